Background: an optimization exercise with open tools, aiming at small area. Do not read the settings as production practice. Where RTL was checked, it was by simulation tests only, not by an equivalence proof against the original. Runs are listed by start time; runs that overlapped did not see each other's results, and the first one shown may already differ from the original design. Not every run is shown, and edits may drop behaviour that the tests do not exercise. No functional check of the RTL was part of runs 1, 3, 4 and 9 to 12. Power and IR drop assume default switching activity. No driver is modelled on the clock port, so clocking that relies on it looks cheaper here than on a real chip.

--- flow/design.v ---
module real_mem_to_reg #(
    parameter int DATA_W = 16,
    parameter int MEM_AW = 7,
    parameter int REG_AW = 4
) (
    input  logic              CLK,
    input  logic              RESET_N,
    input  logic [DATA_W-1:0] AData,
    input  logic              MemWrite,
    input  logic [DATA_W-1:0] MemData,
    input  logic              IRWrite,
    input  logic [DATA_W-1:0] IRData,
    input  logic              RegWrite,
    output logic [DATA_W-1:0] AccOut
);
    localparam int MEM_DEPTH = 2 ** MEM_AW;
    localparam int REG_DEPTH = 2 ** REG_AW;
    logic [DATA_W-1:0] ir;
    logic [DATA_W-1:0] mem  [MEM_DEPTH];
    logic [DATA_W-1:0] regs [REG_DEPTH];
    logic [MEM_AW-1:0] mem_addr;
    logic [REG_AW-1:0] reg_idx;
    logic [DATA_W-1:0] mem_out;
    logic unused_bits;
    assign unused_bits = ^{AData[DATA_W-1:MEM_AW], ir[DATA_W-1:REG_AW]};
    assign mem_addr = AData[MEM_AW-1:0];
    assign reg_idx  = ir[REG_AW-1:0];
    assign mem_out  = mem[mem_addr];
    assign AccOut   = regs[reg_idx];
    always_ff @(posedge CLK or negedge RESET_N) begin
        if (!RESET_N) begin
            ir <= '0;
        end else if (IRWrite) begin
            ir <= IRData;
        end
    end
    always_ff @(posedge CLK or negedge RESET_N) begin
        if (!RESET_N) begin
            for (int i = 0; i < MEM_DEPTH; i++) begin
                mem[i] <= '0;
            end
        end else if (MemWrite) begin
            mem[mem_addr] <= MemData;
        end
    end
    always_ff @(posedge CLK or negedge RESET_N) begin
        if (!RESET_N) begin
            for (int i = 0; i < REG_DEPTH; i++) begin
                regs[i] <= '0;
            end
        end else if (RegWrite) begin
            regs[reg_idx] <= mem_out;
        end
    end
endmodule
--- flow/run.sh ---
#!/bin/bash
# synth_recipe.tcl (not shown) runs the flow's synth.tcl, then flattens the netlist and writes it again
# the make line also repeats each setting of config.mk as NAME=value (left out here)
make -C /OpenROAD-flow-scripts/flow DESIGN_CONFIG=/design/flow/config.mk WORK_HOME=/design/flow/orfs CLKGATE_MAP_FILE= SYNTH_SCRIPT=/design/flow/synth_recipe.tcl finish
--- flow/config.mk ---
export PLATFORM = sky130hd
export DESIGN_NAME = real_mem_to_reg
export DESIGN_NICKNAME = real_mem_to_reg
export VERILOG_FILES = /design/flow/design.v
export SDC_FILE = /design/flow/constraint.sdc
export NUM_CORES = 4
export LEC_CHECK = 0
export CAP_MARGIN = 20
export CORE_MARGIN = 2
export CORE_UTILIZATION = 35
export SLEW_MARGIN = 20
--- flow/constraint.sdc ---
create_clock -name core_clock -period 8.0 [get_ports {CLK}]
set_input_delay 1.6000 -clock core_clock [delete_from_list [all_inputs] [get_ports {CLK}]]
set_output_delay 1.6000 -clock core_clock [all_outputs]
set_load 0.01 [all_outputs]
==> key figures, run 1 <==
Synth
  – Sequential element share of the synthesized area: 55.5%
  – Synth top area share: 55.5%
  – Synth area leader: dfrtp_1
  – Top FF cell, synth: dfrtp_1
  – Synth Register Bits: 2308
  – Avg Cell Area, Syn: 12.5 sq um
  – Synth cell types: 77
  – EDFF count, synth: 0
  – Synthesized area: 0.104 sq mm
  – Fraction of registers with async set/reset: 100%
  – Yosys warns: 3
  – Net count after synthesis: 8392
  – Post-Syn Instances: 8339
  – Area contributors post-synth: dfrtp_1, mux2_2, a22oi_1

Finish
  – Final instance area: 0.118 sq mm
  – Commonest cells after routing, fill and taps aside: dfrtp_1, mux2_2, nand3_1
  – P&R area growth vs syn: 13.6%
  – Share of layout cells above drive strength 1: 36.5%
  – Fill count: 27800
  – Commonest non-fill, non-tap cell in the layout: dfrtp_1
  – NumNets Final: 8280

Placed design
  – Gp weighted congestion: 1.01
  – Post-DP HPWL: 301000 um
  – Cell Area, Placed: 0.110 sq mm
  – PortBufs: 47

Worst setup path
  – CP endpoint kind: flop
  – Required @ worst endpoint: 8770 ps
  – Critical Path Source Type: input pin
  – Critical setup path kind: in2reg
  – Arrival @ worst endpoint: 6870 ps
  – Crit Path Max Fanout: 27

Timing
  – Post-layout min period: 6100 ps
  – Worst-margin pin slew: 1400 ps
  – Slew margin rel.: 6.95%
  – RSZ-0062 raised after global routing: no
  – Final setup fails: 0
  – Setup TNS: 0 ps
  – Layout Skew: 95.8 ps
  – Period utilization: 76.3%
  – Max-slew violations: 0
  – Fin. Hold Viols: 0
  – Fmax: 164 MHz

Die
  – Die area: 0.302 sq mm
  – IO Count: 69
  – Core Area: 0.296 sq mm
  – Number of core rows: 200
  – DIE WIDTH: 549 um
  – Height of the die: 549 um
  – Starting Density: 35.1%

Clock network
  – Setup Fix Bufs, Post-CTS: 0
  – Hold buffers post-CTS: 0
  – CTS root buf: clkbuf_16
  – Post-CTS sizing: 0
  – CTS tree: built
  – Inserted Clock Buffers: 240
  – Clock Latency Late Sink: 980 ps
  – Clock Tree Buf Depth: 4
  – Clock-pin slew on the worst setup and hold paths: 60 ps
  – CTS Sinks: 2308
  – Deepest level of the CTS H-tree: 4

GRT
  – GRT overflow: 0
  – First-pass GRT wire length: 674000 um
  – Antenna violations before repair: 59
  – Overall Global Routing Usage: 32.2%
  – Number of global-route vias before repair: 78800
  – Largest net degree at the start of global routing: 186

Detailed routing
  – Vias: 84100
  – DR pass1 iterations: 8
  – Vias per cell: 6.79
  – DRC violations left: 0
  – Drt total wl: 498000 um
  – ANT nets after route: 0
  – DR iter-0 viols: 13900
  – Wire length per cell: 40.2 um

Outcome
  – Status: timing/DRC/antenna clean

Pwr
  – Cell Pwr Density: 233 mW/mm^2
  – Leakage power: 53.9 nW
  – Total power draw: 0.0275 W
  – Peak VDD IR: 0.198 mV

Worst hold path
  – Worst Hold Class: reg2reg

Run
  – Max cap viols: 0
==> sequential cells by signal, summed over array words and instances, names as in the netlist <==
register	flops
ir	4
mem	2048
regs	256
==> kinds of logic (layout without fill, tap and decap cells) <==
group	after synthesis	count (layout)	share of synthesized area [%]
AO/OA/AOI/OAI	1297	1297	9.23
XOR/XNOR	2	2	0.0168
buffers and inverters	839	899	3.51
flip-flops	2308	2308	55.5
multiplexers	2090	2090	22.6
other	0	36	0
AND/OR/NAND/NOR	1803	1803	9.12
==> report_power, final <==
| group | total (W) | internal (W) | switching, W | leakage [nW] |
|---|---|---|---|---|
| sequential | 0.0135 | 0.0128 | 0.000637 | 31.4 |
| combinational | 0.00283 | 0.00108 | 0.00174 | 18.7 |
| clock | 0.0112 | 0.00620 | 0.00497 | 3.76 |
==> per-layer routing <==
layer / track usage, % / part of all wire (%) / vias up / routed length (um)
li1: - / - / 30900 / -
met1: 39.5 / 36 / 43700 / 178000
met2: 43.8 / 40 / 7299 / 198000
met3: 15.2 / 15 / 2125 / 75700
met4: 23.9 / 9.0 / 40 / 44900
met5: 1.09 / 0.066 / - / 327
==> path summary, 6_finish.rpt <==
| check | start | end | slack, ps | depth (start not counted) |
|---|---|---|---|---|
| max in group asynchronous | RESET_N | mem[84][8] | 5270 | 3 |
| worst min-delay path | regs[12][15] | regs[12][15] | 480 | 2 |
| worst max register to register | mem[28][7] | regs[11][7] | 3790 | 8 |
| worst max-delay path | AData[6] | regs[3][2] | 1900 | 10 |
| min in group asynchronous | RESET_N | mem[121][3] | 710 | 1 |
| worst min register to register | regs[12][15] | regs[12][15] | 480 | 2 |
==> critical path, stage by stage <==
cell	delay (ps)
buf_2	840
buf_4	400
nand3b_1	180
buf_4	560
buf_4	370
a21oi_1	110
a2111oi_0	740
nand4_1	620
nor4_4	1090
o31ai_1	210
==> layout make-up <==
cell class                 count  area (sq um)  share of cell area, %
timing repair buffer         481          4390                   3.71
tap                         3939          4930                   4.17
sequential                  2308         57800                   48.9
clock inverter                71           703                  0.595
multi-input combinational   5192         43400                   36.7
inverter                       4          15.0                 0.0127
clock buffer                 343          6870                   5.82
antenna                       36          90.1                 0.0762
==> stage by stage <==
step | hold WS, ps | instances | setup WS, ps | util (%)
4_1_cts | 480 | 12300 | 2310 | 39.7
3_3_place_gp | 459 | 11900 | 1190 | 37.2
5_1_grt | 494 | 12300 | 2120 | 39.8
2_1_floorplan | 449 | 8339 | 3430 | -
3_5_place_dp | 466 | 11900 | 1380 | 37.2
6_report | 479 | 12400 | 1900 | 39.9
==> cell usage after synthesis, types with 6 or more instances <==
library cell  number
nand4bb_1          6
a22o_1            59
nor2_1           167
o21ai_0          131
and3_1            63
a2111oi_0         22
o2111ai_1          6
nor4bb_1          11
and4_1            18
o211ai_1          80
buf_1             76
mux2_2          2070
a221oi_1          24
nand4b_1          11
a32oi_1           79
o2bb2ai_1          7
nor4_4             8
nand2b_1           6
nand2_1          387
nor3_1            26
mux2i_1           20
a22oi_1          472
a31oi_1           10
or4_1             24
and4b_1           16
o22ai_1           90
buf_4             19
buf_2            261
clkbuf_1         464
nor4b_1            8
dfrtp_1         2308
nand4_1          210
and3b_1           11
a32o_1            21
a222oi_1          46
nand3_1          703
nor4_1            67
nor2b_1            7
buf_6             14
a21oi_1           83
a221o_1            9
and2_1            22
o22a_1            22
o31ai_1          101
==> run 2, diff against run 1 <==
==> flow/design.v (replaced) <==
module real_mem_to_reg #(
    parameter int DATA_W = 16,
    parameter int MEM_AW = 7,
    parameter int REG_AW = 4
) (
    input  logic              CLK,
    input  logic              RESET_N,
    input  logic [DATA_W-1:0] AData,
    input  logic              MemWrite,
    input  logic [DATA_W-1:0] MemData,
    input  logic              IRWrite,
    input  logic [DATA_W-1:0] IRData,
    input  logic              RegWrite,
    output logic [DATA_W-1:0] AccOut
);
    localparam int MEM_DEPTH = 2 ** MEM_AW;
    localparam int REG_DEPTH = 2 ** REG_AW;
    logic [REG_AW-1:0] ir;
    logic [DATA_W-1:0] mem  [MEM_DEPTH];
    logic [MEM_DEPTH-1:0] mem_vld;
    logic [DATA_W-1:0] regs [REG_DEPTH];
    logic [REG_DEPTH-1:0] reg_vld;
    logic [MEM_AW-1:0] mem_addr;
    logic [DATA_W-1:0] mem_out;
    logic              mem_out_vld;
    assign mem_addr    = AData[MEM_AW-1:0];
    assign mem_out     = mem[mem_addr];
    assign mem_out_vld = mem_vld[mem_addr];
    assign AccOut      = regs[ir] & {DATA_W{reg_vld[ir]}};
    always_ff @(posedge CLK or negedge RESET_N) begin
        if (!RESET_N) begin
            ir <= '0;
        end else if (IRWrite) begin
            ir <= IRData[REG_AW-1:0];
        end
    end
    always_ff @(posedge CLK) begin
        for (int i = 0; i < MEM_DEPTH; i++) begin
            if (MemWrite && mem_addr == MEM_AW'(i)) mem[i] <= MemData;
        end
    end
    always_ff @(posedge CLK or negedge RESET_N) begin
        if (!RESET_N) begin
            mem_vld <= '0;
        end else begin
            for (int i = 0; i < MEM_DEPTH; i++) begin
                if (MemWrite && mem_addr == MEM_AW'(i)) mem_vld[i] <= 1'b1;
            end
        end
    end
    always_ff @(posedge CLK) begin
        for (int i = 0; i < REG_DEPTH; i++) begin
            if (RegWrite && ir == REG_AW'(i)) regs[i] <= mem_out;
        end
    end
    always_ff @(posedge CLK or negedge RESET_N) begin
        if (!RESET_N) begin
            reg_vld <= '0;
        end else begin
            for (int i = 0; i < REG_DEPTH; i++) begin
                if (RegWrite && ir == REG_AW'(i)) reg_vld[i] <= mem_out_vld;
            end
        end
    end
endmodule
==> run 2 against run 1 <==
  * Still clean on timing, DRC and antenna
  * Global-route usage up 0.78 points
  * Cell count fell by 26%
  * Clock skew increased by 28 ps
  * Fmax shrank 4.0%
  * Register-to-register slack improved by 300 ps
  * Total power is 0.69% lower
  * Synthesized area shrank 12%
  * Critical path type unchanged
  * Largest cell class unchanged
==> key figures, run 2 <==
Outcome
  – Status: timing/DRC/antenna clean

Die
  – Height of the die: 514 um
  – Number of core rows: 187
  – Core Area: 0.259 sq mm
  – IO Count: 69
  – DIE WIDTH: 514 um
  – Die area: 0.264 sq mm
  – Starting Density: 35.1%

Finish
  – Footprint of the multi-input gates: 0.0173 sq mm
  – P&R area growth vs syn: 16.6%
  – Commonest cells after routing, fill and taps aside: edfxtp_1, a22oi_1, buf_4
  – Commonest non-fill, non-tap cell in the layout: edfxtp_1
  – Top reg by flops: mem
  – NumNets Final: 5551
  – Fill count: 23000
  – Reg area: 0.0729 sq mm
  – Largest regs: mem (2048), regs (256), mem_vld (128)
  – Share of layout cells above drive strength 1: 19.9%
  – Finished Layout Cells: 9137
  – Max reg flops: 2048

Timing
  – Fmax: 157 MHz
  – Worst-margin pin slew: 1370 ps
  – Max-slew violations: 0
  – Post-layout min period: 6350 ps
  – RSZ-0062 raised after global routing: no
  – Period utilization: 79.4%
  – Slew margin rel.: 8.26%
  – Final setup fails: 0
  – Setup TNS: 0 ps
  – Layout Skew: 124 ps
  – Final worst slack: 1650 ps
  – Fin. Hold Viols: 0

Synth
  – EDFF count, synth: 2304
  – Synth area leader: edfxtp_1
  – Area contributors post-synth: edfxtp_1, a22oi_1, dfrtp_1
  – Top cells by count, synth: edfxtp_1, a22oi_1, nor2_1
  – Sequential element share of the synthesized area: 80.1%
  – Yosys warns: 3
  – Synth top area share: 76.0%
  – Fraction of registers with async set/reset: 6.04%
  – Top-count cell post-synth: edfxtp_1
  – Largest family of logic cells by synthesized area: compound AO/OA/AOI/OAI gates
  – Synth Register Bits: 2452
  – Avg Cell Area, Syn: 17.8 sq um
  – Adder-cell area share of the yosys netlist: 0%
  – Post-Syn Instances: 5119
  – Mux cell area share after synthesis: 1.43%
  – Complex-gate fraction of the synthesized area: 11.5%
  – Top FF cell, synth: edfxtp_1
  – Synthesized area: 0.0910 sq mm
  – Post-synthesis xor/xnor area fraction: 0%
  – Synth cell types: 73
  – Net count after synthesis: 5172
  – Simple-Gate Fraction of Synth Area: 5.39%

Worst setup path
  – CP endpoint kind: flop
  – Slowest stage cell, crit path: nor4b_4
  – Critical setup path kind: in2reg
  – CP max stage delay: 1150 ps
  – Arrival @ worst endpoint: 7110 ps
  – Crit-path cells: buf_2 > buf_4 > nor4b_4 > buf_12 > a222oi_1 > o22ai_1 > nor2_1 > and3_1 > a21oi_1 > buf_4
  – Critical Path Source Type: input pin
  – Crit Path Max Fanout: 37
  – Cell mode on critical path: buf_4
  – Required @ worst endpoint: 8760 ps

Detailed routing
  – Vias: 63800
  – ANT nets after route: 0
  – DRC violations left: 0
  – DR pass1 iterations: 7
  – Drt total wl: 448000 um
  – Vias per cell: 6.98
  – Wire length per cell: 49.0 um
  – DR iter-0 viols: 14800

Clock network
  – Clock Latency Late Sink: 970 ps
  – Hold buffers post-CTS: 0
  – CTS Sinks: 2452
  – Post-CTS sizing: 0
  – Deepest level of the CTS H-tree: 4
  – Setup Fix Bufs, Post-CTS: 0
  – Clock Tree Buf Depth: 3
  – Clock-pin slew on the worst setup and hold paths: 60 ps
  – CTS tree: built
  – CTS root buf: clkbuf_16
  – Inserted Clock Buffers: 236

Placed design
  – Gp weighted congestion: 1.07
  – PortBufs: 47
  – Setup WS pre-CTS: 1430 ps
  – Post-DP HPWL: 277000 um
  – Cells after DPL: 8657

GRT
  – Largest net degree at the start of global routing: 90
  – Number of global-route vias before repair: 56700
  – First-pass GRT wire length: 571000 um
  – GRT overflow: 0
  – Antenna violations before repair: 47
  – Overall Global Routing Usage: 33.0%

Pwr
  – Internal power: 0.0209 W
  – Switching power: 0.00641 W
  – Peak VDD IR: 0.249 mV
  – Sequential share of power: 52.7%
  – Sw frac: 23.5%
  – Leakage power: 34.1 nW
  – Cell Pwr Density: 257 mW/mm^2
  – Comb pwr share: 5.9%
  – Clock share of power: 41.4%

Run
  – Max cap viols: 0

Worst hold path
  – Worst Hold Class: reg2reg
==> run 2: cell count changes in the layout (fill, tap and decap cells not counted), moves of 46 or more <==
cell	change
nand3_1	-625
nand4_1	-136
o21ai_0	-113
mux2_2	-2038
o31ai_1	-98
a22oi_1	+247
o211ai_1	-67
or2_2	+125
edfxtp_1	+2304
o22ai_1	+53
nand2_1	-259
clkinv_1	+46
a221oi_1	+53
dfrtp_1	-2160
==> run 2: cells by family (layout without fill, tap and decap cells) <==
logic type,count (synthesis),in the layout
flops,2452,2452
buf+inv,313,896
mux,80,80
other cells,0,33
simple gates,894,894
compound gates,1380,1380
==> run 2: power by group through the flow <==
stage | Combinational [W] | Sequential, W | Clock [W]
CTS | 0.00151 | 0.0144 | 0.0112
detailed placement | 0.00151 | 0.0147 | 0
global route | 0.00159 | 0.0144 | 0.0117
finish | 0.00160 | 0.0144 | 0.0113
global placement | 0.00148 | 0.0146 | 0
floorplan | 0.000620 | 0.0146 | 0
==> run 2: final timing paths <==
path,from,end,slack (ps),depth (start not counted)
max,AData[2],regs[2][14],1650,10
min,mem_vld[9],mem_vld[9],460,1
max reg2reg,mem[105][1],regs[6][1],4090,6
min reg2reg,mem_vld[9],mem_vld[9],460,1
max in group asynchronous,RESET_N,mem_vld[9],5840,2
min in group asynchronous,RESET_N,mem_vld[39],700,1
==> run 2: layer usage <==
metal	wire, um	GRT usage [%]
met2	179000	44.9
met4	44100	25.9
met1	145000	39.7
met5	184	0.183
met3	79900	16.1
==> run 2: final cells by class <==
cell class	count	share of cell area, %
Sequential cell	2452	68.7
Clock inverter	131	1.19
Clock buffer	311	6.11
Timing Repair Buffer	451	3.58
Multi-Input combinational cell	2354	16.3
Antenna cell	33	0.0778
Inverter	3	0.0106
Tap cell	3402	4.01
==> run 2: worst max-delay path: cells and delay by family <==
| kind | cells | cell delay, ps |
|---|---|---|
| compound gates | 3 | 1950 |
| buf+inv | 4 | 1860 |
| simple gates | 3 | 1610 |
==> run 2: through the flow <==
stage / util (%) / instance area [sq um] / hold slack (ps) / total power [W]
floorplan: - / 91000 / 434 / 0.0152
global route: 40.9 / 106000 / 477 / 0.0277
global placement: 37.8 / 98000 / 444 / 0.0161
finish: 40.9 / 106000 / 462 / 0.0273
CTS: 40.9 / 106000 / 464 / 0.0271
detailed placement: 37.9 / 98200 / 449 / 0.0162
==> run 3, diff against run 2 <==
==> flow/design.v (replaced) <==
module rmr_aoi222 (input logic a0, b0, a1, b1, a2, b2, output logic y);
    assign y = ~((a0 & b0) | (a1 & b1) | (a2 & b2));
endmodule
module rmr_aoi22 (input logic a0, b0, a1, b1, output logic y);
    assign y = ~((a0 & b0) | (a1 & b1));
endmodule
module rmr_nand4 (input logic a, b, c, d, output logic y);
    assign y = ~(a & b & c & d);
endmodule
module rmr_nand3 (input logic a, b, c, output logic y);
    assign y = ~(a & b & c);
endmodule
module rmr_nand2 (input logic a, b, output logic y);
    assign y = ~(a & b);
endmodule
module rmr_nor4 (input logic a, b, c, d, output logic y);
    assign y = ~(a | b | c | d);
endmodule
module rmr_nor3 (input logic a, b, c, output logic y);
    assign y = ~(a | b | c);
endmodule
module rmr_nor2 (input logic a, b, output logic y);
    assign y = ~(a | b);
endmodule
module rmr_or2 (input logic a, b, output logic y);
    assign y = a | b;
endmodule
module rmr_and3 (input logic a, b, c, output logic y);
    assign y = a & b & c;
endmodule
module rmr_sel128 (input logic [127:0] sel, input logic [127:0] d, output logic y);
    logic [42:0] n1;
    logic [10:0] p2;
    logic [2:0]  n3;
    for (genvar g = 0; g < 42; g++) begin : g_l1
        rmr_aoi222 u (.a0(sel[3*g]), .b0(d[3*g]), .a1(sel[3*g+1]), .b1(d[3*g+1]),
                      .a2(sel[3*g+2]), .b2(d[3*g+2]), .y(n1[g]));
    end
    rmr_aoi22 u_l1_last (.a0(sel[126]), .b0(d[126]), .a1(sel[127]), .b1(d[127]), .y(n1[42]));
    for (genvar g = 0; g < 10; g++) begin : g_l2
        rmr_nand4 u (.a(n1[4*g]), .b(n1[4*g+1]), .c(n1[4*g+2]), .d(n1[4*g+3]), .y(p2[g]));
    end
    rmr_nand3 u_l2_last (.a(n1[40]), .b(n1[41]), .c(n1[42]), .y(p2[10]));
    rmr_nor4 u_l3_0 (.a(p2[0]), .b(p2[1]), .c(p2[2]), .d(p2[3]), .y(n3[0]));
    rmr_nor4 u_l3_1 (.a(p2[4]), .b(p2[5]), .c(p2[6]), .d(p2[7]), .y(n3[1]));
    rmr_nor3 u_l3_2 (.a(p2[8]), .b(p2[9]), .c(p2[10]), .y(n3[2]));
    rmr_nand3 u_l4 (.a(n3[0]), .b(n3[1]), .c(n3[2]), .y(y));
endmodule
module rmr_sel16 (input logic [15:0] sel, input logic [15:0] d, output logic y);
    logic [5:0] n1;
    logic [1:0] p2;
    for (genvar g = 0; g < 5; g++) begin : g_l1
        rmr_aoi222 u (.a0(sel[3*g]), .b0(d[3*g]), .a1(sel[3*g+1]), .b1(d[3*g+1]),
                      .a2(sel[3*g+2]), .b2(d[3*g+2]), .y(n1[g]));
    end
    rmr_nand2 u_l1_last (.a(sel[15]), .b(d[15]), .y(n1[5]));
    rmr_nand3 u_l2_0 (.a(n1[0]), .b(n1[1]), .c(n1[2]), .y(p2[0]));
    rmr_nand3 u_l2_1 (.a(n1[3]), .b(n1[4]), .c(n1[5]), .y(p2[1]));
    rmr_or2 u_l3 (.a(p2[0]), .b(p2[1]), .y(y));
endmodule
module real_mem_to_reg #(
    parameter int DATA_W = 16,
    parameter int MEM_AW = 7,
    parameter int REG_AW = 4
) (
    input  logic              CLK,
    input  logic              RESET_N,
    input  logic [DATA_W-1:0] AData,
    input  logic              MemWrite,
    input  logic [DATA_W-1:0] MemData,
    input  logic              IRWrite,
    input  logic [DATA_W-1:0] IRData,
    input  logic              RegWrite,
    output logic [DATA_W-1:0] AccOut
);
    localparam int MEM_DEPTH = 2 ** MEM_AW;
    localparam int REG_DEPTH = 2 ** REG_AW;
    logic [REG_AW-1:0] ir;
    logic [MEM_DEPTH-1:0][DATA_W-1:0] mem;
    logic [MEM_DEPTH-1:0] mem_vld;
    logic [REG_DEPTH-1:0][DATA_W-1:0] regs;
    logic [REG_DEPTH-1:0] reg_vld;
    logic [MEM_AW-1:0] mem_addr;
    assign mem_addr = AData[MEM_AW-1:0];
    logic [7:0]  lo, lo_we_n;
    logic [15:0] hi, hi_n;
    logic [3:0]  ir_lo, ir_lo_we_n, ir_hi, ir_hi_n;
    always_comb begin
        for (int l = 0; l < 8; l++) begin
            lo[l]      = mem_addr[2:0] == 3'(l);
            lo_we_n[l] = ~(MemWrite && mem_addr[2:0] == 3'(l));
        end
        for (int h = 0; h < 16; h++) begin
            hi[h]   = mem_addr[6:3] == 4'(h);
            hi_n[h] = ~(mem_addr[6:3] == 4'(h));
        end
        for (int k = 0; k < 4; k++) begin
            ir_lo[k]      = ir[1:0] == 2'(k);
            ir_lo_we_n[k] = ~(RegWrite && ir[1:0] == 2'(k));
            ir_hi[k]      = ir[3:2] == 2'(k);
            ir_hi_n[k]    = ~(ir[3:2] == 2'(k));
        end
    end
    logic [MEM_DEPTH-1:0] mem_we, mem_vld_d, mem_sel;
    for (genvar i = 0; i < MEM_DEPTH; i++) begin : g_mword
        rmr_nor2 u_we  (.a(lo_we_n[i%8]), .b(hi_n[i/8]), .y(mem_we[i]));
        rmr_or2  u_vld (.a(mem_vld[i]), .b(mem_we[i]), .y(mem_vld_d[i]));
        rmr_and3 u_sel (.a(lo[i%8]), .b(hi[i/8]), .c(mem_vld[i]), .y(mem_sel[i]));
    end
    logic [REG_DEPTH-1:0] reg_we, reg_vld_d, reg_sel;
    for (genvar j = 0; j < REG_DEPTH; j++) begin : g_rword
        rmr_nor2 u_we  (.a(ir_lo_we_n[j%4]), .b(ir_hi_n[j/4]), .y(reg_we[j]));
        rmr_or2  u_vld (.a(reg_vld[j]), .b(reg_we[j]), .y(reg_vld_d[j]));
        rmr_and3 u_sel (.a(ir_lo[j%4]), .b(ir_hi[j/4]), .c(reg_vld[j]), .y(reg_sel[j]));
    end
    logic [DATA_W-1:0] mem_out;
    for (genvar b = 0; b < DATA_W; b++) begin : g_bit
        logic [MEM_DEPTH-1:0] mcol;
        logic [REG_DEPTH-1:0] rcol;
        for (genvar i = 0; i < MEM_DEPTH; i++) begin : g_mc
            assign mcol[i] = mem[i][b];
        end
        for (genvar j = 0; j < REG_DEPTH; j++) begin : g_rc
            assign rcol[j] = regs[j][b];
        end
        rmr_sel128 u_mrd (.sel(mem_sel), .d(mcol), .y(mem_out[b]));
        rmr_sel16  u_rrd (.sel(reg_sel), .d(rcol), .y(AccOut[b]));
    end
    always_ff @(posedge CLK or negedge RESET_N) begin
        if (!RESET_N) begin
            ir <= '0;
        end else if (IRWrite) begin
            ir <= IRData[REG_AW-1:0];
        end
    end
    always_ff @(posedge CLK or negedge RESET_N) begin
        if (!RESET_N) begin
            mem_vld <= '0;
            reg_vld <= '0;
        end else begin
            mem_vld <= mem_vld_d;
            reg_vld <= reg_vld_d;
        end
    end
    for (genvar i = 0; i < MEM_DEPTH; i++) begin : g_mem
        always_ff @(posedge CLK) begin
            if (mem_we[i]) mem[i] <= MemData;
        end
    end
    for (genvar j = 0; j < REG_DEPTH; j++) begin : g_reg
        always_ff @(posedge CLK) begin
            if (reg_we[j]) regs[j] <= mem_out;
        end
    end
endmodule
--- a/flow/config.mk
+++ b/flow/config.mk
@@ -7,5 +7,8 @@
 export LEC_CHECK = 0
 export CAP_MARGIN = 20
 export CORE_MARGIN = 2
-export CORE_UTILIZATION = 35
+export CORE_UTILIZATION = 50
+export CTS_BUF_LIST = sky130_fd_sc_hd__clkbuf_4 sky130_fd_sc_hd__clkbuf_8
 export SLEW_MARGIN = 20
+export SYNTH_HIERARCHICAL = 1
+export SYNTH_MINIMUM_KEEP_SIZE = 0
==> run 3 against run 2 <==
  * Combinational power decreased by 53%
  * First-iteration DRC count decreased by 42%
  * Non-clock buffer count decreased by 204
  * Flip-flop and latch count unchanged
  * Hold slack got worse by 11 ps
  * Utilization increased by 17 points
  * Clock skew decreased by 40 ps
  * Largest cell class unchanged
  * Sequential share of layout area increased by 5.5 points
  * Cell count decreased by 21%
  * Sequential power about the same
==> key figures, run 3 <==
Pwr
  – Internal power: 0.0203 W
  – Leakage power: 32.4 nW
  – Switching power: 0.00530 W
  – Peak VDD IR: 0.195 mV
  – Cell Pwr Density: 261 mW/mm^2
  – Sequential share of power: 55.8%
  – Sw frac: 20.7%
  – Total power draw: 0.0256 W
  – Clock share of power: 41.3%
  – Comb pwr share: 2.9%

Detailed routing
  – DRC violations left: 0
  – DR pass1 iterations: 6
  – Drt total wl: 227000 um
  – ANT nets after route: 0
  – Vias: 47700
  – DR iter-0 viols: 8580
  – Vias per cell: 6.63
  – Wire length per cell: 31.5 um

Worst setup path
  – CP endpoint kind: flop
  – R2r worst-path depth: 5
  – Arrival @ worst endpoint: 6410 ps
  – Critical Path Source Type: input pin
  – Reg-to-reg endpoint: regs[194]
  – CP startpoint: AData[0]
  – Crit Path Max Fanout: 16
  – Required @ worst endpoint: 8550 ps
  – Reg2reg start: mem_vld[12]
  – R2r setup slk: 3830 ps
  – Critical setup path kind: in2reg

Synth
  – Area contributors post-synth: edfxtp_1, a222oi_1, dfrtp_1
  – Top-count cell post-synth: edfxtp_1
  – Synthesized area: 0.0857 sq mm
  – Yosys warns: 7
  – Synth cell types: 35
  – Top cells by count, synth: edfxtp_1, a222oi_1, nand4_1
  – EDFF count, synth: 2304
  – Top FF cell, synth: edfxtp_1
  – Synth area leader: edfxtp_1
  – Avg Cell Area, Syn: 21.2 sq um
  – Net count after synthesis: 4092
  – Synth Register Bits: 2452
  – Synth top area share: 80.7%
  – Sequential element share of the synthesized area: 85.1%
  – Fraction of registers with async set/reset: 6.04%
  – Post-Syn Instances: 4039

Clock network
  – Clock Latency Late Sink: 1090 ps
  – CTS tree: built
  – CTS Sinks: 2452
  – Inserted Clock Buffers: 399
  – Hold buffers post-CTS: 0
  – Post-CTS sizing: 0
  – CTS root buf: clkbuf_8
  – Clock-pin slew on the worst setup and hold paths: 60 ps
  – Setup Fix Bufs, Post-CTS: 0
  – Deepest level of the CTS H-tree: 5
  – Clock Tree Buf Depth: 4

Finish
  – Largest regs: mem (2048), regs (256), mem_vld (128)
  – Reg area: 0.0729 sq mm
  – Commonest cells after routing, fill and taps aside: edfxtp_1, a222oi_1, clkbuf_8
  – Fill count: 12600
  – P&R area growth vs syn: 14.6%
  – Commonest non-fill, non-tap cell in the layout: edfxtp_1
  – Final Util: 57.8%
  – Max reg flops: 2048
  – Footprint of the multi-input gates: 0.0128 sq mm
  – Share of layout cells above drive strength 1: 18.8%
  – Top reg by flops: mem
  – NumNets Final: 4725

Timing
  – Worst-margin pin slew: 1240 ps
  – Slew margin rel.: 17.3%
  – Fin. Hold Viols: 0
  – Max-slew violations: 0
  – Final setup fails: 0
  – Period utilization: 73.2%
  – Hold slack final: 451 ps
  – Setup TNS: 0 ps
  – RSZ-0062 raised after global routing: no
  – Layout Skew: 83.6 ps
  – Fmax: 171 MHz
  – Post-layout min period: 5860 ps

GRT
  – Overall Global Routing Usage: 25.5%
  – First-pass GRT wire length: 321000 um
  – Number of global-route vias before repair: 45200
  – Largest net degree at the start of global routing: 129
  – Antenna violations before repair: 12
  – GRT overflow: 0

Die
  – DIE WIDTH: 418 um
  – Number of core rows: 151
  – Starting Density: 50.5%
  – Die area: 0.175 sq mm
  – IO Count: 69
  – Height of the die: 418 um
  – Core Area: 0.170 sq mm

Worst hold path
  – Hold path depth: 1
  – Worst Hold Class: reg2reg
  – Hold wc startpoint: mem_vld[116]
  – Hold path endpoint: mem_vld[116]

Placed design
  – Gp weighted congestion: 0.881
  – Post-DP HPWL: 132000 um
  – PortBufs: 47

Run
  – Max cap viols: 0

Outcome
  – Status: timing/DRC/antenna clean
==> run 3: cells by family (layout without fill, tap and decap cells) <==
family	count (synthesis)	in the layout	share of synthesized area, %
DFF	2452	2452	85.1
and+or+nand+nor	800	800	5.76
AOI/OAI and AO/OA	768	768	9.02
buffers and inverters	15	941	0.107
muxes	4	4	0.0526
other	0	9	0
==> run 3: through the flow <==
| stage | instance area [sq um] | instances | worst slack (ps) |
|---|---|---|---|
| detailed placement | 90400 | 6488 | 1190 |
| CTS | 98100 | 7182 | 2290 |
| global route | 98200 | 7186 | 2150 |
| finish | 98200 | 7192 | 2140 |
| global placement | 90400 | 6488 | 1170 |
| floorplan | 85700 | 4039 | 4230 |
==> run 3: power groups by stage <==
| stage | Combinational (W) | Sequential, W | Clock, W |
|---|---|---|---|
| after floorplan | 0.000266 | 0.0146 | 0 |
| after global placement | 0.000720 | 0.0146 | 0 |
| after detailed placement | 0.000743 | 0.0146 | 0 |
| after CTS | 0.000744 | 0.0143 | 0.0108 |
| after global routing | 0.000795 | 0.0143 | 0.0113 |
| final | 0.000745 | 0.0143 | 0.0106 |
==> run 3: layout make-up <==
type                            instances  area share (%)
Sequential cell                      2452            74.2
Multi-Input combinational cell       1572            13.0
Clock buffer                          593            7.32
Tap cell                             2218            2.83
Timing Repair Buffer                  247            2.00
Clock inverter                        101           0.601
Antenna cell                            9          0.0229
==> run 3: Yosys stat by module (local to each module, per instance), a selection <==
module	flip-flops and latches	cell area (sq um)	cells	copies in the design
rmr_nand2	0	3.75	1	16
rmr_or2	0	6.26	1	160
rmr_and3	0	6.26	1	144
rmr_aoi22	0	12.5	1	16
rmr_nor3	0	10.0	1	16
rmr_nand3	0	5.00	1	64
rmr_nand4	0	6.26	1	160
rmr_aoi222	0	10.0	1	752
rmr_nor4	0	12.5	1	32
real_mem_to_reg	2452	73600	2535	1
rmr_nor2	0	3.75	1	144
==> run 3: routing by layer <==
metal  part of all wire, %  global-route usage, %
met1                    41                   37.6
met2                    46                   38.1
met3                   9.1                   4.60
met4                   3.5                   9.90
met5                 0.011                      0
==> run 3: how the worst max path moves through the flow <==
stage	to	slack (ps)
floorplan	regs[0]	4230
global placement	regs[194]	1170
detailed placement	regs[226]	1190
CTS	regs[226]	2290
global route	regs[194]	2150
finish	regs[184]	2140
==> run 3: critical path: stages <==
cell and delay, ps:
clkdlybuf4s50_1 700, and3_1 760, and3_1 670, a222oi_1 610, nand4_1 330, nor4_2 980
nand3_1 750
==> run 4, diff against run 3 <==
--- a/flow/config.mk
+++ b/flow/config.mk
@@ -8,7 +8,10 @@
 export CAP_MARGIN = 20
 export CORE_MARGIN = 2
 export CORE_UTILIZATION = 50
-export CTS_BUF_LIST = sky130_fd_sc_hd__clkbuf_4 sky130_fd_sc_hd__clkbuf_8
+export CTS_BUF_LIST = sky130_fd_sc_hd__clkbuf_8 sky130_fd_sc_hd__clkbuf_16
+export CTS_CLUSTER_DIAMETER = 100
+export CTS_CLUSTER_SIZE = 30
+export GPL_TIMING_DRIVEN = 0
 export SLEW_MARGIN = 20
 export SYNTH_HIERARCHICAL = 1
 export SYNTH_MINIMUM_KEEP_SIZE = 0
==> run 4 against run 3 <==
  * Still clean on timing, DRC and antenna
  * Via count is 3.9% lower
  * Critical path depth grew 3
  * Utilization shrank 1.9 points
  * Routed wire length is 1.3% higher
  * Synthesized cell count did not move
  * Global-route usage up 0.37 points
  * Critical endpoint is now regs[68]
  * Highest routed layer is now met4
==> key figures, run 4 <==
Die
  – Number of core rows: 151
  – Die area: 0.175 sq mm
  – Height of the die: 418 um
  – Starting Density: 50.5%
  – Core Area: 0.170 sq mm
  – IO Count: 69
  – DIE WIDTH: 418 um

Worst setup path
  – Cell mode on critical path: buf_2
  – Arrival @ worst endpoint: 6480 ps
  – Required @ worst endpoint: 8270 ps
  – Critical setup path kind: in2reg
  – Slowest stage cell, crit path: nor4_2
  – CP max stage delay: 830 ps
  – Critical Path Source Type: input pin
  – Crit Path Max Fanout: 16
  – CP endpoint kind: flop
  – Crit-path cells: clkdlybuf4s50_1 > buf_2 > buf_2 > nor4b_2 > buf_2 > and3_1 > a222oi_1 > nand4_1 > nor4_2 > nand3_1

Pwr
  – Cell Pwr Density: 221 mW/mm^2
  – Leakage power: 30.2 nW
  – Peak VDD IR: 0.161 mV

Finish
  – Reg area: 0.0729 sq mm
  – Commonest cells after routing, fill and taps aside: edfxtp_1, a222oi_1, nand4_1
  – Commonest non-fill, non-tap cell in the layout: edfxtp_1
  – Largest regs: mem (2048), regs (256), mem_vld (128)
  – Fill count: 12700
  – Share of layout cells above drive strength 1: 12.5%
  – Finished Layout Cells: 6672
  – Max reg flops: 2048
  – NumNets Final: 4424
  – P&R area growth vs syn: 10.8%
  – Final instance area: 0.0949 sq mm
  – Footprint of the multi-input gates: 0.0132 sq mm
  – Top reg by flops: mem

Synth
  – Synth area leader: edfxtp_1
  – Synthesized area: 0.0857 sq mm
  – Top-count cell post-synth: edfxtp_1
  – EDFF count, synth: 2304
  – Synth Register Bits: 2452
  – Synth top area share: 80.7%
  – Synth cell types: 35
  – Top cells by count, synth: edfxtp_1, a222oi_1, nand4_1
  – Sequential element share of the synthesized area: 85.1%
  – Top FF cell, synth: edfxtp_1
  – Avg Cell Area, Syn: 21.2 sq um
  – Yosys warns: 7
  – Area contributors post-synth: edfxtp_1, a222oi_1, dfrtp_1
  – Net count after synthesis: 4092
  – Post-Syn Instances: 4039
  – Fraction of registers with async set/reset: 6.04%

Timing
  – Slew margin rel.: 32.5%
  – Worst-margin pin slew: 1010 ps
  – RSZ-0062 raised after global routing: no
  – Max-slew violations: 0
  – Post-layout min period: 6200 ps
  – Fin. Hold Viols: 0
  – Fmax: 161 MHz
  – Period utilization: 77.5%
  – Final setup fails: 0
  – Layout Skew: 60.1 ps
  – Hold slack final: 466 ps

Clock network
  – Inserted Clock Buffers: 92
  – Deepest level of the CTS H-tree: 3
  – Clock Latency Late Sink: 770 ps
  – CTS tree: built
  – Hold buffers post-CTS: 0
  – CTS root buf: clkbuf_16
  – Clock-pin slew on the worst setup and hold paths: 110 ps
  – Post-CTS sizing: 0
  – Setup Fix Bufs, Post-CTS: 0
  – CTS Sinks: 2452
  – Clock Tree Buf Depth: 3

Detailed routing
  – DR iter-0 viols: 9137
  – ANT nets after route: 0
  – Wire length per cell: 34.4 um
  – DR pass1 iterations: 10
  – Drt total wl: 230000 um
  – DRC violations left: 0
  – Vias per cell: 6.87
  – Vias: 45800

Worst hold path
  – Worst Hold Class: reg2reg

Placed design
  – Gp weighted congestion: 0.821
  – PortBufs: 47
  – Cell Area, Placed: 0.0922 sq mm
  – Cells after DPL: 6495
  – Post-DP HPWL: 146000 um

GRT
  – First-pass GRT wire length: 320000 um
  – Number of global-route vias before repair: 43200
  – GRT overflow: 0
  – Antenna violations before repair: 11
  – Overall Global Routing Usage: 25.9%
  – Largest net degree at the start of global routing: 87

Outcome
  – Status: timing/DRC/antenna clean

Run
  – Max cap viols: 0
run 4: cell counts after synthesis:
No cell type changed its count.
run 4: cells by family after synthesis:
group                  share of synthesized area (%)
AO/OA/AOI/OAI                                   9.02
flip-flops                                      85.1
buffers and inverters                          0.107
multiplexers                                  0.0526
AND/OR/NAND/NOR                                 5.76
run 4: stage by stage:
stage	setup TNS [ps]	setup slack (ps)	total power (W)	util, %
4_1_cts	0	1970	0.0211	55.9
6_report	0	1800	0.0210	55.9
5_1_grt	0	1750	0.0216	55.9
2_1_floorplan	0	4230	0.0148	-
3_5_place_dp	0	1150	0.0154	54.3
3_3_place_gp	-655590	-2060	0.0154	52.4
run 4: critical path, delay by kind of cell:
kind | cells | cell delay (ps)
compound gates | 1 | 640
buf+inv | 4 | 1530
simple gates | 5 | 2650
run 4: layout make-up:
type / instances / share of cell area (%)
clock buffer: 94 / 2.48
multi-input combinational: 1572 / 13.9
antenna: 5 / 0.0132
clock inverter: 78 / 0.411
sequential: 2452 / 76.8
buffer: 15 / 0.0962
timing repair buffer: 238 / 3.35
tap: 2218 / 2.92
run 4: worst paths after layout:
| path | from | to | slack (ps) | cells after the start |
|---|---|---|---|---|
| worst max register to register | mem_vld[15] | regs[68] | 3930 | 5 |
| max in group asynchronous | RESET_N | mem_vld[10] | 6240 | 3 |
| worst min register to register | mem_vld[82] | mem_vld[82] | 470 | 1 |
| worst min-delay path | mem_vld[82] | mem_vld[82] | 470 | 1 |
| min in group asynchronous | RESET_N | ir[2] | 630 | 1 |
| worst max-delay path | AData[5] | regs[68] | 1800 | 10 |
run 4: modules after synthesis, one instance, submodules excluded, excerpt:
module	area (sq um)	cells inside	flip-flops and latches
rmr_nor3	10.0	1	0
rmr_aoi22	12.5	1	0
rmr_and3	6.26	1	0
rmr_aoi222	10.0	1	0
real_mem_to_reg	73600	2535	2452
rmr_nand4	6.26	1	0
rmr_nor4	12.5	1	0
rmr_nor2	3.75	1	0
rmr_nand3	5.00	1	0
rmr_or2	6.26	1	0
rmr_nand2	3.75	1	0
run 4: power breakdown:
group | internal [W] | switching, W | leakage (nW)
Clock | 0.00222 | 0.00368 | 1.59
Sequential | 0.0142 | 0.0000669 | 22.7
Combinational | 0.000235 | 0.000578 | 5.89
Total | 0.0167 | 0.00432 | 30.2
run 4: per-layer routing:
| layer | up-vias | track usage (%) | routed length (um) |
|---|---|---|---|
| met5 | - | 0 | 0 |
| met4 | 0 | 6.76 | 5910 |
| met3 | 234 | 4.74 | 24100 |
| met2 | 2418 | 40.7 | 109000 |
| met1 | 24200 | 37.6 | 90900 |
| li1 | 19000 | - | - |
==> run 5, diff against run 4 <==
--- a/flow/design.v
+++ b/flow/design.v
@@ -1,8 +1,5 @@
 module rmr_aoi222 (input logic a0, b0, a1, b1, a2, b2, output logic y);
     assign y = ~((a0 & b0) | (a1 & b1) | (a2 & b2));
-endmodule
-module rmr_aoi22 (input logic a0, b0, a1, b1, output logic y);
-    assign y = ~((a0 & b0) | (a1 & b1));
 endmodule
 module rmr_nand4 (input logic a, b, c, d, output logic y);
     assign y = ~(a & b & c & d);
@@ -13,14 +10,14 @@
 module rmr_nand2 (input logic a, b, output logic y);
     assign y = ~(a & b);
 endmodule
-module rmr_nor4 (input logic a, b, c, d, output logic y);
-    assign y = ~(a | b | c | d);
+module rmr_or4 (input logic a, b, c, d, output logic y);
+    assign y = a | b | c | d;
 endmodule
-module rmr_nor3 (input logic a, b, c, output logic y);
-    assign y = ~(a | b | c);
+module rmr_or3 (input logic a, b, c, output logic y);
+    assign y = a | b | c;
 endmodule
-module rmr_nor2 (input logic a, b, output logic y);
-    assign y = ~(a | b);
+module rmr_and2 (input logic a, b, output logic y);
+    assign y = a & b;
 endmodule
 module rmr_or2 (input logic a, b, output logic y);
     assign y = a | b;
@@ -29,22 +26,22 @@
     assign y = a & b & c;
 endmodule
 module rmr_sel128 (input logic [127:0] sel, input logic [127:0] d, output logic y);
-    logic [42:0] n1;
+    logic [43:0] n1;
     logic [10:0] p2;
-    logic [2:0]  n3;
+    logic [2:0]  p3;
     for (genvar g = 0; g < 42; g++) begin : g_l1
         rmr_aoi222 u (.a0(sel[3*g]), .b0(d[3*g]), .a1(sel[3*g+1]), .b1(d[3*g+1]),
                       .a2(sel[3*g+2]), .b2(d[3*g+2]), .y(n1[g]));
     end
-    rmr_aoi22 u_l1_last (.a0(sel[126]), .b0(d[126]), .a1(sel[127]), .b1(d[127]), .y(n1[42]));
-    for (genvar g = 0; g < 10; g++) begin : g_l2
+    rmr_nand2 u_l1_126 (.a(sel[126]), .b(d[126]), .y(n1[42]));
+    rmr_nand2 u_l1_127 (.a(sel[127]), .b(d[127]), .y(n1[43]));
+    for (genvar g = 0; g < 11; g++) begin : g_l2
         rmr_nand4 u (.a(n1[4*g]), .b(n1[4*g+1]), .c(n1[4*g+2]), .d(n1[4*g+3]), .y(p2[g]));
     end
-    rmr_nand3 u_l2_last (.a(n1[40]), .b(n1[41]), .c(n1[42]), .y(p2[10]));
-    rmr_nor4 u_l3_0 (.a(p2[0]), .b(p2[1]), .c(p2[2]), .d(p2[3]), .y(n3[0]));
-    rmr_nor4 u_l3_1 (.a(p2[4]), .b(p2[5]), .c(p2[6]), .d(p2[7]), .y(n3[1]));
-    rmr_nor3 u_l3_2 (.a(p2[8]), .b(p2[9]), .c(p2[10]), .y(n3[2]));
-    rmr_nand3 u_l4 (.a(n3[0]), .b(n3[1]), .c(n3[2]), .y(y));
+    rmr_or4 u_l3_0 (.a(p2[0]), .b(p2[1]), .c(p2[2]), .d(p2[3]), .y(p3[0]));
+    rmr_or4 u_l3_1 (.a(p2[4]), .b(p2[5]), .c(p2[6]), .d(p2[7]), .y(p3[1]));
+    rmr_or3 u_l3_2 (.a(p2[8]), .b(p2[9]), .c(p2[10]), .y(p3[2]));
+    rmr_or3 u_l4 (.a(p3[0]), .b(p3[1]), .c(p3[2]), .y(y));
 endmodule
 module rmr_sel16 (input logic [15:0] sel, input logic [15:0] d, output logic y);
     logic [5:0] n1;
@@ -82,34 +79,32 @@
     logic [REG_DEPTH-1:0] reg_vld;
     logic [MEM_AW-1:0] mem_addr;
     assign mem_addr = AData[MEM_AW-1:0];
-    logic [7:0]  lo, lo_we_n;
-    logic [15:0] hi, hi_n;
-    logic [3:0]  ir_lo, ir_lo_we_n, ir_hi, ir_hi_n;
+    logic [7:0]  lo, lo_we;
+    logic [15:0] hi;
+    logic [3:0]  ir_lo, ir_lo_we, ir_hi;
     always_comb begin
         for (int l = 0; l < 8; l++) begin
             lo[l]      = mem_addr[2:0] == 3'(l);
-            lo_we_n[l] = ~(MemWrite && mem_addr[2:0] == 3'(l));
+            lo_we[l] = MemWrite && mem_addr[2:0] == 3'(l);
         end
         for (int h = 0; h < 16; h++) begin
             hi[h]   = mem_addr[6:3] == 4'(h);
-            hi_n[h] = ~(mem_addr[6:3] == 4'(h));
         end
         for (int k = 0; k < 4; k++) begin
             ir_lo[k]      = ir[1:0] == 2'(k);
-            ir_lo_we_n[k] = ~(RegWrite && ir[1:0] == 2'(k));
+            ir_lo_we[k] = RegWrite && ir[1:0] == 2'(k);
             ir_hi[k]      = ir[3:2] == 2'(k);
-            ir_hi_n[k]    = ~(ir[3:2] == 2'(k));
         end
     end
     logic [MEM_DEPTH-1:0] mem_we, mem_vld_d, mem_sel;
     for (genvar i = 0; i < MEM_DEPTH; i++) begin : g_mword
-        rmr_nor2 u_we  (.a(lo_we_n[i%8]), .b(hi_n[i/8]), .y(mem_we[i]));
+        rmr_and2 u_we  (.a(lo_we[i%8]), .b(hi[i/8]), .y(mem_we[i]));
         rmr_or2  u_vld (.a(mem_vld[i]), .b(mem_we[i]), .y(mem_vld_d[i]));
         rmr_and3 u_sel (.a(lo[i%8]), .b(hi[i/8]), .c(mem_vld[i]), .y(mem_sel[i]));
     end
     logic [REG_DEPTH-1:0] reg_we, reg_vld_d, reg_sel;
     for (genvar j = 0; j < REG_DEPTH; j++) begin : g_rword
-        rmr_nor2 u_we  (.a(ir_lo_we_n[j%4]), .b(ir_hi_n[j/4]), .y(reg_we[j]));
+        rmr_and2 u_we  (.a(ir_lo_we[j%4]), .b(ir_hi[j/4]), .y(reg_we[j]));
         rmr_or2  u_vld (.a(reg_vld[j]), .b(reg_we[j]), .y(reg_vld_d[j]));
         rmr_and3 u_sel (.a(ir_lo[j%4]), .b(ir_hi[j/4]), .c(reg_vld[j]), .y(reg_sel[j]));
     end
==> flow/flow/run.sh (new file) <==
#!/bin/bash
# Standard layout, with clock tree synthesis run without dummy loads.
set -euo pipefail
export CTS_ARGS="-sink_clustering_enable -repair_clock_nets -dont_use_dummy_load -sink_clustering_size 25 -sink_clustering_max_diameter 80 -buf_list {sky130_fd_sc_hd__clkbuf_8 sky130_fd_sc_hd__clkbuf_16}"
bash standard.sh > standard_make.log 2>&1
==> flow/standard.sh (new file) <==
#!/bin/bash
# synth_recipe.tcl (not shown) runs the flow's synth.tcl, then flattens the netlist and writes it again
# the make line also repeats each setting of config.mk as NAME=value (left out here)
make -C /OpenROAD-flow-scripts/flow DESIGN_CONFIG=/design/flow/config.mk WORK_HOME=/design/flow/orfs CLKGATE_MAP_FILE= SYNTH_SCRIPT=/design/flow/synth_recipe.tcl "${@:-finish}"
==> flow/config.mk (replaced) <==
export PLATFORM = sky130hd
export DESIGN_NAME = real_mem_to_reg
export DESIGN_NICKNAME = real_mem_to_reg
export VERILOG_FILES = /design/flow/design.v
export SDC_FILE = /design/flow/constraint.sdc
export NUM_CORES = 4
export LEC_CHECK = 0
export CAP_MARGIN = 10
export CORE_MARGIN = 2
export CORE_UTILIZATION = 50
export CTS_BUF_LIST = sky130_fd_sc_hd__clkbuf_8 sky130_fd_sc_hd__clkbuf_16
export CTS_CLUSTER_DIAMETER = 80
export CTS_CLUSTER_SIZE = 25
export GPL_TIMING_DRIVEN = 0
export SLEW_MARGIN = 10
export SYNTH_HIERARCHICAL = 1
export SYNTH_MINIMUM_KEEP_SIZE = 0
removed: flow/run.sh
==> run 5 against run 4 <==
  * Cell area shrank 2.3%
  * Flip-flop and latch count stayed put
  * Critical path depth is 1 lower
  * Setup slack improved by 400 ps
  * Synthesized area is the same
  * Non-clock buffer count is 159 lower
  * Clock skew up 32 ps
  * Fmax grew 6.9%
  * Largest power group unchanged
==> key figures, run 5 <==
Placed design
  – PortBufs: 47
  – Setup WS pre-CTS: 1440 ps
  – Post-DP HPWL: 132000 um
  – Gp weighted congestion: 0.802

Worst setup path
  – Arrival @ worst endpoint: 6210 ps
  – CP endpoint kind: flop
  – R2r worst-path depth: 5
  – Critical Path Source Type: input pin
  – CP startpoint: AData[1]
  – Required @ worst endpoint: 8410 ps
  – R2r setup slk: 4060 ps
  – Crit Path Max Fanout: 16
  – Critical setup path kind: in2reg
  – Reg-to-reg endpoint: regs[19]
  – Reg2reg start: mem_vld[87]

Pwr
  – Leakage power: 29.5 nW
  – Cell Pwr Density: 229 mW/mm^2
  – Internal power: 0.0170 W
  – Switching power: 0.00426 W
  – Sw frac: 20.1%
  – Peak VDD IR: 0.171 mV
  – Sequential share of power: 67.3%
  – Total power draw: 0.0212 W
  – Comb pwr share: 3.7%
  – Clock share of power: 29.0%

Timing
  – Layout Skew: 92.5 ps
  – RSZ-0062 raised after global routing: no
  – Fmax: 172 MHz
  – Final setup fails: 0
  – Setup TNS: 0 ps
  – Fin. Hold Viols: 0
  – Final worst slack: 2200 ps
  – Max-slew violations: 0
  – Worst-margin pin slew: 1210 ps
  – Period utilization: 72.5%
  – Slew margin rel.: 19.5%
  – Post-layout min period: 5800 ps

Synth
  – Top-count cell post-synth: edfxtp_1
  – Top cells by count, synth: edfxtp_1, a222oi_1, nand4_1
  – Synthesized area: 0.0857 sq mm
  – Synth top area share: 80.7%
  – Synth Register Bits: 2452
  – Area contributors post-synth: edfxtp_1, a222oi_1, dfrtp_1
  – Avg Cell Area, Syn: 21.3 sq um
  – Post-Syn Instances: 4027
  – Fraction of registers with async set/reset: 6.04%
  – Yosys warns: 7
  – Synth cell types: 27
  – Top FF cell, synth: edfxtp_1
  – Sequential element share of the synthesized area: 85.1%
  – Net count after synthesis: 4080
  – EDFF count, synth: 2304
  – Synth area leader: edfxtp_1

Clock network
  – Clock Tree Buf Depth: 3
  – Hold buffers post-CTS: 0
  – CTS root buf: clkbuf_16
  – Clock-pin slew on the worst setup and hold paths: 80 ps
  – CTS Sinks: 2452
  – Inserted Clock Buffers: 114
  – Setup Fix Bufs, Post-CTS: 0
  – Post-CTS sizing: 0
  – Clock Latency Late Sink: 780 ps
  – CTS tree: built
  – Deepest level of the CTS H-tree: 3

Die
  – Starting Density: 50.5%
  – Number of core rows: 151
  – Core Area: 0.170 sq mm
  – DIE WIDTH: 418 um
  – Height of the die: 418 um
  – IO Count: 69
  – Die area: 0.175 sq mm

Detailed routing
  – DR pass1 iterations: 9
  – Wire length per cell: 34.1 um
  – Drt total wl: 221000 um
  – Vias per cell: 6.89
  – Vias: 44600
  – DR iter-0 viols: 8410
  – DRC violations left: 0
  – ANT nets after route: 0

Worst hold path
  – Hold wc startpoint: mem_vld[77]
  – Worst Hold Class: reg2reg
  – Hold path depth: 1
  – Hold path endpoint: mem_vld[77]

GRT
  – GRT overflow: 0
  – Overall Global Routing Usage: 24.8%
  – Number of global-route vias before repair: 41800
  – Antenna violations before repair: 26
  – Largest net degree at the start of global routing: 96
  – First-pass GRT wire length: 308000 um

Run
  – Max cap viols: 0

Finish
  – Largest regs: mem (2048), regs (256), mem_vld (128)
  – Commonest cells after routing, fill and taps aside: edfxtp_1, a222oi_1, nand4_1
  – NumNets Final: 4283
  – Share of layout cells above drive strength 1: 4.85%
  – Max reg flops: 2048
  – P&R area growth vs syn: 8.26%
  – Top reg by flops: mem
  – Commonest non-fill, non-tap cell in the layout: edfxtp_1

Outcome
  – Status: timing/DRC/antenna clean
## run 5: cell count changes after synthesis, sizes merged, moves of 31 or more
| cell | previous run | this run |
|---|---|---|
| or3 | 0 | 32 |
| nor2 | 146 | 2 |
| or4 | 1 | 32 |
| nand2 | 17 | 48 |
| and2 | 2 | 146 |
| nand3 | 65 | 32 |
| nor4 | 33 | 1 |
## run 5: worst max path at each step
stage | to | cells past startpoint
2_1_floorplan | regs[0] | 7
3_3_place_gp | mem_vld[93] | 1
3_5_place_dp | regs[207] | 9
4_1_cts | regs[207] | 9
5_1_grt | regs[247] | 12
6_report | regs[207] | 9
## run 5: power by group through the flow
stage	Clock, W	Combinational (W)	Sequential, W
4_1_cts	0.00627	0.000791	0.0143
5_1_grt	0.00667	0.000835	0.0143
3_5_place_dp	0	0.000790	0.0146
2_1_floorplan	0	0.000262	0.0146
3_3_place_gp	0	0.000723	0.0147
6_report	0.00617	0.000787	0.0143
## run 5: cell type report
cell class                      count  area [sq um]
Antenna cell                       24          60.1
Buffer                              7          71.3
Clock buffer                      114          2850
Fill cell                       12900         77100
Multi-Input combinational cell   1568         12800
Sequential cell                  2452         72900
Tap cell                         2218          2780
Timing Repair Buffer               87          1340
## run 5: worst max-delay path: stages
cell and delay (ps):
clkdlybuf4s50_1 640, buf_6 210, and3b_2 430, buf_16 260, and3_1 420, a222oi_1 750
nand4_1 340, or4_1 780, or3_1 710
## run 5: layer usage
| metal | share of wire (%) | up-vias | global-route usage (%) |
|---|---|---|---|
| li1 | - | 18600 | - |
| met1 | 41 | 23500 | 36.9 |
| met2 | 48 | 2159 | 39.1 |
| met3 | 8.7 | 245 | 3.17 |
| met4 | 2.5 | 0 | 6.63 |
| met5 | 0 | - | 0 |
## run 5: cells by family after synthesis
kind of cell | after synthesis | share of synthesized area (%)
simple gates | 812 | 6.02
flops | 2452 | 85.1
compound gates | 752 | 8.78
buf+inv | 7 | 0.0832
mux | 4 | 0.0526
## run 5: modules after synthesis, one instance, submodules excluded, a selection
module      flops+latches  cell area (sq um)  cells  times used
rmr_or2                 0               6.26      1         160
rmr_and2                0               6.26      1         144
rmr_aoi222              0               10.0      1         752
rmr_or3                 0               6.26      1          32
rmr_nand3               0               5.00      1          32
rmr_or4                 0               7.51      1          32
rmr_and3                0               6.26      1         144
## run 5: through the flow
step | hold WS [ps] | instance area (sq um) | utilization (%) | cells
after global routing | 469 | 92700 | 54.6 | 6447
after global placement | 438 | 88900 | 52.4 | 6292
after detailed placement | 440 | 89900 | 52.9 | 6332
final | 459 | 92800 | 54.6 | 6470
after CTS | 461 | 92700 | 54.6 | 6446
after floorplan | 424 | 85700 | - | 4027
==> run 6, diff against run 5 <==
==> flow/run.sh (new file) <==
#!/bin/bash
# synth_recipe.tcl (not shown) runs the flow's synth.tcl, then flattens the netlist and writes it again
# the make line also repeats each setting of config.mk as NAME=value (left out here)
make -C /OpenROAD-flow-scripts/flow DESIGN_CONFIG=/design/flow/config.mk WORK_HOME=/design/flow/orfs CLKGATE_MAP_FILE= SYNTH_SCRIPT=/design/flow/synth_recipe.tcl finish
removed: flow/flow/run.sh
removed: flow/standard.sh
==> run 6 against run 5 <==
  * Fmax increased by 1.1%
  * Sequential power about the same
  * Largest power group unchanged
  * Sequential share of layout area decreased by 0.74 points
  * Cell count increased by 1.6%
  * Synthesized cell count unchanged
  * Setup slack improved by 64 ps
  * Largest cell class unchanged
  * First-iteration DRC count increased by 0.61%
  * Hold slack about the same
  * Combinational power about the same
  * Die area unchanged
  * Total power increased by 3.5%
  * Global-route usage about the same
==> key figures, run 6 <==
GRT
  – Overall Global Routing Usage: 24.8%
  – First-pass GRT wire length: 309000 um
  – GRT overflow: 0
  – Largest net degree at the start of global routing: 96
  – Number of global-route vias before repair: 41900
  – Antenna violations before repair: 26

Worst setup path
  – Delay-heaviest family, CP: simple AND/OR/NAND/NOR gates
  – Arrival @ worst endpoint: 6160 ps
  – Crit-path cells: clkdlybuf4s50_1 > buf_6 > and3b_2 > buf_16 > and3_1 > a222oi_1 > nand4_1 > or4_1 > or3_1
  – CP endpoint kind: flop
  – CP bufs+invs: 3
  – CP max stage delay: 770 ps
  – Critical Path Source Type: input pin
  – Crit Path Max Fanout: 16
  – Required @ worst endpoint: 8430 ps
  – Slowest stage cell, crit path: a222oi_1
  – Critical setup path kind: in2reg

Pwr
  – Cell Pwr Density: 235 mW/mm^2
  – Sw frac: 20.5%
  – Comb pwr share: 3.6%
  – Total power draw: 0.0220 W
  – Clock share of power: 31.4%
  – Internal power: 0.0175 W
  – Leakage power: 30.2 nW
  – Peak VDD IR: 0.177 mV
  – Sequential share of power: 65.0%
  – Switching power: 0.00451 W

Synth
  – Fraction of registers with async set/reset: 6.04%
  – Post-Syn Instances: 4027
  – Top cells by count, synth: edfxtp_1, a222oi_1, nand4_1
  – Top-count cell post-synth: edfxtp_1
  – Synthesized area: 0.0857 sq mm
  – Synth area leader: edfxtp_1
  – Synth Register Bits: 2452
  – Post-synthesis xor/xnor area fraction: 0%
  – Largest family of logic cells by synthesized area: compound AO/OA/AOI/OAI gates
  – Sequential element share of the synthesized area: 85.1%
  – Mux cell area share after synthesis: 0.0526%
  – Net count after synthesis: 4080
  – Complex-gate fraction of the synthesized area: 8.78%
  – Synth cell types: 27
  – Simple-Gate Fraction of Synth Area: 6.02%
  – Adder-cell area share of the yosys netlist: 0%
  – Top FF cell, synth: edfxtp_1
  – Synth top area share: 80.7%
  – Area contributors post-synth: edfxtp_1, a222oi_1, dfrtp_1
  – Yosys warns: 7
  – EDFF count, synth: 2304
  – Avg Cell Area, Syn: 21.3 sq um

Finish
  – Max reg flops: 2048
  – Final instance area: 0.0937 sq mm
  – Finished Layout Cells: 6575
  – Share of layout cells above drive strength 1: 5.66%
  – Footprint of the multi-input gates: 0.0128 sq mm
  – Fill count: 12800
  – P&R area growth vs syn: 9.29%
  – Commonest non-fill, non-tap cell in the layout: edfxtp_1
  – Commonest cells after routing, fill and taps aside: edfxtp_1, a222oi_1, nand4_1
  – Final Util: 55.1%
  – Reg area: 0.0729 sq mm
  – NumNets Final: 4283
  – Top reg by flops: mem
  – Largest regs: mem (2048), regs (256), mem_vld (128)

Die
  – DIE WIDTH: 418 um
  – IO Count: 69
  – Starting Density: 50.5%
  – Height of the die: 418 um
  – Die area: 0.175 sq mm
  – Core Area: 0.170 sq mm
  – Number of core rows: 151

Timing
  – Period utilization: 71.7%
  – Final setup fails: 0
  – RSZ-0062 raised after global routing: no
  – Layout Skew: 53.0 ps
  – Fmax: 174 MHz
  – Fin. Hold Viols: 0
  – Post-layout min period: 5740 ps
  – Slew margin rel.: 15.5%
  – Worst-margin pin slew: 1270 ps
  – Max-slew violations: 0
  – Final worst slack: 2260 ps

Detailed routing
  – Vias per cell: 6.83
  – Drt total wl: 221000 um
  – DR iter-0 viols: 8461
  – WL met1: 89600 um
  – Met3 wire length: 19900 um
  – ANT nets after route: 0
  – Routed met2 length: 106000 um
  – DR pass1 iterations: 9
  – Wire length per cell: 33.6 um
  – Vias: 44900
  – Top sig layer: met4
  – DRC violations left: 0

Placed design
  – Setup WS pre-CTS: 1440 ps
  – Post-DP HPWL: 132000 um
  – PortBufs: 47
  – Cell Area, Placed: 0.0899 sq mm
  – Gp weighted congestion: 0.802
  – Cells after DPL: 6332

Clock network
  – CTS root buf: clkbuf_16
  – Deepest level of the CTS H-tree: 3
  – Clock Latency Late Sink: 790 ps
  – Clock-pin slew on the worst setup and hold paths: 90 ps
  – Inserted Clock Buffers: 114
  – CTS Sinks: 2452
  – CTS tree: built
  – Clock Tree Buf Depth: 3
  – Hold buffers post-CTS: 0
  – Setup Fix Bufs, Post-CTS: 0
  – Post-CTS sizing: 0

Outcome
  – Status: timing/DRC/antenna clean

Worst hold path
  – Worst Hold Class: reg2reg

Run
  – Max cap viols: 0
[run 6: changes by cell type in the layout (fill, tap and decap cells not counted), moves of 2 or more]
| cell | before | now |
|---|---|---|
| bufinv_16 | 0 | 8 |
| clkbuf_16 | 114 | 116 |
| clkbuf_8 | 0 | 8 |
| clkinv_1 | 0 | 2 |
| clkinv_16 | 0 | 2 |
| clkinv_2 | 0 | 6 |
| clkinv_4 | 0 | 2 |
| clkinv_8 | 0 | 2 |
| clkinvlp_4 | 0 | 2 |
| inv_1 | 0 | 62 |
| inv_6 | 0 | 6 |
[run 6: per-module statistics from Yosys, one instance, submodules excluded, excerpt]
module | cell area, sq um | flip-flops and latches | copies in the design
rmr_and2 | 6.26 | 0 | 144
rmr_nand2 | 3.75 | 0 | 48
rmr_nand4 | 6.26 | 0 | 176
rmr_aoi222 | 10.0 | 0 | 752
rmr_or4 | 7.51 | 0 | 32
rmr_or2 | 6.26 | 0 | 160
real_mem_to_reg | 73500 | 2452 | 1
rmr_nand3 | 5.00 | 0 | 32
rmr_and3 | 6.26 | 0 | 144
rmr_or3 | 6.26 | 0 | 32
[run 6: through the flow]
step | setup TNS (ps) | hold slack, ps
6_report | 0 | 459
3_3_place_gp | -669110 | 438
4_1_cts | 0 | 463
2_1_floorplan | 0 | 424
5_1_grt | 0 | 472
3_5_place_dp | 0 | 440
[run 6: final cells by class]
cell class	count	area share [%]
Sequential cell	2452	77.8
Buffer	7	0.0761
Multi-Input combinational cell	1568	13.6
Clock buffer	124	3.22
Antenna cell	25	0.0668
Clock inverter	94	0.774
Timing Repair Buffer	87	1.43
Tap cell	2218	2.96
[run 6: layer usage]
metal / vias to the layer above / global-route usage [%]
li1: 18800 / -
met1: 23700 / 36.9
met2: 2264 / 39.3
met3: 235 / 3.05
met4: 0 / 6.52
met5: - / 0
[run 6: path summary, 6_finish.rpt]
path                               from      endpoint  cells after the start  slack, ps
setup / recovery               AData[1]     regs[207]                      9       2260
hold / removal             mem_vld[115]  mem_vld[115]                      1        460
setup reg to reg            mem_vld[87]      regs[19]                      5       3970
hold reg to reg            mem_vld[115]  mem_vld[115]                      1        460
max in group asynchronous       RESET_N   mem_vld[35]                      2       6250
min in group asynchronous       RESET_N         ir[1]                      1        750
[run 6: cells by family (layout without fill, tap and decap cells)]
logic type             count (synthesis)  count (layout)
flip-flops                          2452            2452
AND/OR/NAND/NOR                      812             812
AO/OA/AOI/OAI                        752             752
buffers and inverters                  7             312
multiplexers                           4               4
other                                  0              25
[run 6: power by group through the flow]
| stage | sequential [W] | clock [W] | combinational [W] |
|---|---|---|---|
| 2_1_floorplan | 0.0146 | 0 | 0.000262 |
| 3_3_place_gp | 0.0147 | 0 | 0.000723 |
| 3_5_place_dp | 0.0146 | 0 | 0.000790 |
| 4_1_cts | 0.0143 | 0.00703 | 0.000790 |
| 5_1_grt | 0.0143 | 0.00744 | 0.000835 |
| 6_report | 0.0143 | 0.00692 | 0.000786 |
==> run 7, diff against run 6 <==
==> flow/design.v (replaced) <==
module rmr_o22ai (input logic a1, a2, b1, b2, output logic y);
    assign y = ~((a1 | a2) & (b1 | b2));
endmodule
module rmr_aoi222 (input logic a0, b0, a1, b1, a2, b2, output logic y);
    assign y = ~((a0 & b0) | (a1 & b1) | (a2 & b2));
endmodule
module rmr_nand4 (input logic a, b, c, d, output logic y);
    assign y = ~(a & b & c & d);
endmodule
module rmr_nand3 (input logic a, b, c, output logic y);
    assign y = ~(a & b & c);
endmodule
module rmr_nand2 (input logic a, b, output logic y);
    assign y = ~(a & b);
endmodule
module rmr_or4 (input logic a, b, c, d, output logic y);
    assign y = a | b | c | d;
endmodule
module rmr_or3 (input logic a, b, c, output logic y);
    assign y = a | b | c;
endmodule
module rmr_or2 (input logic a, b, output logic y);
    assign y = a | b;
endmodule
module rmr_and2 (input logic a, b, output logic y);
    assign y = a & b;
endmodule
module rmr_and3 (input logic a, b, c, output logic y);
    assign y = a & b & c;
endmodule
module rmr_xor2 (input logic a, b, output logic y);
    assign y = a ^ b;
endmodule
module rmr_sel128 (input logic [127:0] sel, input logic [127:0] d, input logic extra, output logic y);
    logic [43:0] n1;
    logic [10:0] p2;
    logic [2:0]  p3;
    for (genvar g = 0; g < 42; g++) begin : g_l1
        rmr_aoi222 u (.a0(sel[3*g]), .b0(d[3*g]), .a1(sel[3*g+1]), .b1(d[3*g+1]),
                      .a2(sel[3*g+2]), .b2(d[3*g+2]), .y(n1[g]));
    end
    rmr_nand2 u_l1_126 (.a(sel[126]), .b(d[126]), .y(n1[42]));
    rmr_nand2 u_l1_127 (.a(sel[127]), .b(d[127]), .y(n1[43]));
    for (genvar g = 0; g < 11; g++) begin : g_l2
        rmr_nand4 u (.a(n1[4*g]), .b(n1[4*g+1]), .c(n1[4*g+2]), .d(n1[4*g+3]), .y(p2[g]));
    end
    rmr_or4 u_l3_0 (.a(p2[0]), .b(p2[1]), .c(p2[2]), .d(p2[3]), .y(p3[0]));
    rmr_or4 u_l3_1 (.a(p2[4]), .b(p2[5]), .c(p2[6]), .d(p2[7]), .y(p3[1]));
    rmr_or3 u_l3_2 (.a(p2[8]), .b(p2[9]), .c(p2[10]), .y(p3[2]));
    rmr_or4 u_l4 (.a(p3[0]), .b(p3[1]), .c(p3[2]), .d(extra), .y(y));
endmodule
module rmr_sel16 (input logic [15:0] sel, input logic [15:0] d, output logic y);
    logic [5:0] n1;
    logic [1:0] p2;
    for (genvar g = 0; g < 5; g++) begin : g_l1
        rmr_aoi222 u (.a0(sel[3*g]), .b0(d[3*g]), .a1(sel[3*g+1]), .b1(d[3*g+1]),
                      .a2(sel[3*g+2]), .b2(d[3*g+2]), .y(n1[g]));
    end
    rmr_nand2 u_l1_last (.a(sel[15]), .b(d[15]), .y(n1[5]));
    rmr_nand3 u_l2_0 (.a(n1[0]), .b(n1[1]), .c(n1[2]), .y(p2[0]));
    rmr_nand3 u_l2_1 (.a(n1[3]), .b(n1[4]), .c(n1[5]), .y(p2[1]));
    rmr_or2 u_l3 (.a(p2[0]), .b(p2[1]), .y(y));
endmodule
module rmr_or128 (input logic [127:0] a, output logic y);
    logic [31:0] o1;
    logic [7:0]  o2;
    logic [1:0]  o3;
    for (genvar g = 0; g < 32; g++) begin : g_l1
        rmr_or4 u (.a(a[4*g]), .b(a[4*g+1]), .c(a[4*g+2]), .d(a[4*g+3]), .y(o1[g]));
    end
    for (genvar g = 0; g < 8; g++) begin : g_l2
        rmr_or4 u (.a(o1[4*g]), .b(o1[4*g+1]), .c(o1[4*g+2]), .d(o1[4*g+3]), .y(o2[g]));
    end
    rmr_or4 u_l3_0 (.a(o2[0]), .b(o2[1]), .c(o2[2]), .d(o2[3]), .y(o3[0]));
    rmr_or4 u_l3_1 (.a(o2[4]), .b(o2[5]), .c(o2[6]), .d(o2[7]), .y(o3[1]));
    rmr_or2 u_l4 (.a(o3[0]), .b(o3[1]), .y(y));
endmodule
module rmr_or16 (input logic [15:0] a, output logic y);
    logic [3:0] o1;
    for (genvar g = 0; g < 4; g++) begin : g_l1
        rmr_or4 u (.a(a[4*g]), .b(a[4*g+1]), .c(a[4*g+2]), .d(a[4*g+3]), .y(o1[g]));
    end
    rmr_or4 u_l2 (.a(o1[0]), .b(o1[1]), .c(o1[2]), .d(o1[3]), .y(y));
endmodule
module real_mem_to_reg #(
    parameter int DATA_W = 16,
    parameter int MEM_AW = 7,
    parameter int REG_AW = 4
) (
    input  logic              CLK,
    input  logic              RESET_N,
    input  logic [DATA_W-1:0] AData,
    input  logic              MemWrite,
    input  logic [DATA_W-1:0] MemData,
    input  logic              IRWrite,
    input  logic [DATA_W-1:0] IRData,
    input  logic              RegWrite,
    output logic [DATA_W-1:0] AccOut
);
    localparam int MEM_DEPTH = 2 ** MEM_AW;
    localparam int REG_DEPTH = 2 ** REG_AW;
    logic                             phase;
    logic [REG_AW-1:0]                ir;
    logic [MEM_DEPTH-1:0][DATA_W-1:0] mem;
    logic [MEM_DEPTH-1:0]             mem_vld;
    logic [REG_DEPTH-1:0][DATA_W-1:0] regs;
    logic [REG_DEPTH-1:0]             reg_vld;
    logic [MEM_AW-1:0] mem_addr;
    assign mem_addr = AData[MEM_AW-1:0];
    logic [7:0]  lo, lo_we;
    logic [15:0] hi;
    logic [3:0]  ir_lo, ir_lo_we, ir_hi;
    always_comb begin
        for (int l = 0; l < 8; l++) begin
            lo[l]    = mem_addr[2:0] == 3'(l);
            lo_we[l] = MemWrite && mem_addr[2:0] == 3'(l);
        end
        for (int h = 0; h < 16; h++) begin
            hi[h] = mem_addr[6:3] == 4'(h);
        end
        for (int k = 0; k < 4; k++) begin
            ir_lo[k]    = ir[1:0] == 2'(k);
            ir_lo_we[k] = RegWrite && ir[1:0] == 2'(k);
            ir_hi[k]    = ir[3:2] == 2'(k);
        end
    end
    logic [MEM_DEPTH-1:0] mem_we, mem_we_n, mem_vld_d, mem_sel;
    for (genvar i = 0; i < MEM_DEPTH; i++) begin : g_mword
        rmr_and2  u_we  (.a(lo_we[i%8]), .b(hi[i/8]), .y(mem_we[i]));
        rmr_nand2 u_wen (.a(lo_we[i%8]), .b(hi[i/8]), .y(mem_we_n[i]));
        rmr_or2   u_vld (.a(mem_vld[i]), .b(mem_we[i]), .y(mem_vld_d[i]));
        rmr_and3  u_sel (.a(lo[i%8]), .b(hi[i/8]), .c(mem_vld[i]), .y(mem_sel[i]));
    end
    logic [REG_DEPTH-1:0] reg_we, reg_we_n, reg_vld_d, reg_sel;
    for (genvar j = 0; j < REG_DEPTH; j++) begin : g_rword
        rmr_and2  u_we  (.a(ir_lo_we[j%4]), .b(ir_hi[j/4]), .y(reg_we[j]));
        rmr_nand2 u_wen (.a(ir_lo_we[j%4]), .b(ir_hi[j/4]), .y(reg_we_n[j]));
        rmr_or2   u_vld (.a(reg_vld[j]), .b(reg_we[j]), .y(reg_vld_d[j]));
        rmr_and3  u_sel (.a(ir_lo[j%4]), .b(ir_hi[j/4]), .c(reg_vld[j]), .y(reg_sel[j]));
    end
    logic mem_hit, reg_hit, mem_miss_fill, acc_flip;
    rmr_or128 u_mhit (.a(mem_sel), .y(mem_hit));
    rmr_or16  u_rhit (.a(reg_sel), .y(reg_hit));
    assign mem_miss_fill = phase & ~mem_hit;
    rmr_and2 u_flip (.a(phase), .b(reg_hit), .y(acc_flip));
    logic [DATA_W-1:0] mem_line, reg_line;
    logic [MEM_DEPTH-1:0][DATA_W-1:0] mem_d;
    logic [REG_DEPTH-1:0][DATA_W-1:0] regs_d;
    for (genvar b = 0; b < DATA_W; b++) begin : g_bit
        logic [MEM_DEPTH-1:0] mcol;
        logic [REG_DEPTH-1:0] rcol;
        logic                 racc;
        for (genvar i = 0; i < MEM_DEPTH; i++) begin : g_mc
            assign mcol[i] = mem[i][b];
            rmr_o22ai u_nx (.a1(mem[i][b]), .a2(mem_we[i]), .b1(mem_we_n[i]), .b2(mem_line[b]),
                            .y(mem_d[i][b]));
        end
        for (genvar j = 0; j < REG_DEPTH; j++) begin : g_rc
            assign rcol[j] = regs[j][b];
            rmr_o22ai u_nx (.a1(regs[j][b]), .a2(reg_we[j]), .b1(reg_we_n[j]), .b2(reg_line[b]),
                            .y(regs_d[j][b]));
        end
        rmr_xor2   u_mline (.a(MemData[b]), .b(phase), .y(mem_line[b]));
        rmr_sel128 u_mrd (.sel(mem_sel), .d(mcol), .extra(mem_miss_fill), .y(reg_line[b]));
        rmr_sel16  u_rrd (.sel(reg_sel), .d(rcol), .y(racc));
        rmr_xor2   u_acc (.a(racc), .b(acc_flip), .y(AccOut[b]));
    end
    always_ff @(posedge CLK or negedge RESET_N) begin
        if (!RESET_N) begin
            phase <= 1'b0;
        end else begin
            phase <= ~phase;
        end
    end
    always_ff @(posedge CLK or negedge RESET_N) begin
        if (!RESET_N) begin
            ir <= '0;
        end else if (IRWrite) begin
            ir <= IRData[REG_AW-1:0];
        end
    end
    always_ff @(posedge CLK or negedge RESET_N) begin
        if (!RESET_N) begin
            mem_vld <= '0;
            reg_vld <= '0;
        end else begin
            mem_vld <= mem_vld_d;
            reg_vld <= reg_vld_d;
        end
    end
    always_ff @(posedge CLK) begin
        mem  <= mem_d;
        regs <= regs_d;
    end
endmodule
==> run 7 against run 6 <==
  * Count of clock-buffer cells in the layout grew 4
  * Non-clock buffer count grew 89
  * Sequential power is 6% higher
  * Via count is 51% higher
  * Fmax is 22% lower
  * Combinational power rose to 3.3 times the previous value
  * Flip-flop and latch count is 1 higher
  * Synthesized cell count up 63%
  * Cell count increased by 37%
  * Clock skew decreased by 8.9 ps
  * Critical endpoint is now regs[251]
  * Largest power group unchanged
==> key figures, run 7 <==
Worst setup path
  – CP max stage delay: 900 ps
  – Critical setup path kind: in2reg
  – R2r setup slk: 2750 ps
  – Critical Path Source Type: input pin
  – Cell mode on critical path: or4_1
  – CP endpoint kind: flop
  – CP bufs+invs: 2
  – Delay-heaviest family, CP: simple AND/OR/NAND/NOR gates
  – Required @ worst endpoint: 8620 ps
  – Slowest stage cell, crit path: or4_1
  – Crit-path cells: clkdlybuf4s50_1 > buf_6 > and4b_1 > and3_1 > or4_1 > or4_1 > or4_1 > or2_1 > nor2b_1 > or4_1 > o22ai_1
  – R2r worst-path depth: 8
  – Crit Path Max Fanout: 24
  – Arrival @ worst endpoint: 7970 ps
  – Critical path depth: 11

Die
  – Die area: 0.160 sq mm
  – Number of core rows: 145
  – Core Area: 0.156 sq mm
  – IO Count: 69
  – Height of the die: 400 um
  – Starting Density: 50.2%
  – DIE WIDTH: 400 um

Timing
  – Fmax: 136 MHz
  – Post-layout min period: 7350 ps
  – Slew margin rel.: 15.8%
  – Max-slew violations: 0
  – Final setup fails: 0
  – Period utilization: 91.9%
  – Fin. Hold Viols: 0
  – Layout Skew: 44.1 ps
  – Worst-margin pin slew: 1260 ps
  – Setup TNS: 0 ps
  – RSZ-0062 raised after global routing: no

Clock network
  – Clock Tree Buf Depth: 3
  – Post-CTS sizing: 0
  – CTS Sinks: 2453
  – Clock-pin slew on the worst setup and hold paths: 80 ps
  – CTS root buf: clkbuf_16
  – Setup Fix Bufs, Post-CTS: 0
  – Deepest level of the CTS H-tree: 3
  – Clock Latency Late Sink: 800 ps
  – Hold buffers post-CTS: 0
  – Inserted Clock Buffers: 118
  – CTS tree: built

Finish
  – Max reg flops: 2048
  – Largest regs: mem (2048), regs (256), mem_vld (128)
  – NumNets Final: 6908
  – Top reg by flops: mem
  – Commonest cells after routing, fill and taps aside: o22ai_1, dfxtp_1, a222oi_1
  – P&R area growth vs syn: 13.0%
  – Share of layout cells above drive strength 1: 5.05%
  – Fill count: 13200
  – Finished Layout Cells: 9002

GRT
  – Overall Global Routing Usage: 34.6%
  – Number of global-route vias before repair: 61200
  – Antenna violations before repair: 29
  – Largest net degree at the start of global routing: 86
  – GRT overflow: 0
  – First-pass GRT wire length: 419000 um

Synth
  – Top FF cell, synth: dfxtp_1
  – Avg Cell Area, Syn: 11.9 sq um
  – Sequential element share of the synthesized area: 63.7%
  – Post-synthesis xor/xnor area fraction: 0.358%
  – Mux cell area share after synthesis: 0.0575%
  – Synth top area share: 58.9%
  – Largest family of logic cells by synthesized area: compound AO/OA/AOI/OAI gates
  – Net count after synthesis: 6612
  – EDFF count, synth: 0
  – Yosys warns: 7
  – Synth area leader: dfxtp_1
  – Complex-gate fraction of the synthesized area: 28.0%
  – Post-Syn Instances: 6559
  – Fraction of registers with async set/reset: 6.07%
  – Synth cell types: 30
  – Synthesized area: 0.0783 sq mm
  – Simple-Gate Fraction of Synth Area: 7.78%
  – Synth Register Bits: 2453
  – Adder-cell area share of the yosys netlist: 0%
  – Area contributors post-synth: dfxtp_1, o22ai_1, a222oi_1
  – Top cells by count, synth: dfxtp_1, o22ai_1, a222oi_1

Placed design
  – Cells after DPL: 8793
  – PortBufs: 47
  – Post-DP HPWL: 187000 um
  – Gp weighted congestion: 0.880

Pwr
  – Internal power: 0.0188 W
  – Leakage power: 32.5 nW
  – Switching power: 0.00635 W
  – Sequential share of power: 60.2%
  – Comb pwr share: 10.5%
  – Sw frac: 25.3%
  – Cell Pwr Density: 284 mW/mm^2
  – Clock share of power: 29.3%
  – Peak VDD IR: 0.201 mV

Run
  – Max cap viols: 0

Worst hold path
  – Worst Hold Class: reg2reg
  – Hold path depth: 1

Detailed routing
  – Vias per cell: 7.53
  – Vias: 67800
  – DR pass1 iterations: 8
  – DR iter-0 viols: 11900
  – ANT nets after route: 0
  – Wire length per cell: 32.3 um
  – DRC violations left: 0
  – Drt total wl: 291000 um

Outcome
  – Status: timing/DRC/antenna clean
==> run 7: cell types whose count changed after synthesis, moves of 16 or more <==
cell / before / now
xor2_1: 0 / 32
or3_1: 32 / 16
o22ai_1: 0 / 2304
edfxtp_1: 2304 / 0
nand2_1: 48 / 192
dfxtp_1: 0 / 2304
or4_1: 32 / 95
==> run 7: cell type report <==
cell class	instances	area, sq um	area share (%)
repair buffers	176	3280	3.71
inverters	1	3.75	0.00424
plain buffers	7	71.3	0.0806
flip-flops and latches	2453	49900	56.4
well taps	2058	2570	2.91
clock buffers	128	3180	3.60
diodes	8	20.0	0.0226
clock inverters	73	758	0.857
multi-input cells	4098	28700	32.5
==> run 7: layer usage <==
layer,wire (um),track usage [%],up-vias
met3,28200,6.36,557
met4,11900,12.4,22
li1,-,-,29200
met1,122000,49.9,34300
met2,129000,51.9,3675
met5,153,0,-
==> run 7: stage by stage <==
stage          power [W]  hold slack, ps  setup WS, ps  utilization (%)  cell area (sq um)
5_1_grt           0.0260             456           662             56.8              88400
3_5_place_dp      0.0180             436          41.7             54.2              84500
2_1_floorplan     0.0168             421          1350                -              78300
3_3_place_gp      0.0177             428         -5700             52.2              81300
4_1_cts           0.0251             448           869             56.8              88400
6_report          0.0251             447           648             56.8              88500
==> run 7: power by group through the flow <==
stage	sequential (W)	combinational, W	clock (W)
3_3_place_gp	0.0153	0.00236	0
2_1_floorplan	0.0151	0.00164	0
3_5_place_dp	0.0154	0.00259	0
5_1_grt	0.0153	0.00280	0.00787
6_report	0.0151	0.00263	0.00737
4_1_cts	0.0151	0.00259	0.00744
==> run 7: final timing paths <==
path,startpoint,to
min in group asynchronous,RESET_N,mem_vld[117]
worst max register to register,mem_vld[93],regs[251]
worst max-delay path,AData[5],regs[251]
worst min-delay path,mem[1463],mem[1463]
max in group asynchronous,RESET_N,phase
worst min register to register,mem[1463],mem[1463]
==> run 7: cell families after synthesis <==
logic type                Yosys count
AOI/OAI and AO/OA                3056
DFF                              2453
and+or+nand+nor                  1006
xor gates and xnor gates           32
buffers and inverters               8
muxes                               4
==> run 7: modules after synthesis (local to each module, per instance), a selection <==
module,cells inside,area (sq um),copies in the design,flip-flops and latches
real_mem_to_reg,2510,50500,1,2453
rmr_and2,1,6.26,145,0
rmr_and3,1,6.26,144,0
rmr_aoi222,1,10.0,752,0
rmr_nand2,1,3.75,192,0
rmr_nand3,1,5.00,32,0
rmr_nand4,1,6.26,176,0
rmr_o22ai,1,6.26,2304,0
rmr_or2,1,6.26,161,0
rmr_or3,1,6.26,16,0
rmr_or4,1,7.51,95,0
rmr_xor2,1,8.76,32,0
==> run 8, diff against run 7 <==
==> flow/flow/run.sh (new file) <==
#!/bin/bash
# Standard layout, with clock tree synthesis run without dummy loads.
set -euo pipefail
export CTS_ARGS="-sink_clustering_enable -repair_clock_nets -dont_use_dummy_load -sink_clustering_size 25 -sink_clustering_max_diameter 80 -buf_list {sky130_fd_sc_hd__clkbuf_8 sky130_fd_sc_hd__clkbuf_16}"
bash standard.sh > standard_make.log 2>&1
==> flow/standard.sh (new file) <==
#!/bin/bash
# synth_recipe.tcl (not shown) runs the flow's synth.tcl, then flattens the netlist and writes it again
# the make line also repeats each setting of config.mk as NAME=value (left out here)
make -C /OpenROAD-flow-scripts/flow DESIGN_CONFIG=/design/flow/config.mk WORK_HOME=/design/flow/orfs CLKGATE_MAP_FILE= SYNTH_SCRIPT=/design/flow/synth_recipe.tcl "${@:-finish}"
removed: flow/run.sh
==> run 8 against run 7 <==
  * Still clean
  * Clock power is 13% lower
  * Routed wire length is 0.24% lower
  * Flip-flop and latch count stayed put
  * Combinational power hardly changed
  * Die area stayed put
  * Critical path type unchanged
  * Largest power group unchanged
  * Highest routed layer unchanged
==> key figures, run 8 <==
Finish
  – Top reg by flops: mem
  – Largest regs: mem (2048), regs (256), mem_vld (128)
  – P&R area growth vs syn: 11.8%
  – Max reg flops: 2048
  – Reg area: 0.0499 sq mm
  – Share of layout cells above drive strength 1: 4.36%
  – Fill count: 13200
  – Footprint of the multi-input gates: 0.0287 sq mm
  – Commonest cells after routing, fill and taps aside: o22ai_1, dfxtp_1, a222oi_1
  – Final Util: 56.1%
  – NumNets Final: 6908

Outcome
  – Status: timing/DRC/antenna clean

Timing
  – RSZ-0062 raised after global routing: no
  – Max-slew violations: 0
  – Fmax: 136 MHz
  – Worst-margin pin slew: 1260 ps
  – Hold slack final: 445 ps
  – Period utilization: 91.7%
  – Slew margin rel.: 16.3%
  – Post-layout min period: 7340 ps
  – Final setup fails: 0
  – Setup TNS: 0 ps
  – Layout Skew: 62.3 ps
  – Fin. Hold Viols: 0

Clock network
  – Post-CTS sizing: 0
  – Setup Fix Bufs, Post-CTS: 0
  – Hold buffers post-CTS: 0
  – Clock Latency Late Sink: 790 ps
  – CTS tree: built
  – Clock-pin slew on the worst setup and hold paths: 90 ps
  – Deepest level of the CTS H-tree: 3
  – CTS Sinks: 2453
  – Inserted Clock Buffers: 118
  – CTS root buf: clkbuf_16
  – Clock Tree Buf Depth: 3

GRT
  – Met2 Use GR: 51.8%
  – Number of global-route vias before repair: 61200
  – GR Util met3: 6.41%
  – Overall Global Routing Usage: 34.6%
  – Busiest grt layer: met2
  – Antenna violations before repair: 27
  – Largest net degree at the start of global routing: 86
  – First-pass GRT wire length: 418000 um
  – GRT overflow: 0
  – GR Util met1: 49.6%

Placed design
  – PortBufs: 47
  – Gp weighted congestion: 0.880
  – Post-DP HPWL: 187000 um

Synth
  – Avg Cell Area, Syn: 11.9 sq um
  – EDFF count, synth: 0
  – Fraction of registers with async set/reset: 6.07%
  – Synthesized area: 0.0783 sq mm
  – Synth top area share: 58.9%
  – Post-Syn Instances: 6559
  – Top FF cell, synth: dfxtp_1
  – Synth Register Bits: 2453
  – Yosys warns: 7
  – Area contributors post-synth: dfxtp_1, o22ai_1, a222oi_1
  – Net count after synthesis: 6612
  – Sequential element share of the synthesized area: 63.7%
  – Top cells by count, synth: dfxtp_1, o22ai_1, a222oi_1
  – Synth cell types: 30
  – Synth area leader: dfxtp_1

Detailed routing
  – Wire length per cell: 32.5 um
  – Vias: 67600
  – Vias per cell: 7.58
  – DRC violations left: 0
  – DR iter-0 viols: 11700
  – Drt total wl: 290000 um
  – DR pass1 iterations: 9
  – ANT nets after route: 0

Worst hold path
  – Worst Hold Class: reg2reg

Die
  – Core Area: 0.156 sq mm
  – Number of core rows: 145
  – Die area: 0.160 sq mm
  – DIE WIDTH: 400 um
  – Starting Density: 50.2%
  – IO Count: 69
  – Height of the die: 400 um

Run
  – Max cap viols: 0

Pwr
  – Total power draw: 0.0242 W
  – Peak VDD IR: 0.213 mV
  – Leakage power: 32.0 nW
  – Cell Pwr Density: 276 mW/mm^2

Worst setup path
  – Critical Path Source Type: input pin
  – Required @ worst endpoint: 8620 ps
  – Critical setup path kind: in2reg
  – Crit Path Max Fanout: 24
  – Arrival @ worst endpoint: 7960 ps
  – CP endpoint kind: flop
-- run 8: worst paths after layout --
check,slack (ps),end,cells after the start,startpoint
worst max-delay path,660,regs[139],11,AData[5]
worst min-delay path,440,regs[253],1,regs[253]
worst max register to register,2750,regs[139],8,mem_vld[80]
worst min register to register,440,regs[253],1,regs[253]
max in group asynchronous,6080,phase,2,RESET_N
min in group asynchronous,800,mem_vld[117],1,RESET_N
-- run 8: cell families (layout without fill, tap and decap cells) --
kind of cell,count (synthesis),after routing,share of synthesized area [%]
AOI/OAI and AO/OA,3056,3056,28.0
xor gates and xnor gates,32,32,0.358
buffers and inverters,8,302,0.0959
DFF,2453,2453,63.7
muxes,4,4,0.0575
other,0,11,0
and+or+nand+nor,1006,1006,7.78
-- run 8: modules after synthesis (local to each module, per instance), excerpt --
module	cells	copies in the design
rmr_xor2	1	32
rmr_nand2	1	192
rmr_or4	1	95
rmr_or2	1	161
rmr_and2	1	145
real_mem_to_reg	2510	1
rmr_aoi222	1	752
rmr_and3	1	144
rmr_or3	1	16
rmr_nand3	1	32
rmr_o22ai	1	2304
rmr_nand4	1	176
-- run 8: area by class of cell --
| class | count | share of cell area [%] |
|---|---|---|
| diodes | 11 | 0.0315 |
| plain buffers | 7 | 0.0815 |
| clock buffers | 118 | 3.38 |
| inverters | 1 | 0.00429 |
| multi-input cells | 4098 | 32.8 |
| flip-flops and latches | 2453 | 57.0 |
| well taps | 2058 | 2.94 |
| repair buffers | 176 | 3.75 |
-- run 8: routing by layer --
metal  part of all wire, %  vias to the layer above
li1                      -                    29200
met1                    42                    34300
met2                    44                     3616
met3                   9.6                      540
met4                   4.2                       10
met5                 0.022                        -
-- run 8: critical path, cell delays in order --
cell and delay [ps]:
clkdlybuf4s50_1 600, buf_6 260, and4b_1 580, and3_1 590
or4_1 790, or4_1 700, or4_1 620, or2_1 320
nor2b_1 690, or4_1 920, o22ai_1 200
-- run 8: per-stage QoR --
stage               std cells  setup slack (ps)  cell area [sq um]
finish                   8922               661              87500
global route             8912               651              87500
CTS                      8911               875              87500
detailed placement       8793              41.7              84500
global placement         8664             -5700              81300
floorplan                6559              1350              78300
-- run 8: report_power, final --
| group | internal [W] | total [W] | leakage [nW] | switching (W) |
|---|---|---|---|---|
| registers | 0.0142 | 0.0151 | 22.3 | 0.000980 |
| logic | 0.00130 | 0.00263 | 8.17 | 0.00133 |
| clock network | 0.00262 | 0.00641 | 1.45 | 0.00379 |
| total | 0.0181 | 0.0242 | 31.9 | 0.00610 |
==> run 9, diff against run 8 <==
--- a/flow/design.v
+++ b/flow/design.v
@@ -21,6 +21,9 @@
 endmodule
 module rmr_or2 (input logic a, b, output logic y);
     assign y = a | b;
+endmodule
+module rmr_inv (input logic a, output logic y);
+    assign y = ~a;
 endmodule
 module rmr_and2 (input logic a, b, output logic y);
     assign y = a & b;
@@ -126,15 +129,15 @@
     end
     logic [MEM_DEPTH-1:0] mem_we, mem_we_n, mem_vld_d, mem_sel;
     for (genvar i = 0; i < MEM_DEPTH; i++) begin : g_mword
-        rmr_and2  u_we  (.a(lo_we[i%8]), .b(hi[i/8]), .y(mem_we[i]));
         rmr_nand2 u_wen (.a(lo_we[i%8]), .b(hi[i/8]), .y(mem_we_n[i]));
+        rmr_inv   u_we  (.a(mem_we_n[i]), .y(mem_we[i]));
         rmr_or2   u_vld (.a(mem_vld[i]), .b(mem_we[i]), .y(mem_vld_d[i]));
         rmr_and3  u_sel (.a(lo[i%8]), .b(hi[i/8]), .c(mem_vld[i]), .y(mem_sel[i]));
     end
     logic [REG_DEPTH-1:0] reg_we, reg_we_n, reg_vld_d, reg_sel;
     for (genvar j = 0; j < REG_DEPTH; j++) begin : g_rword
-        rmr_and2  u_we  (.a(ir_lo_we[j%4]), .b(ir_hi[j/4]), .y(reg_we[j]));
         rmr_nand2 u_wen (.a(ir_lo_we[j%4]), .b(ir_hi[j/4]), .y(reg_we_n[j]));
+        rmr_inv   u_we  (.a(reg_we_n[j]), .y(reg_we[j]));
         rmr_or2   u_vld (.a(reg_vld[j]), .b(reg_we[j]), .y(reg_vld_d[j]));
         rmr_and3  u_sel (.a(ir_lo[j%4]), .b(ir_hi[j/4]), .c(reg_vld[j]), .y(reg_sel[j]));
     end
==> flow/flow/run.sh (replaced) <==
#!/bin/bash
# Standard layout, with clock tree synthesis run without dummy loads.
set -euo pipefail
export CTS_ARGS="-sink_clustering_enable -repair_clock_nets -dont_use_dummy_load -sink_clustering_size 25 -sink_clustering_max_diameter 60 -buf_list {sky130_fd_sc_hd__clkbuf_8 sky130_fd_sc_hd__clkbuf_16}"
bash standard.sh > standard_make.log 2>&1
==> flow/config.mk (replaced) <==
export PLATFORM = sky130hd
export DESIGN_NAME = real_mem_to_reg
export DESIGN_NICKNAME = real_mem_to_reg
export VERILOG_FILES = /design/flow/design.v
export SDC_FILE = /design/flow/constraint.sdc
export NUM_CORES = 4
export LEC_CHECK = 0
export CAP_MARGIN = 0
export CORE_MARGIN = 2
export CORE_UTILIZATION = 60
export GPL_TIMING_DRIVEN = 0
export SLEW_MARGIN = 0
export SYNTH_HIERARCHICAL = 1
export SYNTH_MINIMUM_KEEP_SIZE = 0
==> run 9 against run 8 <==
  * Still clean on timing, DRC and antenna
  * Utilization grew 11 points
  * Total power grew 2.5%
  * Setup slack gained 220 ps
  * Synthesized cell count is the same
  * Synthesized area shrank 0.46%
  * Sequential share of layout area grew 0.43 points
  * Hold slack lost 3.4 ps
  * Critical path depth is the same
  * Register-to-register slack gained 110 ps
  * Sequential power is essentially flat
  * Routed wire length shrank 3.8%
==> key figures, run 9 <==
Outcome
  – Status: timing/DRC/antenna clean

Die
  – Core Area: 0.129 sq mm
  – DIE WIDTH: 364 um
  – Starting Density: 60.3%
  – Height of the die: 364 um
  – Number of core rows: 132
  – IO Count: 69
  – Die area: 0.133 sq mm

Placed design
  – Gp weighted congestion: 0.880
  – Post-DP HPWL: 178000 um
  – Setup WS pre-CTS: 272 ps
  – PortBufs: 47
  – Cell Area, Placed: 0.0832 sq mm

Synth
  – Net count after synthesis: 6612
  – Post-Syn Instances: 6559
  – Area contributors post-synth: dfxtp_1, o22ai_1, a222oi_1
  – Top FF cell, synth: dfxtp_1
  – EDFF count, synth: 0
  – Sequential element share of the synthesized area: 64.0%
  – Fraction of registers with async set/reset: 6.07%
  – Synth area leader: dfxtp_1
  – Synth Register Bits: 2453
  – Synth cell types: 30
  – Synthesized area: 0.0779 sq mm
  – Yosys warns: 7
  – Top cells by count, synth: dfxtp_1, o22ai_1, a222oi_1
  – Avg Cell Area, Syn: 11.9 sq um
  – Synth top area share: 59.2%

Timing
  – Max-slew violations: 0
  – Layout Skew: 48.6 ps
  – Post-layout min period: 7120 ps
  – Hold slack final: 441 ps
  – RSZ-0062 raised after global routing: no
  – Period utilization: 88.9%
  – Setup TNS: 0 ps
  – Fmax: 141 MHz
  – Final setup fails: 0
  – Slew margin rel.: 6.81%
  – Fin. Hold Viols: 0
  – Final worst slack: 885 ps
  – Worst-margin pin slew: 1400 ps

Finish
  – Max reg flops: 2048
  – Final Util: 67.2%
  – P&R area growth vs syn: 11.4%
  – Largest regs: mem (2048), regs (256), mem_vld (128)
  – Top reg by flops: mem
  – NumNets Final: 6910
  – Final instance area: 0.0868 sq mm
  – Commonest cells after routing, fill and taps aside: o22ai_1, dfxtp_1, a222oi_1
  – Share of layout cells above drive strength 1: 4.39%

Detailed routing
  – DR pass1 iterations: 10
  – Wire length per cell: 32.4 um
  – DRC violations left: 0
  – Vias: 68400
  – ANT nets after route: 0
  – DR iter-0 viols: 12000
  – Drt total wl: 279000 um
  – Vias per cell: 7.95

Worst setup path
  – Arrival @ worst endpoint: 7720 ps
  – Critical setup path kind: in2reg
  – Required @ worst endpoint: 8610 ps
  – CP endpoint kind: flop
  – Critical Path Source Type: input pin
  – Crit Path Max Fanout: 18

GRT
  – Largest net degree at the start of global routing: 79
  – First-pass GRT wire length: 405000 um
  – GRT overflow: 0
  – Antenna violations before repair: 20
  – Number of global-route vias before repair: 62100
  – Overall Global Routing Usage: 40.1%

Pwr
  – Switching power: 0.00615 W
  – Sw frac: 24.8%
  – Leakage power: 33.1 nW
  – Sequential share of power: 61.2%
  – Internal power: 0.0186 W
  – Comb pwr share: 10.3%
  – Cell Pwr Density: 285 mW/mm^2
  – Clock share of power: 28.5%
  – Peak VDD IR: 0.229 mV

Run
  – Max cap viols: 0

Worst hold path
  – Worst Hold Class: reg2reg

Clock network
  – CTS root buf: clkbuf_16
  – CTS tree: built
  – Clock-pin slew on the worst setup and hold paths: 70 ps
  – Clock Latency Late Sink: 810 ps
  – Clock Tree Buf Depth: 3
  – Setup Fix Bufs, Post-CTS: 0
  – Deepest level of the CTS H-tree: 4
  – CTS Sinks: 2453
  – Post-CTS sizing: 0
  – Hold buffers post-CTS: 0
  – Inserted Clock Buffers: 144
-- run 9: metrics by stage --
step                total power [W]  instances
floorplan                    0.0168       6559
global placement             0.0176       8348
detailed placement           0.0179       8453
CTS                          0.0247       8597
global route                 0.0256       8597
finish                       0.0248       8609
-- run 9: logic make-up after synthesis --
group	count (synthesis)	share of synthesized area (%)
flops	2453	64.0
buf+inv	152	0.790
compound gates	3056	28.2
mux	4	0.0578
simple gates	862	6.66
xor+xnor	32	0.360
-- run 9: power by group through the flow --
stage	clock network (W)	registers (W)	logic (W)
6_report	0.00707	0.0152	0.00255
5_1_grt	0.00753	0.0153	0.00271
4_1_cts	0.00708	0.0151	0.00249
3_5_place_dp	0	0.0154	0.00250
3_3_place_gp	0	0.0153	0.00229
2_1_floorplan	0	0.0151	0.00163
-- run 9: final cells by class --
| cell class | instances | area (sq um) |
|---|---|---|
| clock buffers | 144 | 3600 |
| fillers | 9972 | 42300 |
| repair buffers | 152 | 2740 |
| plain buffers | 7 | 71.3 |
| well taps | 1742 | 2180 |
| multi-input cells | 3954 | 27800 |
| inverters | 145 | 544 |
| diodes | 12 | 30.0 |
| flip-flops and latches | 2453 | 49900 |
-- run 9: final timing paths --
kind	start	end	slack, ps	cells past startpoint
worst max-delay path	AData[2]	regs[249]	880	11
worst min-delay path	mem[550]	mem[550]	440	1
worst max register to register	mem_vld[87]	regs[249]	2860	8
worst min register to register	mem[550]	mem[550]	440	1
max in group asynchronous	RESET_N	phase	6170	2
min in group asynchronous	RESET_N	mem_vld[85]	720	1
-- run 9: critical path: stages --
cell	delay (ps)
clkdlybuf4s50_1	550
buf_4	260
and3b_2	570
and3_1	580
or4_1	660
or4_1	780
or4_1	690
or2_1	290
nor2b_1	600
or4_1	880
o22ai_1	210
-- run 9: per-module statistics from Yosys (local to each module, per instance), a selection --
module,cells,times used,cell area (sq um),flops+latches
rmr_o22ai,1,2304,6.26,0
rmr_inv,1,144,3.75,0
rmr_xor2,1,32,8.76,0
rmr_nand2,1,192,3.75,0
rmr_and3,1,144,6.26,0
rmr_or3,1,16,6.26,0
rmr_or4,1,95,7.51,0
real_mem_to_reg,2510,1,50500,2453
rmr_and2,1,1,6.26,0
-- run 9: layer usage --
layer  part of all wire [%]  track usage [%]  vias up
met3                     12             10.0      845
met2                     44             59.4     4393
met1                     38             54.6    34200
met4                    5.8             20.2       20
met5                  0.048                0        -
li1                       -                -    29000
==> run 10, diff against run 9 <==
==> flow/flow/run.sh (replaced) <==
#!/bin/bash
# Standard layout, with clock tree synthesis run without dummy loads.
set -euo pipefail
export CTS_ARGS="-sink_clustering_enable -repair_clock_nets -dont_use_dummy_load -sink_clustering_size 30 -sink_clustering_max_diameter 60 -buf_list {sky130_fd_sc_hd__clkbuf_8 sky130_fd_sc_hd__clkbuf_16}"
bash standard.sh > standard_make.log 2>&1
--- a/flow/config.mk
+++ b/flow/config.mk
@@ -5,10 +5,10 @@
 export SDC_FILE = /design/flow/constraint.sdc
 export NUM_CORES = 4
 export LEC_CHECK = 0
-export CAP_MARGIN = 0
+export CAP_MARGIN = 10
 export CORE_MARGIN = 2
 export CORE_UTILIZATION = 60
 export GPL_TIMING_DRIVEN = 0
-export SLEW_MARGIN = 0
+export SLEW_MARGIN = 10
 export SYNTH_HIERARCHICAL = 1
 export SYNTH_MINIMUM_KEEP_SIZE = 0
==> run 10 against run 9 <==
  * Clock power down 0.6%
  * First-iteration DRC count rose by 0.52%
  * Combinational power rose by 2%
  * Cell count up 0.24%
  * Critical endpoint is now regs[90]
  * Largest power group unchanged
==> key figures, run 10 <==
Finish
  – P&R area growth vs syn: 12.0%
  – Final instance area: 0.0873 sq mm
  – Top reg by flops: mem
  – Fill count: 9859
  – Largest regs: mem (2048), regs (256), mem_vld (128)
  – Share of layout cells above drive strength 1: 4.60%
  – Commonest cells after routing, fill and taps aside: o22ai_1, dfxtp_1, a222oi_1
  – Max reg flops: 2048
  – NumNets Final: 6925

Worst setup path
  – CP startpoint: AData[2]
  – Crit Path Max Fanout: 17
  – Cell mode on critical path: or4_1
  – R2r setup slk: 2800 ps
  – Reg2reg start: mem_vld[87]
  – Required @ worst endpoint: 8570 ps
  – Crit-path cells: clkdlybuf4s50_1 > buf_4 > and3b_2 > buf_16 > and3_1 > or4_1 > or4_1 > or4_1 > or2_1 > nor2b_1 > or4_1 > o22ai_1
  – Reg-to-reg endpoint: regs[90]
  – CP endpoint kind: flop
  – CP bufs+invs: 3
  – R2r worst-path depth: 8
  – Slowest stage cell, crit path: or4_1
  – Critical Path Source Type: input pin
  – Critical setup path kind: in2reg
  – Arrival @ worst endpoint: 7750 ps
  – Delay-heaviest family, CP: simple AND/OR/NAND/NOR gates
  – CP max stage delay: 910 ps

Synth
  – Synth area leader: dfxtp_1
  – Synthesized area: 0.0779 sq mm
  – Area contributors post-synth: dfxtp_1, o22ai_1, a222oi_1
  – Synth cell types: 30
  – Top cells by count, synth: dfxtp_1, o22ai_1, a222oi_1
  – Yosys warns: 7
  – Avg Cell Area, Syn: 11.9 sq um
  – Top FF cell, synth: dfxtp_1
  – Post-Syn Instances: 6559
  – Net count after synthesis: 6612
  – Fraction of registers with async set/reset: 6.07%
  – EDFF count, synth: 0
  – Synth Register Bits: 2453
  – Sequential element share of the synthesized area: 64.0%
  – Synth top area share: 59.2%

Detailed routing
  – ANT nets after route: 0
  – Vias: 68100
  – DRC violations left: 0
  – Vias per cell: 7.90
  – Drt total wl: 279000 um
  – DR pass1 iterations: 10
  – DR iter-0 viols: 12100
  – Wire length per cell: 32.3 um

Timing
  – Final setup fails: 0
  – RSZ-0062 raised after global routing: no
  – Worst-margin pin slew: 1340 ps
  – Layout Skew: 63.3 ps
  – Period utilization: 89.7%
  – Setup TNS: 0 ps
  – Max-slew violations: 0
  – Fmax: 139 MHz
  – Post-layout min period: 7180 ps
  – Fin. Hold Viols: 0
  – Slew margin rel.: 10.4%

Worst hold path
  – Worst Hold Class: reg2reg
  – Hold path depth: 1
  – Hold wc startpoint: mem[741]
  – Hold path endpoint: mem[741]

Clock network
  – Clock-pin slew on the worst setup and hold paths: 70 ps
  – Deepest level of the CTS H-tree: 4
  – Post-CTS sizing: 0
  – Setup Fix Bufs, Post-CTS: 0
  – CTS root buf: clkbuf_16
  – Clock Latency Late Sink: 810 ps
  – Inserted Clock Buffers: 144
  – CTS Sinks: 2453
  – Hold buffers post-CTS: 0
  – Clock Tree Buf Depth: 3
  – CTS tree: built

Pwr
  – Leakage power: 33.3 nW
  – Peak VDD IR: 0.220 mV
  – Cell Pwr Density: 284 mW/mm^2

GRT
  – First-pass GRT wire length: 406000 um
  – Number of global-route vias before repair: 62400
  – GRT overflow: 0
  – Largest net degree at the start of global routing: 79
  – Antenna violations before repair: 31
  – Overall Global Routing Usage: 40.2%

Placed design
  – PortBufs: 47
  – Gp weighted congestion: 0.880
  – Cell Area, Placed: 0.0837 sq mm
  – Post-DP HPWL: 180000 um

Die
  – Starting Density: 60.3%
  – Core Area: 0.129 sq mm
  – Height of the die: 364 um
  – IO Count: 69
  – Number of core rows: 132
  – Die area: 0.133 sq mm
  – DIE WIDTH: 364 um

Run
  – Max cap viols: 0

Outcome
  – Status: timing/DRC/antenna clean
[run 10: how the worst max path moves through the flow]
stage,to,slack (ps),depth (start not counted)
global route,regs[234],860,12
CTS,regs[90],1070,12
global placement,mem[1203],-5430,3
floorplan,mem[0],1350,2
finish,regs[90],820,12
detailed placement,regs[185],280,12
[run 10: routing by layer]
metal / up-vias / track usage (%) / share of wire, %
met5: - / 0 / 0.080
met4: 34 / 19.7 / 5.6
met3: 791 / 9.31 / 11
met2: 4271 / 59.9 / 44
met1: 34000 / 55.2 / 39
li1: 29000 / - / -
[run 10: kinds of logic after synthesis]
kind of cell | after synthesis | synth area share, %
buffers and inverters | 152 | 0.790
AO/OA/AOI/OAI | 3056 | 28.2
AND/OR/NAND/NOR | 862 | 6.66
multiplexers | 4 | 0.0578
XOR/XNOR | 32 | 0.360
flip-flops | 2453 | 64.0
[run 10: power breakdown]
| part | switching [W] | internal (W) |
|---|---|---|
| Clock | 0.00383 | 0.00320 |
| Combinational | 0.00129 | 0.00130 |
| Sequential | 0.000997 | 0.0142 |
| Total | 0.00612 | 0.0187 |
[run 10: layout make-up]
type                       instances  area [sq um]  share of cell area [%]
buffer                             7          71.3                  0.0817
timing repair buffer             167          3200                    3.66
inverter                         145           544                   0.623
multi-input combinational       3954         27800                    31.9
antenna                           18          45.0                  0.0516
sequential                      2453         49900                    57.1
clock buffer                     144          3600                    4.13
tap                             1742          2180                    2.50
[run 10: through the flow]
stage	utilization [%]	hold WS (ps)	setup WS [ps]	total power (W)	std cells
CTS	67.6	445	1070	0.0247	8612
global placement	62.4	428	-5430	0.0176	8348
floorplan	-	421	1350	0.0168	6559
global route	67.6	454	865	0.0256	8614
detailed placement	64.8	436	277	0.0179	8468
finish	67.6	442	821	0.0248	8630
[run 10: per-module statistics from Yosys (local to each module, per instance), a selection]
module,times used,flip-flops and latches
rmr_nand2,192,0
rmr_or2,161,0
rmr_or4,95,0
rmr_nand4,176,0
rmr_or3,16,0
rmr_o22ai,2304,0
rmr_aoi222,752,0
rmr_and2,1,0
real_mem_to_reg,1,2453
==> run 11, diff against run 10 <==
==> flow/flow/run.sh (replaced) <==
#!/bin/bash
# Standard layout, with clock tree synthesis run without dummy loads.
set -euo pipefail
export CTS_ARGS="-sink_clustering_enable -repair_clock_nets -dont_use_dummy_load -sink_clustering_size 25 -sink_clustering_max_diameter 100 -buf_list {sky130_fd_sc_hd__clkbuf_8 sky130_fd_sc_hd__clkbuf_16}"
bash standard.sh > standard_make.log 2>&1
==> run 11 against run 10 <==
  * Combinational power is essentially flat
  * Largest cell class unchanged
  * Total power shrank 3.7%
  * Hold slack is essentially flat
  * Routed wire length shrank 0.17%
  * Clock power shrank 13%
  * Cell count shrank 0.50%
  * Fmax grew 0.17%
  * Die area is the same
  * Clock skew grew 11 ps
  * Still clean on timing, DRC and antenna
  * Cell area shrank 1.1%
  * Sequential power is essentially flat
==> key figures, run 11 <==
Outcome
  – Status: timing/DRC/antenna clean

Finish
  – Max reg flops: 2048
  – Top reg by flops: mem
  – Finished Layout Cells: 8587
  – Largest regs: mem (2048), regs (256), mem_vld (128)
  – Commonest cells after routing, fill and taps aside: o22ai_1, dfxtp_1, a222oi_1
  – P&R area growth vs syn: 10.9%
  – Share of layout cells above drive strength 1: 4.10%
  – NumNets Final: 6889

Clock network
  – Deepest level of the CTS H-tree: 3
  – Post-CTS sizing: 0
  – CTS Sinks: 2453
  – Clock Tree Buf Depth: 3
  – CTS tree: built
  – Clock Latency Late Sink: 760 ps
  – Inserted Clock Buffers: 108
  – CTS root buf: clkbuf_16
  – Clock-pin slew on the worst setup and hold paths: 100 ps
  – Hold buffers post-CTS: 0
  – Setup Fix Bufs, Post-CTS: 0

Synth
  – Synth cell types: 30
  – Sequential element share of the synthesized area: 64.0%
  – Synth Register Bits: 2453
  – Fraction of registers with async set/reset: 6.07%
  – Top cells by count, synth: dfxtp_1, o22ai_1, a222oi_1
  – Synth top area share: 59.2%
  – Avg Cell Area, Syn: 11.9 sq um
  – Synthesized area: 0.0779 sq mm
  – Net count after synthesis: 6612
  – Area contributors post-synth: dfxtp_1, o22ai_1, a222oi_1
  – EDFF count, synth: 0
  – Post-Syn Instances: 6559
  – Top FF cell, synth: dfxtp_1
  – Yosys warns: 7
  – Synth area leader: dfxtp_1

GRT
  – Antenna violations before repair: 24
  – Number of global-route vias before repair: 61900
  – First-pass GRT wire length: 406000 um
  – Largest net degree at the start of global routing: 79
  – GRT overflow: 0
  – Overall Global Routing Usage: 40.1%

Placed design
  – Post-DP HPWL: 180000 um
  – Setup WS pre-CTS: 277 ps
  – Cells after DPL: 8468
  – PortBufs: 47
  – Gp weighted congestion: 0.880

Pwr
  – Leakage power: 32.9 nW
  – Total power draw: 0.0239 W
  – Cell Pwr Density: 276 mW/mm^2
  – Peak VDD IR: 0.185 mV

Worst setup path
  – CP startpoint: AData[2]
  – R2r worst-path depth: 8
  – End of the critical path: regs[185]
  – Crit Path Max Fanout: 17
  – Reg2reg start: mem_vld[80]
  – CP endpoint kind: flop
  – Critical Path Source Type: input pin
  – Required @ worst endpoint: 8560 ps
  – Reg-to-reg endpoint: regs[185]
  – Arrival @ worst endpoint: 7730 ps
  – Critical setup path kind: in2reg
  – R2r setup slk: 2830 ps

Timing
  – Period utilization: 89.6%
  – Fin. Hold Viols: 0
  – Max-slew violations: 0
  – Hold slack final: 442 ps
  – Slew margin rel.: 9.35%
  – Setup TNS: 0 ps
  – RSZ-0062 raised after global routing: no
  – Post-layout min period: 7170 ps
  – Fmax: 140 MHz
  – Final worst slack: 833 ps
  – Layout Skew: 74.7 ps
  – Worst-margin pin slew: 1360 ps
  – Final setup fails: 0

Worst hold path
  – Worst Hold Class: reg2reg

Die
  – Height of the die: 364 um
  – IO Count: 69
  – Core Area: 0.129 sq mm
  – Die area: 0.133 sq mm
  – Starting Density: 60.3%
  – DIE WIDTH: 364 um
  – Number of core rows: 132

Detailed routing
  – DRC violations left: 0
  – Drt total wl: 278000 um
  – Vias: 67700
  – DR pass1 iterations: 11
  – DR iter-0 viols: 11900
  – Vias per cell: 7.88
  – Wire length per cell: 32.4 um
  – ANT nets after route: 0

Run
  – Max cap viols: 0
-- run 11: cell counts after synthesis --
Identical to the previous run, type by type.
-- run 11: cell families (layout without fill, tap and decap cells) --
family          after synthesis  in the layout  synth area share [%]
other cells                   0             11                     0
flops                      2453           2453                  64.0
compound gates             3056           3056                  28.2
buf+inv                     152            427                 0.790
mux                           4              4                0.0578
xor+xnor                     32             32                 0.360
simple gates                862            862                  6.66
-- run 11: layer usage --
| layer | vias up | share of wire [%] | track usage (%) |
|---|---|---|---|
| li1 | 28900 | - | - |
| met1 | 33800 | 39 | 55.3 |
| met2 | 4190 | 44 | 59.7 |
| met3 | 779 | 12 | 8.89 |
| met4 | 28 | 5.6 | 19.8 |
| met5 | - | 0.066 | 0 |
-- run 11: final cells by class --
cell class | instances | area, sq um
plain buffers | 7 | 71.3
flip-flops and latches | 2453 | 49900
multi-input cells | 3954 | 27800
clock buffers | 108 | 2700
repair buffers | 167 | 3200
fillers | 9977 | 42800
well taps | 1742 | 2180
diodes | 11 | 27.5
inverters | 145 | 544
-- run 11: Yosys stat by module (local to each module, per instance), a selection --
| module | cell area (sq um) | flip-flops and latches | times used | cells |
|---|---|---|---|---|
| rmr_xor2 | 8.76 | 0 | 32 | 1 |
| real_mem_to_reg | 50500 | 2453 | 1 | 2510 |
| rmr_and3 | 6.26 | 0 | 144 | 1 |
| rmr_nand4 | 6.26 | 0 | 176 | 1 |
| rmr_or3 | 6.26 | 0 | 16 | 1 |
| rmr_and2 | 6.26 | 0 | 1 | 1 |
| rmr_or4 | 7.51 | 0 | 95 | 1 |
| rmr_inv | 3.75 | 0 | 144 | 1 |
| rmr_nand3 | 5.00 | 0 | 32 | 1 |
| rmr_o22ai | 6.26 | 0 | 2304 | 1 |
| rmr_nand2 | 3.75 | 0 | 192 | 1 |
-- run 11: worst min-delay path by stage --
stage                      to  slack, ps  startpoint  cells after the start
floorplan              mem[0]        420      mem[0]                      1
global placement     mem[302]        430    mem[302]                      1
detailed placement   mem[149]        440    mem[149]                      1
CTS                 mem[1502]        440   mem[1502]                      1
global route        mem[1505]        450   mem[1505]                      1
finish              mem[1502]        440   mem[1502]                      1
-- run 11: worst max-delay path, cell delays in order --
cell and delay, ps:
clkdlybuf4s50_1 640, buf_4 270, and3b_2 450, buf_16 260, and3_1 410, or4_1 570
or4_1 740, or4_1 710, or2_1 300, nor2b_1 610, or4_1 900, o22ai_1 220
-- run 11: stage by stage --
stage / util, % / instance area [sq um]
after global routing: 66.9 / 86400
after CTS: 66.9 / 86400
after detailed placement: 64.8 / 83700
final: 66.9 / 86400
after floorplan: - / 77900
after global placement: 62.4 / 80600
-- run 11: where the power goes --
part           total, W  switching [W]  internal (W)
sequential       0.0152       0.000997        0.0142
clock           0.00611        0.00370       0.00241
combinational   0.00259        0.00129       0.00130
total            0.0239        0.00599        0.0179
==> run 12, diff against run 11 <==
--- a/flow/design.v
+++ b/flow/design.v
@@ -146,7 +146,8 @@
     rmr_or16  u_rhit (.a(reg_sel), .y(reg_hit));
     assign mem_miss_fill = phase & ~mem_hit;
     rmr_and2 u_flip (.a(phase), .b(reg_hit), .y(acc_flip));
-    logic [DATA_W-1:0] mem_line, reg_line;
+    logic [DATA_W-1:0] reg_line;
+    logic [DATA_W-1:0][MEM_DEPTH/16-1:0] mem_line;
     logic [MEM_DEPTH-1:0][DATA_W-1:0] mem_d;
     logic [REG_DEPTH-1:0][DATA_W-1:0] regs_d;
     for (genvar b = 0; b < DATA_W; b++) begin : g_bit
@@ -155,7 +156,7 @@
         logic                 racc;
         for (genvar i = 0; i < MEM_DEPTH; i++) begin : g_mc
             assign mcol[i] = mem[i][b];
-            rmr_o22ai u_nx (.a1(mem[i][b]), .a2(mem_we[i]), .b1(mem_we_n[i]), .b2(mem_line[b]),
+            rmr_o22ai u_nx (.a1(mem[i][b]), .a2(mem_we[i]), .b1(mem_we_n[i]), .b2(mem_line[b][i/16]),
                             .y(mem_d[i][b]));
         end
         for (genvar j = 0; j < REG_DEPTH; j++) begin : g_rc
@@ -163,7 +164,9 @@
             rmr_o22ai u_nx (.a1(regs[j][b]), .a2(reg_we[j]), .b1(reg_we_n[j]), .b2(reg_line[b]),
                             .y(regs_d[j][b]));
         end
-        rmr_xor2   u_mline (.a(MemData[b]), .b(phase), .y(mem_line[b]));
+        for (genvar k = 0; k < MEM_DEPTH / 16; k++) begin : g_ml
+            rmr_xor2 u_mline (.a(MemData[b]), .b(phase), .y(mem_line[b][k]));
+        end
         rmr_sel128 u_mrd (.sel(mem_sel), .d(mcol), .extra(mem_miss_fill), .y(reg_line[b]));
         rmr_sel16  u_rrd (.sel(reg_sel), .d(rcol), .y(racc));
         rmr_xor2   u_acc (.a(racc), .b(acc_flip), .y(AccOut[b]));
==> run 12 against run 11 <==
  * Fmax up 0.66%
  * Utilization down 0.27 points
  * Count of clock-buffer cells in the layout unchanged
  * Register-to-register slack better by 20 ps
  * Total power down 0.15%
  * Critical path depth unchanged
  * First-iteration DRC count up 6.7%
  * Cell count up 1.8%
  * Flip-flop and latch count unchanged
  * Hold slack better by 2.3 ps
  * Synthesized cell count up 1.7%
  * Critical path type unchanged
  * Largest cell class unchanged
  * Highest routed layer unchanged
==> key figures, run 12 <==
Outcome
  – Status: timing/DRC/antenna clean

Timing
  – Final setup fails: 0
  – Slew margin rel.: 8.09%
  – Layout Skew: 56.7 ps
  – Post-layout min period: 7120 ps
  – Fin. Hold Viols: 0
  – Worst-margin pin slew: 1380 ps
  – RSZ-0062 raised after global routing: no
  – Fmax: 140 MHz
  – Max-slew violations: 0
  – Period utilization: 89.0%

Die
  – IO Count: 69
  – Number of core rows: 133
  – Core Area: 0.131 sq mm
  – Starting Density: 60.2%
  – Height of the die: 367 um
  – DIE WIDTH: 367 um
  – Die area: 0.134 sq mm

Worst setup path
  – Crit Path Max Fanout: 17
  – R2r setup slk: 2850 ps
  – R2r worst-path depth: 8
  – Reg-to-reg endpoint: regs[227]
  – Critical Path Source Type: input pin
  – Critical setup path kind: in2reg
  – CP endpoint kind: flop
  – Arrival @ worst endpoint: 7700 ps
  – Required @ worst endpoint: 8580 ps
  – Reg2reg start: mem_vld[80]

GRT
  – Number of global-route vias before repair: 62200
  – Largest net degree at the start of global routing: 83
  – Antenna violations before repair: 21
  – Overall Global Routing Usage: 40.5%
  – GRT overflow: 0
  – First-pass GRT wire length: 416000 um

Synth
  – Synth Register Bits: 2453
  – Avg Cell Area, Syn: 11.8 sq um
  – Synth top area share: 58.5%
  – Synth area leader: dfxtp_1
  – EDFF count, synth: 0
  – Sequential element share of the synthesized area: 63.2%
  – Net count after synthesis: 6724
  – Top FF cell, synth: dfxtp_1
  – Area contributors post-synth: dfxtp_1, o22ai_1, a222oi_1
  – Synth cell types: 30
  – Top cells by count, synth: dfxtp_1, o22ai_1, a222oi_1
  – Synthesized area: 0.0789 sq mm
  – Fraction of registers with async set/reset: 6.07%
  – Post-Syn Instances: 6671
  – Yosys warns: 7

Clock network
  – Setup Fix Bufs, Post-CTS: 0
  – CTS root buf: clkbuf_16
  – Clock Tree Buf Depth: 3
  – CTS tree: built
  – CTS Sinks: 2453
  – Clock-pin slew on the worst setup and hold paths: 90 ps
  – Inserted Clock Buffers: 108
  – Post-CTS sizing: 0
  – Deepest level of the CTS H-tree: 3
  – Clock Latency Late Sink: 760 ps
  – Hold buffers post-CTS: 0

Worst hold path
  – Hold path depth: 1
  – Hold wc startpoint: mem[1531]
  – Worst Hold Class: reg2reg
  – Hold path endpoint: mem[1531]

Detailed routing
  – Drt total wl: 286000 um
  – Vias per cell: 7.86
  – DR pass1 iterations: 10
  – DR iter-0 viols: 12700
  – DRC violations left: 0
  – Wire length per cell: 32.7 um
  – ANT nets after route: 0
  – Vias: 68700

Pwr
  – Cell Pwr Density: 273 mW/mm^2
  – Total power draw: 0.0238 W
  – Peak VDD IR: 0.201 mV
  – Leakage power: 33.0 nW

Finish
  – Largest regs: mem (2048), regs (256), mem_vld (128)
  – Share of layout cells above drive strength 1: 6.12%
  – Commonest cells after routing, fill and taps aside: o22ai_1, dfxtp_1, a222oi_1
  – Top reg by flops: mem
  – P&R area growth vs syn: 10.6%
  – Max reg flops: 2048
  – Footprint of the multi-input gates: 0.0294 sq mm
  – Reg area: 0.0499 sq mm
  – Fill count: 10300
  – NumNets Final: 7019
  – Finished Layout Cells: 8739

Placed design
  – Gp weighted congestion: 0.961
  – Post-DP HPWL: 186000 um
  – Cells after DPL: 8611
  – PortBufs: 47

Run
  – Max cap viols: 0
[run 12: cell types whose count changed in the layout (fill, tap and decap cells not counted)]
cell             change
buf_16              -43
buf_12              -47
buf_8               +45
xor2_4              -16
buf_2               +16
buf_6               +62
diode_2              +9
buf_4                +1
clkdlybuf4s50_1     -16
xor2_2             +128
[run 12: report_power, final]
part	internal (W)	leakage [nW]	switching [W]
registers	0.0142	22.3	0.000991
logic	0.00126	9.39	0.00131
clock network	0.00241	1.33	0.00369
[run 12: worst max path at each step]
stage | cells past startpoint | endpoint | from | slack, ps
2_1_floorplan | 2 | AccOut[0] | phase | 1420
3_3_place_gp | 1 | mem_vld[94] | RESET_N | -2460
3_5_place_dp | 12 | regs[76] | AData[2] | 370
4_1_cts | 12 | regs[224] | AData[2] | 1180
5_1_grt | 12 | regs[224] | AData[0] | 850
6_report | 12 | regs[227] | AData[2] | 880
[run 12: metrics by stage]
stage	setup TNS, ps	cell area [sq um]	util [%]	setup WS (ps)	hold WS, ps
after floorplan	0	78900	-	1420	421
after global placement	-2322170	81600	62.3	-2460	428
after detailed placement	0	84500	64.5	374	436
after CTS	0	87200	66.6	1180	445
after global routing	0	87200	66.6	852	455
final	0	87200	66.6	880	445
[run 12: area by class of cell]
cell class | count | share of cell area (%)
multi-input cells | 4066 | 33.8
inverters | 145 | 0.624
clock buffers | 108 | 3.10
well taps | 1755 | 2.52
flip-flops and latches | 2453 | 57.1
repair buffers | 185 | 2.72
plain buffers | 7 | 0.0817
diodes | 20 | 0.0574
[run 12: kinds of logic after synthesis]
family / count (synthesis) / share of synthesized area (%)
xor gates and xnor gates: 144 / 1.60
buffers and inverters: 152 / 0.780
AOI/OAI and AO/OA: 3056 / 27.8
DFF: 2453 / 63.2
muxes: 4 / 0.0571
and+or+nand+nor: 862 / 6.58
[run 12: critical path, cell delays in order]
cell and delay (ps):
clkdlybuf4s50_1 550, buf_4 270, and3b_2 460, buf_16 280, and3_1 420, or4_1 690, or4_1 760, or4_1 570
or2_1 230, nor2b_1 750, or4_1 860, o22ai_1 190
[run 12: per-layer routing]
metal  vias up  track usage, %  routed length (um)
li1      29300               -                   -
met1     34400            59.1              115000
met2      4390            57.3              121000
met3       557            10.8               36600
met4         8            16.0               13500
met5         -               0                  48
[run 12: Yosys stat by module, one instance, submodules excluded, a selection]
module	cell area, sq um	copies in the design	cells	flops+latches
real_mem_to_reg	50500	1	2510	2453
rmr_aoi222	10.0	752	1	0
rmr_xor2	8.76	144	1	0
rmr_or4	7.51	95	1	0
rmr_and2	6.26	1	1	0
rmr_and3	6.26	144	1	0
rmr_nand4	6.26	176	1	0
rmr_o22ai	6.26	2304	1	0
rmr_or2	6.26	161	1	0
rmr_or3	6.26	16	1	0
rmr_nand3	5.00	32	1	0
rmr_inv	3.75	144	1	0
rmr_nand2	3.75	192	1	0
==> run 13, diff against run 12 <==
--- a/flow/design.v
+++ b/flow/design.v
@@ -33,6 +33,9 @@
 endmodule
 module rmr_xor2 (input logic a, b, output logic y);
     assign y = a ^ b;
+endmodule
+module rmr_xnor2 (input logic a, b, output logic y);
+    assign y = ~(a ^ b);
 endmodule
 module rmr_sel128 (input logic [127:0] sel, input logic [127:0] d, input logic extra, output logic y);
     logic [43:0] n1;
@@ -146,7 +149,7 @@
     rmr_or16  u_rhit (.a(reg_sel), .y(reg_hit));
     assign mem_miss_fill = phase & ~mem_hit;
     rmr_and2 u_flip (.a(phase), .b(reg_hit), .y(acc_flip));
-    logic [DATA_W-1:0] reg_line;
+    logic [DATA_W-1:0] reg_line, mem_line_n;
     logic [DATA_W-1:0][MEM_DEPTH/16-1:0] mem_line;
     logic [MEM_DEPTH-1:0][DATA_W-1:0] mem_d;
     logic [REG_DEPTH-1:0][DATA_W-1:0] regs_d;
@@ -164,8 +167,9 @@
             rmr_o22ai u_nx (.a1(regs[j][b]), .a2(reg_we[j]), .b1(reg_we_n[j]), .b2(reg_line[b]),
                             .y(regs_d[j][b]));
         end
+        rmr_xnor2  u_mline (.a(MemData[b]), .b(phase), .y(mem_line_n[b]));
         for (genvar k = 0; k < MEM_DEPTH / 16; k++) begin : g_ml
-            rmr_xor2 u_mline (.a(MemData[b]), .b(phase), .y(mem_line[b][k]));
+            rmr_inv u_mldrv (.a(mem_line_n[b]), .y(mem_line[b][k]));
         end
         rmr_sel128 u_mrd (.sel(mem_sel), .d(mcol), .extra(mem_miss_fill), .y(reg_line[b]));
         rmr_sel16  u_rrd (.sel(reg_sel), .d(rcol), .y(racc));
--- a/flow/config.mk
+++ b/flow/config.mk
@@ -7,8 +7,9 @@
 export LEC_CHECK = 0
 export CAP_MARGIN = 10
 export CORE_MARGIN = 2
-export CORE_UTILIZATION = 60
+export CORE_UTILIZATION = 70
 export GPL_TIMING_DRIVEN = 0
+export PLACE_DENSITY = 0.78
 export SLEW_MARGIN = 10
 export SYNTH_HIERARCHICAL = 1
 export SYNTH_MINIMUM_KEEP_SIZE = 0
==> run 13 against run 12 <==
  * Critical path type unchanged
  * Cell area decreased by 3.4%
  * Non-clock buffer count decreased by 98
  * Still clean on timing, DRC and antenna
  * Cell count decreased by 3.9%
  * Flip-flop and latch count unchanged
==> key figures, run 13 <==
Finish
  – Reg area: 0.0499 sq mm
  – Share of layout cells above drive strength 1: 2.91%
  – NumNets Final: 6937
  – Max reg flops: 2048
  – Footprint of the multi-input gates: 0.0276 sq mm
  – Largest regs: mem (2048), regs (256), mem_vld (128)
  – Top reg by flops: mem
  – Commonest cells after routing, fill and taps aside: o22ai_1, dfxtp_1, a222oi_1
  – P&R area growth vs syn: 7.50%
  – Fill count: 7524

GRT
  – Antenna violations before repair: 27
  – First-pass GRT wire length: 403000 um
  – GRT overflow: 0
  – Number of global-route vias before repair: 63000
  – Overall Global Routing Usage: 45.6%
  – Largest net degree at the start of global routing: 84

Clock network
  – Clock Tree Buf Depth: 3
  – Clock Latency Late Sink: 740 ps
  – CTS Sinks: 2453
  – Deepest level of the CTS H-tree: 3
  – Clock-pin slew on the worst setup and hold paths: 100 ps
  – Hold buffers post-CTS: 0
  – Post-CTS sizing: 0
  – Setup Fix Bufs, Post-CTS: 0
  – Inserted Clock Buffers: 108
  – CTS root buf: clkbuf_16
  – CTS tree: built

Timing
  – Period utilization: 88.4%
  – Fin. Hold Viols: 0
  – RSZ-0062 raised after global routing: no
  – Fmax: 141 MHz
  – Worst-margin pin slew: 1430 ps
  – Final setup fails: 0
  – Layout Skew: 50.3 ps
  – Setup TNS: 0 ps
  – Max-slew violations: 0
  – Slew margin rel.: 4.84%
  – Post-layout min period: 7070 ps

Worst setup path
  – CP endpoint kind: flop
  – Required @ worst endpoint: 8570 ps
  – Critical setup path kind: in2reg
  – Critical Path Source Type: input pin
  – Arrival @ worst endpoint: 7650 ps
  – Crit Path Max Fanout: 17

Synth
  – Top cells by count, synth: dfxtp_1, o22ai_1, a222oi_1
  – Post-Syn Instances: 6687
  – Fraction of registers with async set/reset: 6.07%
  – Top FF cell, synth: dfxtp_1
  – Area contributors post-synth: dfxtp_1, o22ai_1, a222oi_1
  – EDFF count, synth: 0
  – Yosys warns: 7
  – Synth top area share: 58.8%
  – Synth Register Bits: 2453
  – Synth cell types: 31
  – Synthesized area: 0.0784 sq mm
  – Sequential element share of the synthesized area: 63.6%
  – Net count after synthesis: 6740
  – Synth area leader: dfxtp_1
  – Avg Cell Area, Syn: 11.7 sq um

Die
  – DIE WIDTH: 339 um
  – Die area: 0.115 sq mm
  – Height of the die: 339 um
  – IO Count: 69
  – Starting Density: 70.7%
  – Number of core rows: 122
  – Core Area: 0.111 sq mm

Pwr
  – Cell Pwr Density: 282 mW/mm^2
  – Peak VDD IR: 0.223 mV
  – Leakage power: 32.6 nW
  – Total power draw: 0.0238 W

Placed design
  – PortBufs: 47
  – Post-DP HPWL: 176000 um
  – Gp weighted congestion: 1.00

Detailed routing
  – DR pass1 iterations: 17
  – ANT nets after route: 0
  – Vias per cell: 8.27
  – Vias: 69400
  – DR iter-0 viols: 15100
  – Wire length per cell: 32.9 um
  – DRC violations left: 0
  – Drt total wl: 276000 um

Outcome
  – Status: timing/DRC/antenna clean

Worst hold path
  – Worst Hold Class: reg2reg

Run
  – Max cap viols: 0
==> run 13: worst paths after layout <==
| kind | from | end | slack [ps] | cells after the start |
|---|---|---|---|---|
| max | AData[2] | regs[21] | 930 | 12 |
| min | mem[1050] | mem[1050] | 450 | 1 |
| max reg2reg | mem_vld[80] | regs[21] | 2850 | 8 |
| min reg2reg | mem[1050] | mem[1050] | 450 | 1 |
| max in group asynchronous | RESET_N | mem_vld[94] | 6210 | 2 |
| min in group asynchronous | RESET_N | reg_vld[11] | 800 | 1 |
==> run 13: logic make-up after synthesis <==
group | count (synthesis) | share of synthesized area (%)
AOI/OAI and AO/OA | 3056 | 28.0
xor gates and xnor gates | 32 | 0.357
buffers and inverters | 280 | 1.40
DFF | 2453 | 63.6
muxes | 4 | 0.0574
and+or+nand+nor | 862 | 6.62
==> run 13: where the power goes <==
part | internal, W | total [W] | switching [W]
Combinational | 0.00120 | 0.00250 | 0.00131
Sequential | 0.0142 | 0.0152 | 0.00103
Clock | 0.00241 | 0.00606 | 0.00365
Total | 0.0178 | 0.0238 | 0.00599
==> run 13: Yosys stat by module (local to each module, per instance), excerpt <==
module,flip-flops and latches,area (sq um),cells inside,times used
rmr_and2,0,6.26,1,1
rmr_nand3,0,5.00,1,32
rmr_or2,0,6.26,1,161
rmr_o22ai,0,6.26,1,2304
rmr_xnor2,0,8.76,1,16
rmr_inv,0,3.75,1,272
rmr_and3,0,6.26,1,144
rmr_nand4,0,6.26,1,176
rmr_xor2,0,8.76,1,16
==> run 13: metrics by stage <==
stage / setup slack, ps / util, % / instance area, sq um / hold WS, ps / cells
floorplan: 2850 / - / 78400 / 421 / 6687
global placement: -2170 / 72.9 / 80700 / 428 / 8222
detailed placement: 433 / 73.6 / 81500 / 436 / 8262
CTS: 1200 / 76.0 / 84200 / 442 / 8370
global route: 922 / 76.0 / 84200 / 456 / 8375
finish: 927 / 76.1 / 84300 / 446 / 8394
==> run 13: cell type report <==
| type | count | area share, % |
|---|---|---|
| inverter | 273 | 1.22 |
| clock buffer | 108 | 3.21 |
| antenna | 24 | 0.0713 |
| multi-input combinational | 3954 | 32.8 |
| tap | 1488 | 2.21 |
| buffer | 7 | 0.0846 |
| timing repair buffer | 87 | 1.29 |
| sequential | 2453 | 59.1 |
==> run 13: critical path, stage by stage <==
cell and delay (ps):
clkdlybuf4s50_1 550, buf_4 260, and3b_2 430, buf_16 270
and3_1 420, or4_1 590, or4_1 780, or4_1 690
or2_1 300, nor2b_1 630, or4_1 860, o22ai_1 240
==> run 13: metal layers <==
metal  up-vias  track usage [%]  wire length (um)
li1      29000                -                 -
met5         -                0               185
met3       904             13.8             40900
met4        20             26.5             20000
met1     34100             62.4            101000
met2      5352             64.1            114000
==> run 14, diff against run 13 <==
==> flow/flow/run.sh (replaced) <==
#!/bin/bash
# Standard layout, with clock tree synthesis run without dummy loads and the smallest buffer on each port.
set -euo pipefail
export CTS_ARGS="-sink_clustering_enable -repair_clock_nets -dont_use_dummy_load -sink_clustering_size 30 -sink_clustering_max_diameter 100 -buf_list {sky130_fd_sc_hd__clkbuf_8 sky130_fd_sc_hd__clkbuf_16}"
export BUFFER_PORTS_ARGS="-buffer_cell sky130_fd_sc_hd__buf_1"
bash standard.sh > standard_make.log 2>&1
--- a/flow/config.mk
+++ b/flow/config.mk
@@ -7,9 +7,8 @@
 export LEC_CHECK = 0
 export CAP_MARGIN = 10
 export CORE_MARGIN = 2
-export CORE_UTILIZATION = 70
+export CORE_UTILIZATION = 60
 export GPL_TIMING_DRIVEN = 0
-export PLACE_DENSITY = 0.78
 export SLEW_MARGIN = 10
 export SYNTH_HIERARCHICAL = 1
 export SYNTH_MINIMUM_KEEP_SIZE = 0
==> run 14 against run 13 <==
  * Critical path type unchanged
  * Flip-flop and latch count unchanged
  * Via count decreased by 1.2%
  * Utilization decreased by 11 points
  * Global-route usage decreased by 4.1 points
  * Still clean
==> key figures, run 14 <==
Outcome
  – Status: timing/DRC/antenna clean

Timing
  – Max-slew violations: 0
  – Period utilization: 85.0%
  – Final worst slack: 1200 ps
  – Setup TNS: 0 ps
  – RSZ-0062 raised after global routing: no
  – Fmax: 147 MHz
  – Hold slack final: 446 ps
  – Layout Skew: 32.1 ps
  – Final setup fails: 0
  – Slew margin rel.: 7.78%
  – Fin. Hold Viols: 0
  – Post-layout min period: 6800 ps
  – Worst-margin pin slew: 1380 ps

Clock network
  – Setup Fix Bufs, Post-CTS: 0
  – Inserted Clock Buffers: 91
  – CTS root buf: clkbuf_16
  – CTS tree: built
  – Deepest level of the CTS H-tree: 3
  – Clock-pin slew on the worst setup and hold paths: 110 ps
  – Clock Latency Late Sink: 740 ps
  – Clock Tree Buf Depth: 3
  – Post-CTS sizing: 0
  – CTS Sinks: 2453
  – Hold buffers post-CTS: 0

Finish
  – Largest regs: mem (2048), regs (256), mem_vld (128)
  – Top reg by flops: mem
  – NumNets Final: 6925
  – Max reg flops: 2048
  – P&R area growth vs syn: 7.16%
  – Finished Layout Cells: 8646
  – Commonest cells after routing, fill and taps aside: o22ai_1, dfxtp_1, a222oi_1
  – Share of layout cells above drive strength 1: 2.74%

Worst setup path
  – CP endpoint kind: flop
  – R2r setup slk: 2910 ps
  – Reg2reg start: mem_vld[113]
  – Required @ worst endpoint: 8570 ps
  – Arrival @ worst endpoint: 7360 ps
  – CP max stage delay: 880 ps
  – R2r worst-path depth: 8
  – Slowest stage cell, crit path: or4_1
  – Critical Path Source Type: input pin
  – Delay-heaviest family, CP: simple AND/OR/NAND/NOR gates
  – Reg-to-reg endpoint: regs[199]
  – Crit Path Max Fanout: 17
  – Critical setup path kind: in2reg
  – CP bufs+invs: 3
  – Crit-path cells: buf_1 > buf_4 > and3b_2 > buf_12 > and3_1 > or4_1 > or4_1 > or4_1 > or2_1 > nor2b_1 > or4_1 > o22ai_1
  – Cell mode on critical path: or4_1

Detailed routing
  – DR iter-0 viols: 13400
  – Drt total wl: 290000 um
  – DR pass1 iterations: 10
  – Wire length per cell: 33.6 um
  – DRC violations left: 0
  – ANT nets after route: 0
  – Vias per cell: 7.93
  – Vias: 68600

Synth
  – Post-Syn Instances: 6687
  – Top FF cell, synth: dfxtp_1
  – Sequential element share of the synthesized area: 63.6%
  – Synthesized area: 0.0784 sq mm
  – Yosys warns: 7
  – Synth top area share: 58.8%
  – Net count after synthesis: 6740
  – Area contributors post-synth: dfxtp_1, o22ai_1, a222oi_1
  – Avg Cell Area, Syn: 11.7 sq um
  – Synth cell types: 31
  – Synth area leader: dfxtp_1
  – EDFF count, synth: 0
  – Synth Register Bits: 2453
  – Fraction of registers with async set/reset: 6.07%
  – Top cells by count, synth: dfxtp_1, o22ai_1, a222oi_1

Placed design
  – Gp weighted congestion: 0.951
  – Post-DP HPWL: 185000 um
  – Setup WS pre-CTS: 777 ps
  – PortBufs: 47
  – Cells after DPL: 8521

GRT
  – GRT overflow: 0
  – First-pass GRT wire length: 415000 um
  – Largest net degree at the start of global routing: 31
  – Antenna violations before repair: 57
  – Number of global-route vias before repair: 61200
  – Overall Global Routing Usage: 41.5%

Die
  – Die area: 0.134 sq mm
  – Starting Density: 60.5%
  – Number of core rows: 132
  – Height of the die: 365 um
  – DIE WIDTH: 365 um
  – Core Area: 0.130 sq mm
  – IO Count: 69

Worst hold path
  – Worst Hold Class: reg2reg
  – Hold path endpoint: mem[1857]
  – Hold path depth: 1
  – Hold wc startpoint: mem[1857]

Run
  – Max cap viols: 0

Pwr
  – Peak VDD IR: 0.217 mV
  – Leakage power: 32.3 nW
  – Cell Pwr Density: 277 mW/mm^2
run 14: worst max path at each step:
stage | startpoint | to | slack, ps | cells after the start
after floorplan | AData[2] | regs[0] | 2850 | 10
after global placement | RESET_N | mem_vld[75] | -4140 | 1
after detailed placement | AData[2] | regs[175] | 780 | 12
after CTS | AData[2] | regs[199] | 1550 | 12
after global routing | AData[2] | regs[150] | 1170 | 12
final | AData[2] | regs[199] | 1200 | 12
run 14: worst register-to-register path: stages (launching register included):
cell	delay [ps]
dfrtp_1	390
and3_1	420
or4_1	650
or4_1	690
or4_1	710
or2_1	310
nor2b_1	620
or4_1	880
o22ai_1	250
run 14: logic make-up after synthesis:
kind of cell,after synthesis,synth area share (%)
mux,4,0.0574
xor+xnor,32,0.357
buf+inv,280,1.40
flops,2453,63.6
compound gates,3056,28.0
simple gates,862,6.62
run 14: through the flow:
stage / utilization, % / instance area (sq um) / total power, W
2_1_floorplan: - / 78400 / 0.0167
3_3_place_gp: 62.3 / 80800 / 0.0175
3_5_place_dp: 63.0 / 81600 / 0.0177
4_1_cts: 64.7 / 83900 / 0.0231
5_1_grt: 64.8 / 84000 / 0.0240
6_report: 64.8 / 84000 / 0.0232
run 14: power by group:
| group | internal, W | total (W) | switching [W] |
|---|---|---|---|
| sequential | 0.0142 | 0.0152 | 0.000998 |
| combinational | 0.00109 | 0.00238 | 0.00130 |
| clock | 0.00206 | 0.00570 | 0.00364 |
| total | 0.0173 | 0.0232 | 0.00594 |
run 14: final cells by class:
type	count	area, sq um
Antenna cell	34	85.1
Buffer	7	71.3
Clock buffer	91	2280
Fill cell	10400	45600
Inverter	273	1020
Multi-Input combinational cell	3954	27600
Sequential cell	2453	49900
Tap cell	1742	2180
Timing Repair Buffer	92	892
run 14: per-module statistics from Yosys, one instance, submodules excluded, a selection:
module	flip-flops and latches	times used	cells inside	area [sq um]
rmr_nand3	0	32	1	5.00
rmr_or3	0	16	1	6.26
rmr_or4	0	95	1	7.51
real_mem_to_reg	2453	1	2510	50500
rmr_aoi222	0	752	1	10.0
rmr_and2	0	1	1	6.26
rmr_inv	0	272	1	3.75
rmr_nand4	0	176	1	6.26
run 14: per-layer routing:
layer	vias to the layer above	GRT usage (%)	wire length (um)
met5	-	0.472	292
met4	46	19.9	15500
met3	726	11.6	37600
met2	4387	59.5	124000
met1	34400	57.7	113000
li1	29000	-	-
==> run 15, diff against run 14 <==
==> flow/flow/run.sh (replaced) <==
#!/bin/bash
# Standard layout, with clock tree synthesis run without dummy loads.
set -euo pipefail
export CTS_ARGS="-sink_clustering_enable -repair_clock_nets -dont_use_dummy_load -sink_clustering_size 25 -sink_clustering_max_diameter 100 -buf_list {sky130_fd_sc_hd__clkbuf_8 sky130_fd_sc_hd__clkbuf_16}"
bash standard.sh > standard_make.log 2>&1
==> run 15 against run 14 <==
  * Still clean
  * Sequential share of layout area decreased by 0.49 points
  * Non-clock buffer count fell by 4
  * Fmax fell by 4.2%
  * Hold slack gained 0.78 ps
  * Clock skew up 16 ps
  * Via count is 0.93% higher
  * Cell count up 0.30%
  * First-iteration DRC count increased by 1.9%
  * Synthesized area is the same
  * Die area stayed put
  * Critical endpoint is now regs[218]
  * Highest routed layer unchanged
==> key figures, run 15 <==
Timing
  – Final worst slack: 903 ps
  – Fin. Hold Viols: 0
  – Setup TNS: 0 ps
  – Post-layout min period: 7100 ps
  – Layout Skew: 48.2 ps
  – Fmax: 141 MHz
  – Period utilization: 88.7%
  – Slew margin rel.: 10.0%
  – Worst-margin pin slew: 1350 ps
  – Final setup fails: 0
  – RSZ-0062 raised after global routing: no
  – Max-slew violations: 0

Worst setup path
  – Reg-to-reg endpoint: regs[218]
  – Reg2reg start: mem_vld[117]
  – Crit Path Max Fanout: 17
  – R2r setup slk: 2940 ps
  – CP endpoint kind: flop
  – Critical Path Source Type: input pin
  – R2r worst-path depth: 8
  – Arrival @ worst endpoint: 7660 ps
  – Required @ worst endpoint: 8570 ps
  – Critical setup path kind: in2reg

Synth
  – Synth top area share: 58.8%
  – Area contributors post-synth: dfxtp_1, o22ai_1, a222oi_1
  – Yosys warns: 7
  – Avg Cell Area, Syn: 11.7 sq um
  – EDFF count, synth: 0
  – Top FF cell, synth: dfxtp_1
  – Post-Syn Instances: 6687
  – Synth Register Bits: 2453
  – Fraction of registers with async set/reset: 6.07%
  – Synthesized area: 0.0784 sq mm
  – Synth cell types: 31
  – Sequential element share of the synthesized area: 63.6%
  – Net count after synthesis: 6740
  – Synth area leader: dfxtp_1
  – Top cells by count, synth: dfxtp_1, o22ai_1, a222oi_1

Finish
  – Commonest cells after routing, fill and taps aside: o22ai_1, dfxtp_1, a222oi_1
  – Top reg by flops: mem
  – Reg area: 0.0499 sq mm
  – Footprint of the multi-input gates: 0.0276 sq mm
  – Share of layout cells above drive strength 1: 2.92%
  – Final instance area: 0.0847 sq mm
  – Largest regs: mem (2048), regs (256), mem_vld (128)
  – P&R area growth vs syn: 8.05%
  – Final Util: 65.3%
  – NumNets Final: 6938
  – Max reg flops: 2048
  – Fill count: 10300

Die
  – Core Area: 0.130 sq mm
  – IO Count: 69
  – Height of the die: 365 um
  – Number of core rows: 132
  – Die area: 0.134 sq mm
  – DIE WIDTH: 365 um
  – Starting Density: 60.5%

Pwr
  – Total power draw: 0.0238 W
  – Peak VDD IR: 0.217 mV
  – Leakage power: 32.6 nW
  – Cell Pwr Density: 281 mW/mm^2

Clock network
  – Post-CTS sizing: 0
  – Deepest level of the CTS H-tree: 3
  – Inserted Clock Buffers: 108
  – Setup Fix Bufs, Post-CTS: 0
  – Clock-pin slew on the worst setup and hold paths: 100 ps
  – CTS root buf: clkbuf_16
  – Hold buffers post-CTS: 0
  – CTS tree: built
  – Clock Latency Late Sink: 760 ps
  – CTS Sinks: 2453
  – Clock Tree Buf Depth: 3

Detailed routing
  – DRC violations left: 0
  – Vias: 69200
  – WL met1: 113000 um
  – DR pass1 iterations: 8
  – Routed met2 length: 124000 um
  – ANT nets after route: 0
  – Drt total wl: 292000 um
  – Wire length per cell: 33.7 um
  – Vias per cell: 7.98
  – Top sig layer: met5
  – DR iter-0 viols: 13700
  – Met3 wire length: 37800 um

Outcome
  – Status: timing/DRC/antenna clean

GRT
  – Largest net degree at the start of global routing: 66
  – Overall Global Routing Usage: 41.7%
  – Number of global-route vias before repair: 61900
  – Antenna violations before repair: 34
  – GRT overflow: 0
  – First-pass GRT wire length: 419000 um

Placed design
  – Setup WS pre-CTS: 428 ps
  – PortBufs: 47
  – Cell Area, Placed: 0.0819 sq mm
  – Gp weighted congestion: 0.958
  – Post-DP HPWL: 185000 um

Worst hold path
  – Hold wc startpoint: mem[1889]
  – Hold path endpoint: mem[1889]
  – Worst Hold Class: reg2reg
  – Hold path depth: 1

Run
  – Max cap viols: 0
## run 15: final cells by class
cell class	instances	area share [%]
antenna	47	0.139
multi-input combinational	3954	32.6
inverter	273	1.21
clock buffer	108	3.19
timing repair buffer	88	1.34
tap	1742	2.57
sequential	2453	58.8
buffer	7	0.0842
## run 15: modules after synthesis (local to each module, per instance), a selection
module,cells inside,flops+latches
rmr_inv,1,0
rmr_nand2,1,0
rmr_o22ai,1,0
rmr_xnor2,1,0
rmr_or4,1,0
rmr_nand4,1,0
rmr_nand3,1,0
real_mem_to_reg,2510,2453
## run 15: stage by stage
step | hold WS [ps] | instances
6_report | 446 | 8672
3_3_place_gp | 428 | 8476
4_1_cts | 449 | 8625
3_5_place_dp | 436 | 8517
5_1_grt | 455 | 8629
2_1_floorplan | 421 | 6687
## run 15: worst max-delay path by stage
stage	startpoint	to	slack, ps	depth (start not counted)
after floorplan	AData[2]	regs[0]	2850	10
after global routing	AData[2]	regs[39]	910	12
final	AData[2]	regs[218]	900	12
after CTS	AData[0]	regs[7]	1200	12
after global placement	RESET_N	mem_vld[75]	-2870	1
after detailed placement	AData[0]	regs[199]	430	12
## run 15: cell families after synthesis
group | synth area share, %
buffers and inverters | 1.40
xor gates and xnor gates | 0.357
and+or+nand+nor | 6.62
muxes | 0.0574
DFF | 63.6
AOI/OAI and AO/OA | 28.0
## run 15: worst max-delay path: stages
cell and delay (ps):
clkdlybuf4s50_1 590, buf_4 290, and3_2 410, buf_16 260
and3_1 440, or4_1 670, or4_1 730, or4_1 660
or2_1 320, nor2b_1 570, or4_1 800, o22ai_1 240
## run 15: metal layers
| metal | GRT usage [%] | up-vias |
|---|---|---|
| met4 | 20.2 | 16 |
| met2 | 59.4 | 4716 |
| met3 | 11.3 | 761 |
| met1 | 58.6 | 34600 |
| met5 | 0.690 | - |
| li1 | - | 29100 |
## run 15: power breakdown
part           switching (W)  internal (W)  total (W)
logic                0.00131       0.00120    0.00251
registers            0.00100        0.0142     0.0152
clock network        0.00373       0.00241    0.00614
==> run 16, diff against run 15 <==
==> flow/flow/run.sh (replaced) <==
#!/bin/bash
# The standard layout (standard.sh), with two changes passed to ORFS through its variables:
# - clock tree synthesis without dummy loads, in clusters of up to 28 flip-flops;
# - the smallest buffer on each input and output port (repair may still resize it).
# The make output goes to standard_make.log; ORFS keeps each step's log under orfs/logs.
set -euo pipefail
export CTS_ARGS="-sink_clustering_enable -repair_clock_nets -dont_use_dummy_load -sink_clustering_size 28 -sink_clustering_max_diameter 100 -buf_list {sky130_fd_sc_hd__clkbuf_8 sky130_fd_sc_hd__clkbuf_16}"
export BUFFER_PORTS_ARGS="-buffer_cell sky130_fd_sc_hd__buf_1"
bash standard.sh > standard_make.log 2>&1
==> run 16 against run 15 <==
  * Still clean on timing, DRC and antenna
  * Clock skew decreased by 10 ps
  * Cell count decreased by 0.15%
  * Register-to-register slack about the same
  * Cell area decreased by 0.63%
  * Combinational power decreased by 5%
  * Global-route usage decreased by 0.18 points
  * Critical path depth unchanged
  * Fmax increased by 6.1%
  * Utilization decreased by 0.41 points
  * Count of clock-buffer cells in the layout decreased by 11
  * Critical endpoint is now regs[200]
  * Highest routed layer unchanged
==> key figures, run 16 <==
Outcome
  – Status: timing/DRC/antenna clean

Worst setup path
  – CP max stage delay: 840 ps
  – CP endpoint kind: flop
  – Reg2reg start: mem_vld[113]
  – Slowest stage cell, crit path: or4_1
  – Delay-heaviest family, CP: simple AND/OR/NAND/NOR gates
  – R2r setup slk: 2940 ps
  – Required @ worst endpoint: 8600 ps
  – Critical Path Source Type: input pin
  – Critical setup path kind: in2reg
  – Crit Path Max Fanout: 17
  – CP bufs+invs: 3
  – Cell mode on critical path: or4_1
  – CP startpoint: AData[2]
  – Arrival @ worst endpoint: 7290 ps
  – Crit-path cells: buf_1 > buf_4 > and3b_2 > buf_12 > and3_1 > or4_1 > or4_1 > or4_1 > or2_1 > nor2b_1 > or4_1 > o22ai_1

Die
  – Die area: 0.134 sq mm
  – Starting Density: 60.5%
  – DIE WIDTH: 365 um
  – IO Count: 69
  – Core Area: 0.130 sq mm
  – Number of core rows: 132
  – Height of the die: 365 um

Finish
  – Max reg flops: 2048
  – Final instance area: 0.0842 sq mm
  – Top reg by flops: mem
  – Share of layout cells above drive strength 1: 2.82%
  – P&R area growth vs syn: 7.37%
  – Largest regs: mem (2048), regs (256), mem_vld (128)
  – Commonest cells after routing, fill and taps aside: o22ai_1, dfxtp_1, a222oi_1
  – NumNets Final: 6931
  – Final Util: 64.9%

Detailed routing
  – Routed met2 length: 124000 um
  – WL met1: 112000 um
  – DRC violations left: 0
  – Vias: 68900
  – DR pass1 iterations: 11
  – Top sig layer: met5
  – Drt total wl: 291000 um
  – DR iter-0 viols: 13500
  – ANT nets after route: 0
  – Met3 wire length: 38100 um
  – Vias per cell: 7.96
  – Wire length per cell: 33.6 um

Timing
  – Max-slew violations: 0
  – Fmax: 150 MHz
  – Final setup fails: 0
  – Period utilization: 83.6%
  – Post-layout min period: 6690 ps
  – RSZ-0062 raised after global routing: no
  – Fin. Hold Viols: 0
  – Worst-margin pin slew: 1380 ps
  – Layout Skew: 37.9 ps
  – Hold slack final: 446 ps
  – Slew margin rel.: 7.74%

Synth
  – Synth area leader: dfxtp_1
  – Synthesized area: 0.0784 sq mm
  – Sequential element share of the synthesized area: 63.6%
  – Area contributors post-synth: dfxtp_1, o22ai_1, a222oi_1
  – Fraction of registers with async set/reset: 6.07%
  – Avg Cell Area, Syn: 11.7 sq um
  – EDFF count, synth: 0
  – Synth Register Bits: 2453
  – Net count after synthesis: 6740
  – Top cells by count, synth: dfxtp_1, o22ai_1, a222oi_1
  – Top FF cell, synth: dfxtp_1
  – Post-Syn Instances: 6687
  – Yosys warns: 7
  – Synth top area share: 58.8%
  – Synth cell types: 31

GRT
  – First-pass GRT wire length: 416000 um
  – GRT overflow: 0
  – Largest net degree at the start of global routing: 31
  – Number of global-route vias before repair: 61300
  – Overall Global Routing Usage: 41.5%
  – Antenna violations before repair: 56

Worst hold path
  – Hold wc startpoint: mem[1842]
  – Worst Hold Class: reg2reg

Clock network
  – Setup Fix Bufs, Post-CTS: 0
  – Deepest level of the CTS H-tree: 3
  – Hold buffers post-CTS: 0
  – CTS Sinks: 2453
  – Clock Latency Late Sink: 770 ps
  – Post-CTS sizing: 0
  – Clock-pin slew on the worst setup and hold paths: 110 ps
  – Clock Tree Buf Depth: 3
  – CTS tree: built
  – Inserted Clock Buffers: 97
  – CTS root buf: clkbuf_16

Pwr
  – Peak VDD IR: 0.214 mV
  – Leakage power: 32.4 nW
  – Cell Pwr Density: 278 mW/mm^2

Placed design
  – Gp weighted congestion: 0.951
  – Post-DP HPWL: 185000 um
  – Cell Area, Placed: 0.0816 sq mm
  – PortBufs: 47

Run
  – Max cap viols: 0
## run 16: cell counts after synthesis
Identical to the previous run, type by type.
## run 16: metal layers
metal	GRT usage [%]	vias up
met3	12.2	788
met1	57.6	34400
met4	20.3	44
met2	59.2	4601
li1	-	29000
met5	0.472	-
## run 16: layout make-up
type / count / area [sq um]
flip-flops and latches: 2453 / 49900
fillers: 10400 / 45500
multi-input cells: 3954 / 27600
clock buffers: 97 / 2430
well taps: 1742 / 2180
inverters: 273 / 1020
repair buffers: 92 / 892
diodes: 41 / 103
plain buffers: 7 / 71.3
## run 16: worst paths after layout
kind	to	depth (start not counted)
hold / removal	mem[1842]	1
min in group asynchronous	mem_vld[33]	1
max in group asynchronous	mem_vld[70]	5
setup / recovery	regs[200]	12
hold reg to reg	mem[1842]	1
setup reg to reg	regs[200]	8
## run 16: per-stage QoR
step	setup TNS [ps]	total power, W	worst slack, ps	std cells
global placement	-1128520	0.0175	-4140	8476
finish	0	0.0234	1310	8659
global route	0	0.0242	1220	8631
CTS	0	0.0233	1580	8618
floorplan	0	0.0167	2850	6687
detailed placement	0	0.0177	777	8521
## run 16: where the power goes
part	total, W	leakage, nW	internal (W)	switching, W
clock network	0.00585	1.20	0.00219	0.00367
registers	0.0152	22.3	0.0142	0.000999
logic	0.00239	8.89	0.00109	0.00130
## run 16: worst register-to-register path, stage by stage, from the launching register on
cell	delay [ps]
dfrtp_1	390
and3_1	430
or4_1	640
or4_1	680
or4_1	730
or2_1	310
nor2b_1	620
or4_1	850
o22ai_1	250
## run 16: logic make-up after synthesis
kind of cell	share of synthesized area (%)
buf+inv	1.40
compound gates	28.0
simple gates	6.62
xor+xnor	0.357
mux	0.0574
flops	63.6
## run 16: modules after synthesis, one instance, submodules excluded, excerpt
module	flip-flops and latches	area, sq um	times used	cells
real_mem_to_reg	2453	50500	1	2510
rmr_aoi222	0	10.0	752	1
rmr_xnor2	0	8.76	16	1
rmr_xor2	0	8.76	16	1
rmr_or4	0	7.51	95	1
rmr_o22ai	0	6.26	2304	1
rmr_and3	0	6.26	144	1
rmr_nand4	0	6.26	176	1
rmr_and2	0	6.26	1	1
rmr_or2	0	6.26	161	1
rmr_nand3	0	5.00	32	1
rmr_inv	0	3.75	272	1
rmr_nand2	0	3.75	192	1
==> run 17, diff against run 16 <==
--- a/flow/design.v
+++ b/flow/design.v
@@ -27,6 +27,9 @@
 endmodule
 module rmr_and2 (input logic a, b, output logic y);
     assign y = a & b;
+endmodule
+module rmr_and4 (input logic a, b, c, d, output logic y);
+    assign y = a & b & c & d;
 endmodule
 module rmr_and3 (input logic a, b, c, output logic y);
     assign y = a & b & c;
@@ -113,22 +116,33 @@
     logic [REG_DEPTH-1:0]             reg_vld;
     logic [MEM_AW-1:0] mem_addr;
     assign mem_addr = AData[MEM_AW-1:0];
+    logic [MEM_AW-1:0] a_n;
+    logic [1:0]        ir_lo_n, ir_hi_n;
+    for (genvar k = 0; k < MEM_AW; k++) begin : g_an
+        rmr_inv u (.a(mem_addr[k]), .y(a_n[k]));
+    end
+    for (genvar k = 0; k < 2; k++) begin : g_irn
+        rmr_inv u_lo (.a(ir[k]), .y(ir_lo_n[k]));
+        rmr_inv u_hi (.a(ir[k+2]), .y(ir_hi_n[k]));
+    end
     logic [7:0]  lo, lo_we;
     logic [15:0] hi;
     logic [3:0]  ir_lo, ir_lo_we, ir_hi;
-    always_comb begin
-        for (int l = 0; l < 8; l++) begin
-            lo[l]    = mem_addr[2:0] == 3'(l);
-            lo_we[l] = MemWrite && mem_addr[2:0] == 3'(l);
-        end
-        for (int h = 0; h < 16; h++) begin
-            hi[h] = mem_addr[6:3] == 4'(h);
-        end
-        for (int k = 0; k < 4; k++) begin
-            ir_lo[k]    = ir[1:0] == 2'(k);
-            ir_lo_we[k] = RegWrite && ir[1:0] == 2'(k);
-            ir_hi[k]    = ir[3:2] == 2'(k);
-        end
+    for (genvar l = 0; l < 8; l++) begin : g_lo
+        rmr_and3 u_lo (.a(l[0] ? mem_addr[0] : a_n[0]), .b(l[1] ? mem_addr[1] : a_n[1]),
+                       .c(l[2] ? mem_addr[2] : a_n[2]), .y(lo[l]));
+        rmr_and4 u_we (.a(MemWrite), .b(l[0] ? mem_addr[0] : a_n[0]), .c(l[1] ? mem_addr[1] : a_n[1]),
+                       .d(l[2] ? mem_addr[2] : a_n[2]), .y(lo_we[l]));
+    end
+    for (genvar h = 0; h < 16; h++) begin : g_hi
+        rmr_and4 u_hi (.a(h[0] ? mem_addr[3] : a_n[3]), .b(h[1] ? mem_addr[4] : a_n[4]),
+                       .c(h[2] ? mem_addr[5] : a_n[5]), .d(h[3] ? mem_addr[6] : a_n[6]), .y(hi[h]));
+    end
+    for (genvar k = 0; k < 4; k++) begin : g_irdec
+        rmr_and2 u_lo (.a(k[0] ? ir[0] : ir_lo_n[0]), .b(k[1] ? ir[1] : ir_lo_n[1]), .y(ir_lo[k]));
+        rmr_and3 u_we (.a(RegWrite), .b(k[0] ? ir[0] : ir_lo_n[0]), .c(k[1] ? ir[1] : ir_lo_n[1]),
+                       .y(ir_lo_we[k]));
+        rmr_and2 u_hi (.a(k[0] ? ir[2] : ir_hi_n[0]), .b(k[1] ? ir[3] : ir_hi_n[1]), .y(ir_hi[k]));
     end
     logic [MEM_DEPTH-1:0] mem_we, mem_we_n, mem_vld_d, mem_sel;
     for (genvar i = 0; i < MEM_DEPTH; i++) begin : g_mword
==> run 17 against run 16 <==
  * Still clean
  * Combinational power barely moved
  * Sequential power barely moved
  * Utilization fell by 0.18 points
  * Clock skew fell by 12 ps
  * Routed wire length fell by 0.31%
  * Fmax fell by 0.38%
  * Cell count fell by 0.30%
  * Hold slack barely moved
==> key figures, run 17 <==
Worst setup path
  – Required @ worst endpoint: 8590 ps
  – R2r setup slk: 2880 ps
  – Arrival @ worst endpoint: 7300 ps
  – Crit Path Max Fanout: 22
  – CP endpoint kind: flop
  – Critical setup path kind: in2reg
  – Critical Path Source Type: input pin

Clock network
  – Setup Fix Bufs, Post-CTS: 0
  – Deepest level of the CTS H-tree: 3
  – CTS tree: built
  – Clock Latency Late Sink: 770 ps
  – Inserted Clock Buffers: 97
  – CTS root buf: clkbuf_16
  – Clock Tree Buf Depth: 3
  – Hold buffers post-CTS: 0
  – Post-CTS sizing: 0
  – Clock-pin slew on the worst setup and hold paths: 110 ps
  – CTS Sinks: 2453

Synth
  – Net count after synthesis: 6744
  – EDFF count, synth: 0
  – Synth cell types: 18
  – Post-Syn Instances: 6691
  – Synth Register Bits: 2453
  – Synth area leader: dfxtp_1
  – Yosys warns: 7
  – Fraction of registers with async set/reset: 6.07%
  – Avg Cell Area, Syn: 11.7 sq um
  – Synth top area share: 59.0%
  – Sequential element share of the synthesized area: 63.7%
  – Top cells by count, synth: dfxtp_1, o22ai_1, a222oi_1
  – Area contributors post-synth: dfxtp_1, o22ai_1, a222oi_1
  – Top FF cell, synth: dfxtp_1
  – Synthesized area: 0.0782 sq mm

GRT
  – Overall Global Routing Usage: 41.3%
  – Antenna violations before repair: 37
  – Number of global-route vias before repair: 61100
  – GRT overflow: 0
  – Largest net degree at the start of global routing: 33
  – First-pass GRT wire length: 413000 um

Finish
  – P&R area growth vs syn: 7.16%
  – Max reg flops: 2048
  – NumNets Final: 6927
  – Largest regs: mem (2048), regs (256), mem_vld (128)
  – Share of layout cells above drive strength 1: 2.50%
  – Top reg by flops: mem
  – Final Util: 64.7%
  – Fill count: 10500
  – Commonest cells after routing, fill and taps aside: o22ai_1, dfxtp_1, a222oi_1

Timing
  – Worst-margin pin slew: 977 ps
  – Post-layout min period: 6710 ps
  – Period utilization: 83.9%
  – Fmax: 149 MHz
  – Final setup fails: 0
  – Layout Skew: 25.6 ps
  – Setup TNS: 0 ps
  – RSZ-0062 raised after global routing: no
  – Max-slew violations: 0
  – Final worst slack: 1290 ps
  – Fin. Hold Viols: 0
  – Slew margin rel.: 34.9%

Detailed routing
  – Vias: 68600
  – Wire length per cell: 33.6 um
  – ANT nets after route: 0
  – Drt total wl: 290000 um
  – DR iter-0 viols: 13700
  – DR pass1 iterations: 10
  – DRC violations left: 0
  – Vias per cell: 7.95

Pwr
  – Sw frac: 25.5%
  – Peak VDD IR: 0.223 mV
  – Switching power: 0.00596 W
  – Cell Pwr Density: 279 mW/mm^2
  – Clock share of power: 25.0%
  – Comb pwr share: 10.1%
  – Sequential share of power: 64.8%
  – Leakage power: 32.3 nW
  – Internal power: 0.0174 W

Outcome
  – Status: timing/DRC/antenna clean

Die
  – Height of the die: 365 um
  – IO Count: 69
  – Number of core rows: 132
  – Die area: 0.133 sq mm
  – Starting Density: 60.4%
  – DIE WIDTH: 365 um
  – Core Area: 0.129 sq mm

Placed design
  – PortBufs: 47
  – Setup WS pre-CTS: 798 ps
  – Post-DP HPWL: 184000 um
  – Gp weighted congestion: 0.975

Run
  – Max cap viols: 0

Worst hold path
  – Worst Hold Class: reg2reg
run 17: kinds of logic after synthesis:
group           Yosys count  share of synthesized area (%)
flops                  2453                           63.7
xor+xnor                 32                          0.358
compound gates         3056                           28.0
buf+inv                 284                           1.36
mux                       4                         0.0576
simple gates            862                           6.46
run 17: through the flow:
stage | instances | hold slack, ps | cell area [sq um] | total power [W]
after floorplan | 6691 | 421 | 78200 | 0.0167
after detailed placement | 8517 | 436 | 81400 | 0.0177
after CTS | 8614 | 447 | 83800 | 0.0233
final | 8633 | 446 | 83800 | 0.0234
after global placement | 8480 | 428 | 80600 | 0.0175
after global routing | 8614 | 457 | 83800 | 0.0241
run 17: power by group through the flow:
stage | combinational [W] | clock, W | sequential, W
after floorplan | 0.00161 | 0 | 0.0151
after global placement | 0.00216 | 0 | 0.0153
after detailed placement | 0.00231 | 0 | 0.0154
after CTS | 0.00230 | 0.00588 | 0.0151
after global routing | 0.00252 | 0.00628 | 0.0153
final | 0.00237 | 0.00586 | 0.0152
run 17: cell type report:
type / count / area, sq um / share of cell area, %
clock buffers: 97 / 2430 / 2.90
inverters: 284 / 1070 / 1.27
flip-flops and latches: 2453 / 49900 / 59.5
diodes: 19 / 47.5 / 0.0567
well taps: 1742 / 2180 / 2.60
repair buffers: 84 / 805 / 0.960
multi-input cells: 3954 / 27500 / 32.8
run 17: Yosys stat by module, one instance, submodules excluded, a selection:
module           flip-flops and latches  cells  times used  cell area [sq um]
rmr_xnor2                             0      1          16               8.76
rmr_nand4                             0      1         176               6.26
rmr_and2                              0      1           9               6.26
rmr_and4                              0      1          24               8.76
rmr_o22ai                             0      1        2304               6.26
rmr_aoi222                            0      1         752               10.0
rmr_nand3                             0      1          32               5.00
rmr_or4                               0      1          95               7.51
rmr_nand2                             0      1         192               3.75
rmr_and3                              0      1         156               6.26
real_mem_to_reg                    2453   2459           1              49900
run 17: worst max-delay path, stage by stage:
cell     delay (ps)
buf_1           290
inv_1           190
and3_2          420
buf_12          260
and3_1          440
or4_1           620
or4_1           740
or4_1           700
or2_1           320
nor2b_1         600
or4_1           830
o22ai_1         240
run 17: per-layer routing:
layer  GRT usage, %  vias up  wire (um)
li1               -    29000          -
met1           58.1    34400     113000
met2           59.1     4442     124000
met3           11.4      708      37000
met4           18.5       26      15900
met5              0        -        174
run 17: worst paths after layout:
check                              from            to  cells past startpoint
hold / removal                mem[1845]     mem[1845]                      1
hold reg to reg               mem[1845]     mem[1845]                      1
setup / recovery               AData[2]     regs[195]                     12
max in group asynchronous       RESET_N  mem_vld[116]                      4
min in group asynchronous       RESET_N         ir[1]                      1
setup reg to reg           mem_vld[101]     regs[195]                      8
==> run 18, diff against run 17 <==
--- a/flow/design.v
+++ b/flow/design.v
@@ -27,9 +27,6 @@
 endmodule
 module rmr_and2 (input logic a, b, output logic y);
     assign y = a & b;
-endmodule
-module rmr_and4 (input logic a, b, c, d, output logic y);
-    assign y = a & b & c & d;
 endmodule
 module rmr_and3 (input logic a, b, c, output logic y);
     assign y = a & b & c;
@@ -116,33 +113,22 @@
     logic [REG_DEPTH-1:0]             reg_vld;
     logic [MEM_AW-1:0] mem_addr;
     assign mem_addr = AData[MEM_AW-1:0];
-    logic [MEM_AW-1:0] a_n;
-    logic [1:0]        ir_lo_n, ir_hi_n;
-    for (genvar k = 0; k < MEM_AW; k++) begin : g_an
-        rmr_inv u (.a(mem_addr[k]), .y(a_n[k]));
-    end
-    for (genvar k = 0; k < 2; k++) begin : g_irn
-        rmr_inv u_lo (.a(ir[k]), .y(ir_lo_n[k]));
-        rmr_inv u_hi (.a(ir[k+2]), .y(ir_hi_n[k]));
-    end
     logic [7:0]  lo, lo_we;
     logic [15:0] hi;
     logic [3:0]  ir_lo, ir_lo_we, ir_hi;
-    for (genvar l = 0; l < 8; l++) begin : g_lo
-        rmr_and3 u_lo (.a(l[0] ? mem_addr[0] : a_n[0]), .b(l[1] ? mem_addr[1] : a_n[1]),
-                       .c(l[2] ? mem_addr[2] : a_n[2]), .y(lo[l]));
-        rmr_and4 u_we (.a(MemWrite), .b(l[0] ? mem_addr[0] : a_n[0]), .c(l[1] ? mem_addr[1] : a_n[1]),
-                       .d(l[2] ? mem_addr[2] : a_n[2]), .y(lo_we[l]));
-    end
-    for (genvar h = 0; h < 16; h++) begin : g_hi
-        rmr_and4 u_hi (.a(h[0] ? mem_addr[3] : a_n[3]), .b(h[1] ? mem_addr[4] : a_n[4]),
-                       .c(h[2] ? mem_addr[5] : a_n[5]), .d(h[3] ? mem_addr[6] : a_n[6]), .y(hi[h]));
-    end
-    for (genvar k = 0; k < 4; k++) begin : g_irdec
-        rmr_and2 u_lo (.a(k[0] ? ir[0] : ir_lo_n[0]), .b(k[1] ? ir[1] : ir_lo_n[1]), .y(ir_lo[k]));
-        rmr_and3 u_we (.a(RegWrite), .b(k[0] ? ir[0] : ir_lo_n[0]), .c(k[1] ? ir[1] : ir_lo_n[1]),
-                       .y(ir_lo_we[k]));
-        rmr_and2 u_hi (.a(k[0] ? ir[2] : ir_hi_n[0]), .b(k[1] ? ir[3] : ir_hi_n[1]), .y(ir_hi[k]));
+    always_comb begin
+        for (int l = 0; l < 8; l++) begin
+            lo[l]    = mem_addr[2:0] == 3'(l);
+            lo_we[l] = MemWrite && mem_addr[2:0] == 3'(l);
+        end
+        for (int h = 0; h < 16; h++) begin
+            hi[h] = mem_addr[6:3] == 4'(h);
+        end
+        for (int k = 0; k < 4; k++) begin
+            ir_lo[k]    = ir[1:0] == 2'(k);
+            ir_lo_we[k] = RegWrite && ir[1:0] == 2'(k);
+            ir_hi[k]    = ir[3:2] == 2'(k);
+        end
     end
     logic [MEM_DEPTH-1:0] mem_we, mem_we_n, mem_vld_d, mem_sel;
     for (genvar i = 0; i < MEM_DEPTH; i++) begin : g_mword
@@ -164,7 +150,7 @@
     assign mem_miss_fill = phase & ~mem_hit;
     rmr_and2 u_flip (.a(phase), .b(reg_hit), .y(acc_flip));
     logic [DATA_W-1:0] reg_line, mem_line_n;
-    logic [DATA_W-1:0][MEM_DEPTH/16-1:0] mem_line;
+    logic [DATA_W-1:0][MEM_DEPTH/32-1:0] mem_line;
     logic [MEM_DEPTH-1:0][DATA_W-1:0] mem_d;
     logic [REG_DEPTH-1:0][DATA_W-1:0] regs_d;
     for (genvar b = 0; b < DATA_W; b++) begin : g_bit
@@ -173,7 +159,7 @@
         logic                 racc;
         for (genvar i = 0; i < MEM_DEPTH; i++) begin : g_mc
             assign mcol[i] = mem[i][b];
-            rmr_o22ai u_nx (.a1(mem[i][b]), .a2(mem_we[i]), .b1(mem_we_n[i]), .b2(mem_line[b][i/16]),
+            rmr_o22ai u_nx (.a1(mem[i][b]), .a2(mem_we[i]), .b1(mem_we_n[i]), .b2(mem_line[b][i/32]),
                             .y(mem_d[i][b]));
         end
         for (genvar j = 0; j < REG_DEPTH; j++) begin : g_rc
@@ -182,7 +168,7 @@
                             .y(regs_d[j][b]));
         end
         rmr_xnor2  u_mline (.a(MemData[b]), .b(phase), .y(mem_line_n[b]));
-        for (genvar k = 0; k < MEM_DEPTH / 16; k++) begin : g_ml
+        for (genvar k = 0; k < MEM_DEPTH / 32; k++) begin : g_ml
             rmr_inv u_mldrv (.a(mem_line_n[b]), .y(mem_line[b][k]));
         end
         rmr_sel128 u_mrd (.sel(mem_sel), .d(mcol), .extra(mem_miss_fill), .y(reg_line[b]));
==> flow/flow/run.sh (replaced) <==
#!/bin/bash
# The standard layout (standard.sh), with two changes passed to ORFS through its variables:
# - clock tree synthesis without dummy loads, in clusters of up to 30 flip-flops;
# - the smallest buffer on each input and output port (repair may still resize it).
# The make output goes to standard_make.log; ORFS keeps each step's log under orfs/logs.
set -euo pipefail
export CTS_ARGS="-sink_clustering_enable -repair_clock_nets -dont_use_dummy_load -sink_clustering_size 30 -sink_clustering_max_diameter 100 -buf_list {sky130_fd_sc_hd__clkbuf_8 sky130_fd_sc_hd__clkbuf_16}"
export BUFFER_PORTS_ARGS="-buffer_cell sky130_fd_sc_hd__buf_1"
bash standard.sh > standard_make.log 2>&1
==> run 18 against run 17 <==
  * Total power fell by 0.52%
  * Critical endpoint is now regs[163]
  * Critical path type unchanged
  * Still clean on timing, DRC and antenna
  * Hold slack improved by 1.2 ps
  * Sequential power barely moved
  * Global-route usage fell by 0.50 points
  * Flip-flop and latch count did not move
  * First-iteration DRC count fell by 10%
  * Synthesized cell count fell by 1.0%
  * Routed wire length fell by 1.6%
  * Cell count fell by 0.74%
  * Clock skew fell by 2.4 ps
==> key figures, run 18 <==
Placed design
  – PortBufs: 47
  – Gp weighted congestion: 0.905
  – Post-DP HPWL: 178000 um

Clock network
  – CTS tree: built
  – Inserted Clock Buffers: 91
  – Clock Latency Late Sink: 760 ps
  – Deepest level of the CTS H-tree: 3
  – Clock-pin slew on the worst setup and hold paths: 110 ps
  – Setup Fix Bufs, Post-CTS: 0
  – CTS root buf: clkbuf_16
  – Post-CTS sizing: 0
  – CTS Sinks: 2453
  – Clock Tree Buf Depth: 3
  – Hold buffers post-CTS: 0

Worst setup path
  – Critical Path Source Type: input pin
  – Crit Path Max Fanout: 17
  – Reg2reg start: mem_vld[80]
  – Required @ worst endpoint: 8580 ps
  – Critical setup path kind: in2reg
  – Arrival @ worst endpoint: 7210 ps
  – CP endpoint kind: flop
  – CP startpoint: AData[1]

GRT
  – Antenna violations before repair: 40
  – Number of global-route vias before repair: 61200
  – First-pass GRT wire length: 410000 um
  – Largest net degree at the start of global routing: 33
  – Overall Global Routing Usage: 40.8%
  – GRT overflow: 0

Detailed routing
  – DR pass1 iterations: 13
  – Vias: 68100
  – Drt total wl: 286000 um
  – DRC violations left: 0
  – Wire length per cell: 33.3 um
  – DR iter-0 viols: 12300
  – Vias per cell: 7.95
  – ANT nets after route: 0

Finish
  – Footprint of the multi-input gates: 0.0275 sq mm
  – Reg area: 0.0499 sq mm
  – Top reg by flops: mem
  – P&R area growth vs syn: 7.19%
  – Max reg flops: 2048
  – Share of layout cells above drive strength 1: 3.39%
  – NumNets Final: 6862
  – Commonest cells after routing, fill and taps aside: o22ai_1, dfxtp_1, a222oi_1
  – Final Util: 64.8%
  – Fill count: 10400
  – Largest regs: mem (2048), regs (256), mem_vld (128)

Synth
  – Sequential element share of the synthesized area: 63.8%
  – Synth top area share: 59.0%
  – Net count after synthesis: 6676
  – Yosys warns: 7
  – Area contributors post-synth: dfxtp_1, o22ai_1, a222oi_1
  – Synth Register Bits: 2453
  – Post-Syn Instances: 6623
  – Synth area leader: dfxtp_1
  – Fraction of registers with async set/reset: 6.07%
  – Synthesized area: 0.0782 sq mm
  – Avg Cell Area, Syn: 11.8 sq um
  – EDFF count, synth: 0
  – Synth cell types: 31
  – Top FF cell, synth: dfxtp_1
  – Top cells by count, synth: dfxtp_1, o22ai_1, a222oi_1

Run
  – Max cap viols: 0

Pwr
  – Comb pwr share: 10.4%
  – Total power draw: 0.0233 W
  – Sequential share of power: 65.1%
  – Switching power: 0.00595 W
  – Leakage power: 31.9 nW
  – Cell Pwr Density: 278 mW/mm^2
  – Sw frac: 25.6%
  – Internal power: 0.0173 W
  – Clock share of power: 24.5%
  – Peak VDD IR: 0.177 mV

Timing
  – Final setup fails: 0
  – Fin. Hold Viols: 0
  – Fmax: 151 MHz
  – Worst-margin pin slew: 1360 ps
  – RSZ-0062 raised after global routing: no
  – Layout Skew: 23.2 ps
  – Post-layout min period: 6630 ps
  – Max-slew violations: 0
  – Slew margin rel.: 8.52%
  – Period utilization: 82.8%

Die
  – Die area: 0.133 sq mm
  – Number of core rows: 132
  – Starting Density: 60.4%
  – DIE WIDTH: 365 um
  – Height of the die: 365 um
  – Core Area: 0.129 sq mm
  – IO Count: 69

Worst hold path
  – Worst Hold Class: reg2reg
  – Hold wc startpoint: mem[1508]

Outcome
  – Status: timing/DRC/antenna clean
==> run 18: cell types whose count changed in the layout (fill, tap and decap cells not counted), sizes merged, moves of 6 or more <==
| cell | delta |
|---|---|
| inv | -76 |
| and4 | -22 |
| buf | +16 |
| and3 | -10 |
| and4bb | +9 |
| and4b | +7 |
| and2 | -6 |
| clkbuf | -6 |
==> run 18: worst paths after layout <==
kind / to / slack (ps) / cells after the start
min in group asynchronous: mem_vld[45] / 900 / 1
setup reg to reg: regs[163] / 2890 / 8
setup / recovery: regs[163] / 1370 / 13
hold reg to reg: mem[1508] / 450 / 1
hold / removal: mem[1508] / 450 / 1
max in group asynchronous: mem_vld[102] / 6140 / 3
==> run 18: modules after synthesis (local to each module, per instance), excerpt <==
module	area [sq um]	copies in the design	flip-flops and latches
rmr_o22ai	6.26	2304	0
rmr_nand2	3.75	192	0
real_mem_to_reg	50500	1	2453
rmr_nand4	6.26	176	0
rmr_and2	6.26	1	0
rmr_xnor2	8.76	16	0
rmr_or2	6.26	161	0
rmr_aoi222	10.0	752	0
rmr_or3	6.26	16	0
rmr_and3	6.26	144	0
==> run 18: power by group through the flow <==
stage | Combinational, W | Clock [W] | Sequential, W
after floorplan | 0.00162 | 0 | 0.0151
after global placement | 0.00219 | 0 | 0.0153
after detailed placement | 0.00235 | 0 | 0.0154
after CTS | 0.00234 | 0.00570 | 0.0151
after global routing | 0.00256 | 0.00611 | 0.0153
final | 0.00241 | 0.00570 | 0.0152
==> run 18: cells by family after synthesis <==
logic type | share of synthesized area (%)
AOI/OAI and AO/OA | 28.1
xor gates and xnor gates | 0.359
buffers and inverters | 1.09
DFF | 63.8
muxes | 0.0576
and+or+nand+nor | 6.64
==> run 18: area by class of cell <==
cell class	count	share of cell area (%)
buffer	7	0.0851
tap	1742	2.60
antenna	20	0.0597
sequential	2453	59.5
clock buffer	91	2.72
timing repair buffer	93	1.26
multi-input combinational	3954	32.8
inverter	209	0.936
==> run 18: worst max-delay path, stage by stage <==
cell,delay (ps)
buf_1,250
buf_4,270
nor3_2,150
buf_6,190
buf_4,200
and3_1,420
or4_1,700
or4_1,720
or4_1,660
or2_1,260
nor2b_1,580
or4_1,960
o22ai_1,210
==> run 18: per-stage QoR <==
step                TNS, ps  hold WS [ps]  area (sq um)  std cells  setup WS [ps]
floorplan                 0           421         78200       6623           2850
global placement    -994930           428         80500       8412          -4000
detailed placement        0           436         81400       8457            727
CTS                       0           448         83700       8548           1540
global route              0           460         83700       8551           1270
finish                    0           447         83800       8569           1370
==> run 18: per-layer routing <==
layer	track usage, %	up-vias	share of wire (%)
met4	19.4	42	5.6
li1	-	28900	-
met2	58.9	4283	43
met3	10.3	723	12
met1	57.2	34200	39
met5	0	-	0.11
==> run 19, diff against run 18 <==
--- a/flow/design.v
+++ b/flow/design.v
@@ -27,6 +27,9 @@
 endmodule
 module rmr_and2 (input logic a, b, output logic y);
     assign y = a & b;
+endmodule
+module rmr_and4 (input logic a, b, c, d, output logic y);
+    assign y = a & b & c & d;
 endmodule
 module rmr_and3 (input logic a, b, c, output logic y);
     assign y = a & b & c;
@@ -113,22 +116,33 @@
     logic [REG_DEPTH-1:0]             reg_vld;
     logic [MEM_AW-1:0] mem_addr;
     assign mem_addr = AData[MEM_AW-1:0];
+    logic [MEM_AW-1:0] a_n;
+    logic [1:0]        ir_lo_n, ir_hi_n;
+    for (genvar k = 0; k < MEM_AW; k++) begin : g_an
+        rmr_inv u (.a(mem_addr[k]), .y(a_n[k]));
+    end
+    for (genvar k = 0; k < 2; k++) begin : g_irn
+        rmr_inv u_lo (.a(ir[k]), .y(ir_lo_n[k]));
+        rmr_inv u_hi (.a(ir[k+2]), .y(ir_hi_n[k]));
+    end
     logic [7:0]  lo, lo_we;
     logic [15:0] hi;
     logic [3:0]  ir_lo, ir_lo_we, ir_hi;
-    always_comb begin
-        for (int l = 0; l < 8; l++) begin
-            lo[l]    = mem_addr[2:0] == 3'(l);
-            lo_we[l] = MemWrite && mem_addr[2:0] == 3'(l);
-        end
-        for (int h = 0; h < 16; h++) begin
-            hi[h] = mem_addr[6:3] == 4'(h);
-        end
-        for (int k = 0; k < 4; k++) begin
-            ir_lo[k]    = ir[1:0] == 2'(k);
-            ir_lo_we[k] = RegWrite && ir[1:0] == 2'(k);
-            ir_hi[k]    = ir[3:2] == 2'(k);
-        end
+    for (genvar l = 0; l < 8; l++) begin : g_lo
+        rmr_and3 u_lo (.a(l[0] ? mem_addr[0] : a_n[0]), .b(l[1] ? mem_addr[1] : a_n[1]),
+                       .c(l[2] ? mem_addr[2] : a_n[2]), .y(lo[l]));
+        rmr_and4 u_we (.a(MemWrite), .b(l[0] ? mem_addr[0] : a_n[0]), .c(l[1] ? mem_addr[1] : a_n[1]),
+                       .d(l[2] ? mem_addr[2] : a_n[2]), .y(lo_we[l]));
+    end
+    for (genvar h = 0; h < 16; h++) begin : g_hi
+        rmr_and4 u_hi (.a(h[0] ? mem_addr[3] : a_n[3]), .b(h[1] ? mem_addr[4] : a_n[4]),
+                       .c(h[2] ? mem_addr[5] : a_n[5]), .d(h[3] ? mem_addr[6] : a_n[6]), .y(hi[h]));
+    end
+    for (genvar k = 0; k < 4; k++) begin : g_irdec
+        rmr_and2 u_lo (.a(k[0] ? ir[0] : ir_lo_n[0]), .b(k[1] ? ir[1] : ir_lo_n[1]), .y(ir_lo[k]));
+        rmr_and3 u_we (.a(RegWrite), .b(k[0] ? ir[0] : ir_lo_n[0]), .c(k[1] ? ir[1] : ir_lo_n[1]),
+                       .y(ir_lo_we[k]));
+        rmr_and2 u_hi (.a(k[0] ? ir[2] : ir_hi_n[0]), .b(k[1] ? ir[3] : ir_hi_n[1]), .y(ir_hi[k]));
     end
     logic [MEM_DEPTH-1:0] mem_we, mem_we_n, mem_vld_d, mem_sel;
     for (genvar i = 0; i < MEM_DEPTH; i++) begin : g_mword
==> run 19 against run 18 <==
  * Total power barely moved
  * Hold slack improved by 0.99 ps
  * Cell area fell by 0.30%
==> key figures, run 19 <==
Detailed routing
  – Vias per cell: 7.99
  – DR iter-0 viols: 13500
  – Drt total wl: 285000 um
  – Vias: 68500
  – Wire length per cell: 33.2 um
  – DR pass1 iterations: 12
  – ANT nets after route: 0
  – DRC violations left: 0

Pwr
  – Cell Pwr Density: 278 mW/mm^2
  – Leakage power: 31.8 nW
  – Peak VDD IR: 0.212 mV

Timing
  – Hold slack final: 448 ps
  – Max-slew violations: 0
  – Post-layout min period: 6810 ps
  – Layout Skew: 33.1 ps
  – Final setup fails: 0
  – RSZ-0062 raised after global routing: no
  – Period utilization: 85.1%
  – Fin. Hold Viols: 0
  – Fmax: 147 MHz
  – Worst-margin pin slew: 1280 ps
  – Slew margin rel.: 14.2%

Worst setup path
  – Critical Path Source Type: input pin
  – Slowest stage cell, crit path: or4_1
  – CP endpoint kind: flop
  – CP max stage delay: 910 ps
  – R2r worst-path depth: 8
  – CP bufs+invs: 2
  – Critical setup path kind: in2reg
  – Delay-heaviest family, CP: simple AND/OR/NAND/NOR gates
  – Crit Path Max Fanout: 17
  – Required @ worst endpoint: 8570 ps
  – Critical path depth: 11
  – Cell mode on critical path: or4_1
  – Crit-path cells: buf_1 > inv_1 > and4_1 > and3_1 > or4_1 > or4_1 > or4_1 > or2_1 > nor2b_1 > or4_1 > o22ai_1
  – Arrival @ worst endpoint: 7370 ps

Synth
  – Post-synthesis xor/xnor area fraction: 0.359%
  – Top cells by count, synth: dfxtp_1, o22ai_1, a222oi_1
  – Mux cell area share after synthesis: 0.0578%
  – Synth cell types: 18
  – Avg Cell Area, Syn: 11.8 sq um
  – Simple-Gate Fraction of Synth Area: 6.48%
  – Fraction of registers with async set/reset: 6.07%
  – Sequential element share of the synthesized area: 63.9%
  – Area contributors post-synth: dfxtp_1, o22ai_1, a222oi_1
  – Top FF cell, synth: dfxtp_1
  – Synthesized area: 0.0780 sq mm
  – Yosys warns: 7
  – Synth top area share: 59.1%
  – Post-Syn Instances: 6627
  – Synth area leader: dfxtp_1
  – Adder-cell area share of the yosys netlist: 0%
  – Net count after synthesis: 6680
  – Complex-gate fraction of the synthesized area: 28.1%
  – Largest family of logic cells by synthesized area: compound AO/OA/AOI/OAI gates
  – EDFF count, synth: 0
  – Synth Register Bits: 2453

Clock network
  – Clock Latency Late Sink: 760 ps
  – Hold buffers post-CTS: 0
  – Post-CTS sizing: 0
  – Clock-pin slew on the worst setup and hold paths: 100 ps
  – Inserted Clock Buffers: 91
  – Clock Tree Buf Depth: 3
  – CTS tree: built
  – Setup Fix Bufs, Post-CTS: 0
  – CTS root buf: clkbuf_16
  – CTS Sinks: 2453
  – Deepest level of the CTS H-tree: 3

GRT
  – GRT overflow: 0
  – Met2 Use GR: 58.4%
  – First-pass GRT wire length: 409000 um
  – Largest net degree at the start of global routing: 33
  – Busiest grt layer: met2
  – GR Util met3: 10.7%
  – Number of global-route vias before repair: 60400
  – GR Util met1: 58.1%
  – Antenna violations before repair: 52
  – Overall Global Routing Usage: 40.7%

Run
  – Max cap viols: 0

Die
  – IO Count: 69
  – Height of the die: 365 um
  – Core Area: 0.129 sq mm
  – DIE WIDTH: 365 um
  – Die area: 0.133 sq mm
  – Starting Density: 60.3%
  – Number of core rows: 132

Worst hold path
  – Worst Hold Class: reg2reg
  – Hold path depth: 1

Finish
  – Share of layout cells above drive strength 1: 2.99%
  – Max reg flops: 2048
  – Finished Layout Cells: 8573
  – Commonest cells after routing, fill and taps aside: o22ai_1, dfxtp_1, a222oi_1
  – Largest regs: mem (2048), regs (256), mem_vld (128)
  – NumNets Final: 6855
  – P&R area growth vs syn: 7.10%
  – Top reg by flops: mem

Placed design
  – Gp weighted congestion: 0.915
  – Post-DP HPWL: 177000 um
  – PortBufs: 47
  – Cells after DPL: 8451

Outcome
  – Status: timing/DRC/antenna clean
## run 19: changes by cell type after synthesis, moves of 6 or more
cell     delta
and3_1     +10
inv_1      +11
and4_1     +22
and2_1      +6
and4b_1     -7
## run 19: routing by layer
| metal | vias to the layer above | share of wire [%] |
|---|---|---|
| met2 | 4430 | 43 |
| met5 | - | 0.064 |
| li1 | 28900 | - |
| met3 | 668 | 12 |
| met1 | 34500 | 40 |
| met4 | 28 | 4.8 |
## run 19: worst paths after layout
kind	from	end	slack [ps]
setup / recovery	AData[3]	regs[243]	1190
hold / removal	mem[1524]	mem[1524]	450
setup reg to reg	mem_vld[68]	regs[243]	2870
hold reg to reg	mem[1524]	mem[1524]	450
max in group asynchronous	RESET_N	ir[2]	6180
min in group asynchronous	RESET_N	mem_vld[85]	880
## run 19: area by class of cell
type	count	area, sq um
diodes	31	77.6
clock buffers	91	2280
fillers	10300	45800
inverters	220	826
multi-input cells	3954	27300
flip-flops and latches	2453	49900
well taps	1742	2180
repair buffers	82	983
## run 19: cells by family after synthesis
logic type / after synthesis
buffers and inverters: 220
flip-flops: 2453
AND/OR/NAND/NOR: 862
XOR/XNOR: 32
AO/OA/AOI/OAI: 3056
multiplexers: 4
## run 19: worst register-to-register path, delay by kind of cell, from the launching register on
| kind | cells | cell delay [ps] |
|---|---|---|
| flops | 1 | 400 |
| simple gates | 7 | 4320 |
| compound gates | 1 | 240 |
## run 19: Yosys stat by module, one instance, submodules excluded, excerpt
module	area (sq um)	cells inside	copies in the design	flops+latches
real_mem_to_reg	49900	2459	1	2453
rmr_nand4	6.26	1	176	0
rmr_xor2	8.76	1	16	0
rmr_and2	6.26	1	9	0
rmr_xnor2	8.76	1	16	0
rmr_nand3	5.00	1	32	0
rmr_and3	6.26	1	156	0
rmr_or2	6.26	1	161	0
rmr_or3	6.26	1	16	0
rmr_or4	7.51	1	95	0
rmr_aoi222	10.0	1	752	0
rmr_nand2	3.75	1	192	0
## run 19: power by group
part           total, W  internal, W  switching (W)
Sequential       0.0152       0.0142       0.000992
Clock           0.00570      0.00206        0.00364
Combinational   0.00239      0.00108        0.00131
Total            0.0232       0.0173        0.00593
## run 19: stage by stage
step	util [%]	cell area (sq um)	setup slack [ps]	total power (W)	setup TNS [ps]
floorplan	-	78000	2890	0.0167	0
global placement	62.1	80400	-3990	0.0175	-586500
detailed placement	62.8	81200	603	0.0177	0
CTS	64.5	83500	1400	0.0231	0
global route	64.5	83500	1080	0.0240	0
finish	64.6	83500	1190	0.0232	0
==> run 20, diff against run 19 <==
--- a/flow/design.v
+++ b/flow/design.v
@@ -164,7 +164,7 @@
     assign mem_miss_fill = phase & ~mem_hit;
     rmr_and2 u_flip (.a(phase), .b(reg_hit), .y(acc_flip));
     logic [DATA_W-1:0] reg_line, mem_line_n;
-    logic [DATA_W-1:0][MEM_DEPTH/32-1:0] mem_line;
+    logic [DATA_W-1:0][MEM_DEPTH/64-1:0] mem_line;
     logic [MEM_DEPTH-1:0][DATA_W-1:0] mem_d;
     logic [REG_DEPTH-1:0][DATA_W-1:0] regs_d;
     for (genvar b = 0; b < DATA_W; b++) begin : g_bit
@@ -173,7 +173,7 @@
         logic                 racc;
         for (genvar i = 0; i < MEM_DEPTH; i++) begin : g_mc
             assign mcol[i] = mem[i][b];
-            rmr_o22ai u_nx (.a1(mem[i][b]), .a2(mem_we[i]), .b1(mem_we_n[i]), .b2(mem_line[b][i/32]),
+            rmr_o22ai u_nx (.a1(mem[i][b]), .a2(mem_we[i]), .b1(mem_we_n[i]), .b2(mem_line[b][i/64]),
                             .y(mem_d[i][b]));
         end
         for (genvar j = 0; j < REG_DEPTH; j++) begin : g_rc
@@ -182,7 +182,7 @@
                             .y(regs_d[j][b]));
         end
         rmr_xnor2  u_mline (.a(MemData[b]), .b(phase), .y(mem_line_n[b]));
-        for (genvar k = 0; k < MEM_DEPTH / 32; k++) begin : g_ml
+        for (genvar k = 0; k < MEM_DEPTH / 64; k++) begin : g_ml
             rmr_inv u_mldrv (.a(mem_line_n[b]), .y(mem_line[b][k]));
         end
         rmr_sel128 u_mrd (.sel(mem_sel), .d(mcol), .extra(mem_miss_fill), .y(reg_line[b]));
==> run 20 against run 19 <==
  * Count of clock-buffer cells in the layout stayed put
  * Critical endpoint is now regs[121]
  * Synthesized cell count is 0.48% lower
  * Clock power about the same
  * Via count shrank 1.4%
  * Register-to-register slack worse by 50 ps
==> key figures, run 20 <==
Clock network
  – Clock Latency Late Sink: 770 ps
  – Setup Fix Bufs, Post-CTS: 0
  – Hold buffers post-CTS: 0
  – CTS Sinks: 2453
  – Deepest level of the CTS H-tree: 3
  – Post-CTS sizing: 0
  – Inserted Clock Buffers: 91
  – CTS tree: built
  – CTS root buf: clkbuf_16
  – Clock Tree Buf Depth: 3
  – Clock-pin slew on the worst setup and hold paths: 110 ps

Placed design
  – Gp weighted congestion: 0.880
  – PortBufs: 47
  – Post-DP HPWL: 175000 um
  – Setup WS pre-CTS: 637 ps
  – Cells after DPL: 8438

Worst hold path
  – Hold path depth: 1
  – Worst Hold Class: reg2reg
  – Hold wc startpoint: mem[1319]

Worst setup path
  – Arrival @ worst endpoint: 7340 ps
  – Critical Path Source Type: input pin
  – R2r setup slk: 2820 ps
  – Cell mode on critical path: or4_1
  – CP startpoint: AData[2]
  – CP endpoint kind: flop
  – R2r worst-path depth: 8
  – CP max stage delay: 880 ps
  – Crit-path cells: buf_1 > inv_1 > and3_2 > buf_16 > and3_1 > or4_1 > or4_1 > or4_1 > or2_1 > nor2b_1 > or4_1 > o22ai_1
  – Required @ worst endpoint: 8580 ps
  – Critical setup path kind: in2reg
  – Crit Path Max Fanout: 17
  – Reg2reg start: mem_vld[61]
  – Slowest stage cell, crit path: or4_1

GRT
  – Largest net degree at the start of global routing: 62
  – GR Util met1: 56.2%
  – First-pass GRT wire length: 403000 um
  – Met2 Use GR: 58.0%
  – GR Util met3: 9.10%
  – Overall Global Routing Usage: 39.9%
  – Number of global-route vias before repair: 61300
  – Busiest grt layer: met2
  – Antenna violations before repair: 27
  – GRT overflow: 0

Pwr
  – Internal power: 0.0173 W
  – Comb pwr share: 10.2%
  – Cell Pwr Density: 276 mW/mm^2
  – Sequential share of power: 65.3%
  – Peak VDD IR: 0.190 mV
  – Leakage power: 31.9 nW
  – Clock share of power: 24.5%
  – Switching power: 0.00586 W
  – Sw frac: 25.3%

Die
  – Die area: 0.133 sq mm
  – Core Area: 0.129 sq mm
  – Height of the die: 364 um
  – Number of core rows: 132
  – IO Count: 69
  – DIE WIDTH: 364 um
  – Starting Density: 60.3%

Finish
  – Largest regs: mem (2048), regs (256), mem_vld (128)
  – Commonest cells after routing, fill and taps aside: o22ai_1, dfxtp_1, a222oi_1
  – Max reg flops: 2048
  – NumNets Final: 6842
  – Finished Layout Cells: 8546
  – Final Util: 64.9%
  – Top reg by flops: mem
  – Share of layout cells above drive strength 1: 2.93%
  – P&R area growth vs syn: 7.71%

Detailed routing
  – DR pass1 iterations: 10
  – ANT nets after route: 0
  – DR iter-0 viols: 12300
  – Drt total wl: 277000 um
  – Vias per cell: 7.90
  – Wire length per cell: 32.4 um
  – Vias: 67500
  – DRC violations left: 0

Synth
  – Synth top area share: 59.2%
  – Area contributors post-synth: dfxtp_1, o22ai_1, a222oi_1
  – Yosys warns: 7
  – Top cells by count, synth: dfxtp_1, o22ai_1, a222oi_1
  – Post-Syn Instances: 6595
  – Fraction of registers with async set/reset: 6.07%
  – Synth cell types: 18
  – Synthesized area: 0.0779 sq mm
  – EDFF count, synth: 0
  – Net count after synthesis: 6648
  – Synth Register Bits: 2453
  – Synth area leader: dfxtp_1
  – Top FF cell, synth: dfxtp_1
  – Avg Cell Area, Syn: 11.8 sq um
  – Sequential element share of the synthesized area: 64.0%

Timing
  – Fmax: 148 MHz
  – Max-slew violations: 0
  – Fin. Hold Viols: 0
  – Worst-margin pin slew: 1020 ps
  – Period utilization: 84.5%
  – RSZ-0062 raised after global routing: no
  – Post-layout min period: 6760 ps
  – Final worst slack: 1240 ps
  – Layout Skew: 46.9 ps
  – Final setup fails: 0
  – Setup TNS: 0 ps
  – Slew margin rel.: 32.3%

Run
  – Max cap viols: 0

Outcome
  – Status: timing/DRC/antenna clean
## run 20: cell count changes after synthesis, sizes merged
cell,delta
inv,-32
## run 20: logic make-up (layout without fill, tap and decap cells)
logic type      after synthesis  after routing  synth area share (%)
other cells                   0             17                     0
mux                           4              4                0.0578
simple gates                862            862                  6.49
xor+xnor                     32             32                 0.360
buf+inv                     188            380                 0.906
flops                      2453           2453                  64.0
compound gates             3056           3056                  28.2
## run 20: power by group through the flow
stage | clock network, W | registers (W) | logic, W
6_report | 0.00568 | 0.0151 | 0.00237
2_1_floorplan | 0 | 0.0151 | 0.00161
3_5_place_dp | 0 | 0.0154 | 0.00233
5_1_grt | 0.00611 | 0.0153 | 0.00254
4_1_cts | 0.00570 | 0.0151 | 0.00232
3_3_place_gp | 0 | 0.0153 | 0.00215
## run 20: modules after synthesis (local to each module, per instance), a selection
module / times used / flip-flops and latches / area [sq um]
rmr_aoi222: 752 / 0 / 10.0
rmr_inv: 187 / 0 / 3.75
rmr_and4: 24 / 0 / 8.76
rmr_xor2: 16 / 0 / 8.76
rmr_and2: 9 / 0 / 6.26
real_mem_to_reg: 1 / 2453 / 49900
rmr_nand3: 32 / 0 / 5.00
rmr_o22ai: 2304 / 0 / 6.26
rmr_or2: 161 / 0 / 6.26
rmr_nand2: 192 / 0 / 3.75
rmr_xnor2: 16 / 0 / 8.76
rmr_and3: 156 / 0 / 6.26
rmr_nand4: 176 / 0 / 6.26
rmr_or4: 95 / 0 / 7.51
rmr_or3: 16 / 0 / 6.26
## run 20: final timing paths
path,endpoint
min in group asynchronous,mem_vld[110]
max,regs[121]
max reg2reg,regs[121]
max in group asynchronous,mem_vld[49]
min reg2reg,mem[1319]
min,mem[1319]
## run 20: layout make-up
class | count | area, sq um
inverters | 188 | 786
clock buffers | 91 | 2280
repair buffers | 101 | 1400
diodes | 17 | 42.5
fillers | 10200 | 45300
well taps | 1742 | 2180
multi-input cells | 3954 | 27300
flip-flops and latches | 2453 | 49900
## run 20: routing by layer
metal,wire (um),share of wire (%)
met1,110000,40
met2,119000,43
met3,32200,12
met4,15700,5.7
met5,155,0.056
## run 20: worst max-delay path: cells and delay by family
family	cells	cell delay (ps)
compound gates	1	200
buf+inv	3	670
simple gates	8	4790
## run 20: per-stage QoR
step	cell area (sq um)	power, W	hold WS (ps)
floorplan	77900	0.0167	421
global placement	80200	0.0175	428
detailed placement	81600	0.0177	436
CTS	83800	0.0231	449
global route	83800	0.0240	459
finish	83900	0.0232	447

-- what the ideal ports hide --
The flow's constraints put no driver on any port. The routed layouts listed below were extracted and timed again, unchanged, in two steps.
Step 1, drivers: a clkbuf_16 drives CLK and a buf_2 each remaining input, both assumed.
Step 2 moves the port delays by t, midway between the first and last clock arrival at a register: inputs arrive t later, outputs are due t later. That takes back most of the time a late clock gives input paths.
Three values: ideal, step 1, step 2; two values: the first two.
run	t, ns	setup slack, ns	hold slack, ns	worst register clock-pin slew, ns
run 1	1.043	1.899 / 1.866 / 0.822	0.479 / 0.479 / 0.479	0.07 / 0.07
run 2	1.010	1.646 / 1.721 / 0.711	0.462 / 0.462 / 0.462	0.07 / 0.07
run 3	1.123	2.141 / 2.132 / 1.009	0.451 / 0.451 / 0.451	0.07 / 0.07
run 4	0.828	1.797 / 1.673 / 0.845	0.466 / 0.466 / 0.466	0.12 / 0.12
run 5	0.835	2.198 / 2.258 / 1.423	0.459 / 0.459 / 0.459	0.10 / 0.10
run 6	0.857	2.262 / 2.322 / 1.464	0.459 / 0.459 / 0.459	0.10 / 0.10
run 7	0.866	0.648 / 0.710 / -0.156	0.447 / 0.447 / 0.447	0.11 / 0.11
run 8	0.852	0.661 / 0.723 / -0.129	0.445 / 0.445 / 0.445	0.10 / 0.10
run 9	0.858	0.885 / 0.915 / 0.057	0.441 / 0.441 / 0.441	0.10 / 0.10
run 10	0.851	0.821 / 0.839 / -0.012	0.442 / 0.442 / 0.442	0.10 / 0.10
run 11	0.794	0.833 / 0.849 / 0.055	0.442 / 0.442 / 0.442	0.10 / 0.10
run 12	0.815	0.880 / 0.919 / 0.104	0.445 / 0.445 / 0.445	0.10 / 0.10
run 13	0.804	0.927 / 0.973 / 0.169	0.446 / 0.446 / 0.446	0.10 / 0.10
run 14	0.809	1.203 / 1.234 / 0.425	0.446 / 0.446 / 0.446	0.12 / 0.12
run 15	0.817	0.903 / 0.926 / 0.109	0.446 / 0.446 / 0.446	0.10 / 0.10
run 16	0.828	1.312 / 1.335 / 0.507	0.446 / 0.446 / 0.446	0.11 / 0.11
run 17	0.826	1.287 / 1.322 / 0.496	0.446 / 0.446 / 0.446	0.12 / 0.12
run 18	0.841	1.372 / 1.409 / 0.568	0.447 / 0.447 / 0.447	0.12 / 0.12
run 19	0.819	1.194 / 1.069 / 0.250	0.448 / 0.448 / 0.448	0.12 / 0.12
run 20	0.830	1.238 / 1.227 / 0.398	0.447 / 0.447 / 0.447	0.12 / 0.12
Met with ideal ports but missed after step 2: setup timing in run 7, run 8 and run 10. The setup slack of run 3, which loses most, moves by -0.009 ns with the drivers and by -1.132 ns with both steps.
